Background: an optimization exercise with open tools, aiming at small area, a short achievable clock period and few clock cycles per item. Do not read the settings as production practice.
The RTL was checked by simulation tests, not by an equivalence proof against the original design.
The runs stand in the order in which they began. Some may have run side by side, so a run need not build on the results above it, and the first need not be the original design.
Some runs may be left out. An edit can pass the tests and still lose a function that they never use.

## design/flow/run.sh

```bash
#!/bin/bash
# synth_recipe.tcl (not shown) runs the flow's synth.tcl, then flattens the netlist and writes it again
# the make line also repeats each setting of config.mk as NAME=value (left out here)
make -C /OpenROAD-flow-scripts/flow DESIGN_CONFIG=/design/flow/config.mk WORK_HOME=/design/flow/orfs CLKGATE_MAP_FILE= SYNTH_SCRIPT=/design/flow/synth_recipe.tcl finish
```

## design/flow/config.mk

```make
export PLATFORM = sky130hd
export DESIGN_NAME = stride_prefetch_predictor
export DESIGN_NICKNAME = stride_prefetch_predictor
export VERILOG_FILES = /design/flow/design.v
export SDC_FILE = /design/flow/constraint.sdc
export NUM_CORES = 4
export LEC_CHECK = 0
export CAP_MARGIN = 20
export CORE_MARGIN = 2
export CORE_UTILIZATION = 40
export SLEW_MARGIN = 20
```

## design/flow/constraint.sdc

```tcl
create_clock -name core_clock -period 10.0 [get_ports {clk}]
set_input_delay 2.0000 -clock core_clock [delete_from_list [all_inputs] [get_ports {clk}]]
set_output_delay 2.0000 -clock core_clock [all_outputs]
set_load 0.01 [all_outputs]
```

## design/flow/design.v

```verilog
package spp_pkg;
    localparam int PAGE_ID_BITS  = 52;
    localparam int TIME_BITS     = 48;
    localparam int STRIDE_BITS   = 32;
    localparam int TAU_BITS      = 32;
    localparam int CONF_BITS     = 4;
    localparam int DEPTH_BITS    = 4;
    localparam int BUDGET_BITS   = 16;
    localparam int CFG_ADDR_BITS = 2;
    localparam int CFG_DATA_BITS = 16;
    localparam logic [CFG_ADDR_BITS-1:0] REG_DEPTH_BUDGET   = 2'd0;
    localparam logic [CFG_ADDR_BITS-1:0] REG_CONF_THRESHOLD = 2'd1;
    localparam logic [CFG_ADDR_BITS-1:0] REG_CONF_LIMIT     = 2'd2;
    localparam logic [CFG_ADDR_BITS-1:0] REG_DEPTH_LIMIT    = 2'd3;
    localparam int TAU_OLD_WEIGHT = 85;
    localparam int TAU_NEW_WEIGHT = 15;
    localparam int TAU_DIVISOR    = 100;
    localparam int DIV_DIGIT_BITS  = 8;
    localparam int NUM_BITS        = TAU_BITS + DIV_DIGIT_BITS;
    localparam int REM_BITS        = 7;
    localparam int DIV_STEPS       = NUM_BITS / DIV_DIGIT_BITS;
    localparam int DIV_CNT_BITS    = $clog2(DIV_STEPS);
    localparam int DIV_RECIP       = 5243;
    localparam int DIV_RECIP_BITS  = 13;
    localparam int DIV_RECIP_SHIFT = 19;
    localparam int DEPTH_STEPS     = DEPTH_BITS;
    localparam int DEPTH_CNT_BITS  = $clog2(DEPTH_STEPS);
    localparam int DEPTH_CMP_BITS  = TAU_BITS + 1 + DEPTH_STEPS - 1;
    localparam int S_TDATA_BITS = ((PAGE_ID_BITS + TIME_BITS + 7) / 8) * 8;
    localparam int M_FIELD_BITS = PAGE_ID_BITS + STRIDE_BITS + DEPTH_BITS + TAU_BITS
                                  + CONF_BITS + TAU_BITS;
    localparam int M_TDATA_BITS = ((M_FIELD_BITS + 7) / 8) * 8;
    typedef struct packed {
        logic                      load;
        logic                      calc;
        logic                      div_step;
        logic                      div_last;
        logic                      depth_step;
        logic [DEPTH_CNT_BITS-1:0] depth_shift;
        logic                      finish;
    } spp_cmd_t;
    typedef struct packed {
        logic is_start;
        logic tau_update;
    } spp_status_t;
endpackage
module spp_ctrl
(
    input  logic                clk,
    input  logic                rst_n,
    input  logic                s_tvalid,
    output logic                s_tready,
    output logic                m_tvalid,
    input  logic                m_tready,
    input  spp_pkg::spp_status_t status,
    output spp_pkg::spp_cmd_t    cmd
);
    typedef enum logic [2:0]
    {
        ST_IDLE,
        ST_CALC,
        ST_DIV,
        ST_DEPTH,
        ST_FINISH
    } state_t;
    state_t                                state_reg;
    logic [spp_pkg::DIV_CNT_BITS-1:0]      div_cnt_reg;
    logic [spp_pkg::DEPTH_CNT_BITS-1:0]    depth_cnt_reg;
    logic                                  out_valid_reg;
    logic                                  out_valid_next;
    logic                                  out_free;
    assign out_free = !out_valid_reg || m_tready;
    assign s_tready = (state_reg == ST_IDLE);
    assign m_tvalid = out_valid_reg;
    assign out_valid_next = ((state_reg == ST_FINISH) && out_free) ? 1'b1
                          : (out_valid_reg && !m_tready);
    always_comb
    begin
        cmd             = '0;
        cmd.depth_shift = depth_cnt_reg;
        unique case (state_reg)
            ST_IDLE:   cmd.load = s_tvalid;
            ST_CALC:   cmd.calc = !status.is_start;
            ST_DIV:
            begin
                cmd.div_step = 1'b1;
                cmd.div_last = (div_cnt_reg == '0);
            end
            ST_DEPTH:  cmd.depth_step = 1'b1;
            ST_FINISH: cmd.finish = out_free;
            default:   cmd = '0;
        endcase
    end
    always_ff @(posedge clk or negedge rst_n)
    begin
        if (!rst_n)
        begin
            state_reg     <= ST_IDLE;
            div_cnt_reg   <= '0;
            depth_cnt_reg <= '0;
            out_valid_reg <= 1'b0;
        end
        else
        begin
            out_valid_reg <= out_valid_next;
            unique case (state_reg)
                ST_IDLE:
                begin
                    if (s_tvalid)
                    begin
                        depth_cnt_reg <= spp_pkg::DEPTH_CNT_BITS'(spp_pkg::DEPTH_STEPS - 1);
                        state_reg     <= ST_CALC;
                    end
                end
                ST_CALC:
                begin
                    if (status.is_start)
                    begin
                        state_reg <= ST_FINISH;
                    end
                    else if (status.tau_update)
                    begin
                        div_cnt_reg <= spp_pkg::DIV_CNT_BITS'(spp_pkg::DIV_STEPS - 1);
                        state_reg   <= ST_DIV;
                    end
                    else
                    begin
                        state_reg <= ST_DEPTH;
                    end
                end
                ST_DIV:
                begin
                    div_cnt_reg <= div_cnt_reg - 1'b1;
                    if (div_cnt_reg == '0)
                    begin
                        state_reg <= ST_DEPTH;
                    end
                end
                ST_DEPTH:
                begin
                    depth_cnt_reg <= depth_cnt_reg - 1'b1;
                    if (depth_cnt_reg == '0)
                    begin
                        state_reg <= ST_FINISH;
                    end
                end
                ST_FINISH:
                begin
                    if (out_free)
                    begin
                        state_reg <= ST_IDLE;
                    end
                end
                default: state_reg <= ST_IDLE;
            endcase
        end
    end
endmodule
module spp_datapath
(
    input  logic                                  clk,
    input  logic                                  rst_n,
    input  logic                                  cfg_we,
    input  logic [spp_pkg::CFG_ADDR_BITS-1:0]     cfg_addr,
    input  logic [spp_pkg::CFG_DATA_BITS-1:0]     cfg_wdata,
    input  logic                                  in_kind,
    input  logic [spp_pkg::PAGE_ID_BITS-1:0]      in_page_id,
    input  logic [spp_pkg::TIME_BITS-1:0]         in_time_us,
    input  spp_pkg::spp_cmd_t                     cmd,
    output spp_pkg::spp_status_t                  status,
    output logic                                  issue,
    output logic [spp_pkg::PAGE_ID_BITS-1:0]      base_page,
    output logic signed [spp_pkg::STRIDE_BITS-1:0] stride,
    output logic [spp_pkg::DEPTH_BITS-1:0]        depth,
    output logic [spp_pkg::TAU_BITS-1:0]          tau_us,
    output logic [spp_pkg::CONF_BITS-1:0]         confidence,
    output logic [spp_pkg::TAU_BITS-1:0]          fired_count
);
    localparam int PB  = spp_pkg::PAGE_ID_BITS;
    localparam int TB  = spp_pkg::TIME_BITS;
    localparam int SB  = spp_pkg::STRIDE_BITS;
    localparam int AB  = spp_pkg::TAU_BITS;
    localparam int CB  = spp_pkg::CONF_BITS;
    localparam int DB  = spp_pkg::DEPTH_BITS;
    localparam int BB  = spp_pkg::BUDGET_BITS;
    localparam int NB  = spp_pkg::NUM_BITS;
    localparam int RB  = spp_pkg::REM_BITS;
    localparam int GB  = spp_pkg::DIV_DIGIT_BITS;
    localparam int EB  = RB + GB;
    localparam int MB  = EB + spp_pkg::DIV_RECIP_BITS;
    localparam int XB  = spp_pkg::DEPTH_CMP_BITS;
    localparam int WIDE_BITS = 65;
    logic [BB-1:0] budget_reg;
    logic [CB-1:0] conf_threshold_reg;
    logic [CB-1:0] conf_limit_reg;
    logic [DB-1:0] depth_limit_reg;
    logic          kind_reg;
    logic [PB-1:0] page_reg;
    logic [TB-1:0] time_reg;
    logic [AB-1:0] tau_reg;
    logic          seen_reg;
    logic [TB-1:0] last_time_reg;
    logic [PB-1:0] last_page_reg;
    logic [SB-1:0] last_stride_reg;
    logic [CB-1:0] conf_reg;
    logic          pending_reg;
    logic [PB-1:0] req_base_reg;
    logic [SB-1:0] req_stride_reg;
    logic [DB-1:0] req_depth_reg;
    logic [AB-1:0] issued_reg;
    logic [NB-1:0] num_reg;
    logic [RB-1:0] rem_reg;
    logic [BB-1:0] drem_reg;
    logic [DB-1:0] quot_reg;
    logic          out_issue_reg;
    logic [PB-1:0] out_base_reg;
    logic [SB-1:0] out_stride_reg;
    logic [DB-1:0] out_depth_reg;
    logic [AB-1:0] out_tau_reg;
    logic [CB-1:0] out_conf_reg;
    logic [AB-1:0] out_fired_reg;
    logic                 time_ahead;
    logic [TB-1:0]        time_diff;
    logic [WIDE_BITS-1:0] time_diff_wide;
    logic [AB-1:0]        elapsed;
    logic [NB-1:0]        num_calc;
    logic [SB-1:0]        cur_stride;
    logic [CB-1:0]        conf_calc;
    logic [EB-1:0]        rem_ext;
    logic [MB-1:0]        recip_prod;
    logic [GB-1:0]        q_digit;
    logic [RB-1:0]        rem_next;
    logic [NB-1:0]        num_next;
    logic [AB:0]          tau_plus;
    logic [XB-1:0]        dsub;
    logic                 dge;
    logic [DB-1:0]        depth_low;
    logic [DB-1:0]        depth_clamped;
    logic                 fire;
    logic                 issue_now;
    logic [PB-1:0]        req_base_next;
    logic [SB-1:0]        req_stride_next;
    logic [DB-1:0]        req_depth_next;
    logic [AB-1:0]        issued_next;
    assign time_ahead     = time_reg > last_time_reg;
    assign time_diff      = time_reg - last_time_reg;
    assign time_diff_wide = WIDE_BITS'(time_diff);
    assign elapsed        = (time_diff_wide > WIDE_BITS'(65'h0_FFFF_FFFF)) ?
                            '1 : time_diff_wide[AB-1:0];
    assign num_calc       = NB'(tau_reg) * NB'(spp_pkg::TAU_OLD_WEIGHT)
                          + NB'(elapsed) * NB'(spp_pkg::TAU_NEW_WEIGHT);
    assign status.is_start   = kind_reg;
    assign status.tau_update = seen_reg && time_ahead;
    always_comb
    begin
        cur_stride = SB'(WIDE_BITS'(page_reg) - WIDE_BITS'(last_page_reg));
        if (cur_stride == last_stride_reg)
        begin
            conf_calc = (conf_reg < conf_limit_reg) ? conf_reg + 1'b1 : conf_limit_reg;
        end
        else
        begin
            conf_calc = (conf_reg > CB'(2)) ? conf_reg - CB'(2) : '0;
        end
    end
    assign rem_ext    = {rem_reg, num_reg[NB-1 -: GB]};
    assign recip_prod = MB'(rem_ext) * MB'(spp_pkg::DIV_RECIP);
    assign q_digit    = recip_prod[spp_pkg::DIV_RECIP_SHIFT +: GB];
    assign rem_next   = RB'(rem_ext - EB'(q_digit) * EB'(spp_pkg::TAU_DIVISOR));
    assign num_next   = {num_reg[NB-GB-1:0], q_digit};
    assign tau_plus = {1'b0, tau_reg} + (AB + 1)'(1);
    assign dsub     = XB'(tau_plus) << cmd.depth_shift;
    assign dge      = XB'(drem_reg) >= dsub;
    always_comb
    begin
        depth_low       = (quot_reg == '0) ? DB'(1) : quot_reg;
        depth_clamped   = (depth_low > depth_limit_reg) ? depth_limit_reg : depth_low;
        fire            = !kind_reg && (conf_reg >= conf_threshold_reg)
                          && (last_stride_reg != '0);
        issue_now       = fire && !pending_reg;
        req_base_next   = fire ? page_reg : req_base_reg;
        req_stride_next = fire ? last_stride_reg : req_stride_reg;
        req_depth_next  = fire ? depth_clamped : req_depth_reg;
        issued_next     = issue_now ? issued_reg + 1'b1 : issued_reg;
    end
    always_ff @(posedge clk or negedge rst_n)
    begin
        if (!rst_n)
        begin
            budget_reg         <= BB'(12000);
            conf_threshold_reg <= CB'(3);
            conf_limit_reg     <= CB'(8);
            depth_limit_reg    <= DB'(8);
        end
        else if (cfg_we)
        begin
            unique case (cfg_addr)
                spp_pkg::REG_DEPTH_BUDGET:   budget_reg         <= cfg_wdata[BB-1:0];
                spp_pkg::REG_CONF_THRESHOLD: conf_threshold_reg <= cfg_wdata[CB-1:0];
                spp_pkg::REG_CONF_LIMIT:     conf_limit_reg     <= cfg_wdata[CB-1:0];
                spp_pkg::REG_DEPTH_LIMIT:    depth_limit_reg    <= cfg_wdata[DB-1:0];
                default:                     budget_reg         <= budget_reg;
            endcase
        end
    end
    always_ff @(posedge clk or negedge rst_n)
    begin
        if (!rst_n)
        begin
            tau_reg         <= AB'(10000);
            seen_reg        <= 1'b0;
            last_time_reg   <= '0;
            last_page_reg   <= '0;
            last_stride_reg <= SB'(1);
            conf_reg        <= '0;
            pending_reg     <= 1'b0;
            req_base_reg    <= '0;
            req_stride_reg  <= '0;
            req_depth_reg   <= '0;
            issued_reg      <= '0;
        end
        else
        begin
            if (cmd.calc)
            begin
                seen_reg      <= 1'b1;
                last_time_reg <= time_reg;
                last_page_reg <= page_reg;
                conf_reg      <= conf_calc;
                if (cur_stride != last_stride_reg)
                begin
                    last_stride_reg <= cur_stride;
                end
            end
            if (cmd.div_step && cmd.div_last)
            begin
                tau_reg <= num_next[AB-1:0];
            end
            if (cmd.finish)
            begin
                req_base_reg   <= req_base_next;
                req_stride_reg <= req_stride_next;
                req_depth_reg  <= req_depth_next;
                issued_reg     <= issued_next;
                if (kind_reg)
                begin
                    pending_reg <= 1'b0;
                end
                else if (issue_now)
                begin
                    pending_reg <= 1'b1;
                end
            end
        end
    end
    always_ff @(posedge clk)
    begin
        if (cmd.load)
        begin
            kind_reg <= in_kind;
            page_reg <= in_page_id;
            time_reg <= in_time_us;
            drem_reg <= budget_reg;
            quot_reg <= '0;
        end
        if (cmd.calc)
        begin
            num_reg <= num_calc;
            rem_reg <= '0;
        end
        if (cmd.div_step)
        begin
            num_reg <= num_next;
            rem_reg <= rem_next;
        end
        if (cmd.depth_step)
        begin
            quot_reg[cmd.depth_shift] <= dge;
            if (dge)
            begin
                drem_reg <= drem_reg - dsub[BB-1:0];
            end
        end
        if (cmd.finish)
        begin
            out_issue_reg  <= issue_now;
            out_base_reg   <= req_base_next;
            out_stride_reg <= req_stride_next;
            out_depth_reg  <= req_depth_next;
            out_tau_reg    <= tau_reg;
            out_conf_reg   <= conf_reg;
            out_fired_reg  <= issued_next;
        end
    end
    assign issue       = out_issue_reg;
    assign base_page   = out_base_reg;
    assign stride      = out_stride_reg;
    assign depth       = out_depth_reg;
    assign tau_us      = out_tau_reg;
    assign confidence  = out_conf_reg;
    assign fired_count = out_fired_reg;
endmodule
module stride_prefetch_predictor
(
    input  logic                                 clk,
    input  logic                                 rst_n,
    input  logic                                 cfg_we,
    input  logic [spp_pkg::CFG_ADDR_BITS-1:0]    cfg_addr,
    input  logic [spp_pkg::CFG_DATA_BITS-1:0]    cfg_wdata,
    input  logic                                 s_tvalid,
    output logic                                 s_tready,
    input  logic [spp_pkg::S_TDATA_BITS-1:0]     s_tdata,
    input  logic                                 s_tuser,
    output logic                                 m_tvalid,
    input  logic                                 m_tready,
    output logic [spp_pkg::M_TDATA_BITS-1:0]     m_tdata,
    output logic                                 m_tuser
);
    spp_pkg::spp_cmd_t    cmd;
    spp_pkg::spp_status_t status;
    logic [spp_pkg::PAGE_ID_BITS-1:0]       base_page;
    logic signed [spp_pkg::STRIDE_BITS-1:0] stride;
    logic [spp_pkg::DEPTH_BITS-1:0]         depth;
    logic [spp_pkg::TAU_BITS-1:0]           tau_us;
    logic [spp_pkg::CONF_BITS-1:0]          confidence;
    logic [spp_pkg::TAU_BITS-1:0]           fired_count;
    spp_ctrl u_ctrl
    (
        .clk      (clk),
        .rst_n    (rst_n),
        .s_tvalid (s_tvalid),
        .s_tready (s_tready),
        .m_tvalid (m_tvalid),
        .m_tready (m_tready),
        .status   (status),
        .cmd      (cmd)
    );
    spp_datapath u_datapath
    (
        .clk         (clk),
        .rst_n       (rst_n),
        .cfg_we      (cfg_we),
        .cfg_addr    (cfg_addr),
        .cfg_wdata   (cfg_wdata),
        .in_kind     (s_tuser),
        .in_page_id  (s_tdata[spp_pkg::PAGE_ID_BITS-1:0]),
        .in_time_us  (s_tdata[spp_pkg::PAGE_ID_BITS +: spp_pkg::TIME_BITS]),
        .cmd         (cmd),
        .status      (status),
        .issue       (m_tuser),
        .base_page   (base_page),
        .stride      (stride),
        .depth       (depth),
        .tau_us      (tau_us),
        .confidence  (confidence),
        .fired_count (fired_count)
    );
    assign m_tdata = spp_pkg::M_TDATA_BITS'({fired_count, confidence, tau_us, depth,
                                             stride, base_page});
endmodule
```

==> results of run 1 <==
-- layer usage --
metal | vias to the layer above | routed length [um] | GRT usage
met1 | 15691 | 53000 | 0.271
met4 | 4 | 3140 | 0.0597
met3 | 144 | 3810 | 0.0232
met5 | - | 27 | 0
li1 | 16245 | - | -
met2 | 565 | 50700 | 0.302
-- cell type report --
cell class | count | area [um2] | area share
Antenna cell | 2 | 5.00 | 0.0000949
Clock buffer | 104 | 2070 | 0.0392
Clock inverter | 34 | 482 | 0.00914
Inverter | 612 | 2310 | 0.0438
Multi-Input combinational cell | 3150 | 25400 | 0.482
Sequential cell | 632 | 17300 | 0.327
Tap cell | 1500 | 1880 | 0.0356
Timing Repair Buffer | 347 | 3320 | 0.0630
-- kinds of logic after synthesis --
group                      after synthesis  synth area share
adders and majority gates              591             0.192
xor gates and xnor gates               301            0.0614
other                                    1         0.0000824
muxes                                  254            0.0635
buffers and inverters                  767            0.0652
and+or+nand+nor                       1074             0.112
AOI/OAI and AO/OA                      926             0.127
DFF                                    632             0.380
-- per-stage QoR --
step           setup slack [ps]  utilization
6_report                    653        0.468
5_1_grt                   -15.6        0.468
4_1_cts                     128        0.467
3_5_place_dp                140        0.444
3_3_place_gp                270        0.444
2_1_floorplan               735            -
-- final timing paths --
path                                              startpoint                                        to  slack (ps)
hold / removal             u_ctrl.div_cnt_reg[0]$_DFFE_PN0P_         u_ctrl.div_cnt_reg[0]$_DFFE_PN0P_         470
max in group asynchronous                              rst_n  u_datapath.last_time_reg[27]$_DFFE_PN0P_        6630
setup / recovery           u_datapath.time_reg[17]$_DFFE_PP_          u_datapath.num_reg[38]$_DFFE_PP_         650
setup reg to reg           u_datapath.time_reg[17]$_DFFE_PP_          u_datapath.num_reg[38]$_DFFE_PP_         650
min in group asynchronous                              rst_n     u_datapath.issued_reg[21]$_DFFE_PN0P_        1310
hold reg to reg            u_ctrl.div_cnt_reg[0]$_DFFE_PN0P_         u_ctrl.div_cnt_reg[0]$_DFFE_PN0P_         470
-- cells in the mapped netlist, types with 121 or more instances --
library cell               count
sky130_fd_sc_hd__nand2_1     364
sky130_fd_sc_hd__dfrtp_1     290
sky130_fd_sc_hd__fa_1        179
sky130_fd_sc_hd__xnor2_1     192
sky130_fd_sc_hd__mux2_2      207
sky130_fd_sc_hd__inv_1       607
sky130_fd_sc_hd__a21oi_1     252
sky130_fd_sc_hd__o21ai_0     269
sky130_fd_sc_hd__edfxtp_1    305
sky130_fd_sc_hd__nor2_1      270
sky130_fd_sc_hd__ha_1        403
sky130_fd_sc_hd__clkbuf_1    121
-- what timing repair did --
item	4_1_cts	5_1_grt
setup endpoints to repair	0	12
gates resized for setup	0	25
endpoints found under the hold margin	0	0
==> flow_metrics.env, run 1 <==
export IMPL_whs_ps=468
export IMPL_worst_path_stages=36
export IMPL_number_of_enable_flip_flop_cells_after_synthesis=305
export IMPL_final_setup_tns_ps=0
export IMPL_yosys_warnings=2
export IMPL_cts_clk_slew_worst_paths_ps=70
export IMPL_area_growth_syn_to_layout_pct=15.9
export IMPL_fmax_mhz=107
export IMPL_avgSynthCellArea_um2=10.0
export IMPL_cap_viol_max_count=0
export IMPL_min_delay_worst_type="reg -> reg"
export IMPL_post_drt_via_cell_ratio=5.12
export IMPL_number_of_hold_violations_in_the_final_report=0
export IMPL_cts_hold_buffers_added=0
export IMPL_die_area_um2=116000
export IMPL_grt_pass1_vias=32362
export IMPL_worst_skew_pair_late_latency_ps=670
export IMPL_routability_congestion_estimate_from_global_placement=0.898
export IMPL_drive_gt1_frac=0.0986
export IMPL_dpl_cell_count=6241
export IMPL_placementRows=123
export IMPL_async_reset_ff_frac=0.486
export IMPL_cts_setup_buffers=0
export IMPL_worst_path_max_fanout=30
export IMPL_slew_viol_final=0
export IMPL_cts_tree="built"
export IMPL_htree_levels=3
export IMPL_routed_via_count=32649
export IMPL_final_cycle_share=0.935
export IMPL_ctsLongestPathBuffers=3
export IMPL_synthFlopType="sky130_fd_sc_hd__edfxtp_1"
export IMPL_num_nets_final=5527
export IMPL_finClkSkew_ps=39.5
export IMPL_worst_path_largest_cell_delay_ps=690
export IMPL_cp_data_arrival_time_ps=9720
export IMPL_post_drt_wl_per_cell_um=17.3
export IMPL_finalInstanceArea_um2=52700
export IMPL_clk_root_buffer_cell="sky130_fd_sc_hd__clkbuf_16"
export IMPL_drc_violations=0
export IMPL_count_of_endpoints_failing_setup_in_the_final_report=0
export IMPL_worst_setup_path_end_kind="flip-flop"
export IMPL_filler_cell_count=10624
export IMPL_synth_sequential_area_ratio=0.380
export IMPL_final_ant_viol_nets=0
export IMPL_start_util=0.404
export IMPL_mostFrequentLayoutCell="sky130_fd_sc_hd__inv_1"
export IMPL_worst_path_dominant_cell_family="compound AO/OA/AOI/OAI gates"
export IMPL_wirelength_um=111000
export IMPL_post_detailed_placement_cell_area_um2=50100
export IMPL_min_path_cells=1
export IMPL_synth_top_area_cell="sky130_fd_sc_hd__edfxtp_1"
export IMPL_postSynthCellCount=4546
export IMPL_gr_total_overflow=0
export IMPL_time_the_worst_path_needs_with_i_o_delays_and_setup_ps=9350
export IMPL_number_of_antenna_violations_at_the_first_check_in_global_routing=4
export IMPL_synth_top_cell_area_share=0.201
export IMPL_grt_start_max_net_pins=123
export IMPL_finish_cell_count_without_fillers=6381
export IMPL_path_buf_inv=3
export IMPL_numPortBuffers=282
export IMPL_grt_first_pass_wirelength_um=178000
export IMPL_die_height_um=341
export IMPL_die_width_um=341
export IMPL_clock_sinks=632
export IMPL_unique_cell_type_count_in_the_yosys_netlist=99
export IMPL_post_dp_hpwl_um=84000
export IMPL_first_pass_iters=5
export IMPL_cp_data_required_time_ps=10370
export IMPL_worstSetupStartpointType="flip-flop"
export IMPL_flop_and_latch_count_out_of_synthesis=632
export IMPL_ys_top_cells_by_area="sky130_fd_sc_hd__edfxtp_1 20%, sky130_fd_sc_hd__dfrtp_1 16%, sky130_fd_sc_hd__ha_1 11%"
export IMPL_grt_usage=0.190
export IMPL_io_pin_count=291
export IMPL_path_class="reg -> reg"
export IMPL_mostFrequentLayoutCells="607 x sky130_fd_sc_hd__inv_1, 403 x sky130_fd_sc_hd__ha_1, 362 x sky130_fd_sc_hd__nand2_1"
export IMPL_tritoncts_num_buffers=74
export IMPL_reg2regPathDepth=36
export IMPL_drtIter0Drc=2229
export IMPL_floorplan_core_area_um2=113000
export IMPL_slew_limit_headroom=0.271
export IMPL_max_slew_worst_pin_slew_ps=1090
export IMPL_outcome="complete, no violations"
export IMPL_post_synth_instance_area_um2=45500
export IMPL_slowest_cell_on_the_critical_path="sky130_fd_sc_hd__or4b_2"
Testbench counts, summed over its fixed seeds: cycles 37,306, items 3,200.
Power of run 1 is not shown: default switching activity piles up to over one toggle a cycle in this logic, so the estimate is an artifact.
==> inputs of run 2 (changes only) <==
==> design/flow/design.v (replaced) <==
package spp_pkg;
    localparam int PAGE_ID_BITS  = 52;
    localparam int TIME_BITS     = 48;
    localparam int STRIDE_BITS   = 32;
    localparam int TAU_BITS      = 32;
    localparam int CONF_BITS     = 4;
    localparam int DEPTH_BITS    = 4;
    localparam int BUDGET_BITS   = 16;
    localparam int CFG_ADDR_BITS = 2;
    localparam int CFG_DATA_BITS = 16;
    localparam logic [CFG_ADDR_BITS-1:0] REG_DEPTH_BUDGET   = 2'd0;
    localparam logic [CFG_ADDR_BITS-1:0] REG_CONF_THRESHOLD = 2'd1;
    localparam logic [CFG_ADDR_BITS-1:0] REG_CONF_LIMIT     = 2'd2;
    localparam logic [CFG_ADDR_BITS-1:0] REG_DEPTH_LIMIT    = 2'd3;
    localparam int QUOT_BITS = 28;
    localparam logic [31:0] K20 = 32'd214748364;
    localparam int S_TDATA_BITS = 104;
    localparam int M_TDATA_BITS = 160;
endpackage
module spp_ctrl
(
    input  logic [32:0] dv_in,
    input  logic [15:0] budget,
    input  logic [3:0]  depth_limit,
    output logic [3:0]  depth
);
    logic [16:0] dv;
    logic [18:0] dv3;
    logic        dv_low;
    logic [20:0] s4;
    logic [20:0] s8;
    logic [20:0] s12;
    logic [15:0] r;
    logic [1:0]  q_hi;
    logic [1:0]  q_lo;
    logic [3:0]  q;
    logic [3:0]  q1;
    assign dv     = {1'b0, dv_in[15:0]};
    assign dv_low = (dv_in[32:16] == '0);
    assign dv3    = {2'b00, dv} + {1'b0, dv, 1'b0};
    assign s4  = {5'b0, budget} - {2'b0, dv, 2'b00};
    assign s8  = {5'b0, budget} - {1'b0, dv, 3'b000};
    assign s12 = {5'b0, budget} - {dv3, 2'b00};
    always_comb
    begin
        if (!s12[20])
        begin
            q_hi = 2'd3;
            r    = s12[15:0];
        end
        else if (!s8[20])
        begin
            q_hi = 2'd2;
            r    = s8[15:0];
        end
        else if (!s4[20])
        begin
            q_hi = 2'd1;
            r    = s4[15:0];
        end
        else
        begin
            q_hi = 2'd0;
            r    = budget;
        end
        if ({3'b000, r} >= dv3)
        begin
            q_lo = 2'd3;
        end
        else if ({2'b00, r} >= {dv, 1'b0})
        begin
            q_lo = 2'd2;
        end
        else if ({1'b0, r} >= dv)
        begin
            q_lo = 2'd1;
        end
        else
        begin
            q_lo = 2'd0;
        end
        q     = {q_hi, q_lo};
        q1    = (!dv_low || (q == '0)) ? 4'd1 : q;
        depth = (q1 > depth_limit) ? depth_limit : q1;
    end
endmodule
module spp_datapath
(
    input  logic [39:0] s,
    input  logic [39:0] c,
    output logic [32:0] quot
);
    function automatic logic [4:0] hot5(input logic [3:0] v);
        hot5 = '0;
        for (int i = 0; i < 16; i++)
        begin
            if (v == 4'(i))
            begin
                hot5 = 5'(1 << (i % 5));
            end
        end
    endfunction
    function automatic logic [4:0] add5(input logic [4:0] a, input logic [4:0] b);
        for (int k = 0; k < 5; k++)
        begin
            add5[k] = 1'b0;
            for (int i = 0; i < 5; i++)
            begin
                add5[k] = add5[k] | (a[i] & b[(k - i + 5) % 5]);
            end
        end
    endfunction
    function automatic logic [3:0] qdig(input logic [4:0] r, input logic [3:0] v);
        logic [3:0] t [5];
        for (int i = 0; i < 5; i++)
        begin
            t[i] = '0;
            for (int j = 0; j < 16; j++)
            begin
                if (v == 4'(j))
                begin
                    t[i] = 4'((16*i + j) / 5);
                end
            end
        end
        qdig = '0;
        for (int i = 0; i < 5; i++)
        begin
            qdig = qdig | ({4{r[i]}} & t[i]);
        end
    endfunction
    logic [39:0] x;
    logic [39:0] cin;
    logic [4:0]  m     [9];
    logic [4:0]  p1    [9];
    logic [4:0]  p2    [9];
    logic [4:0]  p3    [9];
    logic [4:0]  sum_up [9];
    logic [4:0]  above [9];
    logic [35:0] qd;
    assign x   = s + c;
    assign cin = x ^ s ^ c;
    always_comb
    begin
        for (int j = 0; j < 9; j++)
        begin
            m[j] = add5(hot5(s[4*j+2 +: 4]), hot5(c[4*j+2 +: 4]));
        end
        for (int j = 1; j < 9; j++) p1[j] = (j + 1 < 9) ? add5(m[j], m[j+1])   : m[j];
        for (int j = 1; j < 9; j++) p2[j] = (j + 2 < 9) ? add5(p1[j], p1[j+2]) : p1[j];
        for (int j = 1; j < 9; j++) p3[j] = (j + 4 < 9) ? add5(p2[j], p2[j+4]) : p2[j];
        for (int i = 0; i < 8; i++) sum_up[i] = p3[i+1];
        sum_up[8] = 5'd1;
        for (int i = 0; i < 9; i++)
        begin
            above[i] = (i < 8 && cin[4*i+6]) ? {sum_up[i][3:0], sum_up[i][4]} : sum_up[i];
        end
        for (int i = 0; i < 9; i++)
        begin
            qd[4*i +: 4] = qdig(above[i], x[4*i+2 +: 4]);
        end
    end
    assign quot = qd[32:0];
endmodule
module stride_prefetch_predictor
(
    input  logic                                 clk,
    input  logic                                 rst_n,
    input  logic                                 cfg_we,
    input  logic [spp_pkg::CFG_ADDR_BITS-1:0]    cfg_addr,
    input  logic [spp_pkg::CFG_DATA_BITS-1:0]    cfg_wdata,
    input  logic                                 s_tvalid,
    output logic                                 s_tready,
    input  logic [spp_pkg::S_TDATA_BITS-1:0]     s_tdata,
    input  logic                                 s_tuser,
    output logic                                 m_tvalid,
    input  logic                                 m_tready,
    output logic [spp_pkg::M_TDATA_BITS-1:0]     m_tdata,
    output logic                                 m_tuser
);
    localparam int QB = spp_pkg::QUOT_BITS;
    logic [15:0] budget_reg;
    logic [3:0]  conf_threshold_reg;
    logic [3:0]  conf_limit_reg;
    logic [3:0]  depth_limit_reg;
    logic          s1_valid;
    logic          s1_kind;
    logic [51:0]   s1_page;
    logic          s1_update;
    logic [31:0]   s1_e;
    logic          seen_reg;
    logic [47:0]   last_time_reg;
    logic          s2_valid;
    logic          s2_kind;
    logic [51:0]   s2_page;
    logic [32:0]   dv_reg;
    logic          valid_reg;
    logic [31:0]   tau_out_reg;
    logic [31:0]   last_page_reg;
    logic [31:0]   last_stride_reg;
    logic [3:0]    conf_reg;
    logic          pending_reg;
    logic [51:0]   req_base_reg;
    logic [31:0]   req_stride_reg;
    logic [3:0]    req_depth_reg;
    logic [31:0]   fired_reg;
    logic          issue_reg;
    logic        accept;
    logic        advance1;
    logic        advance2;
    logic        kind;
    logic [51:0] page;
    logic [47:0] t;
    assign kind = s_tuser;
    assign page = s_tdata[51:0];
    assign t    = s_tdata[99:52];
    assign advance2 = s2_valid && (!valid_reg || m_tready);
    assign advance1 = s1_valid && (!s2_valid || advance2);
    assign s_tready = !s1_valid || advance1;
    assign accept   = s_tvalid && s_tready;
    assign m_tvalid = valid_reg;
    logic [48:0] t_diff;
    logic        t_ahead;
    logic        t_clamp;
    assign t_diff  = {1'b0, t} - {1'b0, last_time_reg};
    assign t_ahead = !t_diff[48] && (t != last_time_reg);
    assign t_clamp = (t_diff[47:32] != '0);
    function automatic logic [79:0] csa(input logic [39:0] a, input logic [39:0] b,
                                        input logic [39:0] c);
        logic [39:0] sm;
        logic [39:0] cy;
        sm  = a ^ b ^ c;
        cy  = (a & b) | (a & c) | (b & c);
        csa = {cy[38:0], 1'b0, sm};
    endfunction
    logic [39:0] sum_s [2];
    logic [39:0] sum_c [2];
    logic [32:0] dv_next;
    assign {sum_c[0], sum_s[0]} = csa({3'b000, dv_reg, 4'b0011}, 40'(dv_reg), 40'(s1_e));
    assign {sum_c[1], sum_s[1]} = csa(sum_s[0], sum_c[0], {7'b0, s1_e, 1'b0});
    spp_datapath u_div
    (
        .s    (sum_s[1]),
        .c    (sum_c[1]),
        .quot (dv_next)
    );
    logic [31:0] cur_stride;
    logic        stride_same;
    logic [3:0]  conf_next;
    logic [31:0] stride_next;
    logic        stride_nz;
    logic        fire;
    logic        issue_now;
    assign cur_stride  = s2_page[31:0] - last_page_reg;
    assign stride_same = (cur_stride == last_stride_reg);
    assign conf_next   = stride_same
                       ? ((conf_reg < conf_limit_reg) ? conf_reg + 4'd1 : conf_limit_reg)
                       : ((conf_reg > 4'd2) ? conf_reg - 4'd2 : 4'd0);
    assign stride_next = stride_same ? last_stride_reg : cur_stride;
    assign stride_nz   = (stride_next != '0);
    assign fire        = (conf_next >= conf_threshold_reg) && stride_nz;
    assign issue_now   = fire && !pending_reg;
    logic [3:0] depth_calc;
    spp_ctrl u_depth
    (
        .dv_in       (dv_reg),
        .budget      (budget_reg),
        .depth_limit (depth_limit_reg),
        .depth       (depth_calc)
    );
    always_ff @(posedge clk or negedge rst_n)
    begin
        if (!rst_n)
        begin
            budget_reg         <= 16'd12000;
            conf_threshold_reg <= 4'd3;
            conf_limit_reg     <= 4'd8;
            depth_limit_reg    <= 4'd8;
        end
        else if (cfg_we)
        begin
            unique case (cfg_addr)
                spp_pkg::REG_DEPTH_BUDGET:   budget_reg         <= cfg_wdata[15:0];
                spp_pkg::REG_CONF_THRESHOLD: conf_threshold_reg <= cfg_wdata[3:0];
                spp_pkg::REG_CONF_LIMIT:     conf_limit_reg     <= cfg_wdata[3:0];
                default:                     depth_limit_reg    <= cfg_wdata[3:0];
            endcase
        end
    end
    always_ff @(posedge clk or negedge rst_n)
    begin
        if (!rst_n)
        begin
            s1_valid <= 1'b0;
            s2_valid <= 1'b0;
            seen_reg <= 1'b0;
            dv_reg   <= 33'd10001;
        end
        else
        begin
            if (accept)
            begin
                s1_valid <= 1'b1;
                if (!kind)
                begin
                    seen_reg <= 1'b1;
                end
            end
            else if (advance1)
            begin
                s1_valid <= 1'b0;
            end
            if (advance1)
            begin
                s2_valid <= 1'b1;
                if (!s1_kind && s1_update)
                begin
                    dv_reg <= dv_next;
                end
            end
            else if (advance2)
            begin
                s2_valid <= 1'b0;
            end
        end
    end
    always_ff @(posedge clk)
    begin
        if (accept)
        begin
            s1_kind   <= kind;
            s1_page   <= page;
            s1_update <= seen_reg && t_ahead;
            s1_e      <= t_clamp ? 32'hFFFF_FFFF : t_diff[31:0];
            if (!kind)
            begin
                last_time_reg <= t;
            end
        end
        if (advance1)
        begin
            s2_kind <= s1_kind;
            s2_page <= s1_page;
        end
        if (advance2)
        begin
            tau_out_reg <= 32'(dv_reg - 33'd1);
        end
    end
    always_ff @(posedge clk or negedge rst_n)
    begin
        if (!rst_n)
        begin
            valid_reg       <= 1'b0;
            last_page_reg   <= '0;
            last_stride_reg <= 32'd1;
            conf_reg        <= '0;
            pending_reg     <= 1'b0;
            req_base_reg    <= '0;
            req_stride_reg  <= '0;
            req_depth_reg   <= '0;
            fired_reg       <= '0;
            issue_reg       <= 1'b0;
        end
        else
        begin
            if (advance2)
            begin
                valid_reg <= 1'b1;
                if (s2_kind)
                begin
                    pending_reg <= 1'b0;
                    issue_reg   <= 1'b0;
                end
                else
                begin
                    last_page_reg   <= s2_page[31:0];
                    last_stride_reg <= stride_next;
                    conf_reg        <= conf_next;
                    issue_reg       <= issue_now;
                    if (fire)
                    begin
                        req_base_reg   <= s2_page;
                        req_stride_reg <= stride_next;
                        req_depth_reg  <= depth_calc;
                    end
                    if (issue_now)
                    begin
                        pending_reg <= 1'b1;
                        fired_reg   <= fired_reg + 32'd1;
                    end
                end
            end
            else if (m_tready)
            begin
                valid_reg <= 1'b0;
            end
        end
    end
    assign m_tuser = issue_reg;
    assign m_tdata = {4'b0000, fired_reg, conf_reg, tau_out_reg, req_depth_reg,
                      req_stride_reg, req_base_reg};
endmodule
--- a/design/flow/config.mk
+++ b/design/flow/config.mk
@@ -7,2 +7,3 @@
 export LEC_CHECK = 0
+export ABC_AREA = 1
 export CAP_MARGIN = 20
==> run 2 against run 1 <==
Compared with the run above:
- die area is 10% lower
- fmax grew 17%
- flip-flop and latch count shrank 158
- worst setup slack improved by 1300 ps
- still clean on timing, DRC and antenna
- synthesized cell count increased by 30%
- core utilization fell by 0.31 points
- highest routed layer unchanged
- first-iteration DRC count rose by 42%
- critical path type unchanged
- via count up 19%
- global-route usage increased by 5.6 points
==> flow_metrics.env, run 2 <==
export IMPL_outcome="complete, no violations"
export IMPL_post_synth_top_count_cell="sky130_fd_sc_hd__nand2_1"
export IMPL_multiInputGateArea_um2=24400
export IMPL_grt_usage=0.246
export IMPL_count_of_endpoints_failing_setup_in_the_final_report=0
export IMPL_gr_total_overflow=0
export IMPL_yosys_warnings=22
export IMPL_path_buf_inv=6
export IMPL_ctsResizeCount=0
export IMPL_die_width_um=323
export IMPL_drive_gt1_frac=0.0558
export IMPL_synth_xor_xnor_area_share=0.0539
export IMPL_number_of_hold_violations_in_the_final_report=0
export IMPL_final_setup_tns_ps=0
export IMPL_use_met3=0.0306
export IMPL_drtIter0Drc=3173
export IMPL_slew_limit_headroom=0.287
export IMPL_post_synth_instance_area_um2=40800
export IMPL_worstSetupStartpointType="flip-flop"
export IMPL_min_delay_worst_endpoint="s2_page[19]$_DFFE_PP_"
export IMPL_clock_sinks=474
export IMPL_synthFlopType="sky130_fd_sc_hd__dfrtp_1"
export IMPL_cts_clk_slew_worst_paths_ps=60
export IMPL_worst_r2r_setup_slack_ps=1990
export IMPL_async_reset_ff_frac=0.538
export IMPL_seq_area_um2=13000
export IMPL_number_of_enable_flip_flop_cells_after_synthesis=219
export IMPL_synth_top_area_cell="sky130_fd_sc_hd__nand2_1"
export IMPL_max_slew_worst_pin_slew_ps=1070
export IMPL_ys_top_cells_by_area="sky130_fd_sc_hd__nand2_1 18%, sky130_fd_sc_hd__edfxtp_1 16%, sky130_fd_sc_hd__dfrtp_1 15%"
export IMPL_most_crowded_layer_gr="met2"
export IMPL_cts_tree="built"
export IMPL_mostFrequentLayoutCell="sky130_fd_sc_hd__nand2_1"
export IMPL_dominant_combinational_cell_family_by_area_after_synthesis="simple AND/OR/NAND/NOR gates"
export IMPL_mostFrequentLayoutCells="1,916 x sky130_fd_sc_hd__nand2_1, 783 x sky130_fd_sc_hd__inv_1, 613 x sky130_fd_sc_hd__nor2_1"
export IMPL_start_util=0.402
export IMPL_cts_hold_buffers_added=0
export IMPL_die_area_um2=105000
export IMPL_synth_common_cells="1,916 x sky130_fd_sc_hd__nand2_1, 787 x sky130_fd_sc_hd__inv_1, 617 x sky130_fd_sc_hd__nor2_1"
export IMPL_groute_layer_met1_usage=0.337
export IMPL_avgSynthCellArea_um2=6.91
export IMPL_regToRegEndpoint="req_depth_reg[3]$_DFFE_PN0P_"
export IMPL_first_pass_iters=6
export IMPL_post_drt_via_cell_ratio=5.10
export IMPL_rr_startpoint="dv_reg[2]$_DFFE_PN0P_"
export IMPL_synth_top_cell_area_share=0.176
export IMPL_worst_path_dominant_cell_family="compound AO/OA/AOI/OAI gates"
export IMPL_area_growth_syn_to_layout_pct=15.5
export IMPL_slew_viol_final=0
export IMPL_placementRows=117
export IMPL_htree_levels=2
export IMPL_grt_use_met2=0.408
export IMPL_fmax_mhz=125
export IMPL_flop_and_latch_count_out_of_synthesis=474
export IMPL_num_nets_final=6627
export IMPL_ctsLongestPathBuffers=3
export IMPL_wirelength_um=130000
export IMPL_rsz0062_at_grt="no"
export IMPL_grt_pass1_vias=36350
export IMPL_drc_violations=0
export IMPL_post_dp_hpwl_um=103000
export IMPL_cp_common_cell="sky130_fd_sc_hd__nand2_1"
export IMPL_die_height_um=323
export IMPL_slowest_cell_on_the_critical_path="sky130_fd_sc_hd__o31ai_1"
export IMPL_postSynthCellCount=5908
export IMPL_min_path_cells=0
export IMPL_synth_compound_area_frac=0.113
export IMPL_post_drt_wl_per_cell_um=17.1
export IMPL_worst_path_max_fanout=14
export IMPL_synth_adder_area_share=0.107
export IMPL_final_ant_viol_nets=0
export IMPL_path_class="reg -> reg"
export IMPL_cp_data_arrival_time_ps=8580
export IMPL_final_cycle_share=0.801
export IMPL_filler_cell_count=10323
export IMPL_time_the_worst_path_needs_with_i_o_delays_and_setup_ps=8010
export IMPL_floorplan_core_area_um2=101000
export IMPL_numPortBuffers=282
export IMPL_cts_setup_buffers=0
export IMPL_io_pin_count=291
export IMPL_finClkSkew_ps=78.7
export IMPL_clk_root_buffer_cell="sky130_fd_sc_hd__clkbuf_16"
export IMPL_number_of_antenna_violations_at_the_first_check_in_global_routing=8
export IMPL_routability_congestion_estimate_from_global_placement=0.930
export IMPL_worst_skew_pair_late_latency_ps=700
export IMPL_cp_data_required_time_ps=10570
export IMPL_synth_sequential_area_ratio=0.318
export IMPL_grt_first_pass_wirelength_um=204000
export IMPL_synth_area_mux_share=0.00331
export IMPL_grt_start_max_net_pins=99
export IMPL_min_delay_worst_type="reg -> reg"
export IMPL_worst_setup_path_end_kind="flip-flop"
export IMPL_yosys_area_share_simple=0.319
export IMPL_tritoncts_num_buffers=57
export IMPL_unique_cell_type_count_in_the_yosys_netlist=69
export IMPL_hp_start="s1_page[19]$_DFFE_PP_"
export IMPL_reg2regPathDepth=44
export IMPL_worst_path_largest_cell_delay_ps=660
export IMPL_cap_viol_max_count=0
export IMPL_routed_via_count=38844
==> run 2: through the flow <==
step | cell area [um2] | hold slack (ps) | worst slack (ps) | utilization | cells
2_1_floorplan | 40800 | 400 | 3540 | - | 5911
3_3_place_gp | 45100 | 400 | 1970 | 0.445 | 7498
3_5_place_dp | 45100 | 405 | 2010 | 0.445 | 7498
4_1_cts | 47100 | 363 | 1970 | 0.465 | 7605
5_1_grt | 47100 | 389 | 1170 | 0.465 | 7608
6_report | 47200 | 369 | 1990 | 0.465 | 7615
==> run 2: how the worst max path moves through the flow <==
stage                           from                      endpoint  slack (ps)  cells after the start
2_1_floorplan  dv_reg[1]$_DFFE_PN0P_  req_depth_reg[3]$_DFFE_PN0P_        3540                     40
3_3_place_gp   dv_reg[2]$_DFFE_PN0P_  req_depth_reg[3]$_DFFE_PN0P_        1970                     43
3_5_place_dp   dv_reg[2]$_DFFE_PN0P_  req_depth_reg[3]$_DFFE_PN0P_        2010                     43
4_1_cts        dv_reg[2]$_DFFE_PN0P_  req_depth_reg[3]$_DFFE_PN0P_        1970                     43
5_1_grt        dv_reg[4]$_DFFE_PN1P_  req_depth_reg[3]$_DFFE_PN0P_        1170                     45
6_report       dv_reg[2]$_DFFE_PN0P_  req_depth_reg[3]$_DFFE_PN0P_        1990                     44
==> run 2: final cells by class <==
type                       instances  area share
clock inverter                    38      0.0108
inverter                         824      0.0656
antenna                           10    0.000531
timing repair buffer             299      0.0627
clock buffer                      69      0.0320
tap                             1368      0.0363
multi-input combinational       4533       0.517
sequential                       474       0.275
==> run 2: per-layer routing <==
layer | vias to the layer above | wire, um
li1 | 19564 | -
met1 | 18101 | 58600
met2 | 1029 | 60300
met3 | 148 | 7880
met4 | 2 | 3450
met5 | - | 13
==> run 2: cells by family after synthesis <==
logic type                 Yosys count
DFF                                474
adders and majority gates          310
and+or+nand+nor                   3155
buffers and inverters              904
other                                1
xor gates and xnor gates           242
muxes                               12
AOI/OAI and AO/OA                  810
Testbench counts for the RTL of run 2, summed over its fixed seeds: cycles 3,224, items 3,200.
Power of run 2 is left out for the same reason.
==> inputs of run 3 (changes only) <==
--- a/design/flow/config.mk
+++ b/design/flow/config.mk
@@ -11,2 +11,3 @@
 export CORE_UTILIZATION = 40
+export SETUP_SLACK_MARGIN = 4.0
 export SLEW_MARGIN = 20
==> run 3 against run 2 <==
Compared with the run above:
- critical path depth grew 2
- synthesized cell count is the same
- non-clock buffer count grew 71
- first-iteration DRC count shrank 1.1%
- core utilization grew 0.75 points
- largest cell class unchanged
==> flow_metrics.env, run 3 <==
export IMPL_seq_area_um2=13000
export IMPL_synth_compound_area_frac=0.113
export IMPL_grt_pass1_vias=36659
export IMPL_count_of_endpoints_failing_setup_in_the_final_report=0
export IMPL_cap_viol_max_count=0
export IMPL_synth_top_cell_area_share=0.176
export IMPL_cp_data_arrival_time_ps=7010
export IMPL_fmax_mhz=155
export IMPL_tritoncts_num_buffers=54
export IMPL_time_the_worst_path_needs_with_i_o_delays_and_setup_ps=6440
export IMPL_post_synth_top_count_cell="sky130_fd_sc_hd__nand2_1"
export IMPL_gr_total_overflow=0
export IMPL_async_reset_ff_frac=0.538
export IMPL_number_of_antenna_violations_at_the_first_check_in_global_routing=7
export IMPL_dominant_combinational_cell_family_by_area_after_synthesis="simple AND/OR/NAND/NOR gates"
export IMPL_outcome="complete, no violations"
export IMPL_htree_levels=2
export IMPL_flop_and_latch_count_out_of_synthesis=474
export IMPL_yosys_area_share_simple=0.319
export IMPL_path_class="reg -> reg"
export IMPL_placementRows=117
export IMPL_min_path_cells=0
export IMPL_slew_viol_final=0
export IMPL_synth_area_mux_share=0.00331
export IMPL_routed_via_count=39046
export IMPL_finish_cell_count_without_fillers=7675
export IMPL_clock_sinks=474
export IMPL_cts_clk_slew_worst_paths_ps=60
export IMPL_ys_top_cells_by_area="sky130_fd_sc_hd__nand2_1 18%, sky130_fd_sc_hd__edfxtp_1 16%, sky130_fd_sc_hd__dfrtp_1 15%"
export IMPL_worst_path_largest_cell_delay_ps=430
export IMPL_hp_start="s1_page[8]$_DFFE_PP_"
export IMPL_synth_sequential_area_ratio=0.318
export IMPL_drc_violations=0
export IMPL_yosys_warnings=22
export IMPL_multiInputGateArea_um2=24700
export IMPL_worstSetupStartpointType="flip-flop"
export IMPL_worst_skew_pair_late_latency_ps=680
export IMPL_dpl_cell_count=7494
export IMPL_rr_startpoint="dv_reg[2]$_DFFE_PN0P_"
export IMPL_rsz0062_at_grt="yes"
export IMPL_clk_root_buffer_cell="sky130_fd_sc_hd__clkbuf_16"
export IMPL_worst_setup_path_end_kind="flip-flop"
export IMPL_mostFrequentLayoutCell="sky130_fd_sc_hd__nand2_1"
export IMPL_drtIter0Drc=3137
export IMPL_postSynthCellCount=5908
export IMPL_io_pin_count=291
export IMPL_floorplan_core_area_um2=101000
export IMPL_number_of_hold_violations_in_the_final_report=0
export IMPL_synth_xor_xnor_area_share=0.0539
export IMPL_die_height_um=323
export IMPL_grt_usage=0.248
export IMPL_worst_r2r_setup_slack_ps=3560
export IMPL_die_width_um=323
export IMPL_post_dp_hpwl_um=102000
export IMPL_min_delay_worst_type="reg -> reg"
export IMPL_die_area_um2=105000
export IMPL_final_cycle_share=0.644
export IMPL_grt_start_max_net_pins=141
export IMPL_max_slew_worst_pin_slew_ps=932
export IMPL_cp_data_required_time_ps=10570
export IMPL_finClkSkew_ps=49.3
export IMPL_synthFlopType="sky130_fd_sc_hd__dfrtp_1"
export IMPL_drive_gt1_frac=0.0776
export IMPL_post_synth_instance_area_um2=40800
export IMPL_num_nets_final=6697
export IMPL_final_ant_viol_nets=0
export IMPL_post_drt_wl_per_cell_um=17.1
export IMPL_area_growth_syn_to_layout_pct=17.4
export IMPL_ctsLongestPathBuffers=3
export IMPL_regToRegEndpoint="req_depth_reg[3]$_DFFE_PN0P_"
export IMPL_synth_common_cells="1,916 x sky130_fd_sc_hd__nand2_1, 787 x sky130_fd_sc_hd__inv_1, 617 x sky130_fd_sc_hd__nor2_1"
export IMPL_synth_adder_area_share=0.107
export IMPL_post_drt_via_cell_ratio=5.09
export IMPL_cts_hold_buffers_added=0
export IMPL_wirelength_um=131000
export IMPL_grt_first_pass_wirelength_um=205000
export IMPL_number_of_enable_flip_flop_cells_after_synthesis=219
export IMPL_numPortBuffers=282
export IMPL_start_util=0.402
export IMPL_unique_cell_type_count_in_the_yosys_netlist=69
export IMPL_timing_critical_path_from="dv_reg[2]$_DFFE_PN0P_"
export IMPL_avgSynthCellArea_um2=6.91
export IMPL_synth_top_area_cell="sky130_fd_sc_hd__nand2_1"
export IMPL_cts_tree="built"
export IMPL_filler_cell_count=10212
export IMPL_mostFrequentLayoutCells="1,907 x sky130_fd_sc_hd__nand2_1, 767 x sky130_fd_sc_hd__inv_1, 609 x sky130_fd_sc_hd__nor2_1"
export IMPL_critical_path_endpoint="req_depth_reg[3]$_DFFE_PN0P_"
export IMPL_slowest_cell_on_the_critical_path="sky130_fd_sc_hd__dfrtp_2"
export IMPL_routability_congestion_estimate_from_global_placement=0.944
export IMPL_slew_limit_headroom=0.372
export IMPL_final_setup_tns_ps=0
export IMPL_cp_common_cell="sky130_fd_sc_hd__nand2_1"
export IMPL_first_pass_iters=6
export IMPL_worst_path_max_fanout=7
export IMPL_reg2regPathDepth=46
==> run 3: cell count changes in the layout (fill, tap and decap cells not counted), moves of 9 or more <==
cell / delta
sky130_fd_sc_hd__o21ai_0: -11
sky130_fd_sc_hd__a21oi_1: -9
sky130_fd_sc_hd__clkinvlp_4: +9
sky130_fd_sc_hd__ha_1: -9
sky130_fd_sc_hd__ha_4: +9
sky130_fd_sc_hd__inv_1: -16
sky130_fd_sc_hd__nand2_1: -9
sky130_fd_sc_hd__buf_4: +65
==> run 3: how the worst min path moves through the flow <==
stage                     slack, ps               endpoint
after global routing            400   s2_page[8]$_DFFE_PP_
after global placement          400  s2_page[49]$_DFFE_PP_
final                           400   s2_page[8]$_DFFE_PP_
after detailed placement        400   s2_page[2]$_DFFE_PP_
after floorplan                 400   s2_page[0]$_DFFE_PP_
after CTS                       390   s2_page[8]$_DFFE_PP_
==> run 3: worst max-delay path: cells and delay by family (launching register included) <==
| kind | cells | cell delay, ps |
|---|---|---|
| and+or+nand+nor | 20 | 1920 |
| DFF | 1 | 430 |
| xor gates and xnor gates | 1 | 250 |
| AOI/OAI and AO/OA | 15 | 2250 |
| buffers and inverters | 6 | 580 |
| adders and majority gates | 4 | 880 |
==> run 3: metal layers <==
metal / GRT usage / routed length [um]
met5: 0 / 46
met4: 0.0807 / 4300
met3: 0.0348 / 7520
met2: 0.407 / 60000
met1: 0.335 / 59400
==> run 3: cells by family (layout without fill, tap and decap cells) <==
| logic type | count (synthesis) | after routing |
|---|---|---|
| AO/OA/AOI/OAI | 810 | 810 |
| XOR/XNOR | 242 | 242 |
| adder cells (fa/ha/maj) | 310 | 310 |
| buffers and inverters | 904 | 1297 |
| flip-flops | 474 | 474 |
| multiplexers | 12 | 12 |
| other | 1 | 6 |
| AND/OR/NAND/NOR | 3155 | 3156 |
==> run 3: cell type report <==
cell class,count,area share
multi-input cells,4534,0.516
flip-flops and latches,474,0.271
repair buffers,370,0.0734
inverters,824,0.0655
well taps,1368,0.0357
clock buffers,65,0.0303
clock inverters,37,0.00726
repair inverters,1,0.000183
diodes,2,0.000104
==> run 3: repair_timing <==
action / CTS / global route
pin swaps: 39 / 26
gates resized for setup: 65 / 34
setup buffers: 62 / 13
endpoints found under the setup margin: 47 / 115
cloned: 2 / 0
==> run 3: through the flow <==
stage / setup WS, ps / utilization / area, um2 / hold WS (ps)
3_5_place_dp: 2410 / 0.445 / 45100 / 405
4_1_cts: 3510 / 0.470 / 47700 / 392
5_1_grt: 3110 / 0.472 / 47900 / 400
6_report: 3560 / 0.472 / 47900 / 396
2_1_floorplan: 4000 / - / 40900 / 400
3_3_place_gp: 2510 / 0.445 / 45100 / 400
Power of run 3 is left out for the same reason.
==> inputs of run 4 (changes only) <==
--- a/design/flow/design.v
+++ b/design/flow/design.v
@@ -34,5 +34,6 @@
     logic [1:0]  q_hi;
-    logic [1:0]  q_lo;
-    logic [3:0]  q;
-    logic [3:0]  q1;
+    logic [3:0]  cand [4];
+    logic        ge1;
+    logic        ge2;
+    logic        ge3;
     assign dv     = {1'b0, dv_in[15:0]};
@@ -42,3 +43,14 @@
     assign s8  = {5'b0, budget} - {1'b0, dv, 3'b000};
-    assign s12 = {5'b0, budget} - {dv3, 2'b00};
+    logic [20:0] n8;
+    logic [20:0] n4;
+    logic [20:0] x12;
+    logic [20:0] y12;
+    logic [21:0] t12;
+    assign n8  = ~{1'b0, dv, 3'b000};
+    assign n4  = ~{2'b0, dv, 2'b00};
+    assign x12 = {5'b0, budget} ^ n8 ^ n4;
+    assign y12 = {(({4'b0, budget} & n8[19:0]) | ({4'b0, budget} & n4[19:0])
+                   | (n8[19:0] & n4[19:0])), 1'b1};
+    assign t12 = {x12, 1'b1} + {y12, 1'b1};
+    assign s12 = t12[21:1];
     always_comb
@@ -65,21 +77,11 @@
         end
-        if ({3'b000, r} >= dv3)
+        for (int l = 0; l < 4; l++)
         begin
-            q_lo = 2'd3;
+            cand[l] = (!dv_low || ({q_hi, 2'(l)} == 4'd0)) ? 4'd1 : {q_hi, 2'(l)};
+            cand[l] = (cand[l] > depth_limit) ? depth_limit : cand[l];
         end
-        else if ({2'b00, r} >= {dv, 1'b0})
-        begin
-            q_lo = 2'd2;
-        end
-        else if ({1'b0, r} >= dv)
-        begin
-            q_lo = 2'd1;
-        end
-        else
-        begin
-            q_lo = 2'd0;
-        end
-        q     = {q_hi, q_lo};
-        q1    = (!dv_low || (q == '0)) ? 4'd1 : q;
-        depth = (q1 > depth_limit) ? depth_limit : q1;
+        ge3   = ({3'b000, r} >= dv3);
+        ge2   = ({2'b00, r} >= {dv, 1'b0});
+        ge1   = ({1'b0, r} >= dv);
+        depth = ge3 ? cand[3] : ge2 ? cand[2] : ge1 ? cand[1] : cand[0];
     end
@@ -190,2 +192,3 @@
     logic [31:0]   s1_e;
+    logic          s1_clamp;
     logic          seen_reg;
@@ -235,2 +238,3 @@
     endfunction
+    logic [31:0] e_sat;
     logic [39:0] sum_s [2];
@@ -238,4 +242,5 @@
     logic [32:0] dv_next;
-    assign {sum_c[0], sum_s[0]} = csa({3'b000, dv_reg, 4'b0011}, 40'(dv_reg), 40'(s1_e));
-    assign {sum_c[1], sum_s[1]} = csa(sum_s[0], sum_c[0], {7'b0, s1_e, 1'b0});
+    assign e_sat = s1_e | {32{s1_clamp}};
+    assign {sum_c[0], sum_s[0]} = csa({3'b000, dv_reg, 4'b0011}, 40'(dv_reg), 40'(e_sat));
+    assign {sum_c[1], sum_s[1]} = csa(sum_s[0], sum_c[0], {7'b0, e_sat, 1'b0});
     spp_datapath u_div
@@ -250,13 +255,21 @@
     logic [31:0] stride_next;
-    logic        stride_nz;
     logic        fire;
     logic        issue_now;
+    logic [31:0] same_x;
+    logic [31:0] same_y;
+    logic [3:0]  conf_up;
+    logic [3:0]  conf_down;
+    assign same_x      = s2_page[31:0] ^ ~last_page_reg ^ ~last_stride_reg;
+    assign same_y      = {((s2_page[30:0] & ~last_page_reg[30:0])
+                           | (s2_page[30:0] & ~last_stride_reg[30:0])
+                           | (~last_page_reg[30:0] & ~last_stride_reg[30:0])), 1'b1};
+    assign stride_same = &(same_x ^ same_y);
     assign cur_stride  = s2_page[31:0] - last_page_reg;
-    assign stride_same = (cur_stride == last_stride_reg);
-    assign conf_next   = stride_same
-                       ? ((conf_reg < conf_limit_reg) ? conf_reg + 4'd1 : conf_limit_reg)
-                       : ((conf_reg > 4'd2) ? conf_reg - 4'd2 : 4'd0);
+    assign conf_up     = (conf_reg < conf_limit_reg) ? conf_reg + 4'd1 : conf_limit_reg;
+    assign conf_down   = (conf_reg > 4'd2) ? conf_reg - 4'd2 : 4'd0;
+    assign conf_next   = stride_same ? conf_up : conf_down;
     assign stride_next = stride_same ? last_stride_reg : cur_stride;
-    assign stride_nz   = (stride_next != '0);
-    assign fire        = (conf_next >= conf_threshold_reg) && stride_nz;
+    assign fire        = stride_same ? ((conf_up >= conf_threshold_reg) && (last_stride_reg != '0))
+                                     : ((conf_down >= conf_threshold_reg)
+                                        && (s2_page[31:0] != last_page_reg));
     assign issue_now   = fire && !pending_reg;
@@ -333,3 +346,4 @@
             s1_update <= seen_reg && t_ahead;
-            s1_e      <= t_clamp ? 32'hFFFF_FFFF : t_diff[31:0];
+            s1_e      <= t_diff[31:0];
+            s1_clamp  <= t_clamp;
             if (!kind)
--- a/design/flow/config.mk
+++ b/design/flow/config.mk
@@ -10,4 +10,4 @@
 export CORE_MARGIN = 2
-export CORE_UTILIZATION = 40
-export SETUP_SLACK_MARGIN = 4.0
+export CORE_UTILIZATION = 60
+export SETUP_SLACK_MARGIN = 4.5
 export SLEW_MARGIN = 20
==> run 4 against run 3 <==
Compared with the run above:
- register-to-register slack gained 1100 ps
- via count grew 6.6%
- non-clock buffer count grew 5
- hold slack gained 1.5 ps
- synthesized cell count grew 2.0%
- sequential share of layout area shrank 0.75 points
- critical path depth shrank 40
- count of clock-buffer cells in the layout grew 10
- core utilization grew 23 points
- die area shrank 31%
- critical endpoint is now s_tready
- largest cell class unchanged
==> flow_metrics.env, run 4 <==
export IMPL_die_height_um=270
export IMPL_io_pin_count=291
export IMPL_path_class="in -> out"
export IMPL_final_setup_tns_ps=0
export IMPL_synth_sequential_area_ratio=0.307
export IMPL_timing_critical_path_from="m_tready"
export IMPL_rr_startpoint="dv_reg[4]$_DFFE_PN1P_"
export IMPL_floorplan_core_area_um2=69900
export IMPL_synth_area_mux_share=0.00319
export IMPL_clock_sinks=475
export IMPL_min_delay_worst_type="reg -> reg"
export IMPL_dpl_cell_count=7187
export IMPL_number_of_hold_violations_in_the_final_report=0
export IMPL_slew_limit_headroom=0.259
export IMPL_ys_top_cells_by_area="sky130_fd_sc_hd__nand2_1 16%, sky130_fd_sc_hd__edfxtp_1 16%, sky130_fd_sc_hd__dfrtp_1 14%"
export IMPL_number_of_antenna_violations_at_the_first_check_in_global_routing=2
export IMPL_start_util=0.605
export IMPL_yosys_warnings=23
export IMPL_synth_top_area_cell="sky130_fd_sc_hd__nand2_1"
export IMPL_flop_and_latch_count_out_of_synthesis=475
export IMPL_num_nets_final=6878
export IMPL_async_reset_ff_frac=0.537
export IMPL_tritoncts_num_buffers=53
export IMPL_unique_cell_type_count_in_the_yosys_netlist=72
export IMPL_die_area_um2=72700
export IMPL_clk_root_buffer_cell="sky130_fd_sc_hd__clkbuf_16"
export IMPL_cts_clk_slew_worst_paths_ps=60
export IMPL_max_slew_worst_pin_slew_ps=1110
export IMPL_post_drt_wl_per_cell_um=17.6
export IMPL_synthFlopType="sky130_fd_sc_hd__dfrtp_1"
export IMPL_finish_cell_count_without_fillers=7363
export IMPL_grt_start_max_net_pins=74
export IMPL_htree_levels=2
export IMPL_drtIter0Drc=3702
export IMPL_postSynthCellCount=6025
export IMPL_synth_adder_area_share=0.131
export IMPL_worstSetupStartpointType="input port"
export IMPL_cp_data_arrival_time_ps=3420
export IMPL_grt_pass1_vias=39120
export IMPL_cts_hold_buffers_added=0
export IMPL_mostFrequentLayoutCells="1,781 x sky130_fd_sc_hd__nand2_1, 774 x sky130_fd_sc_hd__inv_1, 664 x sky130_fd_sc_hd__nor2_1"
export IMPL_grt_usage=0.344
export IMPL_fmax_mhz=185
export IMPL_post_drt_via_cell_ratio=5.65
export IMPL_dominant_combinational_cell_family_by_area_after_synthesis="simple AND/OR/NAND/NOR gates"
export IMPL_die_width_um=270
export IMPL_cts_tree="built"
export IMPL_multiInputGateArea_um2=26400
export IMPL_area_growth_syn_to_layout_pct=16.7
export IMPL_routability_congestion_estimate_from_global_placement=0.974
export IMPL_cp_data_required_time_ps=8000
export IMPL_worst_setup_path_end_kind="primary output"
export IMPL_groute_layer_met1_usage=0.433
export IMPL_placementRows=97
export IMPL_synth_top_cell_area_share=0.159
export IMPL_synth_xor_xnor_area_share=0.0499
export IMPL_synth_common_cells="1,794 x sky130_fd_sc_hd__nand2_1, 796 x sky130_fd_sc_hd__inv_1, 687 x sky130_fd_sc_hd__nor2_1"
export IMPL_use_met3=0.0419
export IMPL_wirelength_um=130000
export IMPL_count_of_endpoints_failing_setup_in_the_final_report=0
export IMPL_gr_total_overflow=0
export IMPL_post_synth_top_count_cell="sky130_fd_sc_hd__nand2_1"
export IMPL_post_dp_hpwl_um=98100
export IMPL_grt_first_pass_wirelength_um=203000
export IMPL_outcome="complete, no violations"
export IMPL_worst_path_max_fanout=3
export IMPL_ctsLongestPathBuffers=3
export IMPL_worst_skew_pair_late_latency_ps=640
export IMPL_critical_path_endpoint="s_tready"
export IMPL_final_ant_viol_nets=0
export IMPL_drive_gt1_frac=0.0869
export IMPL_filler_cell_count=5827
export IMPL_first_pass_iters=9
export IMPL_post_synth_instance_area_um2=42300
export IMPL_final_cycle_share=0.542
export IMPL_drc_violations=0
export IMPL_reg2regPathDepth=30
export IMPL_routed_via_count=41608
export IMPL_grt_use_met2=0.586
export IMPL_number_of_enable_flip_flop_cells_after_synthesis=220
export IMPL_numPortBuffers=282
export IMPL_avgSynthCellArea_um2=7.02
export IMPL_seq_area_um2=13000
export IMPL_rsz0062_at_grt="yes"
export IMPL_mostFrequentLayoutCell="sky130_fd_sc_hd__nand2_1"
export IMPL_cap_viol_max_count=0
export IMPL_finClkSkew_ps=30.0
export IMPL_yosys_area_share_simple=0.313
export IMPL_time_the_worst_path_needs_with_i_o_delays_and_setup_ps=5420
export IMPL_slew_viol_final=0
export IMPL_synth_compound_area_frac=0.111
export IMPL_worst_r2r_setup_slack_ps=4650
export IMPL_most_crowded_layer_gr="met2"
export IMPL_regToRegEndpoint="req_depth_reg[1]$_DFFE_PN0P_"
## run 4: changes by cell type after synthesis, moves of 13 or more
| cell | before | now |
|---|---|---|
| sky130_fd_sc_hd__clkbuf_1 | 31 | 61 |
| sky130_fd_sc_hd__nor2_1 | 617 | 687 |
| sky130_fd_sc_hd__fa_1 | 64 | 115 |
| sky130_fd_sc_hd__xnor2_1 | 73 | 87 |
| sky130_fd_sc_hd__nand2_1 | 1916 | 1794 |
| sky130_fd_sc_hd__o21ai_1 | 28 | 46 |
| sky130_fd_sc_hd__xor2_1 | 161 | 145 |
| sky130_fd_sc_hd__inv_2 | 34 | 53 |
| sky130_fd_sc_hd__ha_1 | 246 | 259 |
| sky130_fd_sc_hd__nand3_1 | 322 | 338 |
| sky130_fd_sc_hd__nor4_1 | 19 | 37 |
| sky130_fd_sc_hd__nand2_2 | 73 | 45 |
| sky130_fd_sc_hd__buf_4 | 24 | 9 |
## run 4: layer usage
metal	part of all wire	vias up
met5	0	-
met4	0.055	0
met3	0.068	363
met2	0.48	1698
met1	0.40	19374
li1	-	20173
## run 4: cell families (layout without fill, tap and decap cells)
logic type                 after synthesis  count (layout)
other                                    1               6
adders and majority gates              374             374
AOI/OAI and AO/OA                      836             836
muxes                                   12              12
and+or+nand+nor                       3156            3156
buffers and inverters                  934            1327
DFF                                    475             475
xor gates and xnor gates               237             237
## run 4: critical path: stages
cell and delay [ps]:
sky130_fd_sc_hd__clkdlybuf4s50_1 510, sky130_fd_sc_hd__inv_1 50, sky130_fd_sc_hd__nand2_1 90, sky130_fd_sc_hd__nor2_1 70
sky130_fd_sc_hd__nand2_1 90, sky130_fd_sc_hd__clkdlybuf4s50_1 600
## run 4: through the flow
step / utilization / area (um2) / hold WS, ps / worst slack (ps)
final: 0.707 / 49400 / 397 / 4580
after floorplan: - / 42300 / 400 / 4670
after detailed placement: 0.660 / 46100 / 405 / 3820
after global routing: 0.707 / 49400 / 394 / 4310
after CTS: 0.693 / 48400 / 390 / 4520
after global placement: 0.660 / 46100 / 401 / 3910
## run 4: final cells by class
class | instances | area share
diodes | 2 | 0.000101
clock buffers | 75 | 0.0316
clock inverters | 25 | 0.00745
inverters | 852 | 0.0661
multi-input cells | 4619 | 0.535
flip-flops and latches | 475 | 0.264
well taps | 940 | 0.0238
repair buffers | 375 | 0.0724
## run 4: how the worst min path moves through the flow
stage | start | end | slack, ps | cells after the start
global placement | s1_page[31]$_DFFE_PP_ | s2_page[31]$_DFFE_PP_ | 400 | 0
detailed placement | s1_page[40]$_DFFE_PP_ | s2_page[40]$_DFFE_PP_ | 400 | 0
finish | s1_page[45]$_DFFE_PP_ | s2_page[45]$_DFFE_PP_ | 400 | 0
floorplan | s1_page[0]$_DFFE_PP_ | s2_page[0]$_DFFE_PP_ | 400 | 0
global route | s1_page[19]$_DFFE_PP_ | s2_page[19]$_DFFE_PP_ | 390 | 0
CTS | s1_page[45]$_DFFE_PP_ | s2_page[45]$_DFFE_PP_ | 390 | 0
## run 4: what timing repair did
| item | 4_1_cts | 5_1_grt |
|---|---|---|
| resized for setup | 35 | 131 |
| setup endpoints to repair | 35 | 33 |
| pin swaps | 1 | 42 |
| setup buffers | 28 | 46 |
| gates cloned | 0 | 0 |
Testbench counts for the RTL of run 4, summed over its fixed seeds: cycles 3,224, items 3,200.
Power of run 4 is left out for the same reason.
==> inputs of run 5 (changes only) <==
--- a/design/flow/design.v
+++ b/design/flow/design.v
@@ -257,12 +257,6 @@
     logic        issue_now;
-    logic [31:0] same_x;
-    logic [31:0] same_y;
     logic [3:0]  conf_up;
     logic [3:0]  conf_down;
-    assign same_x      = s2_page[31:0] ^ ~last_page_reg ^ ~last_stride_reg;
-    assign same_y      = {((s2_page[30:0] & ~last_page_reg[30:0])
-                           | (s2_page[30:0] & ~last_stride_reg[30:0])
-                           | (~last_page_reg[30:0] & ~last_stride_reg[30:0])), 1'b1};
-    assign stride_same = &(same_x ^ same_y);
     assign cur_stride  = s2_page[31:0] - last_page_reg;
+    assign stride_same = (cur_stride == last_stride_reg);
     assign conf_up     = (conf_reg < conf_limit_reg) ? conf_reg + 4'd1 : conf_limit_reg;
--- a/design/flow/config.mk
+++ b/design/flow/config.mk
@@ -8,3 +8,3 @@
 export ABC_AREA = 1
-export CAP_MARGIN = 20
+export CAP_MARGIN = 10
 export CORE_MARGIN = 2
@@ -12,2 +12,2 @@
 export SETUP_SLACK_MARGIN = 4.5
-export SLEW_MARGIN = 20
+export SLEW_MARGIN = 10
==> run 5 against run 4 <==
Compared with the run above:
- via count down 1.6%
- clock skew up 9.9 ps
- area after synthesis down 1.7%
- first-iteration DRC count up 3.8%
- global-route usage down 0.063 points
- fmax down 0.56%
- cell area down 2.4%
- sequential share of layout area up 0.64 points
- critical path depth unchanged
- highest routed layer unchanged
==> flow_metrics.env, run 5 <==
export IMPL_avgSynthCellArea_um2=6.96
export IMPL_number_of_enable_flip_flop_cells_after_synthesis=220
export IMPL_synth_sequential_area_ratio=0.313
export IMPL_reg2regPathDepth=32
export IMPL_tritoncts_num_buffers=51
export IMPL_async_reset_ff_frac=0.537
export IMPL_num_nets_final=6771
export IMPL_outcome="complete, no violations"
export IMPL_post_synth_top_count_cell="sky130_fd_sc_hd__nand2_1"
export IMPL_number_of_hold_violations_in_the_final_report=0
export IMPL_yosys_warnings=23
export IMPL_regToRegEndpoint="req_depth_reg[0]$_DFFE_PN0P_"
export IMPL_drtIter0Drc=3843
export IMPL_min_path_cells=0
export IMPL_placementRows=96
export IMPL_max_slew_worst_pin_slew_ps=1140
export IMPL_post_synth_instance_area_um2=41600
export IMPL_drive_gt1_frac=0.0709
export IMPL_post_dp_hpwl_um=96200
export IMPL_ctsLongestPathBuffers=3
export IMPL_area_growth_syn_to_layout_pct=15.9
export IMPL_rsz0062_at_grt="yes"
export IMPL_clk_root_buffer_cell="sky130_fd_sc_hd__clkbuf_16"
export IMPL_start_util=0.606
export IMPL_number_of_antenna_violations_at_the_first_check_in_global_routing=2
export IMPL_die_height_um=267
export IMPL_grt_usage=0.343
export IMPL_worstSetupStartpointType="input port"
export IMPL_rr_startpoint="dv_reg[3]$_DFFE_PN0P_"
export IMPL_flop_and_latch_count_out_of_synthesis=475
export IMPL_grt_start_max_net_pins=164
export IMPL_final_setup_tns_ps=0
export IMPL_cts_tree="built"
export IMPL_cap_viol_max_count=0
export IMPL_cp_data_required_time_ps=8000
export IMPL_synth_top_cell_area_share=0.167
export IMPL_slew_limit_headroom=0.237
export IMPL_timing_critical_path_from="m_tready"
export IMPL_post_drt_wl_per_cell_um=17.3
export IMPL_worst_setup_path_end_kind="primary output"
export IMPL_mostFrequentLayoutCell="sky130_fd_sc_hd__nand2_1"
export IMPL_routed_via_count=40948
export IMPL_die_area_um2=71400
export IMPL_grt_first_pass_wirelength_um=196000
export IMPL_hp_start="s1_page[2]$_DFFE_PP_"
export IMPL_final_cycle_share=0.545
export IMPL_unique_cell_type_count_in_the_yosys_netlist=77
export IMPL_worst_r2r_setup_slack_ps=4610
export IMPL_path_class="in -> out"
export IMPL_wirelength_um=126000
export IMPL_drc_violations=0
export IMPL_finClkSkew_ps=40.0
export IMPL_cts_clk_slew_worst_paths_ps=60
export IMPL_clock_sinks=475
export IMPL_cp_data_arrival_time_ps=3450
export IMPL_min_delay_worst_type="reg -> reg"
export IMPL_slew_viol_final=0
export IMPL_floorplan_core_area_um2=68600
export IMPL_grt_pass1_vias=36886
export IMPL_io_pin_count=291
export IMPL_ys_top_cells_by_area="sky130_fd_sc_hd__nand2_1 17%, sky130_fd_sc_hd__edfxtp_1 16%, sky130_fd_sc_hd__dfrtp_1 14%"
export IMPL_min_delay_worst_endpoint="s2_page[2]$_DFFE_PP_"
export IMPL_final_ant_viol_nets=0
export IMPL_count_of_endpoints_failing_setup_in_the_final_report=0
export IMPL_synthFlopType="sky130_fd_sc_hd__dfrtp_1"
export IMPL_mostFrequentLayoutCells="1,836 x sky130_fd_sc_hd__nand2_1, 741 x sky130_fd_sc_hd__inv_1, 670 x sky130_fd_sc_hd__nor2_1"
export IMPL_fmax_mhz=184
export IMPL_postSynthCellCount=5973
export IMPL_post_drt_via_cell_ratio=5.63
export IMPL_htree_levels=2
export IMPL_synth_common_cells="1,849 x sky130_fd_sc_hd__nand2_1, 762 x sky130_fd_sc_hd__inv_1, 705 x sky130_fd_sc_hd__nor2_1"
export IMPL_gr_total_overflow=0
export IMPL_numPortBuffers=282
export IMPL_routability_congestion_estimate_from_global_placement=1.05
export IMPL_synth_top_area_cell="sky130_fd_sc_hd__nand2_1"
export IMPL_worst_path_max_fanout=3
export IMPL_time_the_worst_path_needs_with_i_o_delays_and_setup_ps=5450
export IMPL_worst_skew_pair_late_latency_ps=620
export IMPL_die_width_um=267
export IMPL_first_pass_iters=7
## run 5: changes by cell type in the layout (fill, tap and decap cells not counted), sizes merged, moves of 19 or more
cell,before,now
xnor2,87,68
fa,115,84
buf,94,72
nand3,354,409
o21ai,366,340
xor2,150,179
inv,833,773
nand2,1840,1867
## run 5: final cells by class
cell class | instances | area [um2]
Clock buffer | 65 | 1360
Sequential cell | 475 | 13000
Fill cell | 5898 | 20400
Multi-Input combinational cell | 4626 | 25700
Clock inverter | 31 | 448
Inverter | 793 | 3050
Timing Repair Buffer | 353 | 3430
Tap cell | 931 | 1160
Timing Repair inverter | 1 | 5.00
Antenna cell | 2 | 5.00
## run 5: worst max-delay path, cell delays in order
cell and delay [ps]:
sky130_fd_sc_hd__clkdlybuf4s50_1 460, sky130_fd_sc_hd__inv_1 40, sky130_fd_sc_hd__nand2_1 170, sky130_fd_sc_hd__nor2_2 70, sky130_fd_sc_hd__nand2_2 140, sky130_fd_sc_hd__clkdlybuf4s50_1 560
## run 5: cell families after synthesis
family,after synthesis,synth area share
XOR/XNOR,247,0.0526
flip-flops,475,0.313
buffers and inverters,875,0.0827
AND/OR/NAND/NOR,3208,0.320
multiplexers,12,0.00325
AO/OA/AOI/OAI,813,0.110
adder cells (fa/ha/maj),342,0.118
other,1,0.0000902
## run 5: metal layers
| metal | vias up | global-route usage | wire length (um) |
|---|---|---|---|
| li1 | 20011 | - | - |
| met1 | 18898 | 0.448 | 51200 |
| met2 | 1706 | 0.567 | 58300 |
| met3 | 333 | 0.0425 | 9400 |
| met4 | 0 | 0.161 | 6990 |
| met5 | - | 0 | 0 |
## run 5: how the worst max path moves through the flow
stage                                   endpoint  cells past startpoint
floorplan           req_depth_reg[1]$_DFFE_PN0P_                     29
global placement    req_depth_reg[1]$_DFFE_PN0P_                     29
detailed placement  req_depth_reg[1]$_DFFE_PN0P_                     29
CTS                 req_depth_reg[1]$_DFFE_PN0P_                     29
global route        req_depth_reg[1]$_DFFE_PN0P_                     29
finish                                  s_tready                      6
## run 5: stage by stage
stage	instances	instance area, um2	hold slack [ps]	setup slack [ps]	utilization
2_1_floorplan	5976	41600	400	4590	-
5_1_grt	7277	48200	413	4410	0.703
3_5_place_dp	7121	45300	405	3270	0.660
6_report	7277	48200	389	4550	0.703
4_1_cts	7244	47500	383	4490	0.692
3_3_place_gp	7121	45300	401	3370	0.660
## run 5: repair_timing
item,4_1_cts,5_1_grt
cloned,0,2
setup buffers,27,29
resized for setup,41,123
pin swaps,2,25
endpoints found under the setup margin,38,38
hold buffers,0,0
Testbench counts for the RTL of run 5, summed over its fixed seeds: cycles 3,224, items 3,200.
Power of run 5 is left out for the same reason.
==> inputs of run 6 (changes only) <==
--- a/design/flow/design.v
+++ b/design/flow/design.v
@@ -21,3 +21,3 @@
 (
-    input  logic [32:0] dv_in,
+    input  logic [31:0] tau,
     input  logic [15:0] budget,
@@ -26,5 +26,6 @@
 );
-    logic [16:0] dv;
-    logic [18:0] dv3;
+    logic [20:0] n;
+    logic [20:0] n3;
     logic        dv_low;
+    logic [20:0] bb;
     logic [20:0] s4;
@@ -32,25 +33,20 @@
     logic [20:0] s12;
-    logic [15:0] r;
+    logic [20:0] r;
     logic [1:0]  q_hi;
     logic [3:0]  cand [4];
-    logic        ge1;
-    logic        ge2;
-    logic        ge3;
-    assign dv     = {1'b0, dv_in[15:0]};
-    assign dv_low = (dv_in[32:16] == '0);
-    assign dv3    = {2'b00, dv} + {1'b0, dv, 1'b0};
-    assign s4  = {5'b0, budget} - {2'b0, dv, 2'b00};
-    assign s8  = {5'b0, budget} - {1'b0, dv, 3'b000};
-    logic [20:0] n8;
-    logic [20:0] n4;
+    logic [20:0] t1;
+    logic [20:0] t2;
+    logic [20:0] t3;
+    assign n      = {5'b11111, ~tau[15:0]};
+    assign n3     = n + {n[19:0], 1'b0};
+    assign dv_low = (tau[31:16] == '0) && (tau[15:0] != 16'hFFFF);
+    assign bb     = {5'b0, budget};
+    assign s4  = bb + {n[18:0], 2'b00};
+    assign s8  = bb + {n[17:0], 3'b000};
     logic [20:0] x12;
     logic [20:0] y12;
-    logic [21:0] t12;
-    assign n8  = ~{1'b0, dv, 3'b000};
-    assign n4  = ~{2'b0, dv, 2'b00};
-    assign x12 = {5'b0, budget} ^ n8 ^ n4;
-    assign y12 = {(({4'b0, budget} & n8[19:0]) | ({4'b0, budget} & n4[19:0])
-                   | (n8[19:0] & n4[19:0])), 1'b1};
-    assign t12 = {x12, 1'b1} + {y12, 1'b1};
-    assign s12 = t12[21:1];
+    assign x12 = bb ^ {n[17:0], 3'b000} ^ {n[18:0], 2'b00};
+    assign y12 = {((bb[19:0] & {n[16:0], 3'b000}) | (bb[19:0] & {n[17:0], 2'b00})
+                   | ({n[16:0], 3'b000} & {n[17:0], 2'b00})), 1'b0};
+    assign s12 = x12 + y12;
     always_comb
@@ -60,3 +56,3 @@
             q_hi = 2'd3;
-            r    = s12[15:0];
+            r    = s12;
         end
@@ -65,3 +61,3 @@
             q_hi = 2'd2;
-            r    = s8[15:0];
+            r    = s8;
         end
@@ -70,3 +66,3 @@
             q_hi = 2'd1;
-            r    = s4[15:0];
+            r    = s4;
         end
@@ -75,3 +71,3 @@
             q_hi = 2'd0;
-            r    = budget;
+            r    = bb;
         end
@@ -82,6 +78,6 @@
         end
-        ge3   = ({3'b000, r} >= dv3);
-        ge2   = ({2'b00, r} >= {dv, 1'b0});
-        ge1   = ({1'b0, r} >= dv);
-        depth = ge3 ? cand[3] : ge2 ? cand[2] : ge1 ? cand[1] : cand[0];
+        t1    = r + n;
+        t2    = r + {n[19:0], 1'b0};
+        t3    = r + n3;
+        depth = !t3[20] ? cand[3] : !t2[20] ? cand[2] : !t1[20] ? cand[1] : cand[0];
     end
@@ -198,3 +194,3 @@
     logic [51:0]   s2_page;
-    logic [32:0]   dv_reg;
+    logic [31:0]   tau_reg;
     logic          valid_reg;
@@ -241,5 +237,5 @@
     logic [39:0] sum_c [2];
-    logic [32:0] dv_next;
+    logic [32:0] tau_next;
     assign e_sat = s1_e | {32{s1_clamp}};
-    assign {sum_c[0], sum_s[0]} = csa({3'b000, dv_reg, 4'b0011}, 40'(dv_reg), 40'(e_sat));
+    assign {sum_c[0], sum_s[0]} = csa({4'b0000, tau_reg, 4'b0000}, 40'(tau_reg), 40'(e_sat));
     assign {sum_c[1], sum_s[1]} = csa(sum_s[0], sum_c[0], {7'b0, e_sat, 1'b0});
@@ -249,3 +245,3 @@
         .c    (sum_c[1]),
-        .quot (dv_next)
+        .quot (tau_next)
     );
@@ -272,3 +268,3 @@
     (
-        .dv_in       (dv_reg),
+        .tau         (tau_reg),
         .budget      (budget_reg),
@@ -303,3 +299,3 @@
             seen_reg <= 1'b0;
-            dv_reg   <= 33'd10001;
+            tau_reg  <= 32'd10000;
         end
@@ -324,3 +320,3 @@
                 begin
-                    dv_reg <= dv_next;
+                    tau_reg <= tau_next[31:0];
                 end
@@ -354,3 +350,3 @@
         begin
-            tau_out_reg <= 32'(dv_reg - 33'd1);
+            tau_out_reg <= tau_reg;
         end
==> run 6 against run 5 <==
Compared with the run above:
- register-to-register slack got worse by 80 ps
- non-clock buffer count rose by 28
- first-iteration DRC count rose by 3.9%
- critical endpoint is now req_depth_reg[0]$_DFFE_PN0P_
==> flow_metrics.env, run 6 <==
export IMPL_grt_pass1_vias=37449
export IMPL_synth_xor_xnor_area_share=0.0480
export IMPL_first_pass_iters=6
export IMPL_final_setup_tns_ps=0
export IMPL_number_of_antenna_violations_at_the_first_check_in_global_routing=1
export IMPL_die_area_um2=70000
export IMPL_synth_sequential_area_ratio=0.319
export IMPL_worst_path_largest_cell_delay_ps=560
export IMPL_numPortBuffers=282
export IMPL_ys_top_cells_by_area="sky130_fd_sc_hd__nand2_1 18%, sky130_fd_sc_hd__edfxtp_1 16%, sky130_fd_sc_hd__dfrtp_1 15%"
export IMPL_die_width_um=265
export IMPL_avgSynthCellArea_um2=6.88
export IMPL_grt_first_pass_wirelength_um=198000
export IMPL_start_util=0.607
export IMPL_ctsLongestPathBuffers=3
export IMPL_mostFrequentLayoutCells="1,885 x sky130_fd_sc_hd__nand2_1, 773 x sky130_fd_sc_hd__inv_1, 669 x sky130_fd_sc_hd__nor2_1"
export IMPL_worstSetupStartpointType="flip-flop"
export IMPL_placementRows=95
export IMPL_synth_top_cell_area_share=0.176
export IMPL_finClkSkew_ps=42.0
export IMPL_io_pin_count=291
export IMPL_grt_start_max_net_pins=150
export IMPL_path_class="reg -> reg"
export IMPL_finish_cell_count_without_fillers=7208
export IMPL_async_reset_ff_frac=0.536
export IMPL_floorplan_core_area_um2=67200
export IMPL_cts_clk_slew_worst_paths_ps=60
export IMPL_area_growth_syn_to_layout_pct=16.8
export IMPL_synth_common_cells="1,906 x sky130_fd_sc_hd__nand2_1, 799 x sky130_fd_sc_hd__inv_1, 714 x sky130_fd_sc_hd__nor2_1"
export IMPL_synth_top_area_cell="sky130_fd_sc_hd__nand2_1"
export IMPL_min_delay_worst_type="reg -> reg"
export IMPL_wirelength_um=129000
export IMPL_drc_violations=0
export IMPL_post_synth_instance_area_um2=40800
export IMPL_rsz0062_at_grt="yes"
export IMPL_num_nets_final=6751
export IMPL_flop_and_latch_count_out_of_synthesis=474
export IMPL_fmax_mhz=183
export IMPL_synth_compound_area_frac=0.109
export IMPL_slew_limit_headroom=0.269
export IMPL_cap_viol_max_count=0
export IMPL_synth_adder_area_share=0.118
export IMPL_dpl_cell_count=7019
export IMPL_grt_usage=0.354
export IMPL_outcome="complete, no violations"
export IMPL_final_cycle_share=0.547
export IMPL_number_of_hold_violations_in_the_final_report=0
export IMPL_post_drt_via_cell_ratio=5.72
export IMPL_finalInstanceArea_um2=47600
export IMPL_worst_path_max_fanout=7
export IMPL_cts_tree="built"
export IMPL_post_drt_wl_per_cell_um=18.0
export IMPL_clk_root_buffer_cell="sky130_fd_sc_hd__clkbuf_16"
export IMPL_worst_setup_path_end_kind="flip-flop"
export IMPL_post_dp_hpwl_um=97300
export IMPL_clock_sinks=474
export IMPL_drtIter0Drc=3994
export IMPL_count_of_endpoints_failing_setup_in_the_final_report=0
export IMPL_mostFrequentLayoutCell="sky130_fd_sc_hd__nand2_1"
export IMPL_dominant_combinational_cell_family_by_area_after_synthesis="simple AND/OR/NAND/NOR gates"
export IMPL_worst_skew_pair_late_latency_ps=640
export IMPL_time_the_worst_path_needs_with_i_o_delays_and_setup_ps=5470
export IMPL_htree_levels=2
export IMPL_slew_viol_final=0
export IMPL_post_synth_top_count_cell="sky130_fd_sc_hd__nand2_1"
export IMPL_postSynthCellCount=5924
export IMPL_yosys_area_share_simple=0.319
export IMPL_final_ant_viol_nets=0
export IMPL_routed_via_count=41202
export IMPL_max_slew_worst_pin_slew_ps=1100
export IMPL_cts_hold_buffers_added=0
export IMPL_cp_common_cell="sky130_fd_sc_hd__nand2_1"
export IMPL_whs_ps=411
export IMPL_gr_total_overflow=0
export IMPL_yosys_warnings=23
export IMPL_cp_data_required_time_ps=10540
export IMPL_filler_cell_count=5671
export IMPL_number_of_enable_flip_flop_cells_after_synthesis=220
export IMPL_tritoncts_num_buffers=52
export IMPL_routability_congestion_estimate_from_global_placement=1.00
export IMPL_cp_data_arrival_time_ps=6010
export IMPL_synthFlopType="sky130_fd_sc_hd__dfrtp_1"
export IMPL_unique_cell_type_count_in_the_yosys_netlist=72
export IMPL_die_height_um=265
export IMPL_drive_gt1_frac=0.0663
export IMPL_slowest_cell_on_the_critical_path="sky130_fd_sc_hd__fa_1"
export IMPL_synth_area_mux_share=0.00356
export IMPL_post_detailed_placement_cell_area_um2=44400
-- run 6: changes by cell type after synthesis, sizes merged, moves of 9 or more --
| cell | before | now |
|---|---|---|
| a21oi | 280 | 262 |
| buf | 48 | 35 |
| xor2 | 179 | 156 |
| nand3b | 17 | 8 |
| nor2 | 748 | 726 |
| nand2 | 1867 | 1913 |
| inv | 787 | 805 |
| nand3 | 409 | 383 |
-- run 6: area by class of cell --
type / instances / area, um2 / share of cell area
clock inverter: 29 / 279 / 0.00586
timing repair inverter: 2 / 15.0 / 0.000315
clock buffer: 69 / 1400 / 0.0293
multi-input combinational: 4570 / 25000 / 0.526
timing repair buffer: 381 / 3650 / 0.0768
tap: 873 / 1090 / 0.0229
antenna: 1 / 2.50 / 0.0000526
sequential: 474 / 13000 / 0.273
inverter: 809 / 3130 / 0.0657
-- run 6: cells by family (layout without fill, tap and decap cells) --
group	count (synthesis)	in the layout
DFF	474	474
buffers and inverters	886	1290
xor gates and xnor gates	220	220
other	1	5
AOI/OAI and AO/OA	794	794
adders and majority gates	333	333
and+or+nand+nor	3203	3206
muxes	13	13
-- run 6: final timing paths --
| kind | from | endpoint | slack [ps] | cells past startpoint |
|---|---|---|---|---|
| max | tau_reg[1]$_DFFE_PN0P_ | req_depth_reg[0]$_DFFE_PN0P_ | 4530 | 29 |
| min | s1_page[3]$_DFFE_PP_ | s2_page[3]$_DFFE_PP_ | 410 | 0 |
| max reg2reg | tau_reg[1]$_DFFE_PN0P_ | req_depth_reg[0]$_DFFE_PN0P_ | 4530 | 29 |
| min reg2reg | s1_page[3]$_DFFE_PP_ | s2_page[3]$_DFFE_PP_ | 410 | 0 |
| max in group asynchronous | rst_n | tau_reg[18]$_DFFE_PN0P_ | 7180 | 2 |
| min in group asynchronous | rst_n | req_base_reg[48]$_DFFE_PN0P_ | 1410 | 1 |
-- run 6: per-layer routing --
metal / GRT usage / part of all wire / vias to the layer above
met5: 0 / 0 / -
met4: 0.162 / 0.053 / 0
met3: 0.0447 / 0.078 / 336
met2: 0.579 / 0.46 / 1827
met1: 0.473 / 0.41 / 19206
li1: - / - / 19833
-- run 6: timing repair --
action | CTS | global route
pin swaps | 2 | 22
setup buffers | 21 | 64
gates cloned | 2 | 3
setup endpoints to repair | 81 | 95
gates resized for setup | 43 | 173
-- run 6: through the flow --
step	setup WS [ps]	utilization
CTS	4450	0.691
global route	4330	0.709
finish	4530	0.709
global placement	3450	0.662
detailed placement	3360	0.662
floorplan	4940	-
-- run 6: worst max-delay path, delay by kind of cell (launching register included) --
family,cells,cell delay (ps)
compound gates,7,1500
simple gates,14,1460
fa+ha+maj,3,1240
buf+inv,5,720
flops,1,480
Testbench counts for the RTL of run 6, summed over its fixed seeds: cycles 3,224, items 3,200.
Power of run 6 is left out for the same reason.
==> inputs of run 7 (changes only) <==
--- a/design/flow/config.mk
+++ b/design/flow/config.mk
@@ -8,3 +8,3 @@
 export ABC_AREA = 1
-export CAP_MARGIN = 10
+export CAP_MARGIN = 3
 export CORE_MARGIN = 2
@@ -12,2 +12,2 @@
 export SETUP_SLACK_MARGIN = 4.5
-export SLEW_MARGIN = 10
+export SLEW_MARGIN = 3
==> run 7 against run 6 <==
Compared with the run above:
- cell area unchanged
- critical path depth stayed put
- sequential share of layout area is the same
- hold slack stayed put
- still clean on timing, DRC and antenna
- non-clock buffer count unchanged
- register-to-register slack about the same
- global-route usage stayed put
- routed wire length is the same
- first-iteration DRC count unchanged
- flip-flop and latch count unchanged
- via count is the same
==> flow_metrics.env, run 7 <==
export IMPL_mostFrequentLayoutCell="sky130_fd_sc_hd__nand2_1"
export IMPL_synth_area_mux_share=0.00356
export IMPL_numPortBuffers=282
export IMPL_worst_setup_path_end_kind="flip-flop"
export IMPL_max_slew_worst_pin_slew_ps=1100
export IMPL_unique_cell_type_count_in_the_yosys_netlist=72
export IMPL_area_growth_syn_to_layout_pct=16.8
export IMPL_num_nets_final=6751
export IMPL_gr_total_overflow=0
export IMPL_final_cycle_share=0.547
export IMPL_htree_levels=2
export IMPL_dominant_combinational_cell_family_by_area_after_synthesis="simple AND/OR/NAND/NOR gates"
export IMPL_synth_adder_area_share=0.118
export IMPL_grt_first_pass_wirelength_um=198000
export IMPL_slew_viol_final=0
export IMPL_synth_xor_xnor_area_share=0.0480
export IMPL_synth_sequential_area_ratio=0.319
export IMPL_post_route_worst_setup_slack_ps=4530
export IMPL_number_of_hold_violations_in_the_final_report=0
export IMPL_post_synth_instance_area_um2=40800
export IMPL_die_height_um=265
export IMPL_postSynthCellCount=5924
export IMPL_fmax_mhz=183
export IMPL_synth_top_area_cell="sky130_fd_sc_hd__nand2_1"
export IMPL_cap_viol_max_count=0
export IMPL_mostFrequentLayoutCells="1,885 x sky130_fd_sc_hd__nand2_1, 773 x sky130_fd_sc_hd__inv_1, 669 x sky130_fd_sc_hd__nor2_1"
export IMPL_flop_and_latch_count_out_of_synthesis=474
export IMPL_worst_path_largest_cell_delay_ps=560
export IMPL_number_of_enable_flip_flop_cells_after_synthesis=220
export IMPL_post_drt_wl_per_cell_um=18.0
export IMPL_routability_congestion_estimate_from_global_placement=1.00
export IMPL_count_of_endpoints_failing_setup_in_the_final_report=0
export IMPL_die_width_um=265
export IMPL_post_drt_via_cell_ratio=5.72
export IMPL_synth_common_cells="1,906 x sky130_fd_sc_hd__nand2_1, 799 x sky130_fd_sc_hd__inv_1, 714 x sky130_fd_sc_hd__nor2_1"
export IMPL_ys_top_cells_by_area="sky130_fd_sc_hd__nand2_1 18%, sky130_fd_sc_hd__edfxtp_1 16%, sky130_fd_sc_hd__dfrtp_1 15%"
export IMPL_placementRows=95
export IMPL_floorplan_core_area_um2=67200
export IMPL_worst_path_max_fanout=7
export IMPL_seq_area_um2=13000
export IMPL_slowest_cell_on_the_critical_path="sky130_fd_sc_hd__fa_1"
export IMPL_synth_compound_area_frac=0.109
export IMPL_final_setup_tns_ps=0
export IMPL_avgSynthCellArea_um2=6.88
export IMPL_rsz0062_at_grt="yes"
export IMPL_ctsLongestPathBuffers=3
export IMPL_clk_root_buffer_cell="sky130_fd_sc_hd__clkbuf_16"
export IMPL_worst_skew_pair_late_latency_ps=640
export IMPL_post_dp_hpwl_um=97300
export IMPL_start_util=0.607
export IMPL_drc_violations=0
export IMPL_final_ant_viol_nets=0
export IMPL_outcome="complete, no violations"
export IMPL_cts_clk_slew_worst_paths_ps=60
export IMPL_clock_sinks=474
export IMPL_min_delay_worst_type="reg -> reg"
export IMPL_routed_via_count=41202
export IMPL_cp_data_required_time_ps=10540
export IMPL_slew_limit_headroom=0.269
export IMPL_path_class="reg -> reg"
export IMPL_grt_usage=0.354
export IMPL_io_pin_count=291
export IMPL_synth_top_cell_area_share=0.176
export IMPL_post_synth_top_count_cell="sky130_fd_sc_hd__nand2_1"
export IMPL_grt_pass1_vias=37449
export IMPL_async_reset_ff_frac=0.536
export IMPL_number_of_antenna_violations_at_the_first_check_in_global_routing=1
export IMPL_grt_start_max_net_pins=150
export IMPL_synthFlopType="sky130_fd_sc_hd__dfrtp_1"
export IMPL_first_pass_iters=6
export IMPL_time_the_worst_path_needs_with_i_o_delays_and_setup_ps=5470
export IMPL_cts_tree="built"
export IMPL_tritoncts_num_buffers=52
export IMPL_cp_common_cell="sky130_fd_sc_hd__nand2_1"
export IMPL_detailedPlace_worstSlack_ps=3360
export IMPL_cp_data_arrival_time_ps=6010
export IMPL_drive_gt1_frac=0.0663
export IMPL_yosys_area_share_simple=0.319
export IMPL_filler_cell_count=5671
export IMPL_wirelength_um=129000
export IMPL_multiInputGateArea_um2=25000
export IMPL_cts_hold_buffers_added=0
export IMPL_drtIter0Drc=3994
export IMPL_yosys_warnings=23
export IMPL_worst_r2r_setup_slack_ps=4530
export IMPL_die_area_um2=70000
export IMPL_finClkSkew_ps=42.0
export IMPL_worstSetupStartpointType="flip-flop"
-- run 7: path summary, 6_finish.rpt --
kind	startpoint	end	cells after the start
setup reg to reg	tau_reg[1]$_DFFE_PN0P_	req_depth_reg[0]$_DFFE_PN0P_	29
max in group asynchronous	rst_n	tau_reg[18]$_DFFE_PN0P_	2
setup / recovery	tau_reg[1]$_DFFE_PN0P_	req_depth_reg[0]$_DFFE_PN0P_	29
min in group asynchronous	rst_n	req_base_reg[48]$_DFFE_PN0P_	1
hold / removal	s1_page[3]$_DFFE_PP_	s2_page[3]$_DFFE_PP_	0
hold reg to reg	s1_page[3]$_DFFE_PP_	s2_page[3]$_DFFE_PP_	0
-- run 7: layout make-up --
cell class                      count  share of cell area
Antenna cell                        1           0.0000526
Clock buffer                       69              0.0293
Clock inverter                     29             0.00586
Inverter                          809              0.0657
Multi-Input combinational cell   4570               0.526
Sequential cell                   474               0.273
Tap cell                          873              0.0229
Timing Repair Buffer              381              0.0768
Timing Repair inverter              2            0.000315
-- run 7: metrics by stage --
step | util | hold slack [ps] | instances | cell area (um2)
final | 0.709 | 411 | 7208 | 47600
after global routing | 0.709 | 420 | 7208 | 47600
after CTS | 0.691 | 407 | 7140 | 46400
after detailed placement | 0.662 | 405 | 7019 | 44400
after global placement | 0.662 | 401 | 7019 | 44400
after floorplan | - | 400 | 5927 | 40800
-- run 7: kinds of logic (layout without fill, tap and decap cells) --
kind of cell | after synthesis | after routing
adder cells (fa/ha/maj) | 333 | 333
XOR/XNOR | 220 | 220
other | 1 | 5
flip-flops | 474 | 474
AND/OR/NAND/NOR | 3203 | 3206
AO/OA/AOI/OAI | 794 | 794
buffers and inverters | 886 | 1290
multiplexers | 13 | 13
-- run 7: what timing repair did --
| item | in CTS | in global routing |
|---|---|---|
| setup endpoints to repair | 81 | 95 |
| resized for setup | 43 | 173 |
| setup buffers | 21 | 64 |
| cloned | 2 | 3 |
| pin swaps | 2 | 22 |
-- run 7: per-layer routing --
metal	part of all wire	vias up	wire, um	GRT usage
li1	-	19833	-	-
met1	0.41	19206	53000	0.473
met2	0.46	1827	59400	0.579
met3	0.078	336	10100	0.0447
met4	0.053	0	6890	0.162
met5	0	-	0	0
-- run 7: worst max-delay path: cells and delay by family (launching register included) --
family,cells,cell delay (ps)
buffers and inverters,5,720
AO/OA/AOI/OAI,7,1500
flip-flops,1,480
AND/OR/NAND/NOR,14,1460
adder cells (fa/ha/maj),3,1240
Power of run 7 is left out for the same reason.
==> inputs of run 8 (changes only) <==
--- a/design/flow/config.mk
+++ b/design/flow/config.mk
@@ -8,6 +8,6 @@
 export ABC_AREA = 1
-export CAP_MARGIN = 3
+export CAP_MARGIN = 20
 export CORE_MARGIN = 2
 export CORE_UTILIZATION = 60
-export SETUP_SLACK_MARGIN = 4.5
-export SLEW_MARGIN = 3
+export SETUP_SLACK_MARGIN = 5.0
+export SLEW_MARGIN = 20
==> run 8 against run 7 <==
Compared with the run above:
- still clean
- via count grew 0.16%
- register-to-register slack gained 330 ps
- non-clock buffer count grew 24
- global-route usage grew 0.58 points
==> flow_metrics.env, run 8 <==
export IMPL_htree_levels=2
export IMPL_routability_congestion_estimate_from_global_placement=1.03
export IMPL_worst_skew_pair_late_latency_ps=630
export IMPL_min_delay_worst_type="reg -> reg"
export IMPL_grt_usage=0.360
export IMPL_first_pass_iters=8
export IMPL_cp_data_arrival_time_ps=5660
export IMPL_drtIter0Drc=4256
export IMPL_number_of_antenna_violations_at_the_first_check_in_global_routing=3
export IMPL_dominant_combinational_cell_family_by_area_after_synthesis="simple AND/OR/NAND/NOR gates"
export IMPL_start_util=0.607
export IMPL_outcome="complete, no violations"
export IMPL_finish_cell_count_without_fillers=7236
export IMPL_placementRows=95
export IMPL_gr_total_overflow=0
export IMPL_final_setup_tns_ps=0
export IMPL_seq_area_um2=13000
export IMPL_final_cycle_share=0.515
export IMPL_synth_sequential_area_ratio=0.319
export IMPL_multiInputGateArea_um2=25900
export IMPL_unique_cell_type_count_in_the_yosys_netlist=72
export IMPL_cap_viol_max_count=0
export IMPL_yosys_area_share_simple=0.319
export IMPL_num_nets_final=6777
export IMPL_synth_xor_xnor_area_share=0.0480
export IMPL_worst_r2r_setup_slack_ps=4850
export IMPL_synth_common_cells="1,906 x sky130_fd_sc_hd__nand2_1, 799 x sky130_fd_sc_hd__inv_1, 714 x sky130_fd_sc_hd__nor2_1"
export IMPL_synth_top_cell_area_share=0.176
export IMPL_cts_hold_buffers_added=0
export IMPL_wirelength_um=130000
export IMPL_grt_first_pass_wirelength_um=202000
export IMPL_worstSetupStartpointType="flip-flop"
export IMPL_final_ant_viol_nets=0
export IMPL_synth_top_area_cell="sky130_fd_sc_hd__nand2_1"
export IMPL_synth_compound_area_frac=0.109
export IMPL_cp_data_required_time_ps=10510
export IMPL_reg2regPathDepth=27
export IMPL_io_pin_count=291
export IMPL_area_growth_syn_to_layout_pct=20.0
export IMPL_numPortBuffers=282
export IMPL_postSynthCellCount=5924
export IMPL_yosys_warnings=23
export IMPL_die_height_um=265
export IMPL_routed_via_count=41269
export IMPL_count_of_endpoints_failing_setup_in_the_final_report=0
export IMPL_number_of_enable_flip_flop_cells_after_synthesis=220
export IMPL_clock_sinks=474
export IMPL_post_synth_top_count_cell="sky130_fd_sc_hd__nand2_1"
export IMPL_path_class="reg -> reg"
export IMPL_rr_startpoint="tau_reg[4]$_DFFE_PN1P_"
export IMPL_ys_top_cells_by_area="sky130_fd_sc_hd__nand2_1 18%, sky130_fd_sc_hd__edfxtp_1 16%, sky130_fd_sc_hd__dfrtp_1 15%"
export IMPL_clk_root_buffer_cell="sky130_fd_sc_hd__clkbuf_16"
export IMPL_finClkSkew_ps=65.0
export IMPL_floorplan_core_area_um2=67200
export IMPL_die_area_um2=70000
export IMPL_hp_start="s1_page[48]$_DFFE_PP_"
export IMPL_grt_pass1_vias=38021
export IMPL_post_dp_hpwl_um=96400
export IMPL_rsz0062_at_grt="yes"
export IMPL_post_drt_via_cell_ratio=5.70
export IMPL_synthFlopType="sky130_fd_sc_hd__dfrtp_1"
export IMPL_filler_cell_count=5487
export IMPL_tritoncts_num_buffers=52
export IMPL_mostFrequentLayoutCell="sky130_fd_sc_hd__nand2_1"
export IMPL_grt_start_max_net_pins=166
export IMPL_synth_adder_area_share=0.118
export IMPL_die_width_um=265
export IMPL_synth_area_mux_share=0.00356
export IMPL_critical_path_endpoint="req_depth_reg[0]$_DFFE_PN0P_"
export IMPL_drc_violations=0
export IMPL_flop_and_latch_count_out_of_synthesis=474
export IMPL_mostFrequentLayoutCells="1,858 x sky130_fd_sc_hd__nand2_1, 758 x sky130_fd_sc_hd__inv_1, 619 x sky130_fd_sc_hd__nor2_1"
export IMPL_timing_critical_path_from="tau_reg[4]$_DFFE_PN1P_"
export IMPL_time_the_worst_path_needs_with_i_o_delays_and_setup_ps=5150
export IMPL_ctsLongestPathBuffers=3
export IMPL_worst_setup_path_end_kind="flip-flop"
export IMPL_slew_limit_headroom=0.260
export IMPL_worst_path_max_fanout=5
export IMPL_whs_ps=416
export IMPL_drive_gt1_frac=0.0972
export IMPL_post_drt_wl_per_cell_um=18.0
export IMPL_regToRegEndpoint="req_depth_reg[0]$_DFFE_PN0P_"
export IMPL_avgSynthCellArea_um2=6.88
export IMPL_slew_viol_final=0
export IMPL_async_reset_ff_frac=0.536
export IMPL_post_synth_instance_area_um2=40800
export IMPL_dpl_cell_count=7017
export IMPL_number_of_hold_violations_in_the_final_report=0
export IMPL_fmax_mhz=194
export IMPL_cts_tree="built"
export IMPL_max_slew_worst_pin_slew_ps=1100
export IMPL_cts_clk_slew_worst_paths_ps=60
==> run 8: cell counts after synthesis <==
No cell type changed its count.
==> run 8: critical path, cell delays in order, from the launching register on <==
cell	delay [ps]
sky130_fd_sc_hd__dfstp_2	550
sky130_fd_sc_hd__clkinvlp_4	200
sky130_fd_sc_hd__fa_1	550
sky130_fd_sc_hd__ha_4	310
sky130_fd_sc_hd__nand2_1	90
sky130_fd_sc_hd__o21ai_2	130
sky130_fd_sc_hd__a21oi_2	60
sky130_fd_sc_hd__buf_4	140
sky130_fd_sc_hd__nor2_2	120
sky130_fd_sc_hd__nor2_1	60
sky130_fd_sc_hd__o21bai_1	290
sky130_fd_sc_hd__xor2_1	310
sky130_fd_sc_hd__nor2_1	90
sky130_fd_sc_hd__a21oi_2	200
sky130_fd_sc_hd__ha_1	280
sky130_fd_sc_hd__nand2_1	70
sky130_fd_sc_hd__nor2_1	50
sky130_fd_sc_hd__a2111oi_2	270
sky130_fd_sc_hd__o31ai_1	140
sky130_fd_sc_hd__a21oi_1	210
sky130_fd_sc_hd__o21ai_1	120
sky130_fd_sc_hd__a21oi_2	270
sky130_fd_sc_hd__nand2_2	130
sky130_fd_sc_hd__nand2_1	90
sky130_fd_sc_hd__nand3_1	70
sky130_fd_sc_hd__nand3_1	90
sky130_fd_sc_hd__nand3_1	80
sky130_fd_sc_hd__nand2_1	80
==> run 8: metal layers <==
metal	up-vias	part of all wire	global-route usage	wire length, um
li1	19889	-	-	-
met1	19250	0.41	0.480	53800
met2	1792	0.46	0.585	59400
met3	338	0.078	0.0481	10200
met4	0	0.053	0.168	6860
met5	-	0	0	0
==> run 8: repair_timing <==
action | CTS | global route
setup buffers | 71 | 40
resized for setup | 241 | 230
setup endpoints to repair | 86 | 113
cloned | 2 | 5
pin swaps | 33 | 53
==> run 8: worst min-delay path by stage <==
stage | cells past startpoint | end
detailed placement | 0 | s2_page[0]$_DFFE_PP_
CTS | 0 | s2_page[39]$_DFFE_PP_
global placement | 0 | s2_page[12]$_DFFE_PP_
finish | 0 | s2_page[48]$_DFFE_PP_
floorplan | 0 | s2_page[0]$_DFFE_PP_
global route | 0 | s2_page[39]$_DFFE_PP_
==> run 8: cell type report <==
type,instances,share of cell area
Timing Repair Buffer,405,0.0793
Tap cell,873,0.0223
Clock buffer,71,0.0297
Sequential cell,474,0.266
Multi-Input combinational cell,4572,0.530
Antenna cell,3,0.000154
Clock inverter,27,0.00855
Inverter,809,0.0636
Timing Repair inverter,2,0.000307
==> run 8: cell families (layout without fill, tap and decap cells) <==
logic type	Yosys count	count (layout)
AOI/OAI and AO/OA	794	794
xor gates and xnor gates	220	220
adders and majority gates	333	333
buffers and inverters	886	1314
DFF	474	474
muxes	13	13
other	1	7
and+or+nand+nor	3203	3208
==> run 8: metrics by stage <==
stage          instance area (um2)  setup WS [ps]  utilization
2_1_floorplan                40800           5030            -
3_3_place_gp                 44400           3260        0.661
3_5_place_dp                 44400           3270        0.661
4_1_cts                      47700           4800        0.711
5_1_grt                      48900           4590        0.728
6_report                     48900           4850        0.728
Power of run 8 is left out for the same reason.
==> inputs of run 9 (changes only) <==
--- a/design/flow/config.mk
+++ b/design/flow/config.mk
@@ -7,3 +7,2 @@
 export LEC_CHECK = 0
-export ABC_AREA = 1
 export CAP_MARGIN = 20
@@ -11,3 +10,3 @@
 export CORE_UTILIZATION = 60
-export SETUP_SLACK_MARGIN = 5.0
+export SETUP_SLACK_MARGIN = 4.5
 export SLEW_MARGIN = 20
==> run 9 against run 8 <==
Compared with the run above:
- area after synthesis is 1.6% higher
- hold slack got worse by 36 ps
- sequential share of layout area decreased by 3.5 points
- final cell count shrank 14%
- flip-flop and latch count stayed put
- core utilization rose by 9.4 points
- count of clock-buffer cells in the layout shrank 4
- fmax is 22% lower
- first-iteration DRC count grew 29%
- via count up 0.83%
- worst setup slack worse by 1400 ps
- critical endpoint is now tau_reg[19]$_DFFE_PN0P_
- largest cell class unchanged
==> flow_metrics.env, run 9 <==
export IMPL_clk_root_buffer_cell="sky130_fd_sc_hd__clkbuf_16"
export IMPL_slew_limit_headroom=0.194
export IMPL_post_synth_instance_area_um2=41400
export IMPL_wirelength_um=145000
export IMPL_dpl_cell_count=5595
export IMPL_worst_path_dominant_cell_family="compound AO/OA/AOI/OAI gates"
export IMPL_floorplan_core_area_um2=68500
export IMPL_cts_hold_buffers_added=0
export IMPL_ys_top_cells_by_area="sky130_fd_sc_hd__edfxtp_1 16%, sky130_fd_sc_hd__dfrtp_1 14%, sky130_fd_sc_hd__ha_1 7.6%"
export IMPL_min_delay_worst_type="reg -> reg"
export IMPL_ctsLongestPathBuffers=3
export IMPL_synthFlopType="sky130_fd_sc_hd__dfrtp_1"
export IMPL_groute_layer_met1_usage=0.474
export IMPL_worst_path_max_fanout=8
export IMPL_first_pass_iters=9
export IMPL_drc_violations=0
export IMPL_time_the_worst_path_needs_with_i_o_delays_and_setup_ps=6590
export IMPL_grt_first_pass_wirelength_um=200000
export IMPL_number_of_hold_violations_in_the_final_report=0
export IMPL_final_setup_tns_ps=0
export IMPL_synth_top_area_cell="sky130_fd_sc_hd__edfxtp_1"
export IMPL_worst_skew_pair_late_latency_ps=650
export IMPL_start_util=0.605
export IMPL_worst_r2r_setup_slack_ps=3410
export IMPL_hp_start="s1_page[1]$_DFFE_PP_"
export IMPL_flop_and_latch_count_out_of_synthesis=474
export IMPL_area_growth_syn_to_layout_pct=36.0
export IMPL_slowest_cell_on_the_critical_path="sky130_fd_sc_hd__a2111oi_4"
export IMPL_filler_cell_count=4041
export IMPL_final_ant_viol_nets=0
export IMPL_cp_common_cell="sky130_fd_sc_hd__buf_6"
export IMPL_mostFrequentLayoutCells="433 x sky130_fd_sc_hd__buf_4, 358 x sky130_fd_sc_hd__nand2_1, 281 x sky130_fd_sc_hd__inv_1"
export IMPL_unique_cell_type_count_in_the_yosys_netlist=116
export IMPL_avgSynthCellArea_um2=8.96
export IMPL_path_buf_inv=14
export IMPL_fmax_mhz=152
export IMPL_clock_sinks=474
export IMPL_grt_usage=0.349
export IMPL_drtIter0Drc=5469
export IMPL_timing_critical_path_from="s1_clamp$_DFFE_PP_"
export IMPL_htree_levels=2
export IMPL_placementRows=96
export IMPL_numPortBuffers=282
export IMPL_post_drt_via_cell_ratio=6.68
export IMPL_gr_total_overflow=0
export IMPL_yosys_warnings=23
export IMPL_io_pin_count=291
export IMPL_die_height_um=267
export IMPL_mostFrequentLayoutCell="sky130_fd_sc_hd__buf_4"
export IMPL_grt_use_met2=0.556
export IMPL_number_of_antenna_violations_at_the_first_check_in_global_routing=4
export IMPL_worst_setup_path_end_kind="flip-flop"
export IMPL_slew_viol_final=0
export IMPL_die_width_um=267
export IMPL_detailedPlace_worstSlack_ps=2470
export IMPL_worstSetupStartpointType="flip-flop"
export IMPL_count_of_endpoints_failing_setup_in_the_final_report=0
export IMPL_post_dp_hpwl_um=86400
export IMPL_synth_top_cell_area_share=0.160
export IMPL_finClkSkew_ps=59.1
export IMPL_synth_sequential_area_ratio=0.314
export IMPL_worst_path_largest_cell_delay_ps=730
export IMPL_most_crowded_layer_gr="met2"
export IMPL_num_nets_final=5760
export IMPL_routability_congestion_estimate_from_global_placement=0.935
export IMPL_rr_startpoint="s1_clamp$_DFFE_PP_"
export IMPL_routed_via_count=41610
export IMPL_cts_tree="built"
export IMPL_grt_pass1_vias=36458
export IMPL_cp_data_required_time_ps=10440
export IMPL_post_synth_top_count_cell="sky130_fd_sc_hd__nand2_1"
export IMPL_post_route_worst_setup_slack_ps=3410
export IMPL_postSynthCellCount=4623
export IMPL_die_area_um2=71100
export IMPL_number_of_enable_flip_flop_cells_after_synthesis=220
export IMPL_rsz0062_at_grt="yes"
export IMPL_grt_start_max_net_pins=140
export IMPL_path_class="reg -> reg"
export IMPL_drive_gt1_frac=0.288
export IMPL_cts_clk_slew_worst_paths_ps=60
export IMPL_use_met3=0.0593
export IMPL_cap_viol_max_count=0
export IMPL_tritoncts_num_buffers=52
export IMPL_finish_cell_count_without_fillers=6227
export IMPL_max_slew_worst_pin_slew_ps=1200
export IMPL_final_cycle_share=0.659
export IMPL_synth_common_cells="371 x sky130_fd_sc_hd__nand2_1, 335 x sky130_fd_sc_hd__inv_1, 305 x sky130_fd_sc_hd__a21oi_1"
export IMPL_cp_data_arrival_time_ps=7030
export IMPL_async_reset_ff_frac=0.536
export IMPL_post_drt_wl_per_cell_um=23.3
export IMPL_outcome="complete, no violations"
## run 9: cell types whose count changed after synthesis, sizes merged, moves of 81 or more
| cell | change |
|---|---|
| clkbuf | +92 |
| inv | -470 |
| mux2 | +105 |
| mux2i | +81 |
| nand2 | -1542 |
| nand3 | -271 |
| nor2 | -424 |
| o21ai | -91 |
| o22ai | +117 |
| xnor2 | +107 |
## run 9: kinds of logic (layout without fill, tap and decap cells)
group | after synthesis | in the layout | synth area share
compound gates | 1369 | 1370 | 0.225
xor+xnor | 266 | 266 | 0.0578
fa+ha+maj | 334 | 334 | 0.116
buf+inv | 562 | 1273 | 0.0561
flops | 474 | 474 | 0.314
mux | 201 | 205 | 0.0527
other cells | 1 | 7 | 0.0000906
simple gates | 1416 | 1416 | 0.178
## run 9: path summary, 6_finish.rpt
| check | to | depth (start not counted) |
|---|---|---|
| worst max-delay path | tau_reg[19]$_DFFE_PN0P_ | 29 |
| worst min-delay path | s2_page[1]$_DFFE_PP_ | 0 |
| worst max register to register | tau_reg[19]$_DFFE_PN0P_ | 29 |
| worst min register to register | s2_page[1]$_DFFE_PP_ | 0 |
| max in group asynchronous | tau_reg[1]$_DFFE_PN0P_ | 2 |
| min in group asynchronous | req_base_reg[14]$_DFFE_PN0P_ | 1 |
## run 9: repair_timing
| action | in CTS | in global routing |
|---|---|---|
| setup endpoints to repair | 156 | 155 |
| pin swaps | 150 | 259 |
| cloned | 5 | 13 |
| resized for setup | 404 | 470 |
| setup buffers | 267 | 246 |
## run 9: layout make-up
cell class              instances  area, um2  share of cell area
clock buffers                  67       1470              0.0261
multi-input cells            3595      31000               0.550
well taps                     882       1100              0.0196
repair buffers                834       7920               0.141
repair inverters                1       5.00           0.0000889
flip-flops and latches        474      13000               0.231
diodes                          3       7.51            0.000133
clock inverters                30        444             0.00789
inverters                     341       1400              0.0248
## run 9: layer usage
| layer | vias to the layer above | wire length, um |
|---|---|---|
| li1 | 18483 | - |
| met1 | 19973 | 55900 |
| met2 | 2466 | 66100 |
| met3 | 684 | 14400 |
| met4 | 4 | 8840 |
| met5 | - | 27 |
## run 9: stage by stage
stage | utilization | hold WS [ps] | area [um2]
after floorplan | - | 400 | 42500
after global placement | 0.664 | 400 | 45400
after detailed placement | 0.664 | 405 | 45400
after CTS | 0.756 | 376 | 51800
after global routing | 0.822 | 386 | 56300
final | 0.822 | 380 | 56300
Power of run 9 is left out for the same reason.
==> inputs of run 10 (changes only) <==
--- a/design/flow/design.v
+++ b/design/flow/design.v
@@ -188,3 +188,2 @@
     logic [31:0]   s1_e;
-    logic          s1_clamp;
     logic          seen_reg;
@@ -234,3 +233,2 @@
     endfunction
-    logic [31:0] e_sat;
     logic [39:0] sum_s [2];
@@ -238,5 +236,4 @@
     logic [32:0] tau_next;
-    assign e_sat = s1_e | {32{s1_clamp}};
-    assign {sum_c[0], sum_s[0]} = csa({4'b0000, tau_reg, 4'b0000}, 40'(tau_reg), 40'(e_sat));
-    assign {sum_c[1], sum_s[1]} = csa(sum_s[0], sum_c[0], {7'b0, e_sat, 1'b0});
+    assign {sum_c[0], sum_s[0]} = csa({4'b0000, tau_reg, 4'b0000}, 40'(tau_reg), 40'(s1_e));
+    assign {sum_c[1], sum_s[1]} = csa(sum_s[0], sum_c[0], {7'b0, s1_e, 1'b0});
     spp_datapath u_div
@@ -336,4 +333,3 @@
             s1_update <= seen_reg && t_ahead;
-            s1_e      <= t_diff[31:0];
-            s1_clamp  <= t_clamp;
+            s1_e      <= t_diff[31:0] | {32{t_clamp}};
             if (!kind)
--- a/design/flow/config.mk
+++ b/design/flow/config.mk
@@ -7,2 +7,3 @@
 export LEC_CHECK = 0
+export ABC_AREA = 1
 export CAP_MARGIN = 20
@@ -10,3 +11,3 @@
 export CORE_UTILIZATION = 60
-export SETUP_SLACK_MARGIN = 4.5
+export SETUP_SLACK_MARGIN = 5.0
 export SLEW_MARGIN = 20
==> run 10 against run 9 <==
Compared with the run above:
- worst setup slack gained 1500 ps
- synthesized cell count grew 29%
- register-to-register slack gained 1500 ps
- routed wire length shrank 14%
- count of clock-buffer cells in the layout shrank 3
==> flow_metrics.env, run 10 <==
export IMPL_cp_data_arrival_time_ps=5570
export IMPL_final_setup_tns_ps=0
export IMPL_max_slew_worst_pin_slew_ps=1010
export IMPL_unique_cell_type_count_in_the_yosys_netlist=66
export IMPL_async_reset_ff_frac=0.537
export IMPL_number_of_enable_flip_flop_cells_after_synthesis=219
export IMPL_area_growth_syn_to_layout_pct=19.5
export IMPL_finClkSkew_ps=28.3
export IMPL_floorplan_core_area_um2=67200
export IMPL_start_util=0.607
export IMPL_ctsLongestPathBuffers=3
export IMPL_time_the_worst_path_needs_with_i_o_delays_and_setup_ps=5060
export IMPL_yosys_warnings=23
export IMPL_clock_sinks=473
export IMPL_flop_and_latch_count_out_of_synthesis=473
export IMPL_cts_tree="built"
export IMPL_path_buf_inv=6
export IMPL_synth_sequential_area_ratio=0.318
export IMPL_grt_pass1_vias=37803
export IMPL_drtIter0Drc=4159
export IMPL_cp_common_cell="sky130_fd_sc_hd__nand3_1"
export IMPL_synth_top_area_cell="sky130_fd_sc_hd__nand2_1"
export IMPL_tritoncts_num_buffers=54
export IMPL_number_of_hold_violations_in_the_final_report=0
export IMPL_min_delay_worst_endpoint="s2_page[7]$_DFFE_PP_"
export IMPL_num_nets_final=6839
export IMPL_post_drt_wl_per_cell_um=17.2
export IMPL_synthFlopType="sky130_fd_sc_hd__dfrtp_1"
export IMPL_synth_top_cell_area_share=0.183
export IMPL_slew_limit_headroom=0.325
export IMPL_min_path_cells=0
export IMPL_hp_start="s1_page[7]$_DFFE_PP_"
export IMPL_cts_clk_slew_worst_paths_ps=60
export IMPL_grt_usage=0.344
export IMPL_postSynthCellCount=5975
export IMPL_rsz0062_at_grt="yes"
export IMPL_wirelength_um=125000
export IMPL_reg2regPathDepth=34
export IMPL_worst_path_largest_cell_delay_ps=570
export IMPL_mostFrequentLayoutCells="1,955 x sky130_fd_sc_hd__nand2_1, 747 x sky130_fd_sc_hd__inv_1, 672 x sky130_fd_sc_hd__nor2_1"
export IMPL_min_delay_worst_type="reg -> reg"
export IMPL_numPortBuffers=282
export IMPL_final_ant_viol_nets=0
export IMPL_post_synth_top_count_cell="sky130_fd_sc_hd__nand2_1"
export IMPL_path_class="reg -> reg"
export IMPL_placementRows=95
export IMPL_worst_path_max_fanout=11
export IMPL_filler_cell_count=5582
export IMPL_die_area_um2=70000
export IMPL_cts_hold_buffers_added=0
export IMPL_die_height_um=265
export IMPL_avgSynthCellArea_um2=6.82
export IMPL_cap_viol_max_count=0
export IMPL_cp_data_required_time_ps=10510
export IMPL_detailedPlace_worstSlack_ps=3460
export IMPL_worst_setup_path_end_kind="flip-flop"
export IMPL_slowest_cell_on_the_critical_path="sky130_fd_sc_hd__fa_1"
export IMPL_worstSetupStartpointType="flip-flop"
export IMPL_routed_via_count=41115
export IMPL_htree_levels=2
export IMPL_routability_congestion_estimate_from_global_placement=1.03
export IMPL_number_of_antenna_violations_at_the_first_check_in_global_routing=1
export IMPL_seq_area_um2=13000
export IMPL_rr_startpoint="tau_reg[2]$_DFFE_PN0P_"
export IMPL_io_pin_count=291
export IMPL_ys_top_cells_by_area="sky130_fd_sc_hd__nand2_1 18%, sky130_fd_sc_hd__edfxtp_1 16%, sky130_fd_sc_hd__dfrtp_1 15%"
export IMPL_gr_total_overflow=0
export IMPL_first_pass_iters=7
export IMPL_mostFrequentLayoutCell="sky130_fd_sc_hd__nand2_1"
export IMPL_slew_viol_final=0
export IMPL_final_cycle_share=0.506
export IMPL_post_route_worst_setup_slack_ps=4940
export IMPL_synth_common_cells="1,992 x sky130_fd_sc_hd__nand2_1, 771 x sky130_fd_sc_hd__inv_1, 719 x sky130_fd_sc_hd__nor2_1"
export IMPL_drc_violations=0
export IMPL_grt_first_pass_wirelength_um=195000
export IMPL_post_synth_instance_area_um2=40700
export IMPL_regToRegEndpoint="req_depth_reg[1]$_DFFE_PN0P_"
export IMPL_grt_start_max_net_pins=122
export IMPL_drive_gt1_frac=0.0902
export IMPL_clk_root_buffer_cell="sky130_fd_sc_hd__clkbuf_16"
export IMPL_post_dp_hpwl_um=91700
export IMPL_fmax_mhz=198
export IMPL_post_drt_via_cell_ratio=5.63
export IMPL_worst_path_stages=34
export IMPL_worst_r2r_setup_slack_ps=4940
export IMPL_outcome="complete, no violations"
export IMPL_die_width_um=265
export IMPL_worst_skew_pair_late_latency_ps=650
export IMPL_count_of_endpoints_failing_setup_in_the_final_report=0
export IMPL_multiInputGateArea_um2=25700
export IMPL_worst_path_dominant_cell_family="simple AND/OR/NAND/NOR gates"
## run 10: changes by cell type in the layout (fill, tap and decap cells not counted), moves of 59 or more
| cell | delta |
|---|---|
| sky130_fd_sc_hd__o21ai_0 | +94 |
| sky130_fd_sc_hd__inv_1 | +466 |
| sky130_fd_sc_hd__nand2_1 | +1597 |
| sky130_fd_sc_hd__mux2_2 | -88 |
| sky130_fd_sc_hd__xnor2_1 | -97 |
| sky130_fd_sc_hd__nor2_1 | +401 |
| sky130_fd_sc_hd__buf_4 | -306 |
| sky130_fd_sc_hd__nor2b_1 | -60 |
| sky130_fd_sc_hd__nand3_1 | +262 |
| sky130_fd_sc_hd__o22ai_1 | -59 |
| sky130_fd_sc_hd__a21o_1 | -80 |
## run 10: timing repair
item	CTS	global route
setup endpoints to repair	163	147
pin swaps	7	64
setup buffers	51	69
hold endpoints to repair	0	0
resized for setup	89	246
gates cloned	3	6
## run 10: layer usage
metal	part of all wire	GRT usage	up-vias
li1	-	-	20100
met4	0.052	0.161	0
met1	0.41	0.451	18973
met2	0.46	0.571	1709
met5	0	0	-
met3	0.072	0.0395	333
## run 10: stage by stage
stage	hold WS, ps	std cells	utilization	cell area, um2
after floorplan	400	5978	-	40800
after global placement	401	7071	0.662	44500
after detailed placement	405	7071	0.662	44500
after CTS	418	7227	0.701	47100
after global routing	419	7304	0.725	48700
final	417	7304	0.725	48700
## run 10: area by class of cell
type | instances | share of cell area
Multi-Input combinational cell | 4644 | 0.527
Tap cell | 873 | 0.0224
Sequential cell | 473 | 0.266
Timing Repair Buffer | 424 | 0.0834
Inverter | 786 | 0.0622
Antenna cell | 1 | 0.0000514
Clock inverter | 38 | 0.00909
Clock buffer | 64 | 0.0294
Timing Repair inverter | 1 | 0.000180
## run 10: worst max path at each step
stage	from	slack, ps	end
after floorplan	s_tdata[52]	5060	s1_e[10]$_DFFE_PP_
after global placement	m_tready	3560	req_base_reg[35]$_DFFE_PN0P_
after detailed placement	s_tdata[52]	3460	s1_e[25]$_DFFE_PP_
after CTS	m_tready	5000	s_tready
after global routing	tau_reg[3]$_DFFE_PN0P_	4800	req_depth_reg[1]$_DFFE_PN0P_
final	tau_reg[2]$_DFFE_PN0P_	4940	req_depth_reg[1]$_DFFE_PN0P_
## run 10: logic make-up after synthesis
logic type,share of synthesized area
flops,0.318
xor+xnor,0.0468
buf+inv,0.0817
other cells,0.0000920
simple gates,0.328
fa+ha+maj,0.115
compound gates,0.108
mux,0.00356
Testbench counts for the RTL of run 10, summed over its fixed seeds: cycles 3,224, items 3,200.
Power of run 10 is left out for the same reason.
==> inputs of run 11 (changes only) <==
--- a/design/flow/config.mk
+++ b/design/flow/config.mk
@@ -10,3 +10,3 @@
 export CORE_MARGIN = 2
-export CORE_UTILIZATION = 60
+export CORE_UTILIZATION = 50
 export SETUP_SLACK_MARGIN = 5.0
==> run 11 against run 10 <==
Compared with the run above:
- worst setup slack gained 14 ps
- final cell count is 2.3% higher
- largest cell class unchanged
- first-iteration DRC count down 28%
- flip-flop and latch count unchanged
- die area is 20% higher
- critical endpoint is now req_depth_reg[3]$_DFFE_PN0P_
- clock skew decreased by 2.5 ps
==> flow_metrics.env, run 11 <==
export IMPL_mostFrequentLayoutCell="sky130_fd_sc_hd__nand2_1"
export IMPL_path_buf_inv=5
export IMPL_post_drt_via_cell_ratio=5.38
export IMPL_worst_path_max_fanout=6
export IMPL_cp_data_required_time_ps=10510
export IMPL_die_width_um=289
export IMPL_worst_setup_path_end_kind="flip-flop"
export IMPL_number_of_enable_flip_flop_cells_after_synthesis=219
export IMPL_first_pass_iters=6
export IMPL_synthFlopType="sky130_fd_sc_hd__dfrtp_1"
export IMPL_placementRows=104
export IMPL_worstSetupStartpointType="flip-flop"
export IMPL_synth_top_cell_area_share=0.183
export IMPL_yosys_warnings=23
export IMPL_clk_root_buffer_cell="sky130_fd_sc_hd__clkbuf_16"
export IMPL_cts_hold_buffers_added=0
export IMPL_grt_pass1_vias=36971
export IMPL_ctsLongestPathBuffers=3
export IMPL_die_height_um=289
export IMPL_synth_sequential_area_ratio=0.318
export IMPL_wirelength_um=131000
export IMPL_start_util=0.506
export IMPL_slowest_cell_on_the_critical_path="sky130_fd_sc_hd__dfstp_2"
export IMPL_cp_data_arrival_time_ps=5560
export IMPL_fmax_mhz=198
export IMPL_synth_common_cells="1,992 x sky130_fd_sc_hd__nand2_1, 771 x sky130_fd_sc_hd__inv_1, 719 x sky130_fd_sc_hd__nor2_1"
export IMPL_numPortBuffers=282
export IMPL_final_cycle_share=0.505
export IMPL_synth_top_area_cell="sky130_fd_sc_hd__nand2_1"
export IMPL_cts_tree="built"
export IMPL_time_the_worst_path_needs_with_i_o_delays_and_setup_ps=5050
export IMPL_min_delay_worst_type="reg -> reg"
export IMPL_grt_first_pass_wirelength_um=201000
export IMPL_path_class="reg -> reg"
export IMPL_flop_and_latch_count_out_of_synthesis=473
export IMPL_worst_path_largest_cell_delay_ps=560
export IMPL_slew_viol_final=0
export IMPL_drc_violations=0
export IMPL_io_pin_count=291
export IMPL_grt_start_max_net_pins=139
export IMPL_routability_congestion_estimate_from_global_placement=0.999
export IMPL_area_growth_syn_to_layout_pct=20.1
export IMPL_postSynthCellCount=5975
export IMPL_htree_levels=2
export IMPL_die_area_um2=83800
export IMPL_grt_usage=0.302
export IMPL_max_slew_worst_pin_slew_ps=1080
export IMPL_drive_gt1_frac=0.0881
export IMPL_ys_top_cells_by_area="sky130_fd_sc_hd__nand2_1 18%, sky130_fd_sc_hd__edfxtp_1 16%, sky130_fd_sc_hd__dfrtp_1 15%"
export IMPL_final_setup_tns_ps=0
export IMPL_drtIter0Drc=3001
export IMPL_worst_skew_pair_late_latency_ps=630
export IMPL_number_of_antenna_violations_at_the_first_check_in_global_routing=2
export IMPL_finClkSkew_ps=25.9
export IMPL_clock_sinks=473
export IMPL_slew_limit_headroom=0.280
export IMPL_final_ant_viol_nets=0
export IMPL_floorplan_core_area_um2=80500
export IMPL_num_nets_final=6821
export IMPL_worst_r2r_setup_slack_ps=4950
export IMPL_avgSynthCellArea_um2=6.82
export IMPL_tritoncts_num_buffers=55
export IMPL_number_of_hold_violations_in_the_final_report=0
export IMPL_cts_clk_slew_worst_paths_ps=60
export IMPL_async_reset_ff_frac=0.537
export IMPL_rsz0062_at_grt="yes"
export IMPL_routed_via_count=40239
export IMPL_post_synth_top_count_cell="sky130_fd_sc_hd__nand2_1"
export IMPL_outcome="complete, no violations"
export IMPL_post_synth_instance_area_um2=40700
export IMPL_gr_total_overflow=0
export IMPL_post_drt_wl_per_cell_um=17.5
export IMPL_unique_cell_type_count_in_the_yosys_netlist=66
export IMPL_mostFrequentLayoutCells="1,962 x sky130_fd_sc_hd__nand2_1, 740 x sky130_fd_sc_hd__inv_1, 683 x sky130_fd_sc_hd__nor2_1"
export IMPL_count_of_endpoints_failing_setup_in_the_final_report=0
export IMPL_post_dp_hpwl_um=97500
export IMPL_worst_path_dominant_cell_family="compound AO/OA/AOI/OAI gates"
export IMPL_cap_viol_max_count=0
-- run 11: layer usage --
layer	wire (um)	vias to the layer above	GRT usage	part of all wire
met2	60500	1274	0.507	0.46
met3	7660	210	0.0294	0.059
met5	0	-	0	0
li1	-	20041	-	-
met4	4660	0	0.103	0.036
met1	57900	18714	0.406	0.44
-- run 11: worst reg2reg max path: cells and delay by family (launching register included) --
family | cells | cell delay, ps
AOI/OAI and AO/OA | 11 | 1490
adders and majority gates | 3 | 990
and+or+nand+nor | 10 | 970
buffers and inverters | 5 | 920
DFF | 1 | 560
-- run 11: cell type report --
class                           instances  area, um2
Fill cell                            7663      31600
Multi-Input combinational cell       4646      25800
Sequential cell                       473      13000
Timing Repair Buffer                  403       3880
Inverter                              786       3030
Clock buffer                           85       1660
Tap cell                             1060       1330
Clock inverter                         17        219
Timing Repair inverter                  1       8.76
Antenna cell                            2       5.00
-- run 11: worst paths after layout --
path | start | to | cells past startpoint
min in group asynchronous | rst_n | req_stride_reg[28]$_DFFE_PN0P_ | 1
max in group asynchronous | rst_n | tau_reg[14]$_DFFE_PN0P_ | 2
setup / recovery | tau_reg[4]$_DFFE_PN1P_ | req_depth_reg[3]$_DFFE_PN0P_ | 29
setup reg to reg | tau_reg[4]$_DFFE_PN1P_ | req_depth_reg[3]$_DFFE_PN0P_ | 29
hold / removal | s1_page[7]$_DFFE_PP_ | s2_page[7]$_DFFE_PP_ | 0
hold reg to reg | s1_page[7]$_DFFE_PP_ | s2_page[7]$_DFFE_PP_ | 0
-- run 11: what timing repair did --
item / 4_1_cts / 5_1_grt
endpoints found under the setup margin: 135 / 153
setup buffers: 56 / 48
resized for setup: 93 / 267
pin swaps: 12 / 70
cloned: 4 / 6
-- run 11: cell families after synthesis --
logic type	share of synthesized area
buffers and inverters	0.0817
xor gates and xnor gates	0.0468
AOI/OAI and AO/OA	0.108
other	0.0000920
muxes	0.00356
adders and majority gates	0.115
DFF	0.318
and+or+nand+nor	0.328
-- run 11: metrics by stage --
| step | util | instance area (um2) | instances | worst slack, ps | hold WS (ps) |
|---|---|---|---|---|---|
| detailed placement | 0.555 | 44700 | 7255 | 3250 | 405 |
| global placement | 0.555 | 44700 | 7255 | 3350 | 401 |
| global route | 0.608 | 48900 | 7473 | 4780 | 420 |
| finish | 0.608 | 48900 | 7473 | 4950 | 412 |
| floorplan | - | 40800 | 5978 | 5060 | 400 |
| CTS | 0.588 | 47400 | 7417 | 4990 | 409 |
Power of run 11 is left out for the same reason.
==> inputs of run 12 (changes only) <==
==> design/flow/flow/run.sh (new file) <==
#!/bin/bash
# The standard layout, with the port buffers made of plain buffers
# (sky130_fd_sc_hd__buf_2) instead of the cell buffer_ports picks on its own.
# The full output of the flow goes to standard.log in this folder.
set -e
export BUFFER_PORTS_ARGS="-buffer_cell sky130_fd_sc_hd__buf_2"
bash standard.sh > standard.log 2>&1
==> design/flow/standard.sh (new file) <==
#!/bin/bash
# synth_recipe.tcl (not shown) runs the flow's synth.tcl, then flattens the netlist and writes it again
# the make line also repeats each setting of config.mk as NAME=value (left out here)
make -C /OpenROAD-flow-scripts/flow DESIGN_CONFIG=/design/flow/config.mk WORK_HOME=/design/flow/orfs CLKGATE_MAP_FILE= SYNTH_SCRIPT=/design/flow/synth_recipe.tcl "${@:-finish}"
removed: design/flow/run.sh
==> run 12 against run 11 <==
Compared with the run above:
- critical path depth did not move
- die area stayed put
- first-iteration DRC count grew 2.2%
- area after synthesis did not move
- clock skew decreased by 1.0 ps
- register-to-register slack better by 40 ps
- largest cell class unchanged
- global-route usage down 0.32 points
==> flow_metrics.env, run 12 <==
export IMPL_outcome="complete, no violations"
export IMPL_mostFrequentLayoutCells="1,957 x sky130_fd_sc_hd__nand2_1, 745 x sky130_fd_sc_hd__inv_1, 679 x sky130_fd_sc_hd__nor2_1"
export IMPL_worst_setup_path_end_kind="flip-flop"
export IMPL_ys_top_cells_by_area="sky130_fd_sc_hd__nand2_1 18%, sky130_fd_sc_hd__edfxtp_1 16%, sky130_fd_sc_hd__dfrtp_1 15%"
export IMPL_post_synth_instance_area_um2=40700
export IMPL_min_delay_worst_type="reg -> reg"
export IMPL_postSynthCellCount=5975
export IMPL_die_area_um2=83800
export IMPL_routed_via_count=40162
export IMPL_first_pass_iters=9
export IMPL_worstSetupStartpointType="flip-flop"
export IMPL_clock_sinks=473
export IMPL_cts_tree="built"
export IMPL_slew_limit_headroom=0.262
export IMPL_drive_gt1_frac=0.130
export IMPL_max_slew_worst_pin_slew_ps=1100
export IMPL_grt_usage=0.298
export IMPL_drc_violations=0
export IMPL_grt_pass1_vias=36667
export IMPL_time_the_worst_path_needs_with_i_o_delays_and_setup_ps=5010
export IMPL_synth_top_area_cell="sky130_fd_sc_hd__nand2_1"
export IMPL_grt_first_pass_wirelength_um=199000
export IMPL_synth_sequential_area_ratio=0.318
export IMPL_slowest_cell_on_the_critical_path="sky130_fd_sc_hd__dfstp_4"
export IMPL_post_drt_via_cell_ratio=5.38
export IMPL_start_util=0.506
export IMPL_worst_path_dominant_cell_family="compound AO/OA/AOI/OAI gates"
export IMPL_cap_viol_max_count=0
export IMPL_routability_congestion_estimate_from_global_placement=0.959
export IMPL_die_height_um=289
export IMPL_finClkSkew_ps=24.9
export IMPL_number_of_enable_flip_flop_cells_after_synthesis=219
export IMPL_mostFrequentLayoutCell="sky130_fd_sc_hd__nand2_1"
export IMPL_final_cycle_share=0.501
export IMPL_cts_clk_slew_worst_paths_ps=60
export IMPL_flop_and_latch_count_out_of_synthesis=473
export IMPL_path_buf_inv=4
export IMPL_gr_total_overflow=0
export IMPL_count_of_endpoints_failing_setup_in_the_final_report=0
export IMPL_worst_path_largest_cell_delay_ps=640
export IMPL_area_growth_syn_to_layout_pct=16.1
export IMPL_num_nets_final=6817
export IMPL_fmax_mhz=200
export IMPL_floorplan_core_area_um2=80500
export IMPL_number_of_antenna_violations_at_the_first_check_in_global_routing=3
export IMPL_yosys_warnings=23
export IMPL_wirelength_um=129000
export IMPL_synth_common_cells="1,992 x sky130_fd_sc_hd__nand2_1, 771 x sky130_fd_sc_hd__inv_1, 719 x sky130_fd_sc_hd__nor2_1"
export IMPL_clk_root_buffer_cell="sky130_fd_sc_hd__clkbuf_16"
export IMPL_ctsLongestPathBuffers=3
export IMPL_htree_levels=2
export IMPL_post_drt_wl_per_cell_um=17.3
export IMPL_final_setup_tns_ps=0
export IMPL_filler_cell_count=7749
export IMPL_cp_data_arrival_time_ps=5590
export IMPL_post_synth_top_count_cell="sky130_fd_sc_hd__nand2_1"
export IMPL_post_dp_hpwl_um=98000
export IMPL_numPortBuffers=282
export IMPL_avgSynthCellArea_um2=6.82
export IMPL_worst_skew_pair_late_latency_ps=640
export IMPL_tritoncts_num_buffers=53
export IMPL_number_of_hold_violations_in_the_final_report=0
export IMPL_grt_start_max_net_pins=89
export IMPL_unique_cell_type_count_in_the_yosys_netlist=66
export IMPL_die_width_um=289
export IMPL_final_ant_viol_nets=0
export IMPL_rsz0062_at_grt="yes"
export IMPL_slew_viol_final=0
export IMPL_cp_data_required_time_ps=10580
export IMPL_cp_common_cell="sky130_fd_sc_hd__nand2_1"
export IMPL_io_pin_count=291
export IMPL_drtIter0Drc=3067
export IMPL_async_reset_ff_frac=0.537
export IMPL_worst_path_max_fanout=6
export IMPL_synth_top_cell_area_share=0.183
export IMPL_placementRows=104
export IMPL_synthFlopType="sky130_fd_sc_hd__dfrtp_1"
export IMPL_path_class="reg -> reg"
## run 12: metal layers
layer	GRT usage	routed length, um	vias to the layer above
met2	0.503	60100	1210
met5	0	0	-
met3	0.0264	7320	176
met4	0.0861	3970	0
li1	-	-	20049
met1	0.409	57900	18727
## run 12: cell type report
type / instances / area, um2 / share of cell area
well taps: 1060 / 1330 / 0.0280
diodes: 3 / 7.51 / 0.000159
clock inverters: 30 / 364 / 0.00769
multi-input cells: 4646 / 25700 / 0.544
repair buffers: 401 / 2430 / 0.0513
clock buffers: 67 / 1440 / 0.0304
inverters: 786 / 3030 / 0.0640
repair inverters: 1 / 8.76 / 0.000185
flip-flops and latches: 473 / 13000 / 0.274
## run 12: timing repair
| action | 4_1_cts | 5_1_grt |
|---|---|---|
| endpoints found under the setup margin | 98 | 133 |
| setup buffers | 47 | 50 |
| cloned | 0 | 8 |
| resized for setup | 70 | 275 |
| hold buffers | 0 | 0 |
| pin swaps | 5 | 59 |
## run 12: logic make-up after synthesis
family | share of synthesized area
compound gates | 0.108
fa+ha+maj | 0.115
other cells | 0.0000920
buf+inv | 0.0817
simple gates | 0.328
mux | 0.00356
xor+xnor | 0.0468
flops | 0.318
## run 12: per-stage QoR
stage                     hold slack [ps]  setup slack [ps]  cell area (um2)   util  instances
after detailed placement              405              3260            43300  0.538       7262
final                                 398              4990            47300  0.588       7467
after CTS                             398              4980            45700  0.568       7406
after floorplan                       400              5060            40800      -       5978
after global routing                  408              4740            47300  0.588       7467
after global placement                400              3260            43300  0.538       7262
## run 12: worst paths after layout
kind	from	slack (ps)	to	cells after the start
hold / removal	s1_page[12]$_DFFE_PP_	400	s2_page[12]$_DFFE_PP_	0
max in group asynchronous	rst_n	7240	tau_reg[1]$_DFFE_PN0P_	2
min in group asynchronous	rst_n	1280	req_stride_reg[26]$_DFFE_PN0P_	1
setup reg to reg	tau_reg[9]$_DFFE_PN1P_	4990	req_depth_reg[3]$_DFFE_PN0P_	29
setup / recovery	tau_reg[9]$_DFFE_PN1P_	4990	req_depth_reg[3]$_DFFE_PN0P_	29
hold reg to reg	s1_page[12]$_DFFE_PP_	400	s2_page[12]$_DFFE_PP_	0
Power of run 12 is left out for the same reason.
==> inputs of run 13 (changes only) <==
==> design/flow/flow/run.sh (replaced) <==
#!/bin/bash
# The standard layout, with the port buffers made of plain buffers
# (sky130_fd_sc_hd__buf_1) instead of the cell buffer_ports picks on its own.
# The full output of the flow goes to standard.log in this folder.
set -e
export BUFFER_PORTS_ARGS="-buffer_cell sky130_fd_sc_hd__buf_1"
bash standard.sh > standard.log 2>&1
==> run 13 against run 12 <==
Compared with the run above:
- area after synthesis unchanged
- flip-flop and latch count unchanged
- clock skew up 15 ps
- non-clock buffer count up 10
- fmax up 1.4%
- core utilization down 0.33 points
- critical path depth unchanged
- die area unchanged
- routed wire length about the same
- count of clock-buffer cells in the layout down 2
- via count down 0.33%
- critical path type unchanged
- largest cell class unchanged
- highest routed layer unchanged
==> flow_metrics.env, run 13 <==
export IMPL_path_class="reg -> reg"
export IMPL_seq_area_um2=13000
export IMPL_final_setup_tns_ps=0
export IMPL_groute_layer_met1_usage=0.404
export IMPL_worst_path_dominant_cell_family="simple AND/OR/NAND/NOR gates"
export IMPL_rsz0062_at_grt="yes"
export IMPL_mostFrequentLayoutCells="1,964 x sky130_fd_sc_hd__nand2_1, 740 x sky130_fd_sc_hd__inv_1, 676 x sky130_fd_sc_hd__nor2_1"
export IMPL_io_pin_count=291
export IMPL_numPortBuffers=282
export IMPL_grt_use_met2=0.500
export IMPL_slowest_cell_on_the_critical_path="sky130_fd_sc_hd__dfstp_2"
export IMPL_routed_via_count=40028
export IMPL_worstSetupStartpointType="flip-flop"
export IMPL_area_growth_syn_to_layout_pct=15.5
export IMPL_cts_hold_buffers_added=0
export IMPL_gr_total_overflow=0
export IMPL_cap_viol_max_count=0
export IMPL_worst_setup_path_end_kind="flip-flop"
export IMPL_use_met3=0.0291
export IMPL_final_ant_viol_nets=0
export IMPL_avgSynthCellArea_um2=6.82
export IMPL_path_buf_inv=4
export IMPL_multiInputGateArea_um2=25700
export IMPL_ctsLongestPathBuffers=3
export IMPL_async_reset_ff_frac=0.537
export IMPL_most_crowded_layer_gr="met2"
export IMPL_yosys_warnings=23
export IMPL_synthFlopType="sky130_fd_sc_hd__dfrtp_1"
export IMPL_post_synth_instance_area_um2=40700
export IMPL_synth_top_cell_area_share=0.183
export IMPL_flop_and_latch_count_out_of_synthesis=473
export IMPL_min_delay_worst_type="reg -> reg"
export IMPL_floorplan_core_area_um2=80500
export IMPL_cp_data_arrival_time_ps=5480
export IMPL_worst_r2r_setup_slack_ps=5060
export IMPL_routability_congestion_estimate_from_global_placement=0.968
export IMPL_detailedPlace_worstSlack_ps=3160
export IMPL_first_pass_iters=6
export IMPL_wirelength_um=129000
export IMPL_cts_clk_slew_worst_paths_ps=60
export IMPL_dpl_cell_count=7263
export IMPL_slew_limit_headroom=0.197
export IMPL_post_drt_via_cell_ratio=5.35
export IMPL_drive_gt1_frac=0.0879
export IMPL_unique_cell_type_count_in_the_yosys_netlist=66
export IMPL_finish_cell_count_without_fillers=7481
export IMPL_num_nets_final=6828
export IMPL_fmax_mhz=202
export IMPL_worst_path_max_fanout=5
export IMPL_grt_usage=0.298
export IMPL_post_synth_top_count_cell="sky130_fd_sc_hd__nand2_1"
export IMPL_synth_sequential_area_ratio=0.318
export IMPL_final_cycle_share=0.494
export IMPL_time_the_worst_path_needs_with_i_o_delays_and_setup_ps=4940
export IMPL_die_width_um=289
export IMPL_synth_top_area_cell="sky130_fd_sc_hd__nand2_1"
export IMPL_max_slew_worst_pin_slew_ps=1190
export IMPL_number_of_antenna_violations_at_the_first_check_in_global_routing=3
export IMPL_tritoncts_num_buffers=54
export IMPL_outcome="complete, no violations"
export IMPL_die_height_um=289
export IMPL_start_util=0.506
export IMPL_worst_path_largest_cell_delay_ps=560
export IMPL_worst_skew_pair_late_latency_ps=650
export IMPL_clk_root_buffer_cell="sky130_fd_sc_hd__clkbuf_16"
export IMPL_cp_common_cell="sky130_fd_sc_hd__nand2_1"
export IMPL_filler_cell_count=7804
export IMPL_postSynthCellCount=5975
export IMPL_count_of_endpoints_failing_setup_in_the_final_report=0
export IMPL_post_route_worst_setup_slack_ps=5060
export IMPL_cp_data_required_time_ps=10540
export IMPL_number_of_enable_flip_flop_cells_after_synthesis=219
export IMPL_post_dp_hpwl_um=97500
export IMPL_mostFrequentLayoutCell="sky130_fd_sc_hd__nand2_1"
export IMPL_slew_viol_final=0
export IMPL_placementRows=104
export IMPL_htree_levels=2
export IMPL_cts_tree="built"
export IMPL_synth_common_cells="1,992 x sky130_fd_sc_hd__nand2_1, 771 x sky130_fd_sc_hd__inv_1, 719 x sky130_fd_sc_hd__nor2_1"
export IMPL_grt_pass1_vias=36715
export IMPL_clock_sinks=473
export IMPL_grt_start_max_net_pins=93
export IMPL_die_area_um2=83800
export IMPL_ys_top_cells_by_area="sky130_fd_sc_hd__nand2_1 18%, sky130_fd_sc_hd__edfxtp_1 16%, sky130_fd_sc_hd__dfrtp_1 15%"
export IMPL_finClkSkew_ps=39.5
export IMPL_grt_first_pass_wirelength_um=199000
export IMPL_post_drt_wl_per_cell_um=17.3
export IMPL_drc_violations=0
export IMPL_drtIter0Drc=3032
export IMPL_number_of_hold_violations_in_the_final_report=0
==> run 13: cell counts after synthesis <==
No cell type changed its count.
==> run 13: worst register-to-register path: cells and delay by family (launching register included) <==
kind,cells,cell delay [ps]
AOI/OAI and AO/OA,5,1020
adders and majority gates,2,680
buffers and inverters,4,670
DFF,1,560
and+or+nand+nor,18,1910
==> run 13: what timing repair did <==
action,4_1_cts,5_1_grt
pin swaps,4,59
setup buffers,57,50
resized for setup,78,257
setup endpoints to repair,151,160
cloned,2,5
==> run 13: final cells by class <==
| cell class | count | share of cell area |
|---|---|---|
| Antenna cell | 3 | 0.000160 |
| Clock buffer | 65 | 0.0304 |
| Clock inverter | 36 | 0.00872 |
| Inverter | 786 | 0.0643 |
| Multi-Input combinational cell | 4645 | 0.546 |
| Sequential cell | 473 | 0.276 |
| Tap cell | 1060 | 0.0282 |
| Timing Repair Buffer | 411 | 0.0464 |
| Timing Repair inverter | 2 | 0.000346 |
==> run 13: cell families after synthesis <==
group | count (synthesis) | share of synthesized area
XOR/XNOR | 209 | 0.0468
other | 1 | 0.0000920
buffers and inverters | 865 | 0.0817
AND/OR/NAND/NOR | 3299 | 0.328
multiplexers | 13 | 0.00356
AO/OA/AOI/OAI | 788 | 0.108
adder cells (fa/ha/maj) | 327 | 0.115
flip-flops | 473 | 0.318
==> run 13: worst paths after layout <==
kind	start	to	depth (start not counted)
min	s1_page[8]$_DFFE_PP_	s2_page[8]$_DFFE_PP_	0
max in group asynchronous	rst_n	tau_reg[22]$_DFFE_PN0P_	3
max reg2reg	tau_reg[4]$_DFFE_PN1P_	req_depth_reg[0]$_DFFE_PN0P_	29
max	tau_reg[4]$_DFFE_PN1P_	req_depth_reg[0]$_DFFE_PN0P_	29
min reg2reg	s1_page[8]$_DFFE_PP_	s2_page[8]$_DFFE_PP_	0
min in group asynchronous	rst_n	req_stride_reg[28]$_DFFE_PN0P_	1
==> run 13: metrics by stage <==
| stage | utilization | instance area [um2] | hold WS (ps) |
|---|---|---|---|
| finish | 0.584 | 47100 | 411 |
| detailed placement | 0.533 | 43000 | 405 |
| global route | 0.584 | 47100 | 415 |
| floorplan | - | 40800 | 400 |
| CTS | 0.566 | 45600 | 407 |
| global placement | 0.533 | 43000 | 401 |
==> run 13: routing by layer <==
metal  wire length, um  share of wire
met2             59800           0.46
met4              4270          0.033
met1             58300           0.45
met3              6780          0.052
met5                 0              0
Power of run 13 is left out for the same reason.

-- static timing again, ports no longer ideal --
The results above use ideal ports. As a check the final layouts listed here were re-extracted and re-timed, cells and wires unchanged. Step 1 sets driving cells, clkbuf_16 on the clock port and buf_2 on the other inputs (assumed; they add their load-dependent delay and slew). Step 2, shift: input delay + t, output delay - t, t = (earliest + latest rising clock arrival at the registers) / 2. This alone moves slack from input paths to output paths. Slacks: ideal ports / drivers / drivers and shift; pairs: ideal ports / drivers.
| run | t, ns | slack for setup (ns) | latest minus earliest clock arrival (ns) | worst data-port slew with drivers (ns) |
|---|---|---|---|---|
| run 1 | 0.714 | 0.653 / 0.653 / 0.653 | 0.045 / 0.044 | 0.11 |
| run 2 | 0.725 | 1.994 / 1.994 / 1.994 | 0.078 / 0.079 | 0.16 |
| run 3 | 0.725 | 3.558 / 3.558 / 3.558 | 0.049 / 0.050 | 0.15 |
| run 4 | 0.693 | 4.582 / 4.555 / 4.212 | 0.030 / 0.030 | 0.13 |
| run 5 | 0.671 | 4.551 / 4.519 / 4.191 | 0.041 / 0.041 | 0.10 |
| run 6 | 0.684 | 4.526 / 4.526 / 4.145 | 0.044 / 0.045 | 0.13 |
| run 7 | 0.684 | 4.526 / 4.526 / 4.145 | 0.044 / 0.045 | 0.13 |
| run 8 | 0.669 | 4.851 / 4.851 / 4.510 | 0.065 / 0.066 | 0.12 |
| run 9 | 0.690 | 3.405 / 3.405 / 3.405 | 0.059 / 0.059 | 0.11 |
| run 10 | 0.704 | 4.940 / 4.940 / 4.466 | 0.028 / 0.028 | 0.08 |
| run 11 | 0.698 | 4.954 / 4.954 / 4.460 | 0.026 / 0.027 | 0.10 |
| run 12 | 0.700 | 4.990 / 4.990 / 4.515 | 0.029 / 0.029 | 0.08 |
| run 13 | 0.699 | 5.061 / 5.061 / 4.542 | 0.043 / 0.043 | 0.10 |
After both steps setup and hold are still met in every run listed. The setup slack of run 13, which loses most, moves by 0.000 ns with the drivers and by -0.519 ns with both steps.
